From an optimization exercise on the open Yosys and OpenROAD flow, aimed at small area; shortcuts taken in it are not production practice. The RTL was checked by simulation tests, not by an equivalence proof against the original design. The runs stand in the order in which they began. Some may have run side by side, so a run need not build on the results above it, and the first need not be the original design. Not every run is shown, and edits may drop behaviour that the tests do not exercise. No activity file was given, so power comes from the tool's default toggle rates.

--- constraint.sdc ---
create_clock -name core_clock -period 4.0 [get_ports {clk}]
set_input_delay 0.8000 -clock core_clock [delete_from_list [all_inputs] [get_ports {clk}]]
set_output_delay 0.8000 -clock core_clock [all_outputs]
set_load 0.01 [all_outputs]
--- config.mk ---
export PLATFORM = sky130hd
export DESIGN_NAME = dsp_krnl_load_ctrl
export DESIGN_NICKNAME = dsp_krnl_load_ctrl
export VERILOG_FILES = /design/flow/design.v
export SDC_FILE = /design/flow/constraint.sdc
export NUM_CORES = 4
export LEC_CHECK = 0
export CAP_MARGIN = 20
export CORE_AREA = 10 10 550 550
export DIE_AREA = 0 0 560 560
export SLEW_MARGIN = 20
--- design.v ---
package dsp_conv_pkg;
  typedef enum logic [1:0] {
    IDLE = 2'd0,
    LOAD = 2'd1,
    SWAP = 2'd2,
    DONE = 2'd3
  } krnl_state_t;
  function automatic integer krnl_words(input integer kern_sz, input integer img_d);
    krnl_words = kern_sz * kern_sz * img_d;
  endfunction
endpackage
module dsp_onehot_dec #(
  parameter int N = 8,
  parameter int W = 3
) (
  input  logic         i_en,
  input  logic [W-1:0] i_idx,
  output logic [N-1:0] o_onehot
);
  generate
    for (genvar gi = 0; gi < N; gi++) begin : g_bit
      assign o_onehot[gi] = i_en && (i_idx == W'(gi));
    end
  endgenerate
endmodule
module dsp_krnl_load_ctrl #(
  parameter int NUM_TILES = 480,
  parameter int KERN_SZ   = 3,
  parameter int IMG_D     = 6,
  parameter int A_W       = 14,
  parameter int M_W       = 18,
  localparam int KRNL_WORDS = dsp_conv_pkg::krnl_words(KERN_SZ, IMG_D),
  localparam int TILE_W     = $clog2(NUM_TILES)
) (
  input  logic                 clk,
  input  logic                 rst,
  input  logic                 ce,
  input  logic                 cmd_valid,
  output logic                 cmd_ready,
  input  logic [TILE_W-1:0]    cmd_tile,
  input  logic                 cmd_bank,
  input  logic                 cmd_swap,
  input  logic                 s_valid,
  output logic                 s_ready,
  input  logic [M_W-1:0]       s_data,
  output logic [A_W-1:0]       krnl_wraddr,
  output logic [M_W-1:0]       krnl_wrdata,
  output logic [NUM_TILES-1:0] krnl_bram1_wren,
  output logic [NUM_TILES-1:0] krnl_bram2_wren,
  output logic [NUM_TILES-1:0] ld_new_kernel,
  output logic                 busy,
  output logic                 done,
  output logic                 cmd_err
);
  localparam int                 CNT_W    = $clog2(KRNL_WORDS + 1);
  localparam logic [CNT_W-1:0]   LAST_CNT = CNT_W'(KRNL_WORDS - 1);
  localparam logic [TILE_W:0]    TILE_LIM = (TILE_W + 1)'(NUM_TILES);
  dsp_conv_pkg::krnl_state_t          r_state;
  dsp_conv_pkg::krnl_state_t          w_state_next;
  logic [CNT_W-1:0]     r_word_cnt;
  logic [TILE_W-1:0]    r_tile;
  logic                 r_bank;
  logic                 r_swap;
  logic [A_W-1:0]       r_wraddr;
  logic [M_W-1:0]       r_wrdata;
  logic [NUM_TILES-1:0] r_bram1_wren;
  logic [NUM_TILES-1:0] r_bram2_wren;
  logic [NUM_TILES-1:0] r_ld_new;
  logic                 r_done;
  logic                 r_cmd_err;
  logic [NUM_TILES-1:0] w_tile_oh;
  logic                 w_cmd_ready;
  logic                 w_s_ready;
  logic                 w_cmd_fire;
  logic                 w_tile_ok;
  logic                 w_beat;
  logic                 w_last;
  dsp_onehot_dec #(
    .N (NUM_TILES),
    .W (TILE_W)
  ) u_tile_dec (
    .i_en     (ce),
    .i_idx    (r_tile),
    .o_onehot (w_tile_oh)
  );
  assign w_cmd_ready = (r_state == dsp_conv_pkg::IDLE) && ce && !rst;
  assign w_s_ready   = (r_state == dsp_conv_pkg::LOAD) && ce && !rst;
  assign w_cmd_fire  = cmd_valid && w_cmd_ready;
  assign w_tile_ok   = ({1'b0, cmd_tile} < TILE_LIM);
  assign w_beat      = s_valid && w_s_ready;
  assign w_last      = (r_word_cnt == LAST_CNT);
  always_ff @(posedge clk) begin
    if (rst) begin
      r_state <= dsp_conv_pkg::IDLE;
    end else begin
      r_state <= w_state_next;
    end
  end
  always_comb begin
    w_state_next = r_state;
    if (ce) begin
      case (r_state)
        dsp_conv_pkg::IDLE: begin
          if (w_cmd_fire && w_tile_ok) begin
            w_state_next = dsp_conv_pkg::LOAD;
          end
        end
        dsp_conv_pkg::LOAD: begin
          if (w_beat && w_last) begin
            w_state_next = r_swap ? dsp_conv_pkg::SWAP : dsp_conv_pkg::DONE;
          end
        end
        dsp_conv_pkg::SWAP:    w_state_next = dsp_conv_pkg::DONE;
        dsp_conv_pkg::DONE:    w_state_next = dsp_conv_pkg::IDLE;
        default: w_state_next = dsp_conv_pkg::IDLE;
      endcase
    end
  end
  always_ff @(posedge clk) begin
    if (rst) begin
      r_word_cnt   <= '0;
      r_tile       <= '0;
      r_bank       <= 1'b0;
      r_swap       <= 1'b0;
      r_wraddr     <= '0;
      r_wrdata     <= '0;
      r_bram1_wren <= '0;
      r_bram2_wren <= '0;
      r_ld_new     <= '0;
      r_done       <= 1'b0;
      r_cmd_err    <= 1'b0;
    end else begin
      r_bram1_wren <= '0;
      r_bram2_wren <= '0;
      r_ld_new     <= '0;
      r_done       <= 1'b0;
      r_cmd_err    <= 1'b0;
      if (w_cmd_fire) begin
        if (w_tile_ok) begin
          r_tile     <= cmd_tile;
          r_bank     <= cmd_bank;
          r_swap     <= cmd_swap;
          r_word_cnt <= '0;
        end else begin
          r_cmd_err <= 1'b1;
        end
      end
      if (w_beat) begin
        r_wraddr <= A_W'(r_word_cnt);
        r_wrdata <= s_data;
        if (r_bank) begin
          r_bram2_wren <= w_tile_oh;
        end else begin
          r_bram1_wren <= w_tile_oh;
        end
        if (!w_last) begin
          r_word_cnt <= r_word_cnt + CNT_W'(1);
        end
      end
      if (ce && (r_state == dsp_conv_pkg::SWAP)) begin
        r_ld_new <= w_tile_oh;
      end
      if (ce && (r_state == dsp_conv_pkg::DONE)) begin
        r_done <= 1'b1;
      end
    end
  end
  assign cmd_ready       = w_cmd_ready;
  assign s_ready         = w_s_ready;
  assign busy            = (r_state != dsp_conv_pkg::IDLE);
  assign krnl_wraddr     = r_wraddr;
  assign krnl_wrdata     = r_wrdata;
  assign krnl_bram1_wren = r_bram1_wren;
  assign krnl_bram2_wren = r_bram2_wren;
  assign ld_new_kernel   = r_ld_new;
  assign done            = r_done;
  assign cmd_err         = r_cmd_err;
endmodule
--- run.sh ---
#!/bin/bash
# synth_recipe.tcl (not shown) runs the flow's synth.tcl, then flattens the netlist and writes it again
# the make line also repeats each setting of config.mk as NAME=value (left out here)
make -C /OpenROAD-flow-scripts/flow DESIGN_CONFIG=/design/flow/config.mk WORK_HOME=/design/flow/orfs CLKGATE_MAP_FILE= SYNTH_SCRIPT=/design/flow/synth_recipe.tcl finish
==> run summary, run 1 <==
dpl cells=about 9000; Die H=about 560 um; Max Fclk=around 290 MHz; overall track demand over capacity in global routing=13.86%; number of ports placed on the die boundary=about 1500; Clock Skew=0.04977 ns; number of buffers added for setup after CTS=0; total half-perimeter wirelength after legalization and detailed placement=~160 mm; global-route congestion overflow total=0; reg2reg setup slack=around 1.1 ns; Post-Synthesis Cells=about 3500; routed len/inst=25.49 um; most frequent cell on the critical path=sky130_fd_sc_hd__clkdlybuf4s50_1; Final Slew Violations=0; Synth Warn #=1; DR pass1 iterations=5; Fin Setup TNS=0 ns; mux share of post-synthesis cell area=less than 1%; Initial Utilization=between 10% and 20%; wire length of the first global-routing pass=roughly 300 mm; Die Wd=~560 um; mapped cell area=~0.038 sq mm; Root Buffer Master=sky130_fd_sc_hd__clkbuf_16; number of nets with antenna violations after detailed routing=0; slew of the pin with the lowest slew margin=1.091 ns; category of cells accounting for the largest share of critical-path delay=buffers and inverters; fin util=roughly 22%; Clock Sinks=around 1500; run status=no timing/DRC/antenna violations; CTS tree=built; data required time of the worst path=approximately 3.2 ns; Yosys cell types=34; type of the worst setup path=primary input to output port; Final nets=5053; share of the synthesized netlist area taken by xor and xnor gates=0%; # port buffers=roughly 1500; routability congestion estimate from global placement=0.7751; delay of the slowest cell on the worst path=roughly 0.6 ns; number of buffer and inverter instances along the worst setup path=2; drt via density=between 3 and 4; area share of fa/ha/maj cells after synthesis=0.2317%; cts bufs inserted=around 160; number of buffers on the longest clock path=4; Core Box Area=0.2906 sq mm; instance area at placement=around 0.058 sq mm; maximum capacitance violations=0; share of synthesized area occupied by flip-flops and latches=78.65%; synthesized-area fraction occupied by and/or/nand/nor cells=around 17%; number of antenna violations at the first check in global routing=44; Layout Cell Area excl Fill=between 0.06 and 0.07 sq mm; number of cells in the finished layout apart from fillers=about 9100; post-CTS resize count=0; maximum fanout encountered on the critical timing path=3; routed via count=30700; area share of the leading cell type in the synthesized netlist=around four fifths; final setup violation count=0; count of unresolved DRC violations after routing=0; crit path cell chain=clkdlybuf4s50_1 -> nor2b_1 -> and2_1 -> clkdlybuf4s50_1; htree depth=4; source-to-sink clock delay at the later pin of the worst-skew pair=roughly 0.83 ns; layout-stage area growth over the synthesis result=68.92%; share of cells above drive strength 1=under 10%; type of element capturing the critical path=output port; pin count of the biggest net entering global routing=between 40 and 50; library cell occupying the most area in the post-synthesis netlist=sky130_fd_sc_hd__dfxtp_1; sort of element at the start of the critical path=primary input; hold crit path type=primary input to flop; ranking of synthesized cells by area=sky130_fd_sc_hd__dfxtp_1, sky130_fd_sc_hd__nor2_1, sky130_fd_sc_hd__clkbuf_1; synthesized area per cell=10.76 sq um; main combinational cell family by area after synthesis=simple AND/OR/NAND/NOR gates; total routed wirelength=231.0 mm; vias in the first global route=31300; fillcell total=31110; fraction of the mapped netlist area in compound gates=less than 1%; Row Count=198; setup repair after global routing missed its margin=false; minimum clock period=roughly 3.5 ns; clock transition time at the flip-flop clock pins of the worst setup and hold paths=0.06 ns; floorplan die area=0.3136 sq mm; hold bufs inserted after CTS=0; final-report hold violation count=0; number of synthesized register bits=about 1500; period utilization=87.00%; Iteration-0 DRC Markers=between 2000 and 3000; critical path arrival=~2.7 ns; critical path's slowest cell=sky130_fd_sc_hd__clkdlybuf4s50_1; worst-case headroom to the max-slew limit=26.59%
-- registers in the layout, indices dropped and copies added (netlist names) --
signal / flops
r_wrdata: 18
r_tile: 9
r_bram1_wren: 480
r_wraddr: 6
r_bank: 1
r_done: 1
r_word_cnt: 6
r_bram2_wren: 480
r_ld_new: 480
r_state: 2
r_cmd_err: 1
r_swap: 1
-- per-layer routing --
metal | routed length, um | track usage, %
met1 | 86770 | 15.40
met2 | 114700 | 24.80
met3 | 21690 | 4.544
met4 | 7821 | 4.589
met5 | 12 | 0
-- cells in the mapped netlist --
| cell type | number |
|---|---|
| sky130_fd_sc_hd__buf_1 | 22 |
| sky130_fd_sc_hd__o32a_1 | 1 |
| sky130_fd_sc_hd__buf_2 | 77 |
| sky130_fd_sc_hd__o221a_2 | 4 |
| sky130_fd_sc_hd__dfxtp_1 | 1485 |
| sky130_fd_sc_hd__nor4_1 | 1 |
| sky130_fd_sc_hd__nand3b_1 | 1 |
| sky130_fd_sc_hd__nor2_2 | 1 |
| sky130_fd_sc_hd__a211oi_1 | 3 |
| sky130_fd_sc_hd__mux2_2 | 1 |
| sky130_fd_sc_hd__mux2i_1 | 3 |
| sky130_fd_sc_hd__o21ai_0 | 6 |
| sky130_fd_sc_hd__nand2_1 | 152 |
| sky130_fd_sc_hd__nor2b_1 | 3 |
| sky130_fd_sc_hd__nand4b_1 | 1 |
| sky130_fd_sc_hd__and2_1 | 7 |
| sky130_fd_sc_hd__nor3_2 | 1 |
| sky130_fd_sc_hd__nand4_1 | 1 |
| sky130_fd_sc_hd__nand3_1 | 5 |
| sky130_fd_sc_hd__buf_4 | 9 |
| sky130_fd_sc_hd__a21oi_1 | 36 |
| sky130_fd_sc_hd__a41oi_1 | 1 |
| sky130_fd_sc_hd__and4b_1 | 2 |
| sky130_fd_sc_hd__clkbuf_1 | 196 |
| sky130_fd_sc_hd__nand4b_2 | 1 |
| sky130_fd_sc_hd__a211oi_2 | 1 |
| sky130_fd_sc_hd__o31a_1 | 1 |
| sky130_fd_sc_hd__inv_1 | 7 |
| sky130_fd_sc_hd__conb_1 | 1 |
| sky130_fd_sc_hd__nor3_1 | 9 |
| sky130_fd_sc_hd__nor2_1 | 1458 |
| sky130_fd_sc_hd__ha_1 | 7 |
| sky130_fd_sc_hd__o21a_1 | 1 |
| sky130_fd_sc_hd__nand2b_1 | 9 |
-- cell usage in the layout (no fill, tap or decap), drive strengths merged, types with 13 or more instances in the layout --
master	synthesis	routed
a21oi	36	36
buf	108	130
bufinv	0	13
clkbuf	196	227
clkdlybuf4s50	0	1501
clkinv	0	32
dfxtp	1485	1485
diode	0	21
inv	7	22
nand2	152	152
nor2	1459	1459
-- worst register-to-register path: cells and delay by family (launching register included) --
| family | cells | cell delay, ns |
|---|---|---|
| buffers and inverters | 1 | 0.47 |
| AND/OR/NAND/NOR | 3 | 1.80 |
| flip-flops | 1 | 0.60 |
-- area by class of cell --
cell class | instances | area, sq um | area share (%)
sequential | 1485 | 29730 | 46.56
timing repair buffer | 1631 | 16440 | 25.74
multi-input combinational | 1725 | 7177 | 11.24
tap | 3900 | 4880 | 7.643
clock buffer | 227 | 4638 | 7.265
clock inverter | 63 | 907.1 | 1.421
antenna | 21 | 52.55 | 0.08231
inverter | 7 | 26.28 | 0.04115
-- logic make-up (layout without fill, tap and decap cells) --
group | count (synthesis) | count (layout)
DFF | 1485 | 1485
buffers and inverters | 311 | 1928
muxes | 4 | 4
AOI/OAI and AO/OA | 54 | 54
adders and majority gates | 7 | 7
other | 1 | 29
and+or+nand+nor | 1652 | 1652
-- final timing paths --
kind / start / endpoint / depth (start not counted)
setup / recovery: ce / s_ready / 4
hold / removal: rst / r_swap$_SDFFE_PP0P_ / 2
setup reg to reg: r_tile[8]$_SDFFE_PP0P_ / r_bram2_wren[384]$_SDFF_PP0_ / 4
hold reg to reg: r_wraddr[2]$_SDFFE_PP0P_ / r_wraddr[2]$_SDFFE_PP0P_ / 2
-- stage by stage --
stage	setup slack [ns]	hold slack, ns
2_1_floorplan	2.020	0.4311
3_3_place_gp	0.3268	0.4527
3_5_place_dp	0.4031	0.4511
4_1_cts	0.3939	0.3520
5_1_grt	0.4017	0.3984
6_report	0.5198	0.4411
Power of run 1 is not shown: the default activity estimate is doubtful for this run.
==> run 2, diff against run 1 <==
==> design.v (replaced) <==
package dsp_conv_pkg;
  typedef enum logic [1:0] {
    IDLE = 2'd0,
    LOAD = 2'd1,
    SWAP = 2'd2,
    DONE = 2'd3
  } krnl_state_t;
  function automatic integer krnl_words(input integer kern_sz, input integer img_d);
    krnl_words = kern_sz * kern_sz * img_d;
  endfunction
endpackage
module dsp_onehot_dec #(
  parameter int N = 8,
  parameter int W = 3
) (
  input  logic         i_en,
  input  logic [W-1:0] i_idx,
  output logic [N-1:0] o_onehot
);
  generate
    for (genvar gi = 0; gi < N; gi++) begin : g_bit
      assign o_onehot[gi] = i_en && (i_idx == W'(gi));
    end
  endgenerate
endmodule
module dsp_krnl_load_ctrl #(
  parameter int NUM_TILES = 480,
  parameter int KERN_SZ   = 3,
  parameter int IMG_D     = 6,
  parameter int A_W       = 14,
  parameter int M_W       = 18,
  localparam int KRNL_WORDS = dsp_conv_pkg::krnl_words(KERN_SZ, IMG_D),
  localparam int TILE_W     = $clog2(NUM_TILES)
) (
  input  logic                 clk,
  input  logic                 rst,
  input  logic                 ce,
  input  logic                 cmd_valid,
  output logic                 cmd_ready,
  input  logic [TILE_W-1:0]    cmd_tile,
  input  logic                 cmd_bank,
  input  logic                 cmd_swap,
  input  logic                 s_valid,
  output logic                 s_ready,
  input  logic [M_W-1:0]       s_data,
  output logic [A_W-1:0]       krnl_wraddr,
  output logic [M_W-1:0]       krnl_wrdata,
  output logic [NUM_TILES-1:0] krnl_bram1_wren,
  output logic [NUM_TILES-1:0] krnl_bram2_wren,
  output logic [NUM_TILES-1:0] ld_new_kernel,
  output logic                 busy,
  output logic                 done,
  output logic                 cmd_err
);
  localparam int               IDX_W    = $clog2(KRNL_WORDS);
  localparam logic [IDX_W-1:0] PREV_IDX = IDX_W'(KRNL_WORDS - 2);
  localparam int               LO_W     = 5;
  localparam int               LO_N     = 1 << LO_W;
  localparam int               HI_N     = (NUM_TILES + LO_N - 1) / LO_N;
  dsp_conv_pkg::krnl_state_t r_state;
  logic [TILE_W-1:0]    r_tile;
  logic                 r_bank;
  logic                 r_swap;
  logic                 r_first;    
  logic [IDX_W-1:0]     r_wraddr;   
  logic [M_W-1:0]       r_wrdata;
  logic                 r_wr1;
  logic                 r_wr2;
  logic                 r_ld;
  logic                 r_done;
  logic                 r_cmd_err;
  logic w_cmd_ready, w_s_ready, w_cmd_fire, w_tile_ok, w_beat, w_last;
  assign w_cmd_ready = (r_state == dsp_conv_pkg::IDLE) && ce && !rst;
  assign w_s_ready   = (r_state == dsp_conv_pkg::LOAD) && ce && !rst;
  assign w_cmd_fire  = cmd_valid && w_cmd_ready;
  assign w_tile_ok   = (cmd_tile < TILE_W'(NUM_TILES));
  assign w_beat      = s_valid && w_s_ready;
  assign w_last      = !r_first && (r_wraddr == PREV_IDX);
  always_ff @(posedge clk) begin
    if (rst) begin
      r_state   <= dsp_conv_pkg::IDLE;
      r_tile    <= '0;
      r_bank    <= 1'b0;
      r_swap    <= 1'b0;
      r_first   <= 1'b0;
      r_wraddr  <= '0;
      r_wrdata  <= '0;
      r_wr1     <= 1'b0;
      r_wr2     <= 1'b0;
      r_ld      <= 1'b0;
      r_done    <= 1'b0;
      r_cmd_err <= 1'b0;
    end else begin
      r_wr1     <= w_beat && !r_bank;
      r_wr2     <= w_beat && r_bank;
      r_ld      <= ce && (r_state == dsp_conv_pkg::SWAP);
      r_done    <= ce && (r_state == dsp_conv_pkg::DONE);
      r_cmd_err <= w_cmd_fire && !w_tile_ok;
      if (w_cmd_fire && w_tile_ok) begin
        r_state <= dsp_conv_pkg::LOAD;
        r_tile  <= cmd_tile;
        r_bank  <= cmd_bank;
        r_swap  <= cmd_swap;
        r_first <= 1'b1;
      end
      if (w_beat) begin
        r_wraddr <= r_first ? '0 : r_wraddr + IDX_W'(1);
        r_wrdata <= s_data;
        r_first  <= 1'b0;
        if (w_last) begin
          r_state <= r_swap ? dsp_conv_pkg::SWAP : dsp_conv_pkg::DONE;
        end
      end
      if (ce && (r_state == dsp_conv_pkg::SWAP)) begin
        r_state <= dsp_conv_pkg::DONE;
      end
      if (ce && (r_state == dsp_conv_pkg::DONE)) begin
        r_state <= dsp_conv_pkg::IDLE;
      end
    end
  end
  logic [LO_N-1:0] w_lo_n;
  logic [HI_N-1:0] w_hi1_n, w_hi2_n, w_hild_n;
  logic [TILE_W-LO_W-1:0] w_hi;
  assign w_hi = r_tile[TILE_W-1:LO_W];
  generate
    for (genvar gl = 0; gl < LO_N; gl++) begin : g_lo
      assign w_lo_n[gl] = !(r_tile[LO_W-1:0] == LO_W'(gl));
    end
    for (genvar gh = 0; gh < HI_N; gh++) begin : g_hi
      assign w_hi1_n[gh]  = !(r_wr1 && (w_hi == (TILE_W-LO_W)'(gh)));
      assign w_hi2_n[gh]  = !(r_wr2 && (w_hi == (TILE_W-LO_W)'(gh)));
      assign w_hild_n[gh] = !(r_ld  && (w_hi == (TILE_W-LO_W)'(gh)));
    end
    for (genvar gi = 0; gi < NUM_TILES; gi++) begin : g_out
      assign krnl_bram1_wren[gi] = !(w_hi1_n[gi / LO_N]  || w_lo_n[gi % LO_N]);
      assign krnl_bram2_wren[gi] = !(w_hi2_n[gi / LO_N]  || w_lo_n[gi % LO_N]);
      assign ld_new_kernel[gi]   = !(w_hild_n[gi / LO_N] || w_lo_n[gi % LO_N]);
    end
  endgenerate
  assign cmd_ready   = w_cmd_ready;
  assign s_ready     = w_s_ready;
  assign busy        = (r_state != dsp_conv_pkg::IDLE);
  assign krnl_wraddr = A_W'(r_wraddr);
  assign krnl_wrdata = r_wrdata;
  assign done        = r_done;
  assign cmd_err     = r_cmd_err;
endmodule
==> flow/run.sh (new file) <==
#!/bin/bash
# The standard ORFS layout, except that the port buffers are the smallest buffer
# cell instead of the one buffer_ports picks by default.
set -euo pipefail
export BUFFER_PORTS_ARGS="-buffer_cell sky130_fd_sc_hd__buf_1"
bash standard.sh > standard_flow.log 2>&1
==> standard.sh (new file) <==
#!/bin/bash
# synth_recipe.tcl (not shown) runs the flow's synth.tcl, then flattens the netlist and writes it again
# the make line also repeats each setting of config.mk as NAME=value (left out here)
make -C /OpenROAD-flow-scripts/flow DESIGN_CONFIG=/design/flow/config.mk WORK_HOME=/design/flow/orfs CLKGATE_MAP_FILE= SYNTH_SCRIPT=/design/flow/synth_recipe.tcl "${@:-finish}"
--- a/config.mk
+++ b/config.mk
@@ -8,4 +8,6 @@
 export CAP_MARGIN = 20
-export CORE_AREA = 10 10 550 550
-export DIE_AREA = 0 0 560 560
+export CORE_AREA = 3 2.72 757 59.84
+export CTS_CLUSTER_DIAMETER = 40
+export CTS_CLUSTER_SIZE = 10
+export DIE_AREA = 0 0 760 62
 export SLEW_MARGIN = 20
removed: run.sh
==> run 2 against run 1 <==
  * Design area down 77%
  * Count of clock-buffer cells in the layout down 221
  * Worst hold slack better by 0.017 ns
  * Register-to-register slack better by 0.87 ns
  * Maximum frequency down 9.1%
  * Critical endpoint is now ld_new_kernel[257]
  * Sequential share of layout area down 41 points
  * Non-clock buffer count down 64
  * Synthesized cell count down 43%
  * Clock skew down 0.043 ns
  * Critical path type is now flop to output port
  * Core utilization up 12 points
  * Sequential cell count down 1442
==> run summary, run 2 <==
run status=no timing/DRC/antenna violations; count of flip-flops with a built-in enable after synthesis=0; post-CTS resize count=0; Max Fclk=about 260 MHz; max reg flops=18; Synth Warn #=1; Initial Utilization=about 20%; area share of the leading cell type in the synthesized netlist=a little over three fifths; number of antenna violations at the first check in global routing=6; Root Buffer Master=sky130_fd_sc_hd__clkbuf_16; hold bufs inserted after CTS=0; Final nets=3343; top register by number of flip-flops=r_wrdata; Fin Setup TNS=0 ns; number of buffers added for setup after CTS=0; Post-Synthesis Cells=2020; DR pass1 iterations=6; minimum clock period=~3.8 ns; maximum capacitance violations=0; slew of the pin with the lowest slew margin=between 1 and 1.5 ns; pin count of the biggest net entering global routing=46; routed via count=~20000; floorplan die area=0.04712 sq mm; number of synthesized register bits=43; instance area at placement=0.01465 sq mm; Final Slew Violations=0; CTS tree=built; routability congestion estimate from global placement=about 0.96; routed len/inst=22.15 um; ranking of synthesized cells by area=sky130_fd_sc_hd__nor2_1, sky130_fd_sc_hd__dfxtp_1, sky130_fd_sc_hd__clkbuf_1; critical path arrival=about 3 ns; Row Count=21; count of unresolved DRC violations after routing=0; most numerous cell types in the synthesized netlist=sky130_fd_sc_hd__nor2_1, sky130_fd_sc_hd__clkbuf_1, sky130_fd_sc_hd__nand2_1, sky130_fd_sc_hd__buf_1, sky130_fd_sc_hd__buf_2; most numerous cell in the Yosys netlist=sky130_fd_sc_hd__nor2_1; number of nets with antenna violations after detailed routing=0; post-placement worst setup slack=0.8042 ns; number of ports placed on the die boundary=between 1500 and 2000; htree depth=2; overall track demand over capacity in global routing=a little under a third; synthesized area per cell=4.330 sq um; number of buffers on the longest clock path=2; sort of element at the start of the critical path=flop; Final WS setup=approximately 0.17 ns; primary flip-flop cell chosen by synthesis mapping=sky130_fd_sc_hd__dfxtp_1; top library cells by usage in the layout, fill and taps aside=sky130_fd_sc_hd__buf_1, sky130_fd_sc_hd__nor2_1, sky130_fd_sc_hd__nand2_1; worst-case headroom to the max-slew limit=roughly 25%; Die Wd=about 760 um; wire length of the first global-routing pass=about 100 mm; antenna cell count=0; data required time of the worst path=3.20 ns; vias in the first global route=between 10000 and 15000; library cell occupying the most area in the post-synthesis netlist=sky130_fd_sc_hd__nor2_1; total routed wirelength=slightly below 90 mm; cts bufs inserted=5; share of cells above drive strength 1=4.262%; final-report hold violation count=0; period utilization=about 96%; Die H=roughly 62 um; most frequent standard cell in the layout excluding fill and tap cells=sky130_fd_sc_hd__buf_1; Clock Sinks=43; Layout Cell Area excl Fill=about 0.015 sq mm; layout-stage area growth over the synthesis result=69.53%; Clock Skew=0.006482 ns; type of element capturing the critical path=output port; hold crit path type=flop to flop; total half-perimeter wirelength after legalization and detailed placement=66.81 mm; source-to-sink clock delay at the later pin of the worst-skew pair=0.30 ns; clock transition time at the flip-flop clock pins of the worst setup and hold paths=0.07 ns; type of the worst setup path=flop to output port; final setup violation count=0; Iteration-0 DRC Markers=approximately 4000; share of synthesized area occupied by flip-flops and latches=roughly a tenth; Yosys cell types=39; setup repair after global routing missed its margin=false; # port buffers=between 1500 and 2000; fillcell total=around 5300; drt via density=4.963; async set-reset flop share out of synthesis=0%; Core Box Area=0.04304 sq mm; maximum fanout encountered on the critical timing path=32; global-route congestion overflow total=0; mapped cell area=a little under 0.009 sq mm; Largest regs=r_wrdata (18), r_tile (9), r_wraddr (6)
-- run 2: final timing paths --
check	from	endpoint	slack, ns	cells after the start
setup / recovery	r_tile[8]$_SDFFE_PP0P_	ld_new_kernel[257]	0.17	5
setup reg to reg	r_state[0]$_SDFF_PP0_	r_swap$_SDFFE_PP0P_	1.93	4
hold / removal	r_wrdata[3]$_SDFFE_PP0N_	r_wrdata[3]$_SDFFE_PP0N_	0.46	2
hold reg to reg	r_wrdata[3]$_SDFFE_PP0N_	r_wrdata[3]$_SDFFE_PP0N_	0.46	2
-- run 2: cell families (layout without fill, tap and decap cells) --
family / after synthesis / after routing / synth area share, %
XOR/XNOR: 4 / 4 / 0.4006
other: 1 / 8 / 0.04287
AND/OR/NAND/NOR: 1641 / 1641 / 72.74
buffers and inverters: 298 / 1579 / 14.40
adder cells (fa/ha/maj): 2 / 2 / 0.2860
multiplexers: 7 / 7 / 0.8011
flip-flops: 43 / 43 / 9.841
AO/OA/AOI/OAI: 24 / 24 / 1.488
-- run 2: critical path, stage by stage (launching register included) --
cell and delay, ns:
sky130_fd_sc_hd__dfxtp_1 0.47, sky130_fd_sc_hd__nor2b_1 0.22, sky130_fd_sc_hd__and2_1 0.31, sky130_fd_sc_hd__nand2_2 0.64, sky130_fd_sc_hd__nor2_1 0.85, sky130_fd_sc_hd__buf_1 0.23
-- run 2: final cells by class --
type                    count  area, sq um  share of cell area (%)
clock inverters             2        12.51                 0.08437
clock buffers               6        128.9                  0.8691
repair buffers           1567         6172                   41.62
multi-input cells        1686         6863                   46.28
flip-flops and latches     43        860.8                   5.805
well taps                 621        777.0                   5.240
inverters                   4        15.01                  0.1012
-- run 2: metrics by stage --
stage	hold slack, ns	cells	util [%]
6_report	0.4584	3929	34.46
5_1_grt	0.4734	3929	34.46
4_1_cts	0.4570	3929	34.37
3_5_place_dp	0.4482	3921	34.04
3_3_place_gp	0.4470	3920	33.98
2_1_floorplan	0.4059	2027	-
-- run 2: layer usage --
| layer | track usage [%] | share of wire, % | up-vias | wire length (um) |
|---|---|---|---|---|
| met5 | 2.018 | 0.18 | - | 160 |
| met4 | 2.306 | 0.67 | 6 | 581 |
| met3 | 16.52 | 17 | 83 | 14720 |
| met2 | 36.51 | 37 | 1522 | 31830 |
| met1 | 49.21 | 46 | 9473 | 39710 |
| li1 | - | - | 8416 | - |
Power of run 2 is not shown: the default activity estimate is doubtful for this run.
==> run 3, diff against run 2 <==
==> flow/run.sh (replaced) <==
#!/bin/bash
# The standard ORFS layout, except that the port buffers are the smallest buffer
# cell instead of the one buffer_ports picks by default, and the pins may sit on
# adjacent routing tracks so that a small die still holds them all.
set -euo pipefail
export BUFFER_PORTS_ARGS="-buffer_cell sky130_fd_sc_hd__buf_1"
export PLACE_PINS_ARGS="-min_distance 1 -min_distance_in_tracks"
bash standard.sh > standard_flow.log 2>&1
--- a/config.mk
+++ b/config.mk
@@ -8,6 +8,6 @@
 export CAP_MARGIN = 20
-export CORE_AREA = 3 2.72 757 59.84
+export CORE_AREA = 3 2.72 417 59.84
 export CTS_CLUSTER_DIAMETER = 40
 export CTS_CLUSTER_SIZE = 10
-export DIE_AREA = 0 0 760 62
+export DIE_AREA = 0 0 420 62
 export SLEW_MARGIN = 20
==> run 3 against run 2 <==
  * Critical path depth up 1
  * Wire length decreased by 9.9%
  * Final cell count decreased by 7.6%
  * Count of clock-buffer cells in the layout is the same
  * Core utilization is 27 points higher
  * Worst hold slack got worse by 0.0026 ns
  * Clock skew grew 0.029 ns
  * Register-to-register slack lost 0.09 ns
  * Non-clock buffer count fell by 12
==> run summary, run 3 <==
Fin Setup TNS=0 ns; most frequent standard cell in the layout excluding fill and tap cells=sky130_fd_sc_hd__buf_1; Synth Warn #=1; async set-reset flop share out of synthesis=0%; synthesized area per cell=between 4 and 5 sq um; critical path arrival=roughly 3 ns; most numerous cell in the Yosys netlist=sky130_fd_sc_hd__nor2_1; Clock Sinks=43; most numerous cell types in the synthesized netlist=sky130_fd_sc_hd__nor2_1, sky130_fd_sc_hd__clkbuf_1, sky130_fd_sc_hd__nand2_1, sky130_fd_sc_hd__buf_1, sky130_fd_sc_hd__buf_2; routed via count=about 22000; Die Wd=approximately 420 um; hold crit path type=flop to flop; worst-case headroom to the max-slew limit=between 10% and 20%; sort of element at the start of the critical path=flop; pin count of the biggest net entering global routing=46; Iteration-0 DRC Markers=between 6000 and 7000; count of unresolved DRC violations after routing=0; Die H=approximately 62 um; Largest regs=r_wrdata (18), r_tile (9), r_wraddr (6); type of the worst setup path=flop to output port; primary flip-flop cell chosen by synthesis mapping=sky130_fd_sc_hd__dfxtp_1; clock transition time at the flip-flop clock pins of the worst setup and hold paths=about 0.1 ns; Root Buffer Master=sky130_fd_sc_hd__clkbuf_16; htree depth=2; fillcell total=about 2600; routability congestion estimate from global placement=between 1 and 1.5; Max Fclk=roughly 260 MHz; Final Slew Violations=0; slew of the pin with the lowest slew margin=1.227 ns; drt via density=a little under 6; share of cells above drive strength 1=roughly 3.6%; vias in the first global route=15420; wire length of the first global-routing pass=97.67 mm; Post-Synthesis Cells=2020; total routed wirelength=roughly 78 mm; Yosys cell types=39; setup repair after global routing missed its margin=false; number of antenna violations at the first check in global routing=2; maximum capacitance violations=0; multi-input logic area=slightly below 0.007 sq mm; source-to-sink clock delay at the later pin of the worst-skew pair=approximately 0.33 ns; number of nets with antenna violations after detailed routing=0; Core Box Area=0.02362 sq mm; area of all sequential standard cells=~860 sq um; count of flip-flops with a built-in enable after synthesis=0; floorplan die area=between 0.02 and 0.03 sq mm; number of cells in the finished layout apart from fillers=3631; global-route congestion overflow total=0; period utilization=a little over nine tenths; type of element capturing the critical path=output port; max reg flops=18; total half-perimeter wirelength after legalization and detailed placement=55.43 mm; routed len/inst=between 20 and 25 um; number of buffers on the longest clock path=2; top library cells by usage in the layout, fill and taps aside=sky130_fd_sc_hd__buf_1, sky130_fd_sc_hd__nor2_1, sky130_fd_sc_hd__nand2_1; library cell occupying the most area in the post-synthesis netlist=sky130_fd_sc_hd__nor2_1; # port buffers=about 1500; dpl cells=about 3600; number of ports placed on the die boundary=between 1500 and 2000; minimum clock period=3.817 ns; final-report hold violation count=0; number of buffers added for setup after CTS=0; number of synthesized register bits=43; top register by number of flip-flops=r_wrdata; hold bufs inserted after CTS=0; CTS tree=built; Initial Utilization=a little under two fifths; cts bufs inserted=5; area share of the leading cell type in the synthesized netlist=between 60 and 70%; Final nets=3331; share of synthesized area occupied by flip-flops and latches=9.841%; layout-stage area growth over the synthesis result=65.04%; final setup violation count=0; mapped cell area=slightly below 0.009 sq mm; data required time of the worst path=about 3.2 ns; run status=no timing/DRC/antenna violations; ranking of synthesized cells by area=sky130_fd_sc_hd__nor2_1, sky130_fd_sc_hd__dfxtp_1, sky130_fd_sc_hd__clkbuf_1; Row Count=21; Clock Skew=0.03542 ns; DR pass1 iterations=17; post-CTS resize count=0; maximum fanout encountered on the critical timing path=18; overall track demand over capacity in global routing=a little over 50%
## run 3: cell count changes in the layout (fill, tap and decap cells not counted), moves of 2 or more
cell,change
sky130_fd_sc_hd__buf_4,-16
sky130_fd_sc_hd__nand2_1,+6
sky130_fd_sc_hd__buf_8,+5
sky130_fd_sc_hd__nand2_2,-5
sky130_fd_sc_hd__buf_12,-2
sky130_fd_sc_hd__bufinv_16,+2
sky130_fd_sc_hd__diode_2,+2
sky130_fd_sc_hd__nor2b_1,+2
sky130_fd_sc_hd__nor2b_2,-2
## run 3: path summary, 6_finish.rpt
kind | from | endpoint | slack, ns | cells past startpoint
max | r_tile[7]$_SDFFE_PP0P_ | krnl_bram2_wren[225] | 0.18 | 6
min | r_wrdata[13]$_SDFFE_PP0N_ | r_wrdata[13]$_SDFFE_PP0N_ | 0.46 | 2
max reg2reg | r_state[0]$_SDFF_PP0_ | r_state[0]$_SDFF_PP0_ | 1.84 | 5
min reg2reg | r_wrdata[13]$_SDFFE_PP0N_ | r_wrdata[13]$_SDFFE_PP0N_ | 0.46 | 2
## run 3: cell type report
type,instances,area share (%)
diodes,2,0.03467
clock buffers,6,0.8927
clock inverters,2,0.4160
inverters,4,0.1040
multi-input cells,1686,47.35
flip-flops and latches,43,5.963
well taps,333,2.886
repair buffers,1555,42.36
## run 3: per-layer routing
layer,track usage [%],share of wire [%]
met5,4.407,0.38
met3,32.56,19
met4,37.03,8.9
met2,67.69,38
met1,59.57,34
## run 3: cells by family (layout without fill, tap and decap cells)
logic type               after synthesis  count (layout)  synth area share, %
adder cells (fa/ha/maj)                2               2               0.2860
multiplexers                           7               7               0.8011
AND/OR/NAND/NOR                     1641            1641                72.74
other                                  1              10              0.04287
buffers and inverters                298            1567                14.40
flip-flops                            43              43                9.841
AO/OA/AOI/OAI                         24              24                1.488
XOR/XNOR                               4               4               0.4006
## run 3: through the flow
stage / util (%) / setup WS (ns) / hold WS (ns) / cell area [sq um]
finish: 61.12 / 0.1833 / 0.4558 / 14440
global route: 61.09 / 0.1150 / 0.4785 / 14430
CTS: 60.40 / 0.3572 / 0.4507 / 14270
detailed placement: 59.60 / 0.7122 / 0.4403 / 14080
global placement: 59.36 / 0.7217 / 0.4290 / 14020
floorplan: - / 1.864 / 0.4059 / 8773
## run 3: worst max-delay path: stages (launching register included)
cell                      delay, ns
sky130_fd_sc_hd__dfxtp_1       0.44
sky130_fd_sc_hd__nor2b_1       0.71
sky130_fd_sc_hd__and2_1        0.37
sky130_fd_sc_hd__nand2_1       0.42
sky130_fd_sc_hd__buf_4         0.40
sky130_fd_sc_hd__nor2_1        0.11
sky130_fd_sc_hd__buf_1         0.24
Power of run 3 is not shown: the default activity estimate is doubtful for this run.
==> run 4, diff against run 3 <==
--- a/design.v
+++ b/design.v
@@ -59,3 +59,10 @@
   localparam int               HI_N     = (NUM_TILES + LO_N - 1) / LO_N;
-  dsp_conv_pkg::krnl_state_t r_state;
+  localparam logic [2:0] S_IDLE   = 3'b000;
+  localparam logic [2:0] S_IDLE_D = 3'b001;   
+  localparam logic [2:0] S_IDLE_E = 3'b010;   
+  localparam logic [2:0] S_LOAD   = 3'b100;
+  localparam logic [2:0] S_SWAP   = 3'b101;
+  localparam logic [2:0] S_DONE   = 3'b110;
+  localparam logic [2:0] S_DONE_L = 3'b111;   
+  logic [2:0]           r_state;
   logic [TILE_W-1:0]    r_tile;
@@ -66,10 +73,11 @@
   logic [M_W-1:0]       r_wrdata;
-  logic                 r_wr1;
-  logic                 r_wr2;
-  logic                 r_ld;
-  logic                 r_done;
-  logic                 r_cmd_err;
+  logic                 r_wr;       
+  logic w_idle, w_load, w_swap, w_done;
   logic w_cmd_ready, w_s_ready, w_cmd_fire, w_tile_ok, w_beat, w_last;
-  assign w_cmd_ready = (r_state == dsp_conv_pkg::IDLE) && ce && !rst;
-  assign w_s_ready   = (r_state == dsp_conv_pkg::LOAD) && ce && !rst;
+  assign w_idle      = !r_state[2];
+  assign w_load      = (r_state == S_LOAD);
+  assign w_swap      = (r_state == S_SWAP);
+  assign w_done      = r_state[2] && r_state[1];
+  assign w_cmd_ready = w_idle && ce && !rst;
+  assign w_s_ready   = w_load && ce && !rst;
   assign w_cmd_fire  = cmd_valid && w_cmd_ready;
@@ -80,22 +88,29 @@
     if (rst) begin
-      r_state   <= dsp_conv_pkg::IDLE;
-      r_tile    <= '0;
-      r_bank    <= 1'b0;
-      r_swap    <= 1'b0;
-      r_first   <= 1'b0;
-      r_wraddr  <= '0;
-      r_wrdata  <= '0;
-      r_wr1     <= 1'b0;
-      r_wr2     <= 1'b0;
-      r_ld      <= 1'b0;
-      r_done    <= 1'b0;
-      r_cmd_err <= 1'b0;
+      r_state  <= S_IDLE;
+      r_tile   <= '0;
+      r_bank   <= 1'b0;
+      r_swap   <= 1'b0;
+      r_first  <= 1'b0;
+      r_wraddr <= '0;
+      r_wrdata <= '0;
+      r_wr     <= 1'b0;
     end else begin
-      r_wr1     <= w_beat && !r_bank;
-      r_wr2     <= w_beat && r_bank;
-      r_ld      <= ce && (r_state == dsp_conv_pkg::SWAP);
-      r_done    <= ce && (r_state == dsp_conv_pkg::DONE);
-      r_cmd_err <= w_cmd_fire && !w_tile_ok;
+      r_wr <= w_beat;
+      if (w_idle) begin
+        r_state <= S_IDLE;
+        if (w_cmd_fire) begin
+          r_state <= w_tile_ok ? S_LOAD : S_IDLE_E;
+        end
+      end else if (ce) begin
+        if (w_swap) begin
+          r_state <= S_DONE_L;
+        end else if (w_done) begin
+          r_state <= S_IDLE_D;
+        end else if (w_beat && w_last) begin
+          r_state <= r_swap ? S_SWAP : S_DONE;
+        end
+      end else if (r_state == S_DONE_L) begin
+        r_state <= S_DONE;
+      end
       if (w_cmd_fire && w_tile_ok) begin
-        r_state <= dsp_conv_pkg::LOAD;
         r_tile  <= cmd_tile;
@@ -109,11 +124,2 @@
         r_first  <= 1'b0;
-        if (w_last) begin
-          r_state <= r_swap ? dsp_conv_pkg::SWAP : dsp_conv_pkg::DONE;
-        end
-      end
-      if (ce && (r_state == dsp_conv_pkg::SWAP)) begin
-        r_state <= dsp_conv_pkg::DONE;
-      end
-      if (ce && (r_state == dsp_conv_pkg::DONE)) begin
-        r_state <= dsp_conv_pkg::IDLE;
       end
@@ -121,2 +127,3 @@
   end
+  logic w_fl1, w_fl2, w_flld;
   logic [LO_N-1:0] w_lo_n;
@@ -124,3 +131,6 @@
   logic [TILE_W-LO_W-1:0] w_hi;
-  assign w_hi = r_tile[TILE_W-1:LO_W];
+  assign w_hi   = r_tile[TILE_W-1:LO_W];
+  assign w_fl1  = r_wr && !r_bank;
+  assign w_fl2  = r_wr && r_bank;
+  assign w_flld = (r_state == S_DONE_L);
   generate
@@ -130,5 +140,5 @@
     for (genvar gh = 0; gh < HI_N; gh++) begin : g_hi
-      assign w_hi1_n[gh]  = !(r_wr1 && (w_hi == (TILE_W-LO_W)'(gh)));
-      assign w_hi2_n[gh]  = !(r_wr2 && (w_hi == (TILE_W-LO_W)'(gh)));
-      assign w_hild_n[gh] = !(r_ld  && (w_hi == (TILE_W-LO_W)'(gh)));
+      assign w_hi1_n[gh]  = !(w_fl1  && (w_hi == (TILE_W-LO_W)'(gh)));
+      assign w_hi2_n[gh]  = !(w_fl2  && (w_hi == (TILE_W-LO_W)'(gh)));
+      assign w_hild_n[gh] = !(w_flld && (w_hi == (TILE_W-LO_W)'(gh)));
     end
@@ -142,7 +152,7 @@
   assign s_ready     = w_s_ready;
-  assign busy        = (r_state != dsp_conv_pkg::IDLE);
+  assign busy        = r_state[2];
   assign krnl_wraddr = A_W'(r_wraddr);
   assign krnl_wrdata = r_wrdata;
-  assign done        = r_done;
-  assign cmd_err     = r_cmd_err;
+  assign done        = !r_state[2] && r_state[0];
+  assign cmd_err     = !r_state[2] && r_state[1];
 endmodule
==> flow/run.sh (replaced) <==
#!/bin/bash
# The standard ORFS layout, except that the port buffers are the smallest buffer
# cell instead of the one buffer_ports picks by default.
set -euo pipefail
export BUFFER_PORTS_ARGS="-buffer_cell sky130_fd_sc_hd__buf_1"
bash standard.sh > standard_flow.log 2>&1
--- a/config.mk
+++ b/config.mk
@@ -8,6 +8,6 @@
 export CAP_MARGIN = 20
-export CORE_AREA = 3 2.72 417 59.84
+export CORE_AREA = 3 2.72 757 59.84
 export CTS_CLUSTER_DIAMETER = 40
 export CTS_CLUSTER_SIZE = 10
-export DIE_AREA = 0 0 420 62
+export DIE_AREA = 0 0 760 62
 export SLEW_MARGIN = 20
==> run 4 against run 3 <==
  * Critical path depth down 1
  * Clock skew down 0.031 ns
  * Non-clock buffer count up 26
  * Core utilization down 26 points
  * Sequential share of layout area down 0.59 points
  * Sequential cell count down 3
  * Synthesized area down 1.4%
  * Via count down 10%
  * Worst setup slack better by 0.074 ns
  * First-iteration DRC count down 44%
  * Die area up 81%
==> run summary, run 4 <==
run status=no timing/DRC/antenna violations; area share of the leading cell type in the synthesized netlist=a little under two thirds; mapped cell area=~0.0086 sq mm; Final WS setup=around 0.26 ns; multi-input logic area=between 0.006 and 0.007 sq mm; top library cells by usage in the layout, fill and taps aside=sky130_fd_sc_hd__buf_1, sky130_fd_sc_hd__nor2_1, sky130_fd_sc_hd__nand2_1; clock transition time at the flip-flop clock pins of the worst setup and hold paths=approximately 0.070 ns; maximum capacitance violations=0; maximum fanout encountered on the critical timing path=32; post-CTS resize count=0; total routed wirelength=85.68 mm; data required time of the worst path=3.20 ns; critical path arrival=just under 3 ns; number of synthesized register bits=40; ranking of synthesized cells by area=sky130_fd_sc_hd__nor2_1, sky130_fd_sc_hd__clkbuf_1, sky130_fd_sc_hd__dfxtp_1; top register by number of flip-flops=r_wrdata; area of all sequential standard cells=800.8 sq um; Max Fclk=roughly 270 MHz; Final nets=3377; hold crit path type=flop to flop; count of unresolved DRC violations after routing=0; overall track demand over capacity in global routing=a little under a third; DR pass1 iterations=6; Clock Skew=between 0.004 and 0.005 ns; number of buffers added for setup after CTS=0; Initial Utilization=between 20% and 30%; Post-Synthesis Cells=a little over 2000; source-to-sink clock delay at the later pin of the worst-skew pair=0.29 ns; Largest regs=r_wrdata (18), r_tile (9), r_wraddr (6); Root Buffer Master=sky130_fd_sc_hd__clkbuf_16; type of element capturing the critical path=output port; minimum clock period=approximately 3.7 ns; floorplan die area=~0.047 sq mm; share of synthesized area occupied by flip-flops and latches=a little under a tenth; htree depth=2; cts bufs inserted=5; number of buffers on the longest clock path=2; period utilization=between 90 and 100%; vias in the first global route=approximately 12000; Yosys cell types=34; most numerous cell in the Yosys netlist=sky130_fd_sc_hd__nor2_1; slew of the pin with the lowest slew margin=around 1.2 ns; hold bufs inserted after CTS=0; Die H=just over 60 um; routed len/inst=around 22 um; library cell occupying the most area in the post-synthesis netlist=sky130_fd_sc_hd__nor2_1; total half-perimeter wirelength after legalization and detailed placement=between 60 and 70 mm; final-report hold violation count=0; worst-case headroom to the max-slew limit=about a fifth; number of antenna violations at the first check in global routing=4; Synth Warn #=1; final setup violation count=0; setup repair after global routing missed its margin=false; post-placement worst setup slack=between 0.7 and 0.8 ns; number of ports placed on the die boundary=between 1500 and 2000; Clock Sinks=40; share of cells above drive strength 1=about 4.3%; drt via density=~5; count of flip-flops with a built-in enable after synthesis=0; Fin Setup TNS=0 ns; antenna cell count=0; primary flip-flop cell chosen by synthesis mapping=sky130_fd_sc_hd__dfxtp_1; pin count of the biggest net entering global routing=46; wire length of the first global-routing pass=around 100 mm; Row Count=21; most numerous cell types in the synthesized netlist=sky130_fd_sc_hd__nor2_1, sky130_fd_sc_hd__clkbuf_1, sky130_fd_sc_hd__nand2_1, sky130_fd_sc_hd__dfxtp_1, sky130_fd_sc_hd__buf_1; synthesized area per cell=between 4 and 5 sq um; Final Slew Violations=0; max reg flops=18; layout-stage area growth over the synthesis result=72.96%; Core Box Area=about 0.043 sq mm; routability congestion estimate from global placement=~0.98; routed via count=between 15000 and 20000; type of the worst setup path=flop to output port; # port buffers=roughly 1500; async set-reset flop share out of synthesis=0%; global-route congestion overflow total=0; CTS tree=built; fillcell total=approximately 5200; Iteration-0 DRC Markers=approximately 3700; sort of element at the start of the critical path=flop; Die Wd=between 700 and 800 um; most frequent standard cell in the layout excluding fill and tap cells=sky130_fd_sc_hd__buf_1; number of nets with antenna violations after detailed routing=0
[run 4: changes by cell type after synthesis, moves of 8 or more]
cell / previous run / this run
sky130_fd_sc_hd__clkbuf_1: 158 / 242
sky130_fd_sc_hd__buf_2: 55 / 7
sky130_fd_sc_hd__nand3b_1: 1 / 20
sky130_fd_sc_hd__a21oi_1: 21 / 13
sky130_fd_sc_hd__buf_1: 66 / 38
sky130_fd_sc_hd__and2_1: 11 / 2
sky130_fd_sc_hd__nand2_1: 121 / 139
[run 4: cell type report]
cell class	count	area share [%]
Clock buffer	5	0.8391
Inverter	5	0.1259
Tap cell	621	5.211
Multi-Input combinational cell	1708	46.02
Clock inverter	3	0.3105
Sequential cell	40	5.370
Timing Repair Buffer	1581	42.12
[run 4: metal layers]
metal	routed length [um]	global-route usage, %	vias to the layer above
met5	333	4.312	-
met4	426	2.756	2
met3	16500	20.41	66
met2	30810	36.70	1372
met1	37610	46.46	9416
li1	-	-	8521
[run 4: metrics by stage]
stage	hold WS, ns	util [%]	std cells	instance area, sq um
3_5_place_dp	0.4705	34.20	3955	14720
6_report	0.4800	34.64	3963	14910
4_1_cts	0.4818	34.60	3963	14890
5_1_grt	0.5014	34.64	3963	14910
3_3_place_gp	0.4662	34.20	3955	14720
2_1_floorplan	0.4451	-	2048	8647
[run 4: logic make-up after synthesis]
kind of cell	after synthesis	synth area share, %
flops	40	9.289
buf+inv	300	13.51
xor+xnor	2	0.2032
other cells	1	0.04350
fa+ha+maj	2	0.2902
compound gates	20	1.277
simple gates	1676	75.38
[run 4: critical path: stages, from the launching register on]
cell and delay [ns]:
sky130_fd_sc_hd__dfxtp_1 0.53, sky130_fd_sc_hd__and3_1 0.72, sky130_fd_sc_hd__buf_4 0.26, sky130_fd_sc_hd__nand2_2 0.63, sky130_fd_sc_hd__nor2_1 0.31, sky130_fd_sc_hd__buf_1 0.18
[run 4: path summary, 6_finish.rpt]
kind	startpoint	to	slack [ns]	cells past startpoint
worst min register to register	r_wrdata[12]$_SDFFE_PP0P_	r_wrdata[12]$_SDFFE_PP0P_	0.48	2
worst max register to register	r_state[2]$_SDFF_PP0_	r_state[1]$_SDFFE_PP0P_	1.84	4
worst max-delay path	r_state[2]$_SDFF_PP0_	ld_new_kernel[412]	0.26	5
worst min-delay path	r_wrdata[12]$_SDFFE_PP0P_	r_wrdata[12]$_SDFFE_PP0P_	0.48	2
Power of run 4 is not shown: the default activity estimate is doubtful for this run.
==> run 5, diff against run 4 <==
==> design.v: back to that of run 2 <==
--- a/config.mk
+++ b/config.mk
@@ -9,2 +9,3 @@
 export CORE_AREA = 3 2.72 757 59.84
+export CTS_BUF_LIST = sky130_fd_sc_hd__clkbuf_8
 export CTS_CLUSTER_DIAMETER = 40
@@ -12,2 +13,4 @@
 export DIE_AREA = 0 0 760 62
+export GPL_TIMING_DRIVEN = 0
+export PLACE_DENSITY = 0.9
 export SLEW_MARGIN = 20
==> run 5 against run 4 <==
  * The run now fails in 5_1_grt
  * Synthesized area is 1.5% higher
  * Synthesized cell count is 1.0% lower
==> run summary, run 5 <==
htree depth=2; Synth Warn #=1; dpl cells=4153; most numerous cell in the Yosys netlist=sky130_fd_sc_hd__nor2_1; primary flip-flop cell chosen by synthesis mapping=sky130_fd_sc_hd__dfxtp_1; library cell occupying the most area in the post-synthesis netlist=sky130_fd_sc_hd__nor2_1; async set-reset flop share out of synthesis=0%; synthesized area per cell=roughly 4.3 sq um; share of synthesized area occupied by flip-flops and latches=9.841%; total half-perimeter wirelength after legalization and detailed placement=about 110 mm; # port buffers=approximately 1500; routability congestion estimate from global placement=between 1 and 1.5; number of ports placed on the die boundary=roughly 1500; mapped cell area=0.008747 sq mm; Yosys cell types=39; most numerous cell types in the synthesized netlist=sky130_fd_sc_hd__nor2_1, sky130_fd_sc_hd__clkbuf_1, sky130_fd_sc_hd__nand2_1, sky130_fd_sc_hd__buf_1, sky130_fd_sc_hd__buf_2; number of buffers on the longest clock path=2; area share of the leading cell type in the synthesized netlist=a little over three fifths; ranking of synthesized cells by area=sky130_fd_sc_hd__nor2_1, sky130_fd_sc_hd__dfxtp_1, sky130_fd_sc_hd__clkbuf_1; overall track demand over capacity in global routing=55.56%; global-route congestion overflow total=66; wire length of the first global-routing pass=173.9 mm; Initial Utilization=~20%; run status=aborted with a tool error; Post-Synthesis Cells=between 2000 and 2500; Row Count=21; last stage reached=5_1_grt; pin count of the biggest net entering global routing=15; number of synthesized register bits=43; instance area at placement=between 0.015 and 0.02 sq mm; number of buffers added for setup after CTS=0; Root Buffer Master=sky130_fd_sc_hd__clkbuf_8; Clock Sinks=between 40 and 50; Die H=roughly 62 um; cts bufs inserted=5; first error=[ERROR GRT-0116] Global routing finished with congestion. Check the congestion regions in the DRC Viewer.; vias in the first global route=between 15000 and 20000; count of flip-flops with a built-in enable after synthesis=0; Die Wd=~760 um
-- run 5: timing repair --
action,4_1_cts
endpoints found under the setup margin,13
gates resized for setup,20
hold buffers,0
-- run 5: cells by family after synthesis --
family,Yosys count,synth area share [%]
adder cells (fa/ha/maj),2,0.2860
AND/OR/NAND/NOR,1641,72.74
AO/OA/AOI/OAI,24,1.488
other,1,0.04287
multiplexers,7,0.8011
XOR/XNOR,4,0.4006
buffers and inverters,298,14.40
flip-flops,43,9.841
-- run 5: layer usage --
| metal | overflow | global-route usage (%) |
|---|---|---|
| met1 | 26 | 68.30 |
| met2 | 0 | 61.36 |
| met3 | 37 | 50.29 |
| met4 | 2 | 13.41 |
| met5 | 1 | 41.38 |
-- run 5: through the flow --
step / hold WS [ns] / setup slack [ns]
CTS: 0.4589 / -0.07411
detailed placement: 0.4461 / 0.1208
global placement: 0.4438 / 0.06195
floorplan: 0.4059 / 1.864
-- run 5: power by group through the flow --
stage | registers (uW) | clock network, uW | logic (uW)
after floorplan | 451 | 0 | 93.5
after global placement | 453 | 0 | 216
after detailed placement | 453 | 0 | 224
after CTS | 443 | 363 | 226
-- run 5: how the worst max path moves through the flow --
stage	from	endpoint
after CTS	r_tile[0]$_SDFFE_PP0P_	ld_new_kernel[316]
after detailed placement	r_tile[0]$_SDFFE_PP0P_	ld_new_kernel[313]
after global placement	r_tile[0]$_SDFFE_PP0P_	ld_new_kernel[100]
after floorplan	r_tile[4]$_SDFFE_PP0P_	krnl_bram1_wren[336]
==> run 6, diff against run 5 <==
--- a/config.mk
+++ b/config.mk
@@ -9,8 +9,7 @@
 export CORE_AREA = 3 2.72 757 59.84
-export CTS_BUF_LIST = sky130_fd_sc_hd__clkbuf_8
-export CTS_CLUSTER_DIAMETER = 40
-export CTS_CLUSTER_SIZE = 10
+export CTS_BUF_LIST = sky130_fd_sc_hd__clkbuf_4 sky130_fd_sc_hd__clkbuf_8
+export CTS_CLUSTER_DIAMETER = 30
+export CTS_CLUSTER_SIZE = 6
 export DIE_AREA = 0 0 760 62
 export GPL_TIMING_DRIVEN = 0
-export PLACE_DENSITY = 0.9
 export SLEW_MARGIN = 20
==> run 6 against run 5 <==
  * The layout now fails its checks (negative setup slack)
  * Synthesized area did not move
  * Synthesized cell count unchanged
==> run summary, run 6 <==
critical path arrival=roughly 3.7 ns; pin count of the biggest net entering global routing=14; clock transition time at the flip-flop clock pins of the worst setup and hold paths=around 0.090 ns; fillcell total=5415; period utilization=111.6%; Final WS setup=-0.4624 ns; critical path's slowest cell=sky130_fd_sc_hd__nand2_1; Clock Sinks=43; Iteration-0 DRC Markers=between 5000 and 6000; htree depth=2; overall track demand over capacity in global routing=around half; most frequent standard cell in the layout excluding fill and tap cells=sky130_fd_sc_hd__buf_1; total routed wirelength=~130 mm; Die Wd=760 um; Post-Synthesis Cells=2020; routability congestion estimate from global placement=roughly 1.2; Root Buffer Master=sky130_fd_sc_hd__clkbuf_8; mapped cell area=around 0.0087 sq mm; DR pass1 iterations=7; top register by number of flip-flops=r_wrdata; wire length of the first global-routing pass=148.1 mm; run status=complete, but fails checks; total power draw=~1100 uW; delay of the slowest cell on the worst path=approximately 0.97 ns; CTS tree=built; number of ports placed on the die boundary=1511; Die H=~62 um; layout-stage area growth over the synthesis result=78.23%; primary flip-flop cell chosen by synthesis mapping=sky130_fd_sc_hd__dfxtp_1; Core Box Area=roughly 0.043 sq mm; routed len/inst=30.12 um; hold crit path type=flop to flop; library cell occupying the most area in the post-synthesis netlist=sky130_fd_sc_hd__nor2_1; crit path cell chain=and2_1 -> clkbuf_1 -> nand2_1 -> buf_2 -> nor2_1 -> buf_1; max reg flops=18; most numerous cell types in the synthesized netlist=sky130_fd_sc_hd__nor2_1, sky130_fd_sc_hd__clkbuf_1, sky130_fd_sc_hd__nand2_1, sky130_fd_sc_hd__buf_1, sky130_fd_sc_hd__buf_2; number of synthesized register bits=43; type of the worst setup path=flop to output port; Final nets=about 3600; total half-perimeter wirelength after legalization and detailed placement=~110 mm; drt via density=5.586; power density over the cells=between 70 and 80 mW/mm^2; category of cells accounting for the largest share of critical-path delay=simple AND/OR/NAND/NOR gates; type of element capturing the critical path=output port; Failing Checks=negative setup slack; global-route congestion overflow total=0; sort of element at the start of the critical path=flop; final setup violation count=approximately 310; cts bufs inserted=5; Final Slew Violations=0; vias in the first global route=between 10000 and 15000; maximum fanout encountered on the critical timing path=10; routed via count=approximately 23000; Initial Utilization=20.32%; instance area at placement=0.01534 sq mm; ranking of synthesized cells by area=sky130_fd_sc_hd__nor2_1, sky130_fd_sc_hd__dfxtp_1, sky130_fd_sc_hd__clkbuf_1; Synth Warn #=1; setup repair after global routing missed its margin=true; top library cells by usage in the layout, fill and taps aside=sky130_fd_sc_hd__buf_1, sky130_fd_sc_hd__nor2_1, sky130_fd_sc_hd__clkbuf_1; Yosys cell types=39; area share of the leading cell type in the synthesized netlist=between 60% and 70%; source-to-sink clock delay at the later pin of the worst-skew pair=around 0.32 ns; Clock Skew=~0.016 ns; synthesized area per cell=between 4 and 5 sq um; maximum capacitance violations=0; share of cells above drive strength 1=roughly 4.2%; number of nets with antenna violations after detailed routing=0; # port buffers=1502; VDD IR max=105.2 uV; minimum clock period=4.462 ns; number of buffer and inverter instances along the worst setup path=3; Layout Cell Area excl Fill=between 0.015 and 0.02 sq mm; data required time of the worst path=between 3 and 4 ns; count of flip-flops with a built-in enable after synthesis=0; worst-case headroom to the max-slew limit=under 10%; floorplan die area=about 0.047 sq mm; Max Fclk=224.1 MHz; number of buffers on the longest clock path=2; Largest regs=r_wrdata (18), r_tile (9), r_wraddr (6); final-report hold violation count=0; Row Count=21; share of synthesized area occupied by flip-flops and latches=9.841%; async set-reset flop share out of synthesis=0%; static power due to leakage=between 0.003 and 0.004 uW; count of unresolved DRC violations after routing=0; slew of the pin with the lowest slew margin=approximately 1.3 ns; number of antenna violations at the first check in global routing=16; most numerous cell in the Yosys netlist=sky130_fd_sc_hd__nor2_1
run 6: path summary, 6_finish.rpt:
kind / from / end / slack, ns / depth (start not counted)
max: r_tile[0]$_SDFFE_PP0P_ / krnl_bram2_wren[127] / -0.46 / 6
min: r_bank$_SDFFE_PP0P_ / r_wr1$_SDFF_PP0_ / 0.45 / 1
max reg2reg: r_state[0]$_SDFF_PP0_ / r_tile[4]$_SDFFE_PP0P_ / 2.25 / 6
min reg2reg: r_bank$_SDFFE_PP0P_ / r_wr1$_SDFF_PP0_ / 0.45 / 1
run 6: final cells by class:
cell class	count	area (sq um)	share of cell area [%]
Multi-Input combinational cell	1686	6730	43.17
Timing Repair Buffer	1508	5751	36.89
Antenna cell	23	57.56	0.3692
Clock buffer	6	82.58	0.5297
Inverter	4	15.01	0.09631
Clock inverter	2	35.03	0.2247
Buffer	293	1281	8.218
Tap cell	621	777.0	4.984
Sequential cell	43	860.8	5.522
run 6: routing by layer:
metal	wire length [um]	GRT usage (%)	vias to the layer above
met4	2093	8.549	30
met1	53060	63.98	11540
met2	37720	44.56	2571
met3	31370	48.00	305
li1	-	-	8943
met5	1821	34.77	-
run 6: cells by family (layout without fill, tap and decap cells):
logic type	Yosys count	count (layout)	share of synthesized area, %
DFF	43	43	9.841
muxes	7	7	0.8011
other	1	31	0.04287
buffers and inverters	298	1813	14.40
and+or+nand+nor	1641	1641	72.74
AOI/OAI and AO/OA	24	24	1.488
adders and majority gates	2	2	0.2860
xor gates and xnor gates	4	4	0.4006
run 6: report_power, final:
| part | internal [uW] | leakage, uW | switching [uW] |
|---|---|---|---|
| clock network | 202 | 0.0000614 | 173 |
| logic | 49.7 | 0.00338 | 225 |
| registers | 435 | 0.000348 | 12.1 |
| total | 687 | 0.00379 | 411 |
run 6: per-stage QoR:
step	hold WS [ns]	setup TNS, ns	cells	utilization, %	setup slack [ns]
after detailed placement	0.4338	0	4156	35.65	0.2224
after global routing	0.4712	-8.127	4175	36.16	-0.2197
final	0.4484	-30.47	4186	36.22	-0.4624
after global placement	0.4258	-0.01712	4150	35.29	-0.009018
after CTS	0.4375	0	4163	35.92	0.03034
after floorplan	0.4059	0	2027	-	1.864
run 6: timing repair:
action	CTS	global route
gates resized for setup	2	20
hold buffers	0	0
endpoints found under the hold margin	0	0
setup endpoints to repair	8	160
setup buffers	0	0
==> run 7, diff against run 6 <==
==> design.v: back to that of run 4 <==
==> flow/run.sh (replaced) <==
#!/bin/bash
# The standard ORFS layout, except that:
# - the port buffers are the smallest buffer cell instead of the one
#   buffer_ports picks by default;
# - gates off the critical paths are downsized after global routing, and
#   flow/post_grt.tcl then repairs the slew, capacitance and timing limits.
set -euo pipefail
export BUFFER_PORTS_ARGS="-buffer_cell sky130_fd_sc_hd__buf_1"
export POST_GLOBAL_ROUTE_TCL="$PWD/flow/post_grt.tcl"
bash standard.sh RECOVER_POWER=100 finish > standard_flow.log 2>&1
==> flow/post_grt.tcl (new file) <==
# Runs after global routing. Power recovery has downsized the gates that have
# timing slack, which can break the slew and capacitance limits: repair them,
# then any setup violations, legalising and rerouting after each repair.
estimate_parasitics -global_routing
repair_design_helper
global_route -start_incremental
detailed_placement
global_route -end_incremental
estimate_parasitics -global_routing
repair_timing_helper
global_route -start_incremental
detailed_placement
global_route -end_incremental
check_placement -verbose
--- a/config.mk
+++ b/config.mk
@@ -13,3 +13,3 @@
 export DIE_AREA = 0 0 760 62
-export GPL_TIMING_DRIVEN = 0
+export SETUP_SLACK_MARGIN = 0.1
 export SLEW_MARGIN = 20
==> run 7 against run 6 <==
  * The run now finishes clean
  * Core utilization shrank 2.0 points
  * Maximum frequency grew 18%
  * Critical path depth shrank 1
  * Count of clock-buffer cells in the layout shrank 1
  * Non-clock buffer count shrank 220
  * Clock skew shrank 0.0089 ns
  * Worst setup slack gained 0.69 ns
  * Sequential share of layout area shrank 0.082 points
  * Via count shrank 17%
  * Worst hold slack gained 0.036 ns
==> run summary, run 7 <==
minimum clock period=3.769 ns; clock transition time at the flip-flop clock pins of the worst setup and hold paths=roughly 0.090 ns; htree depth=2; wire length of the first global-routing pass=104.8 mm; critical path's slowest cell=sky130_fd_sc_hd__and3_1; hold crit path type=flop to flop; CTS tree=built; area share of the leading cell type in the synthesized netlist=a little under two thirds; floorplan die area=about 0.047 sq mm; Final Slew Violations=0; Clock Skew=between 0.006 and 0.007 ns; number of cells in the finished layout apart from fillers=slightly below 4000; cts bufs inserted=5; Largest regs=r_wrdata (18), r_tile (9), r_wraddr (6); routability congestion estimate from global placement=0.9798; Die H=62 um; Root Buffer Master=sky130_fd_sc_hd__clkbuf_8; library cell occupying the most area in the post-synthesis netlist=sky130_fd_sc_hd__nor2_1; max reg flops=18; pin count of the biggest net entering global routing=46; number of nets with antenna violations after detailed routing=0; wire length on met3=between 15 and 20 mm; Final nets=3377; source-to-sink clock delay at the later pin of the worst-skew pair=roughly 0.32 ns; share of cells above drive strength 1=3.860%; Top Metal Used=met5; ranking of synthesized cells by area=sky130_fd_sc_hd__nor2_1, sky130_fd_sc_hd__clkbuf_1, sky130_fd_sc_hd__dfxtp_1; fillcell total=~5200; count of unresolved DRC violations after routing=0; Die Wd=around 760 um; wl on met1=around 38 mm; DR pass1 iterations=6; slew of the pin with the lowest slew margin=1.171 ns; run status=no timing/DRC/antenna violations; maximum capacitance violations=0; most frequent standard cell in the layout excluding fill and tap cells=sky130_fd_sc_hd__buf_1; top library cells by usage in the layout, fill and taps aside=sky130_fd_sc_hd__buf_1, sky130_fd_sc_hd__nor2_1, sky130_fd_sc_hd__nand2_1; sort of element at the start of the critical path=flop; period utilization=94.23%; Core Box Area=between 0.04 and 0.05 sq mm; number of ports placed on the die boundary=1511; critical path arrival=about 3.0 ns; layout-stage area growth over the synthesis result=70.76%; delay of the slowest cell on the worst path=~0.72 ns; antenna cell count=0; dpl cells=between 3000 and 4000; total half-perimeter wirelength after legalization and detailed placement=65.26 mm; share of synthesized area occupied by flip-flops and latches=under 10%; drt via density=about 4.9; mapped cell area=0.008621 sq mm; number of buffers added for setup after CTS=0; async set-reset flop share out of synthesis=0%; hold bufs inserted after CTS=0; number of buffer and inverter instances along the worst setup path=2; synthesized area per cell=4.224 sq um; data required time of the worst path=~3.2 ns; Layout Cell Area excl Fill=0.01472 sq mm; count of cell instances traversed by the critical path=5; overall track demand over capacity in global routing=31.94%; r2r worst-path depth=4; type of element capturing the critical path=output port; global-route congestion overflow total=0; Post-Synthesis Cells=2041; vias in the first global route=approximately 12000; count of cells along the worst hold path=2; Fin Setup TNS=0 ns; final setup violation count=0; number of antenna violations at the first check in global routing=4; Clock Sinks=40; primary flip-flop cell chosen by synthesis mapping=sky130_fd_sc_hd__dfxtp_1; most numerous cell types in the synthesized netlist=sky130_fd_sc_hd__nor2_1, sky130_fd_sc_hd__clkbuf_1, sky130_fd_sc_hd__nand2_1, sky130_fd_sc_hd__dfxtp_1, sky130_fd_sc_hd__buf_1; Row Count=21; Yosys cell types=34; number of synthesized register bits=40; Iteration-0 DRC Markers=between 3000 and 4000; Met2 Wirelength=approximately 30 mm; number of buffers on the longest clock path=2; total routed wirelength=roughly 85 mm; routed via count=slightly below 20000; maximum fanout encountered on the critical timing path=21; Synth Warn #=1; count of flip-flops with a built-in enable after synthesis=0; Max Fclk=around 270 MHz; Initial Utilization=20.03%; instance area at placement=about 0.015 sq mm; top register by number of flip-flops=r_wrdata; routed len/inst=~22 um; most numerous cell in the Yosys netlist=sky130_fd_sc_hd__nor2_1; post-CTS resize count=0; crit path cell chain=and3_1 -> nand2_2 -> buf_2 -> nor2_1 -> buf_1; type of the worst setup path=flop to output port; category of cells accounting for the largest share of critical-path delay=simple AND/OR/NAND/NOR gates; # port buffers=approximately 1500; worst-case headroom to the max-slew limit=a little over a fifth; final-report hold violation count=0
## run 7: cell types whose count changed after synthesis, moves of 4 or more
cell | before | now
sky130_fd_sc_hd__nand2_1 | 121 | 139
sky130_fd_sc_hd__mux2i_1 | 7 | 0
sky130_fd_sc_hd__nand2b_1 | 0 | 5
sky130_fd_sc_hd__nor3b_1 | 1 | 5
sky130_fd_sc_hd__buf_2 | 55 | 7
sky130_fd_sc_hd__and3_1 | 6 | 2
sky130_fd_sc_hd__clkbuf_1 | 158 | 242
sky130_fd_sc_hd__and2_1 | 11 | 2
sky130_fd_sc_hd__a21oi_1 | 21 | 13
sky130_fd_sc_hd__nor3_1 | 8 | 14
sky130_fd_sc_hd__buf_1 | 66 | 38
sky130_fd_sc_hd__nand3b_1 | 1 | 20
## run 7: path summary, 6_finish.rpt
kind                                  start  slack (ns)                        end
hold / removal    r_wrdata[12]$_SDFFE_PP0P_        0.48  r_wrdata[12]$_SDFFE_PP0P_
setup / recovery      r_state[2]$_SDFF_PP0_        0.23          ld_new_kernel[10]
hold reg to reg   r_wrdata[12]$_SDFFE_PP0P_        0.48  r_wrdata[12]$_SDFFE_PP0P_
setup reg to reg      r_state[2]$_SDFF_PP0_        1.85    r_state[1]$_SDFFE_PP0P_
## run 7: cell families (layout without fill, tap and decap cells)
family,after synthesis,in the layout,synth area share (%)
AO/OA/AOI/OAI,20,20,1.277
XOR/XNOR,2,2,0.2032
adder cells (fa/ha/maj),2,2,0.2902
buffers and inverters,300,1594,13.51
flip-flops,40,40,9.289
other,1,8,0.04350
AND/OR/NAND/NOR,1676,1676,75.38
## run 7: cell type report
class | count | area [sq um] | area share, %
flip-flops and latches | 40 | 800.8 | 5.440
well taps | 621 | 777.0 | 5.278
repair buffers | 1581 | 6170 | 41.91
inverters | 5 | 18.77 | 0.1275
clock buffers | 5 | 68.82 | 0.4675
multi-input cells | 1708 | 6839 | 46.46
clock inverters | 3 | 46.29 | 0.3145
## run 7: worst reg2reg max path, cell delays in order (launching register included)
cell	delay [ns]
sky130_fd_sc_hd__dfxtp_1	0.53
sky130_fd_sc_hd__nand4bb_1	0.39
sky130_fd_sc_hd__nor4_1	0.73
sky130_fd_sc_hd__nor2_1	0.08
sky130_fd_sc_hd__o41ai_1	0.32
## run 7: through the flow
stage	hold WS, ns	utilization (%)	setup WS [ns]
global placement	0.4662	34.20	0.8189
finish	0.4842	34.20	0.2307
CTS	0.4851	34.47	0.4037
detailed placement	0.4705	34.20	0.7716
floorplan	0.4451	-	1.735
## run 7: per-layer routing
metal	track usage [%]	vias up
li1	-	8521
met1	46.44	9456
met2	36.83	1354
met3	20.43	80
met4	2.643	2
met5	4.312	-
Power of run 7 is not shown: the default activity estimate is doubtful for this run.
==> run 8, diff against run 7 <==
==> design.v: back to that of run 2 <==
==> run 8 against run 7 <==
  * Still clean on timing, DRC and antenna
  * Clock skew increased by 0.0095 ns
  * Die area is the same
  * Final cell count fell by 0.78%
  * Critical endpoint is now ld_new_kernel[387]
  * Largest cell class unchanged
==> run summary, run 8 <==
total routed wirelength=about 87 mm; run status=no timing/DRC/antenna violations; sort of element at the start of the critical path=flop; vias in the first global route=roughly 12000; post-CTS resize count=0; Post-Synthesis Cells=approximately 2000; Synth Warn #=1; type of element capturing the critical path=output port; critical path arrival=approximately 3.1 ns; Clock Sinks=43; maximum fanout encountered on the critical timing path=36; ranking of synthesized cells by area=sky130_fd_sc_hd__nor2_1, sky130_fd_sc_hd__dfxtp_1, sky130_fd_sc_hd__clkbuf_1; minimum clock period=3.874 ns; number of antenna violations at the first check in global routing=5; final-report hold violation count=0; Final nets=3345; clock transition time at the flip-flop clock pins of the worst setup and hold paths=approximately 0.090 ns; floorplan die area=0.04712 sq mm; share of cells above drive strength 1=~3.7%; Core Box Area=0.04304 sq mm; DR pass1 iterations=6; number of synthesized register bits=43; max reg flops=18; count of flip-flops with a built-in enable after synthesis=0; primary flip-flop cell chosen by synthesis mapping=sky130_fd_sc_hd__dfxtp_1; synthesized area per cell=around 4.3 sq um; area share of the leading cell type in the synthesized netlist=63.04%; drt via density=approximately 5.0; Yosys cell types=39; Root Buffer Master=sky130_fd_sc_hd__clkbuf_8; hold bufs inserted after CTS=0; routed via count=approximately 20000; most frequent standard cell in the layout excluding fill and tap cells=sky130_fd_sc_hd__buf_1; overall track demand over capacity in global routing=approximately a third; number of nets with antenna violations after detailed routing=0; multi-input logic area=a little under 0.007 sq mm; post-placement worst setup slack=0.8042 ns; library cell occupying the most area in the post-synthesis netlist=sky130_fd_sc_hd__nor2_1; cts bufs inserted=5; CTS tree=built; Final WS setup=between 0.1 and 0.15 ns; routability congestion estimate from global placement=just under 1; htree depth=2; worst-case headroom to the max-slew limit=between 20% and 30%; most numerous cell in the Yosys netlist=sky130_fd_sc_hd__nor2_1; Clock Skew=between 0.015 and 0.02 ns; routed len/inst=between 20 and 25 um; Die Wd=around 760 um; source-to-sink clock delay at the later pin of the worst-skew pair=0.32 ns; total half-perimeter wirelength after legalization and detailed placement=between 60 and 70 mm; # port buffers=about 1500; Fin Setup TNS=0 ns; most numerous cell types in the synthesized netlist=sky130_fd_sc_hd__nor2_1, sky130_fd_sc_hd__clkbuf_1, sky130_fd_sc_hd__nand2_1, sky130_fd_sc_hd__buf_1, sky130_fd_sc_hd__buf_2; layout-stage area growth over the synthesis result=67.59%; area of all sequential standard cells=roughly 860 sq um; maximum capacitance violations=0; top register by number of flip-flops=r_wrdata; Die H=between 60 and 70 um; hold crit path type=flop to flop; share of synthesized area occupied by flip-flops and latches=about a tenth; number of buffers added for setup after CTS=0; Max Fclk=~260 MHz; Initial Utilization=20.32%; wire length of the first global-routing pass=about 100 mm; top library cells by usage in the layout, fill and taps aside=sky130_fd_sc_hd__buf_1, sky130_fd_sc_hd__nor2_1, sky130_fd_sc_hd__nand2_1; number of ports placed on the die boundary=about 1500; data required time of the worst path=~3.2 ns; period utilization=96.86%; Largest regs=r_wrdata (18), r_tile (9), r_wraddr (6); mapped cell area=0.008747 sq mm; number of buffers on the longest clock path=2; type of the worst setup path=flop to output port; Row Count=21; async set-reset flop share out of synthesis=0%; fillcell total=around 5300; count of unresolved DRC violations after routing=0; slew of the pin with the lowest slew margin=approximately 1.1 ns; pin count of the biggest net entering global routing=46; Final Slew Violations=0; Iteration-0 DRC Markers=3931; final setup violation count=0; global-route congestion overflow total=0
-- run 8: cell type report --
type | instances | area share (%)
Antenna cell | 1 | 0.01707
Clock buffer | 6 | 0.5207
Clock inverter | 2 | 0.08535
Inverter | 4 | 0.1024
Multi-Input combinational cell | 1686 | 46.36
Sequential cell | 43 | 5.872
Tap cell | 621 | 5.300
Timing Repair Buffer | 1569 | 41.74
-- run 8: cells by family (layout without fill, tap and decap cells) --
family          Yosys count  count (layout)  synth area share, %
flops                    43              43                9.841
buf+inv                 298            1581                14.40
other cells               1               9              0.04287
xor+xnor                  4               4               0.4006
fa+ha+maj                 2               2               0.2860
compound gates           24              24                1.488
simple gates           1641            1641                72.74
mux                       7               7               0.8011
-- run 8: final timing paths --
path,depth (start not counted),from,to,slack (ns)
worst max-delay path,5,r_tile[1]$_SDFFE_PP0P_,ld_new_kernel[387],0.13
worst min-delay path,2,r_wrdata[11]$_SDFFE_PP0N_,r_wrdata[11]$_SDFFE_PP0N_,0.46
worst min register to register,2,r_wrdata[11]$_SDFFE_PP0N_,r_wrdata[11]$_SDFFE_PP0N_,0.46
worst max register to register,4,r_state[0]$_SDFF_PP0_,r_bank$_SDFFE_PP0P_,1.49
-- run 8: stage by stage --
step                instance area (sq um)  util (%)  hold slack (ns)  instances
floorplan                            8773         -           0.4059       2027
global placement                    14620     33.98           0.4470       3920
detailed placement                  14650     34.04           0.4482       3921
CTS                                 14740     34.25           0.4606       3929
finish                              14660     34.06           0.4618       3932
-- run 8: worst max-delay path, stage by stage (launching register included) --
cell                      delay, ns
sky130_fd_sc_hd__dfxtp_1       0.40
sky130_fd_sc_hd__and2_0        0.68
sky130_fd_sc_hd__nand2_1       0.68
sky130_fd_sc_hd__buf_4         0.51
sky130_fd_sc_hd__nor2_1        0.22
sky130_fd_sc_hd__buf_1         0.17
-- run 8: metal layers --
metal / vias up / GRT usage [%] / wire, um / share of wire [%]
li1: 8422 / - / - / -
met1: 9490 / 49.38 / 39170 / 45
met2: 1490 / 36.41 / 31850 / 37
met3: 98 / 16.21 / 14980 / 17
met4: 10 / 2.418 / 646 / 0.74
met5: - / 2.661 / 277 / 0.32
Power of run 8 is not shown: the default activity estimate is doubtful for this run.
==> run 9, diff against run 8 <==
--- a/design.v
+++ b/design.v
@@ -79,8 +79,16 @@
   always_ff @(posedge clk) begin
+    if (w_cmd_fire && w_tile_ok) begin
+      r_tile  <= cmd_tile;
+      r_bank  <= cmd_bank;
+      r_swap  <= cmd_swap;
+    end
+    if (w_cmd_fire && w_tile_ok) begin
+      r_first <= 1'b1;
+    end else if (w_beat) begin
+      r_first <= 1'b0;
+    end
+  end
+  always_ff @(posedge clk) begin
     if (rst) begin
       r_state   <= dsp_conv_pkg::IDLE;
-      r_tile    <= '0;
-      r_bank    <= 1'b0;
-      r_swap    <= 1'b0;
-      r_first   <= 1'b0;
       r_wraddr  <= '0;
@@ -100,6 +108,2 @@
         r_state <= dsp_conv_pkg::LOAD;
-        r_tile  <= cmd_tile;
-        r_bank  <= cmd_bank;
-        r_swap  <= cmd_swap;
-        r_first <= 1'b1;
       end
@@ -108,3 +112,2 @@
         r_wrdata <= s_data;
-        r_first  <= 1'b0;
         if (w_last) begin
==> run 9 against run 8 <==
  * Die area unchanged
  * Wire length fell by 3.1%
  * Non-clock buffer count rose by 11
  * Global-route usage decreased by 0.98 points
  * Synthesized area rose by 1.7%
  * Sequential share of layout area increased by 0.70 points
  * Clock skew shrank 0.0070 ns
  * Worst hold slack worse by 0.028 ns
  * Register-to-register slack better by 0.08 ns
==> run summary, run 9 <==
run status=no timing/DRC/antenna violations; final-report hold violation count=0; total routed wirelength=84.22 mm; worst-case headroom to the max-slew limit=16.66%; cts bufs inserted=5; critical path arrival=slightly above 3 ns; htree depth=2; async set-reset flop share out of synthesis=0%; number of buffers on the longest clock path=2; Post-Synthesis Cells=1998; crit path cell chain=nor2b_2 -> nand2_1 -> clkbuf_1 -> nor2_1 -> buf_1; number of nets with antenna violations after detailed routing=0; hold crit path type=flop to flop; share of synthesized area occupied by flip-flops and latches=a little over a tenth; total half-perimeter wirelength after legalization and detailed placement=64.44 mm; source-to-sink clock delay at the later pin of the worst-skew pair=around 0.32 ns; number of buffers added for setup after CTS=0; Final nets=around 3300; Initial Utilization=roughly a fifth; number of synthesized register bits=43; routed via count=between 15000 and 20000; top register by number of flip-flops=r_wrdata; synthesized area per cell=4.451 sq um; routability congestion estimate from global placement=0.9296; Yosys cell types=39; primary flip-flop cell chosen by synthesis mapping=sky130_fd_sc_hd__dfxtp_1; DR pass1 iterations=6; most numerous cell in the Yosys netlist=sky130_fd_sc_hd__nor2_1; most numerous cell types in the synthesized netlist=sky130_fd_sc_hd__nor2_1, sky130_fd_sc_hd__buf_2, sky130_fd_sc_hd__buf_1, sky130_fd_sc_hd__nand2_1, sky130_fd_sc_hd__clkbuf_1; number of buffer and inverter instances along the worst setup path=2; wl on met1=38.30 mm; fin util=around a third; slew of the pin with the lowest slew margin=1.250 ns; Top Metal Used=met5; Die H=around 62 um; max reg flops=18; wire length of the first global-routing pass=102.0 mm; Fin Setup TNS=0 ns; floorplan die area=0.04712 sq mm; Met2 Wirelength=between 30 and 40 mm; mapped cell area=between 0.008 and 0.009 sq mm; number of antenna violations at the first check in global routing=1; global-route congestion overflow total=0; hold bufs inserted after CTS=0; number of ports placed on the die boundary=1511; delay of the slowest cell on the worst path=roughly 0.77 ns; fillcell total=~5200; Largest regs=r_wrdata (18), r_tile (9), r_wraddr (6); period utilization=between 90 and 100%; Die Wd=760 um; post-CTS resize count=0; ranking of synthesized cells by area=sky130_fd_sc_hd__nor2_1, sky130_fd_sc_hd__buf_2, sky130_fd_sc_hd__dfxtp_1; category of cells accounting for the largest share of critical-path delay=simple AND/OR/NAND/NOR gates; Row Count=21; overall track demand over capacity in global routing=between 30 and 40%; pin count of the biggest net entering global routing=46; Core Box Area=between 0.04 and 0.05 sq mm; wire length on met3=14.42 mm; critical path's slowest cell=sky130_fd_sc_hd__nand2_1; routed len/inst=about 21 um; Synth Warn #=1; count of flip-flops with a built-in enable after synthesis=11; maximum capacitance violations=0; minimum clock period=3.847 ns; drt via density=4.905; data required time of the worst path=3.20 ns; final setup violation count=0; clock transition time at the flip-flop clock pins of the worst setup and hold paths=roughly 0.090 ns; share of cells above drive strength 1=3.700%; type of the worst setup path=flop to output port; layout-stage area growth over the synthesis result=66.10%; Clock Skew=around 0.0091 ns; sort of element at the start of the critical path=flop; Max Fclk=about 260 MHz; maximum fanout encountered on the critical timing path=22; Clock Sinks=43; vias in the first global route=about 12000; Root Buffer Master=sky130_fd_sc_hd__clkbuf_8; area share of the leading cell type in the synthesized netlist=between 60% and 70%; # port buffers=approximately 1500; top library cells by usage in the layout, fill and taps aside=sky130_fd_sc_hd__buf_1, sky130_fd_sc_hd__nor2_1, sky130_fd_sc_hd__nand2_1; CTS tree=built; count of unresolved DRC violations after routing=0; Iteration-0 DRC Markers=roughly 3700; most frequent standard cell in the layout excluding fill and tap cells=sky130_fd_sc_hd__buf_1; library cell occupying the most area in the post-synthesis netlist=sky130_fd_sc_hd__nor2_1; Final Slew Violations=0; type of element capturing the critical path=output port
[run 9: cell types whose count changed in the layout (fill, tap and decap cells not counted), sizes merged, moves of 8 or more]
cell,before,now
edfxtp,0,11
nand3,3,22
clkbuf,50,38
and2,11,2
nor3,9,1
o21ai,0,24
buf,1525,1547
dfxtp,43,32
nor2,1469,1446
nand2,121,83
[run 9: worst paths after layout]
path | cells after the start | endpoint | from | slack, ns
worst max register to register | 6 | r_first$_SDFFE_PP1N_ | r_state[0]$_SDFF_PP0_ | 1.57
worst min register to register | 1 | r_wr1$_SDFF_PP0_ | r_bank$_DFFE_PP_ | 0.43
worst max-delay path | 5 | ld_new_kernel[75] | r_tile[4]$_DFFE_PP_ | 0.15
worst min-delay path | 1 | r_wr1$_SDFF_PP0_ | r_bank$_DFFE_PP_ | 0.43
[run 9: cell type report]
type | count | area, sq um | area share (%)
clock buffers | 5 | 68.82 | 0.4659
flip-flops and latches | 43 | 970.9 | 6.573
diodes | 2 | 5.005 | 0.03388
repair buffers | 1580 | 6158 | 41.69
clock inverters | 3 | 43.79 | 0.2965
inverters | 6 | 22.52 | 0.1525
well taps | 621 | 777.0 | 5.260
multi-input cells | 1660 | 6724 | 45.52
[run 9: logic make-up after synthesis]
kind of cell | synth area share (%)
AND/OR/NAND/NOR | 70.20
buffers and inverters | 15.11
AO/OA/AOI/OAI | 3.447
flip-flops | 10.92
adder cells (fa/ha/maj) | 0.2814
other | 0.04217
[run 9: through the flow]
step | area, sq um | setup slack [ns] | hold WS [ns] | cells
detailed placement | 14720 | 0.6826 | 0.4241 | 3907
CTS | 14830 | 0.3165 | 0.4358 | 3915
global placement | 14700 | 0.7901 | 0.4234 | 3906
finish | 14770 | 0.1531 | 0.4342 | 3920
floorplan | 8919 | 1.675 | 0.4014 | 2005
[run 9: layer usage]
metal | track usage [%] | vias to the layer above
met5 | 4.495 | -
met4 | 2.165 | 4
met3 | 16.91 | 74
met2 | 35.56 | 1362
met1 | 46.89 | 9351
li1 | - | 8436
Power of run 9 is not shown: the default activity estimate is doubtful for this run.
==> run 10, diff against run 9 <==
--- a/design.v
+++ b/design.v
@@ -56,3 +56,3 @@
   localparam logic [IDX_W-1:0] PREV_IDX = IDX_W'(KRNL_WORDS - 2);
-  localparam int               LO_W     = 5;
+  localparam int               LO_W     = 4;
   localparam int               LO_N     = 1 << LO_W;
@@ -79,16 +79,8 @@
   always_ff @(posedge clk) begin
-    if (w_cmd_fire && w_tile_ok) begin
-      r_tile  <= cmd_tile;
-      r_bank  <= cmd_bank;
-      r_swap  <= cmd_swap;
-    end
-    if (w_cmd_fire && w_tile_ok) begin
-      r_first <= 1'b1;
-    end else if (w_beat) begin
-      r_first <= 1'b0;
-    end
-  end
-  always_ff @(posedge clk) begin
     if (rst) begin
       r_state   <= dsp_conv_pkg::IDLE;
+      r_tile    <= '0;
+      r_bank    <= 1'b0;
+      r_swap    <= 1'b0;
+      r_first   <= 1'b0;
       r_wraddr  <= '0;
@@ -108,2 +100,6 @@
         r_state <= dsp_conv_pkg::LOAD;
+        r_tile  <= cmd_tile;
+        r_bank  <= cmd_bank;
+        r_swap  <= cmd_swap;
+        r_first <= 1'b1;
       end
@@ -112,2 +108,3 @@
         r_wrdata <= s_data;
+        r_first  <= 1'b0;
         if (w_last) begin
==> run 10 against run 9 <==
  * Clock skew grew 0.0024 ns
  * Core utilization shrank 0.36 points
  * Largest cell class unchanged
  * Still clean
  * Highest routed layer unchanged
  * Final cell count grew 0.97%
  * Via count increased by 0.88%
==> run summary, run 10 <==
run status=no timing/DRC/antenna violations; Clock Sinks=43; Final nets=between 3000 and 4000; source-to-sink clock delay at the later pin of the worst-skew pair=0.31 ns; period utilization=~97%; number of synthesized register bits=between 40 and 50; r2r worst-path depth=5; most frequent standard cell in the layout excluding fill and tap cells=sky130_fd_sc_hd__buf_1; number of buffers on the longest clock path=2; Die H=~62 um; type of the worst setup path=flop to output port; slew of the pin with the lowest slew margin=about 1.2 ns; htree depth=2; instance area at placement=between 0.01 and 0.015 sq mm; final setup violation count=0; synthesized area per cell=around 4.6 sq um; Final Slew Violations=0; drt via density=~5; hold crit path type=flop to flop; number of ports placed on the die boundary=about 1500; final-report hold violation count=0; vias in the first global route=roughly 12000; most numerous cell in the Yosys netlist=sky130_fd_sc_hd__nor2_1; layout-stage area growth over the synthesis result=56.47%; minimum clock period=around 3.9 ns; total half-perimeter wirelength after legalization and detailed placement=slightly above 60 mm; number of nets with antenna violations after detailed routing=0; count of unresolved DRC violations after routing=0; primary flip-flop cell chosen by synthesis mapping=sky130_fd_sc_hd__dfxtp_1; total power draw=roughly 940 uW; routed len/inst=about 20 um; Synth Warn #=1; routability congestion estimate from global placement=0.9426; relative contribution of combinational cells to total power=21.7%; wire length of the first global-routing pass=95.61 mm; CTS tree=built; DR pass1 iterations=8; maximum capacitance violations=0; VDD IR max=~110 uV; switching power total=around 340 uW; Largest regs=r_wrdata (18), r_tile (9), r_wraddr (6); routed via count=between 15000 and 20000; Die Wd=about 760 um; Core Box Area=around 0.043 sq mm; count of flip-flops with a built-in enable after synthesis=0; Initial Utilization=~22%; count of cells along the worst hold path=2; Iteration-0 DRC Markers=between 3000 and 4000; data required time of the worst path=between 3 and 4 ns; power share of the clock group=between 30 and 40%; Layout Cell Area excl Fill=roughly 0.015 sq mm; cell internal pwr=a little under 600 uW; share of cells above drive strength 1=2.188%; most frequent cell on the critical path=sky130_fd_sc_hd__nor2_1; overall track demand over capacity in global routing=between 20 and 30%; area share of the leading cell type in the synthesized netlist=59.11%; startpoint of the worst hold path=r_wrdata[4]$_SDFFE_PP0N_; async set-reset flop share out of synthesis=0%; global-route congestion overflow total=0; share of synthesized area occupied by flip-flops and latches=just over 9%; share of power burned in registers=between 40% and 50%; switching share of power=between 30% and 40%; worst-case headroom to the max-slew limit=about 18%; number of buffers added for setup after CTS=0; delay of the slowest cell on the worst path=around 0.74 ns; fillcell total=between 5000 and 6000; Root Buffer Master=sky130_fd_sc_hd__clkbuf_8; Post-Synthesis Cells=just over 2000; critical path's slowest cell=sky130_fd_sc_hd__nand2_1; number of antenna violations at the first check in global routing=0; top library cells by usage in the layout, fill and taps aside=sky130_fd_sc_hd__buf_1, sky130_fd_sc_hd__nor2_1, sky130_fd_sc_hd__nand2_1; mapped cell area=0.009341 sq mm; endpoint of the worst hold-timing path=r_wrdata[4]$_SDFFE_PP0N_; Clock Skew=about 0.011 ns; maximum fanout encountered on the critical timing path=16; Row Count=21; cts bufs inserted=5; worst hold slack=0.4581 ns; clock transition time at the flip-flop clock pins of the worst setup and hold paths=roughly 0.08 ns; crit path cell chain=or3b_1 -> nor2_1 -> nand2_1 -> nor2_1 -> buf_1; static power due to leakage=0.003556 uW; max reg flops=18; Fin Setup TNS=0 ns; # port buffers=between 1500 and 2000; top register by number of flip-flops=r_wrdata; library cell occupying the most area in the post-synthesis netlist=sky130_fd_sc_hd__nor2_1; multi-input logic area=approximately 0.0069 sq mm; pin count of the biggest net entering global routing=just under 90; worst reg2reg endpoint=r_wraddr[0]$_SDFFE_PP0N_; sort of element at the start of the critical path=flop; most numerous cell types in the synthesized netlist=sky130_fd_sc_hd__nor2_1, sky130_fd_sc_hd__clkbuf_1, sky130_fd_sc_hd__nand2_1, sky130_fd_sc_hd__buf_6, sky130_fd_sc_hd__dfxtp_1; area of all sequential standard cells=864.6 sq um; post-CTS resize count=0; total routed wirelength=approximately 79 mm; type of element capturing the critical path=output port; hold bufs inserted after CTS=0; Yosys cell types=38; power density over the cells=approximately 64 mW/mm^2; FF-to-FF Start=r_state[0]$_SDFF_PP0_; ranking of synthesized cells by area=sky130_fd_sc_hd__nor2_1, sky130_fd_sc_hd__dfxtp_1, sky130_fd_sc_hd__clkbuf_1; reg2reg setup slack=~1.8 ns; floorplan die area=around 0.047 sq mm; Max Fclk=about 260 MHz; critical path arrival=around 3.1 ns; antenna cell count=0
## run 10: cells by family (layout without fill, tap and decap cells)
logic type      Yosys count  count (layout)  share of synthesized area (%)
simple gates           1694            1694                          72.19
buf+inv                 273            1553                          16.09
flops                    43              43                          9.215
compound gates           33              33                          1.822
xor+xnor                  4               4                         0.3750
fa+ha+maj                 2               2                         0.2678
other cells               1               8                        0.04014
## run 10: area by class of cell
class | instances | share of cell area (%)
clock buffers | 6 | 0.5222
clock inverters | 2 | 0.08560
inverters | 2 | 0.05136
multi-input cells | 1741 | 47.35
flip-flops and latches | 43 | 5.915
well taps | 621 | 5.316
repair buffers | 1543 | 40.76
## run 10: through the flow
step                      setup WS [ns]  instances  utilization [%]
final                            0.1255       3958            33.96
after CTS                        0.4995       3957            34.79
after detailed placement         0.8381       3949            34.59
after global placement           0.8887       3949            34.59
after floorplan                   1.736       2057                -
## run 10: how the worst max path moves through the flow
stage                                       from                  end  slack, ns  cells after the start
final                     r_tile[7]$_SDFFE_PP0P_   ld_new_kernel[148]       0.13                      5
after detailed placement  r_tile[1]$_SDFFE_PP0P_   ld_new_kernel[286]       0.84                      6
after global placement    r_tile[3]$_SDFFE_PP0P_  krnl_bram2_wren[43]       0.89                      5
after floorplan           r_tile[5]$_SDFFE_PP0P_  krnl_bram1_wren[32]       1.74                      5
after CTS                 r_tile[1]$_SDFFE_PP0P_   ld_new_kernel[286]       0.50                      6
## run 10: power groups by stage
stage | sequential (uW) | combinational, uW | clock (uW)
after floorplan | 451 | 124 | 0
after global placement | 458 | 202 | 0
after detailed placement | 458 | 202 | 0
after CTS | 448 | 203 | 301
final | 448 | 204 | 289
## run 10: routing by layer
metal	GRT usage (%)	part of all wire [%]	vias up	wire, um
met4	1.294	0.40	4	316
met5	3.211	0.16	-	129
met3	13.98	17	55	13200
met1	44.58	46	9430	36160
met2	32.60	37	1371	29400
li1	-	-	8537	-
## run 10: critical path, delay by kind of cell, from the launching register on
kind	cells	cell delay, ns
flops	1	0.48
simple gates	4	2.08
buf+inv	1	0.18
==> run 11, diff against run 10 <==
--- a/flow/run.sh
+++ b/flow/run.sh
@@ -5,5 +5,7 @@
 # - gates off the critical paths are downsized after global routing, and
-#   flow/post_grt.tcl then repairs the slew, capacitance and timing limits.
+#   flow/post_grt.tcl then repairs the slew, capacitance and timing limits;
+# - pins may sit on adjacent routing tracks, so that a shorter die holds them.
 set -euo pipefail
 export BUFFER_PORTS_ARGS="-buffer_cell sky130_fd_sc_hd__buf_1"
+export PLACE_PINS_ARGS="-min_distance 1 -min_distance_in_tracks"
 export POST_GLOBAL_ROUTE_TCL="$PWD/flow/post_grt.tcl"
--- a/config.mk
+++ b/config.mk
@@ -8,3 +8,3 @@
 export CAP_MARGIN = 20
-export CORE_AREA = 3 2.72 757 59.84
+export CORE_AREA = 3 2.72 557 59.84
 export CTS_BUF_LIST = sky130_fd_sc_hd__clkbuf_4 sky130_fd_sc_hd__clkbuf_8
@@ -12,4 +12,4 @@
 export CTS_CLUSTER_SIZE = 6
-export DIE_AREA = 0 0 760 62
-export SETUP_SLACK_MARGIN = 0.1
+export DIE_AREA = 0 0 560 62
+export SETUP_SLACK_MARGIN = 0.15
 export SLEW_MARGIN = 20
==> run 11 against run 10 <==
  * Core utilization increased by 13 points
  * Critical path depth unchanged
  * Non-clock buffer count grew 29
  * Global-route usage rose by 13 points
  * Maximum frequency fell by 0.48%
  * Synthesized area did not move
  * Critical endpoint is now krnl_bram2_wren[444]
  * Worst hold slack got worse by 0.013 ns
  * Worst setup slack lost 0.019 ns
  * Largest power group unchanged
  * Via count is 12% higher
  * Combinational power up 2%
  * Largest cell class unchanged
==> run summary, run 11 <==
fraction of met2 tracks used by global routing=a little over half; maximum fanout encountered on the critical timing path=43; number of antenna violations at the first check in global routing=9; Most Used Layer, Global Route=met2; worst hold slack=0.4448 ns; FF-to-FF Start=r_state[0]$_SDFF_PP0_; final-report hold violation count=0; power density over the cells=approximately 70 mW/mm^2; Die H=slightly above 60 um; Iteration-0 DRC Markers=between 6000 and 7000; most numerous cell types in the synthesized netlist=sky130_fd_sc_hd__nor2_1, sky130_fd_sc_hd__clkbuf_1, sky130_fd_sc_hd__nand2_1, sky130_fd_sc_hd__buf_6, sky130_fd_sc_hd__dfxtp_1; met1 track utilization from global routing=between 50 and 60%; vias in the first global route=~16000; critical path's slowest cell=sky130_fd_sc_hd__nand3_4; Final Slew Violations=0; number of buffer and inverter instances along the worst setup path=2; Initial Utilization=between 20% and 30%; fillcell total=3668; Critical Path Start=r_tile[0]$_SDFFE_PP0P_; number of ports placed on the die boundary=between 1500 and 2000; VDD IR max=about 130 uV; number of buffers added for setup after CTS=0; count of cells along the worst hold path=1; routed via count=21710; share of cells above drive strength 1=under 10%; most frequent cell on the critical path=sky130_fd_sc_hd__nor2_1; primary flip-flop cell chosen by synthesis mapping=sky130_fd_sc_hd__dfxtp_1; routability congestion estimate from global placement=roughly 1.5; Max Fclk=256.8 MHz; total routed wirelength=between 80 and 90 mm; Clock Skew=between 0.008 and 0.009 ns; Row Count=21; worst-case headroom to the max-slew limit=16.18%; max reg flops=18; DR pass1 iterations=35; worst reg2reg endpoint=r_wraddr[0]$_SDFFE_PP0N_; hold bufs inserted after CTS=0; synthesized area per cell=about 4.6 sq um; count of unresolved DRC violations after routing=0; top library cells by usage in the layout, fill and taps aside=sky130_fd_sc_hd__nor2_1, sky130_fd_sc_hd__buf_1, sky130_fd_sc_hd__nand2_1; static power due to leakage=~0.0037 uW; routed len/inst=21.94 um; Yosys cell types=38; run status=no timing/DRC/antenna violations; async set-reset flop share out of synthesis=0%; type of element capturing the critical path=output port; layout-stage area growth over the synthesis result=58.08%; most numerous cell in the Yosys netlist=sky130_fd_sc_hd__nor2_1; slew of the pin with the lowest slew margin=~1.3 ns; source-to-sink clock delay at the later pin of the worst-skew pair=roughly 0.30 ns; met3 global-route usage=approximately a quarter; final setup violation count=0; type of the worst setup path=flop to output port; Root Buffer Master=sky130_fd_sc_hd__clkbuf_8; minimum clock period=roughly 4 ns; category of cells accounting for the largest share of critical-path delay=simple AND/OR/NAND/NOR gates; Core Box Area=roughly 0.032 sq mm; area share of the leading cell type in the synthesized netlist=between 50 and 60%; # port buffers=1502; hold crit path type=flop to flop; overall track demand over capacity in global routing=between 40% and 50%; maximum capacitance violations=0; cts bufs inserted=5; number of buffers on the longest clock path=2; ranking of synthesized cells by area=sky130_fd_sc_hd__nor2_1, sky130_fd_sc_hd__dfxtp_1, sky130_fd_sc_hd__clkbuf_1; Post-Synthesis Cells=about 2100; Largest regs=r_wrdata (18), r_tile (9), r_wraddr (6); pin count of the biggest net entering global routing=91; top register by number of flip-flops=r_wrdata; Synth Warn #=1; sort of element at the start of the critical path=flop; Die Wd=560 um; r2r worst-path depth=4; number of synthesized register bits=43; delay of the slowest cell on the worst path=roughly 0.69 ns; htree depth=2; CTS tree=built; critical path arrival=~3.1 ns; Final nets=3401; period utilization=a little over nine tenths; share of synthesized area occupied by flip-flops and latches=9.215%; mapped cell area=roughly 0.0093 sq mm; total half-perimeter wirelength after legalization and detailed placement=roughly 61 mm; count of flip-flops with a built-in enable after synthesis=0; Clock Sinks=43; clock transition time at the flip-flop clock pins of the worst setup and hold paths=~0.080 ns; global-route congestion overflow total=0; post-CTS resize count=0; drt via density=roughly 5.7; number of nets with antenna violations after detailed routing=0; crit path cell chain=nor2_1 -> nand3_4 -> clkbuf_4 -> nor2_1 -> buf_1; reg2reg setup slack=roughly 1.9 ns; library cell occupying the most area in the post-synthesis netlist=sky130_fd_sc_hd__nor2_1; wire length of the first global-routing pass=around 110 mm; endpoint of the worst hold-timing path=r_wr1$_SDFF_PP0_; data required time of the worst path=around 3.2 ns; most frequent standard cell in the layout excluding fill and tap cells=sky130_fd_sc_hd__nor2_1; floorplan die area=between 0.03 and 0.04 sq mm; Fin Setup TNS=0 ns; startpoint of the worst hold path=r_bank$_SDFFE_PP0P_
run 11: cell counts after synthesis:
Identical to the previous run, type by type.
run 11: logic make-up (layout without fill, tap and decap cells):
family | after synthesis | count (layout) | share of synthesized area (%)
buffers and inverters | 273 | 1582 | 16.09
other | 1 | 17 | 0.04014
AND/OR/NAND/NOR | 1694 | 1694 | 72.19
flip-flops | 43 | 43 | 9.215
XOR/XNOR | 4 | 4 | 0.3750
adder cells (fa/ha/maj) | 2 | 2 | 0.2678
AO/OA/AOI/OAI | 33 | 33 | 1.822
run 11: layer usage:
layer,share of wire [%],vias up
li1,-,8616
met1,35,9340
met2,37,2670
met3,20,1051
met4,7.5,32
met5,0.65,-
run 11: how the worst max path moves through the flow:
stage | slack [ns] | cells after the start | endpoint
6_report | 0.11 | 5 | krnl_bram2_wren[444]
4_1_cts | 0.38 | 5 | krnl_bram2_wren[137]
3_5_place_dp | 0.73 | 5 | krnl_bram2_wren[137]
3_3_place_gp | 0.72 | 5 | krnl_bram2_wren[137]
2_1_floorplan | 1.74 | 5 | krnl_bram1_wren[32]
run 11: final cells by class:
| class | count | area [sq um] | area share (%) |
|---|---|---|---|
| inverters | 2 | 7.507 | 0.05084 |
| well taps | 460 | 575.6 | 3.898 |
| clock inverters | 3 | 46.29 | 0.3135 |
| flip-flops and latches | 43 | 864.6 | 5.855 |
| clock buffers | 5 | 68.82 | 0.4660 |
| multi-input cells | 1741 | 6974 | 47.23 |
| repair buffers | 1572 | 6207 | 42.04 |
| diodes | 9 | 22.52 | 0.1525 |
run 11: power breakdown:
part           switching [uW]  total (uW)  internal, uW  leakage (uW)
clock                     162         350           188     0.0000548
combinational             167         208          40.9       0.00332
sequential               20.5         456           435      0.000349
total                     350        1010           664       0.00373
run 11: per-stage QoR:
| stage | instances | power [uW] | cell area, sq um | util [%] | worst slack [ns] |
|---|---|---|---|---|---|
| 2_1_floorplan | 2057 | 575.1 | 9368 | - | 1.736 |
| 3_3_place_gp | 3811 | 649.0 | 14750 | 46.67 | 0.7193 |
| 3_5_place_dp | 3811 | 650.5 | 14750 | 46.67 | 0.7295 |
| 4_1_cts | 3819 | 998.7 | 14870 | 47.04 | 0.3789 |
| 6_report | 3835 | 1014 | 14770 | 46.72 | 0.1066 |
==> run 12, diff against run 11 <==
--- a/design.v
+++ b/design.v
@@ -121,6 +121,14 @@
   end
+  localparam int HA_W = 2;
+  localparam int HA_N = 1 << HA_W;
+  localparam int HB_W = TILE_W - LO_W - HA_W;
+  localparam int HB_N = 1 << HB_W;
   logic [LO_N-1:0] w_lo_n;
   logic [HI_N-1:0] w_hi1_n, w_hi2_n, w_hild_n;
-  logic [TILE_W-LO_W-1:0] w_hi;
-  assign w_hi = r_tile[TILE_W-1:LO_W];
+  logic [HA_N-1:0] w_ha1, w_ha2, w_hald;
+  logic [HB_N-1:0] w_hb;
+  logic [HA_W-1:0] w_ha_idx;
+  logic [HB_W-1:0] w_hb_idx;
+  assign w_ha_idx = r_tile[LO_W +: HA_W];
+  assign w_hb_idx = r_tile[LO_W + HA_W +: HB_W];
   generate
@@ -129,6 +137,14 @@
     end
+    for (genvar ga = 0; ga < HA_N; ga++) begin : g_ha
+      assign w_ha1[ga]  = r_wr1 && (w_ha_idx == HA_W'(ga));
+      assign w_ha2[ga]  = r_wr2 && (w_ha_idx == HA_W'(ga));
+      assign w_hald[ga] = r_ld  && (w_ha_idx == HA_W'(ga));
+    end
+    for (genvar gb = 0; gb < HB_N; gb++) begin : g_hb
+      assign w_hb[gb] = (w_hb_idx == HB_W'(gb));
+    end
     for (genvar gh = 0; gh < HI_N; gh++) begin : g_hi
-      assign w_hi1_n[gh]  = !(r_wr1 && (w_hi == (TILE_W-LO_W)'(gh)));
-      assign w_hi2_n[gh]  = !(r_wr2 && (w_hi == (TILE_W-LO_W)'(gh)));
-      assign w_hild_n[gh] = !(r_ld  && (w_hi == (TILE_W-LO_W)'(gh)));
+      assign w_hi1_n[gh]  = !(w_ha1[gh % HA_N]  && w_hb[gh / HA_N]);
+      assign w_hi2_n[gh]  = !(w_ha2[gh % HA_N]  && w_hb[gh / HA_N]);
+      assign w_hild_n[gh] = !(w_hald[gh % HA_N] && w_hb[gh / HA_N]);
     end
==> flow/run.sh (replaced) <==
#!/bin/bash
# The standard ORFS layout, except that:
# - the port buffers are the smallest buffer cell instead of the one
#   buffer_ports picks by default;
# - gates off the critical paths are downsized after global routing, and
#   flow/post_grt.tcl then repairs the slew, capacitance and timing limits.
set -euo pipefail
export BUFFER_PORTS_ARGS="-buffer_cell sky130_fd_sc_hd__buf_1"
export POST_GLOBAL_ROUTE_TCL="$PWD/flow/post_grt.tcl"
bash standard.sh RECOVER_POWER=100 finish > standard_flow.log 2>&1
--- a/config.mk
+++ b/config.mk
@@ -8,3 +8,3 @@
 export CAP_MARGIN = 20
-export CORE_AREA = 3 2.72 557 59.84
+export CORE_AREA = 3 2.72 757 59.84
 export CTS_BUF_LIST = sky130_fd_sc_hd__clkbuf_4 sky130_fd_sc_hd__clkbuf_8
@@ -12,4 +12,4 @@
 export CTS_CLUSTER_SIZE = 6
-export DIE_AREA = 0 0 560 62
-export SETUP_SLACK_MARGIN = 0.15
+export DIE_AREA = 0 0 760 62
+export SETUP_SLACK_MARGIN = 0.1
 export SLEW_MARGIN = 20
==> run 12 against run 11 <==
  * Clock power shrank 3%
  * Core utilization shrank 13 points
  * Sequential share of layout area is essentially flat
  * Clock skew grew 0.00073 ns
  * Power shrank 1.6%
  * Die area grew 36%
  * Count of clock-buffer cells in the layout grew 2
  * Worst hold slack gained 0.016 ns
  * Design area shrank 0.48%
  * Final cell count grew 2.9%
  * Critical path type unchanged
  * Largest cell class unchanged
==> run summary, run 12 <==
Largest regs=r_wrdata (18), r_tile (9), r_wraddr (6); Iteration-0 DRC Markers=4001; CTS tree=built; most numerous cell types in the synthesized netlist=sky130_fd_sc_hd__nor2_1, sky130_fd_sc_hd__clkbuf_1, sky130_fd_sc_hd__nand2_1, sky130_fd_sc_hd__buf_2, sky130_fd_sc_hd__dfxtp_1; number of antenna violations at the first check in global routing=0; delay of the slowest cell on the worst path=0.59 ns; minimum clock period=around 3.9 ns; total half-perimeter wirelength after legalization and detailed placement=60.37 mm; sort of element at the start of the critical path=flop; count of unresolved DRC violations after routing=0; number of buffer and inverter instances along the worst setup path=3; clock transition time at the flip-flop clock pins of the worst setup and hold paths=approximately 0.09 ns; relative contribution of combinational cells to total power=about a fifth; ranking of synthesized cells by area=sky130_fd_sc_hd__nor2_1, sky130_fd_sc_hd__dfxtp_1, sky130_fd_sc_hd__clkbuf_1; cts bufs inserted=5; FF-to-FF Start=r_state[0]$_SDFF_PP0_; antenna cell count=0; hold crit path type=flop to flop; Final Slew Violations=0; async set-reset flop share out of synthesis=0%; top register by number of flip-flops=r_wrdata; power density over the cells=67.89 mW/mm^2; drt via density=about 5; count of flip-flops with a built-in enable after synthesis=0; DR pass1 iterations=6; category of cells accounting for the largest share of critical-path delay=buffers and inverters; synthesized area per cell=approximately 4.4 sq um; count of cell instances traversed by the critical path=6; worst-case headroom to the max-slew limit=around 17%; Clock Skew=between 0.009 and 0.01 ns; total routed wirelength=~80 mm; pin count of the biggest net entering global routing=82; mapped cell area=roughly 0.0089 sq mm; hold bufs inserted after CTS=0; routed len/inst=between 20 and 25 um; number of ports placed on the die boundary=1511; Final nets=around 3400; overall track demand over capacity in global routing=roughly 28%; final setup violation count=0; fillcell total=approximately 5300; global-route congestion overflow total=0; # port buffers=roughly 1500; fin util=between 30 and 40%; share of power burned in registers=44.9%; Synth Warn #=1; r2r worst-path depth=5; run status=no timing/DRC/antenna violations; slew of the pin with the lowest slew margin=between 1 and 1.5 ns; routability congestion estimate from global placement=0.9050; share of synthesized area occupied by flip-flops and latches=roughly 9.7%; Row Count=21; maximum fanout encountered on the critical timing path=12; post-placement worst setup slack=between 0.7 and 0.8 ns; VDD IR max=approximately 110 uV; critical path's slowest cell=sky130_fd_sc_hd__nand2_1; endpoint of the worst hold-timing path=r_wrdata[0]$_SDFFE_PP0N_; Root Buffer Master=sky130_fd_sc_hd__clkbuf_8; switching share of power=between 30% and 40%; most frequent cell on the critical path=sky130_fd_sc_hd__clkbuf_2; top library cells by usage in the layout, fill and taps aside=sky130_fd_sc_hd__buf_1, sky130_fd_sc_hd__nor2_1, sky130_fd_sc_hd__nand2_1; power share of the clock group=around 34%; Yosys cell types=39; number of nets with antenna violations after detailed routing=0; reg2reg setup slack=around 1.4 ns; count of cells along the worst hold path=2; Post-Synthesis Cells=around 2000; most numerous cell in the Yosys netlist=sky130_fd_sc_hd__nor2_1; Die Wd=760 um; layout-stage area growth over the synthesis result=65.66%; number of buffers on the longest clock path=2; share of cells above drive strength 1=2.315%; routed via count=between 15000 and 20000; wire length of the first global-routing pass=around 93 mm; Initial Utilization=between 20% and 30%; crit path cell chain=nor3b_1 -> clkbuf_2 -> nand2_1 -> clkbuf_2 -> nor2_1 -> buf_1; switching power total=between 300 and 400 uW; primary flip-flop cell chosen by synthesis mapping=sky130_fd_sc_hd__dfxtp_1; Core Box Area=around 0.043 sq mm; period utilization=between 90% and 100%; Fin Setup TNS=0 ns; most frequent standard cell in the layout excluding fill and tap cells=sky130_fd_sc_hd__buf_1; final-report hold violation count=0; vias in the first global route=11000; floorplan die area=approximately 0.047 sq mm; Die H=~62 um; type of element capturing the critical path=output port; static power due to leakage=around 0.0036 uW; max reg flops=18; number of buffers added for setup after CTS=0; worst hold slack=between 0.4 and 0.5 ns; number of synthesized register bits=43; startpoint of the worst hold path=r_wrdata[0]$_SDFFE_PP0N_; type of the worst setup path=flop to output port; Final WS setup=0.1419 ns; post-CTS resize count=0; worst reg2reg endpoint=r_wraddr[0]$_SDFFE_PP0N_; htree depth=2; Clock Sinks=43; maximum capacitance violations=0; area share of the leading cell type in the synthesized netlist=just over 60%; data required time of the worst path=around 3.2 ns; cell internal pwr=between 600 and 700 uW; critical path arrival=between 3 and 4 ns; source-to-sink clock delay at the later pin of the worst-skew pair=approximately 0.32 ns; library cell occupying the most area in the post-synthesis netlist=sky130_fd_sc_hd__nor2_1; Max Fclk=roughly 260 MHz
-- run 12: cell types whose count changed in the layout (fill, tap and decap cells not counted), moves of 7 or more --
cell                       before   now
sky130_fd_sc_hd__clkbuf_1      43    17
sky130_fd_sc_hd__buf_1       1478  1495
sky130_fd_sc_hd__nor2_1      1481  1467
sky130_fd_sc_hd__diode_2        9     0
sky130_fd_sc_hd__nand2_1      143   134
sky130_fd_sc_hd__a21oi_1       29    21
sky130_fd_sc_hd__and2_0         0     8
sky130_fd_sc_hd__mux2i_1        0     7
-- run 12: power by group through the flow --
| stage | clock, uW | sequential (uW) | combinational, uW |
|---|---|---|---|
| after floorplan | 0 | 450 | 123 |
| after global placement | 0 | 458 | 206 |
| after detailed placement | 0 | 459 | 208 |
| after CTS | 345 | 449 | 208 |
| final | 340 | 448 | 210 |
-- run 12: final cells by class --
class | instances | area [sq um] | share of cell area, %
clock buffer | 7 | 96.34 | 0.6556
multi-input combinational | 1713 | 6857 | 46.66
clock inverter | 1 | 7.507 | 0.05109
sequential | 43 | 860.8 | 5.858
tap | 621 | 777.0 | 5.287
timing repair buffer | 1558 | 6082 | 41.39
inverter | 4 | 15.01 | 0.1022
-- run 12: worst max-delay path by stage --
| stage | startpoint | to | slack [ns] |
|---|---|---|---|
| 2_1_floorplan | r_tile[6]$_SDFFE_PP0P_ | krnl_bram2_wren[304] | 1.82 |
| 3_3_place_gp | r_tile[0]$_SDFFE_PP0P_ | ld_new_kernel[333] | 0.80 |
| 4_1_cts | r_tile[0]$_SDFFE_PP0P_ | ld_new_kernel[333] | 0.42 |
| 3_5_place_dp | r_tile[0]$_SDFFE_PP0P_ | ld_new_kernel[333] | 0.79 |
| 6_report | r_tile[8]$_SDFFE_PP0P_ | ld_new_kernel[312] | 0.14 |
-- run 12: logic make-up after synthesis --
family / share of synthesized area, %
adders and majority gates: 0.2820
and+or+nand+nor: 73.22
other: 0.04227
AOI/OAI and AO/OA: 1.467
muxes: 0.7899
buffers and inverters: 14.10
xor gates and xnor gates: 0.3950
DFF: 9.704
-- run 12: routing by layer --
metal	part of all wire [%]	vias to the layer above	GRT usage, %	wire length (um)
met3	16	66	8.401	12620
met2	37	1489	29.11	28870
met5	0	-	0.4587	0
li1	-	8494	-	-
met4	0.31	0	0.8999	244
met1	47	9298	48.93	37250
-- run 12: per-stage QoR --
stage | instance area [sq um] | power, uW | std cells
6_report | 14700 | 997.7 | 3947
2_1_floorplan | 8897 | 572.4 | 2043
3_3_place_gp | 14820 | 664.6 | 3938
4_1_cts | 14930 | 1002 | 3946
3_5_place_dp | 14820 | 666.4 | 3938
-- run 12: worst register-to-register path, cell delays in order (launching register included) --
cell,delay (ns)
sky130_fd_sc_hd__dfxtp_1,0.48
sky130_fd_sc_hd__nand4bb_1,0.44
sky130_fd_sc_hd__inv_1,0.38
sky130_fd_sc_hd__nand2_1,0.55
sky130_fd_sc_hd__or3_1,0.52
sky130_fd_sc_hd__a21oi_1,0.12
==> run 13, diff against run 12 <==
--- a/design.v
+++ b/design.v
@@ -121,14 +121,6 @@
   end
-  localparam int HA_W = 2;
-  localparam int HA_N = 1 << HA_W;
-  localparam int HB_W = TILE_W - LO_W - HA_W;
-  localparam int HB_N = 1 << HB_W;
   logic [LO_N-1:0] w_lo_n;
   logic [HI_N-1:0] w_hi1_n, w_hi2_n, w_hild_n;
-  logic [HA_N-1:0] w_ha1, w_ha2, w_hald;
-  logic [HB_N-1:0] w_hb;
-  logic [HA_W-1:0] w_ha_idx;
-  logic [HB_W-1:0] w_hb_idx;
-  assign w_ha_idx = r_tile[LO_W +: HA_W];
-  assign w_hb_idx = r_tile[LO_W + HA_W +: HB_W];
+  logic [TILE_W-LO_W-1:0] w_hi;
+  assign w_hi = r_tile[TILE_W-1:LO_W];
   generate
@@ -137,14 +129,6 @@
     end
-    for (genvar ga = 0; ga < HA_N; ga++) begin : g_ha
-      assign w_ha1[ga]  = r_wr1 && (w_ha_idx == HA_W'(ga));
-      assign w_ha2[ga]  = r_wr2 && (w_ha_idx == HA_W'(ga));
-      assign w_hald[ga] = r_ld  && (w_ha_idx == HA_W'(ga));
-    end
-    for (genvar gb = 0; gb < HB_N; gb++) begin : g_hb
-      assign w_hb[gb] = (w_hb_idx == HB_W'(gb));
-    end
     for (genvar gh = 0; gh < HI_N; gh++) begin : g_hi
-      assign w_hi1_n[gh]  = !(w_ha1[gh % HA_N]  && w_hb[gh / HA_N]);
-      assign w_hi2_n[gh]  = !(w_ha2[gh % HA_N]  && w_hb[gh / HA_N]);
-      assign w_hild_n[gh] = !(w_hald[gh % HA_N] && w_hb[gh / HA_N]);
+      assign w_hi1_n[gh]  = !(r_wr1 && (w_hi == (TILE_W-LO_W)'(gh)));
+      assign w_hi2_n[gh]  = !(r_wr2 && (w_hi == (TILE_W-LO_W)'(gh)));
+      assign w_hild_n[gh] = !(r_ld  && (w_hi == (TILE_W-LO_W)'(gh)));
     end
--- a/config.mk
+++ b/config.mk
@@ -8,3 +8,3 @@
 export CAP_MARGIN = 20
-export CORE_AREA = 3 2.72 757 59.84
+export CORE_AREA = 3 2.72 697 59.84
 export CTS_BUF_LIST = sky130_fd_sc_hd__clkbuf_4 sky130_fd_sc_hd__clkbuf_8
@@ -12,3 +12,4 @@
 export CTS_CLUSTER_SIZE = 6
-export DIE_AREA = 0 0 760 62
+export DIE_AREA = 0 0 700 62
+export PLACE_DENSITY = 0.7
 export SETUP_SLACK_MARGIN = 0.1
==> run 13 against run 12 <==
  * Sequential share of layout area about the same
  * Wire length increased by 2.3%
  * Core utilization grew 2.9 points
==> run summary, run 13 <==
fillcell total=approximately 4700; share of synthesized area occupied by flip-flops and latches=slightly above 9%; Synth Warn #=1; area share of the leading cell type in the synthesized netlist=around 59%; Die H=approximately 62 um; Initial Utilization=a little under a quarter; sort of element at the start of the critical path=flop; Critical Path Start=r_tile[6]$_SDFFE_PP0P_; Post-Synthesis Cells=2050; total routed wirelength=slightly above 80 mm; FF-to-FF Start=r_state[0]$_SDFF_PP0_; synthesized area per cell=4.557 sq um; pin count of the biggest net entering global routing=91; most numerous cell in the Yosys netlist=sky130_fd_sc_hd__nor2_1; multi-input logic area=approximately 0.007 sq mm; data required time of the worst path=approximately 3.2 ns; critical path arrival=3.10 ns; clock transition time at the flip-flop clock pins of the worst setup and hold paths=around 0.090 ns; number of nets with antenna violations after detailed routing=0; count of unresolved DRC violations after routing=0; power density over the cells=approximately 65 mW/mm^2; Clock Skew=approximately 0.0074 ns; routed len/inst=between 20 and 25 um; type of element capturing the critical path=output port; Clock Sinks=43; total half-perimeter wirelength after legalization and detailed placement=roughly 62 mm; minimum clock period=about 3.9 ns; share of cells above drive strength 1=slightly above 3%; drt via density=5.142; number of buffers added for setup after CTS=0; most frequent standard cell in the layout excluding fill and tap cells=sky130_fd_sc_hd__buf_1; layout-stage area growth over the synthesis result=57.10%; library cell occupying the most area in the post-synthesis netlist=sky130_fd_sc_hd__nor2_1; cts bufs inserted=5; type of the worst setup path=flop to output port; maximum fanout encountered on the critical timing path=14; top library cells by usage in the layout, fill and taps aside=sky130_fd_sc_hd__buf_1, sky130_fd_sc_hd__nor2_1, sky130_fd_sc_hd__nand2_1; source-to-sink clock delay at the later pin of the worst-skew pair=0.32 ns; delay of the slowest cell on the worst path=about 0.58 ns; number of ports placed on the die boundary=1511; # port buffers=1502; async set-reset flop share out of synthesis=0%; max reg flops=18; startpoint of the worst hold path=r_wrdata[6]$_SDFFE_PP0N_; primary flip-flop cell chosen by synthesis mapping=sky130_fd_sc_hd__dfxtp_1; post-CTS resize count=0; area of all sequential standard cells=roughly 860 sq um; floorplan die area=roughly 0.043 sq mm; Final WS setup=between 0.09 and 0.1 ns; hold crit path type=flop to flop; worst-case headroom to the max-slew limit=about 17%; routability congestion estimate from global placement=around 0.98; DR pass1 iterations=12; Root Buffer Master=sky130_fd_sc_hd__clkbuf_8; Row Count=21; period utilization=between 90 and 100%; ranking of synthesized cells by area=sky130_fd_sc_hd__nor2_1, sky130_fd_sc_hd__dfxtp_1, sky130_fd_sc_hd__clkbuf_1; most numerous cell types in the synthesized netlist=sky130_fd_sc_hd__nor2_1, sky130_fd_sc_hd__clkbuf_1, sky130_fd_sc_hd__nand2_1, sky130_fd_sc_hd__buf_6, sky130_fd_sc_hd__dfxtp_1; Core Box Area=slightly below 0.04 sq mm; routed via count=about 20000; run status=no timing/DRC/antenna violations; number of buffers on the longest clock path=2; crit path cell chain=or3_1 -> nor2_2 -> nand2_1 -> clkbuf_2 -> nor2_1 -> buf_1; Yosys cell types=38; overall track demand over capacity in global routing=31.01%; Final Slew Violations=0; reg2reg setup slack=approximately 1.8 ns; number of antenna violations at the first check in global routing=0; count of flip-flops with a built-in enable after synthesis=0; Die Wd=around 700 um; hold bufs inserted after CTS=0; post-placement worst setup slack=just under 0.8 ns; Max Fclk=approximately 260 MHz; Final nets=between 3000 and 4000; global-route congestion overflow total=0; final setup violation count=0; Largest regs=r_wrdata (18), r_tile (9), r_wraddr (6); Fin Setup TNS=0 ns; static power due to leakage=approximately 0.0036 uW; Iteration-0 DRC Markers=a little under 5000; maximum capacitance violations=0; slew of the pin with the lowest slew margin=around 1.2 ns; final-report hold violation count=0; count of cells along the worst hold path=2; wire length of the first global-routing pass=approximately 94 mm; VDD IR max=between 100 and 150 uV; critical path's slowest cell=sky130_fd_sc_hd__nand2_1; vias in the first global route=between 10000 and 15000; htree depth=2; mapped cell area=~0.0093 sq mm; number of synthesized register bits=43; top register by number of flip-flops=r_wrdata; CTS tree=built; r2r worst-path depth=4
==> run 13: path summary, 6_finish.rpt <==
kind                                    to
setup / recovery      krnl_bram2_wren[269]
hold / removal    r_wrdata[6]$_SDFFE_PP0N_
setup reg to reg  r_wraddr[0]$_SDFFE_PP0N_
hold reg to reg   r_wrdata[6]$_SDFFE_PP0N_
==> run 13: metal layers <==
metal	up-vias	global-route usage, %	routed length (um)
met2	1825	31.37	28540
met1	9564	51.83	36610
met5	-	0	145
met3	180	14.10	14810
met4	4	1.385	698
li1	8556	-	-
==> run 13: final cells by class <==
class / count / area share, %
clock buffers: 6 / 0.5201
repair buffers: 1545 / 40.86
diodes: 1 / 0.01705
well taps: 575 / 4.902
clock inverters: 2 / 0.08526
inverters: 2 / 0.05116
flip-flops and latches: 43 / 5.891
multi-input cells: 1741 / 47.68
==> run 13: kinds of logic (layout without fill, tap and decap cells) <==
kind of cell	count (synthesis)	count (layout)	synth area share, %
AND/OR/NAND/NOR	1694	1694	72.19
buffers and inverters	273	1555	16.09
flip-flops	43	43	9.215
AO/OA/AOI/OAI	33	33	1.822
XOR/XNOR	4	4	0.3750
adder cells (fa/ha/maj)	2	2	0.2678
other	1	9	0.04014
==> run 13: through the flow <==
stage / power, uW / cell area, sq um / instances / hold WS (ns) / util (%)
after floorplan: 575.1 / 9368 / 2057 / 0.4064 / -
after global placement: 655.7 / 14860 / 3905 / 0.4360 / 37.51
after detailed placement: 656.5 / 14860 / 3905 / 0.4491 / 37.51
after CTS: 954.7 / 14950 / 3913 / 0.4627 / 37.73
final: 950.1 / 14680 / 3915 / 0.4626 / 37.04
==> run 13: where the power goes <==
group	switching, uW	leakage, uW	internal [uW]
Sequential	13.2	0.000349	435
Clock	174	0.0000446	129
Combinational	169	0.00321	30.6
==> run 13: worst max-delay path, delay by kind of cell (launching register included) <==
family,cells,cell delay (ns)
and+or+nand+nor,4,1.70
buffers and inverters,2,0.67
DFF,1,0.40
==> run 14, diff against run 13 <==
--- a/config.mk
+++ b/config.mk
@@ -8,3 +8,3 @@
 export CAP_MARGIN = 20
-export CORE_AREA = 3 2.72 697 59.84
+export CORE_AREA = 3 2.72 757 59.84
 export CTS_BUF_LIST = sky130_fd_sc_hd__clkbuf_4 sky130_fd_sc_hd__clkbuf_8
@@ -12,4 +12,4 @@
 export CTS_CLUSTER_SIZE = 6
-export DIE_AREA = 0 0 700 62
-export PLACE_DENSITY = 0.7
+export DIE_AREA = 0 0 760 62
+export GPL_ROUTABILITY_DRIVEN = 0
 export SETUP_SLACK_MARGIN = 0.1
==> run 14 against run 13 <==
  * Register-to-register slack improved by 0.03 ns
  * Worst hold slack worse by 0.0045 ns
  * Core utilization fell by 3.1 points
  * Via count is 3.6% lower
  * Critical path depth shrank 1
  * Count of clock-buffer cells in the layout stayed put
  * First-iteration DRC count decreased by 25%
  * Final cell count up 1.1%
  * Sequential cell count unchanged
  * Still clean
  * Clock skew rose by 0.0041 ns
==> run summary, run 14 <==
htree depth=2; Root Buffer Master=sky130_fd_sc_hd__clkbuf_8; routed via count=around 19000; Clock Sinks=43; Clock Skew=0.01149 ns; Core Box Area=between 0.04 and 0.05 sq mm; period utilization=between 90% and 100%; hold bufs inserted after CTS=0; synthesized area per cell=between 4 and 5 sq um; number of synthesized register bits=43; Initial Utilization=21.70%; type of element capturing the critical path=output port; count of flip-flops with a built-in enable after synthesis=0; vias in the first global route=11850; number of ports placed on the die boundary=1511; number of nets with antenna violations after detailed routing=0; share of cells above drive strength 1=approximately 2.2%; count of unresolved DRC violations after routing=0; Die H=roughly 62 um; r2r worst-path depth=5; cts bufs inserted=5; most numerous cell types in the synthesized netlist=sky130_fd_sc_hd__nor2_1, sky130_fd_sc_hd__clkbuf_1, sky130_fd_sc_hd__nand2_1, sky130_fd_sc_hd__buf_6, sky130_fd_sc_hd__dfxtp_1; Final Slew Violations=0; VDD IR max=roughly 110 uV; reg2reg setup slack=approximately 1.8 ns; most frequent standard cell in the layout excluding fill and tap cells=sky130_fd_sc_hd__buf_1; wire length of the first global-routing pass=about 96 mm; library cell occupying the most area in the post-synthesis netlist=sky130_fd_sc_hd__nor2_1; cell internal pwr=596.8 uW; type of the worst setup path=flop to output port; worst reg2reg endpoint=r_wraddr[0]$_SDFFE_PP0N_; clock transition time at the flip-flop clock pins of the worst setup and hold paths=approximately 0.08 ns; multi-input logic area=0.006922 sq mm; area share of the leading cell type in the synthesized netlist=between 50% and 60%; async set-reset flop share out of synthesis=0%; minimum clock period=between 3 and 4 ns; static power due to leakage=between 0.003 and 0.004 uW; ranking of synthesized cells by area=sky130_fd_sc_hd__nor2_1, sky130_fd_sc_hd__dfxtp_1, sky130_fd_sc_hd__clkbuf_1; mapped cell area=between 0.009 and 0.01 sq mm; startpoint of the worst hold path=r_wrdata[4]$_SDFFE_PP0N_; Largest regs=r_wrdata (18), r_tile (9), r_wraddr (6); Final nets=3372; worst-case headroom to the max-slew limit=17.62%; # port buffers=about 1500; share of power burned in registers=a little under half; hold crit path type=flop to flop; final setup violation count=0; post-CTS resize count=0; total power draw=about 940 uW; Layout Cell Area excl Fill=~0.015 sq mm; routed len/inst=approximately 20 um; switching share of power=a little over a third; global-route congestion overflow total=0; drt via density=4.901; source-to-sink clock delay at the later pin of the worst-skew pair=0.31 ns; fillcell total=around 5300; data required time of the worst path=3.20 ns; share of synthesized area occupied by flip-flops and latches=about 9%; pin count of the biggest net entering global routing=a little under 90; total half-perimeter wirelength after legalization and detailed placement=just over 60 mm; switching power total=about 340 uW; Critical Path Start=r_tile[7]$_SDFFE_PP0P_; Yosys cell types=38; final-report hold violation count=0; top library cells by usage in the layout, fill and taps aside=sky130_fd_sc_hd__buf_1, sky130_fd_sc_hd__nor2_1, sky130_fd_sc_hd__nand2_1; primary flip-flop cell chosen by synthesis mapping=sky130_fd_sc_hd__dfxtp_1; most numerous cell in the Yosys netlist=sky130_fd_sc_hd__nor2_1; floorplan die area=~0.047 sq mm; maximum fanout encountered on the critical timing path=16; FF-to-FF Start=r_state[0]$_SDFF_PP0_; power density over the cells=64.38 mW/mm^2; antenna cell count=0; layout-stage area growth over the synthesis result=56.47%; DR pass1 iterations=8; top register by number of flip-flops=r_wrdata; area of all sequential standard cells=~860 sq um; maximum capacitance violations=0; Row Count=21; critical path arrival=3.07 ns; Fin Setup TNS=0 ns; Post-Synthesis Cells=2050; Die Wd=around 760 um; relative contribution of combinational cells to total power=between 20% and 30%; max reg flops=18; overall track demand over capacity in global routing=between 20 and 30%; sort of element at the start of the critical path=flop; instance area at placement=0.01489 sq mm; number of antenna violations at the first check in global routing=0; number of buffers on the longest clock path=2; slew of the pin with the lowest slew margin=~1.2 ns; total routed wirelength=around 80 mm; Max Fclk=between 200 and 300 MHz; Iteration-0 DRC Markers=roughly 3600; count of cells along the worst hold path=2; power share of the clock group=around 31%; endpoint of the worst hold-timing path=r_wrdata[4]$_SDFFE_PP0N_; number of buffers added for setup after CTS=0; run status=no timing/DRC/antenna violations; CTS tree=built; Synth Warn #=1
run 14: power by group through the flow:
stage / clock [uW] / combinational [uW] / sequential [uW]
final: 289 / 204 / 448
after CTS: 301 / 203 / 448
after detailed placement: 0 / 202 / 458
after global placement: 0 / 202 / 458
after floorplan: 0 / 124 / 451
run 14: final cells by class:
cell class,instances,share of cell area (%)
Clock buffer,6,0.5222
Clock inverter,2,0.08560
Inverter,2,0.05136
Multi-Input combinational cell,1741,47.35
Timing Repair Buffer,1543,40.76
Tap cell,621,5.316
Sequential cell,43,5.915
run 14: stage by stage:
stage / util, % / setup WS, ns / cells / hold slack (ns)
floorplan: - / 1.736 / 2057 / 0.4064
global placement: 34.59 / 0.8887 / 3949 / 0.4416
detailed placement: 34.59 / 0.8381 / 3949 / 0.4482
CTS: 34.79 / 0.4995 / 3957 / 0.4605
finish: 33.96 / 0.1255 / 3958 / 0.4581
run 14: critical path, cell delays in order, from the launching register on:
cell and delay (ns):
sky130_fd_sc_hd__dfxtp_1 0.48, sky130_fd_sc_hd__or3b_1 0.55, sky130_fd_sc_hd__nor2_1 0.50, sky130_fd_sc_hd__nand2_1 0.74
sky130_fd_sc_hd__nor2_1 0.29, sky130_fd_sc_hd__buf_1 0.18
run 14: cell families after synthesis:
logic type	after synthesis	share of synthesized area [%]
AND/OR/NAND/NOR	1694	72.19
other	1	0.04014
buffers and inverters	273	16.09
flip-flops	43	9.215
AO/OA/AOI/OAI	33	1.822
XOR/XNOR	4	0.3750
adder cells (fa/ha/maj)	2	0.2678
run 14: how the worst max path moves through the flow:
stage | to | cells past startpoint
after detailed placement | ld_new_kernel[286] | 6
after CTS | ld_new_kernel[286] | 6
final | ld_new_kernel[148] | 5
after floorplan | krnl_bram1_wren[32] | 5
after global placement | krnl_bram2_wren[43] | 5
run 14: per-layer routing:
| layer | GRT usage, % | vias up | wire (um) |
|---|---|---|---|
| li1 | - | 8537 | - |
| met1 | 44.58 | 9430 | 36160 |
| met2 | 32.60 | 1371 | 29400 |
| met3 | 13.98 | 55 | 13200 |
| met4 | 1.294 | 4 | 316 |
| met5 | 3.211 | - | 129 |
==> run 15, diff against run 14 <==
--- a/config.mk
+++ b/config.mk
@@ -13,3 +13,3 @@
 export DIE_AREA = 0 0 760 62
-export GPL_ROUTABILITY_DRIVEN = 0
+export PLACE_DENSITY = 0.45
 export SETUP_SLACK_MARGIN = 0.1
==> run 15 against run 14 <==
  * Still clean on timing, DRC and antenna
  * Count of clock-buffer cells in the layout shrank 1
  * Final cell count grew 1.2%
  * Sequential cell count is the same
  * Core utilization grew 0.66 points
  * Synthesized area is the same
  * Wire length grew 5.5%
  * Clock skew grew 0.0010 ns
  * Power grew 8.3%
  * Register-to-register slack lost 0.14 ns
  * Non-clock buffer count grew 46
==> run summary, run 15 <==
source-to-sink clock delay at the later pin of the worst-skew pair=roughly 0.32 ns; final setup violation count=0; async set-reset flop share out of synthesis=0%; fillcell total=approximately 5500; power density over the cells=just under 70 mW/mm^2; routability congestion estimate from global placement=between 0.9 and 1; minimum clock period=roughly 3.8 ns; power share of the clock group=a little over a third; Max Fclk=between 200 and 300 MHz; most numerous cell types in the synthesized netlist=sky130_fd_sc_hd__nor2_1, sky130_fd_sc_hd__clkbuf_1, sky130_fd_sc_hd__nand2_1, sky130_fd_sc_hd__buf_6, sky130_fd_sc_hd__dfxtp_1; routed via count=~19000; mapped cell area=between 0.009 and 0.01 sq mm; cell internal pwr=662.1 uW; maximum fanout encountered on the critical timing path=31; number of ports placed on the die boundary=roughly 1500; static power due to leakage=approximately 0.0037 uW; area share of the leading cell type in the synthesized netlist=59.11%; number of buffer and inverter instances along the worst setup path=3; floorplan die area=0.04712 sq mm; run status=no timing/DRC/antenna violations; hold crit path type=flop to flop; vias in the first global route=between 10000 and 15000; total routed wirelength=83.57 mm; share of cells above drive strength 1=2.720%; Post-Synthesis Cells=~2100; Die H=between 60 and 70 um; Final Slew Violations=0; library cell occupying the most area in the post-synthesis netlist=sky130_fd_sc_hd__nor2_1; number of nets with antenna violations after detailed routing=0; switching share of power=35.02%; endpoint of the worst hold-timing path=r_wrdata[5]$_SDFFE_PP0N_; hold bufs inserted after CTS=0; Largest regs=r_wrdata (18), r_tile (9), r_wraddr (6); top register by number of flip-flops=r_wrdata; worst hold slack=0.4557 ns; switching power total=356.8 uW; Synth Warn #=1; pin count of the biggest net entering global routing=between 80 and 90; r2r worst-path depth=5; share of power burned in registers=a little over two fifths; slew of the pin with the lowest slew margin=around 1.2 ns; drt via density=slightly below 5; Initial Utilization=21.70%; critical path arrival=between 3 and 4 ns; Fin Setup TNS=0 ns; Clock Skew=roughly 0.013 ns; # port buffers=1502; sort of element at the start of the critical path=flop; routed len/inst=around 21 um; overall track demand over capacity in global routing=30.79%; cts bufs inserted=5; number of synthesized register bits=between 40 and 50; wire length of the first global-routing pass=about 100 mm; FF-to-FF Start=r_state[0]$_SDFF_PP0_; Row Count=21; count of flip-flops with a built-in enable after synthesis=0; VDD IR max=between 100 and 150 uV; type of the worst setup path=flop to output port; most frequent standard cell in the layout excluding fill and tap cells=sky130_fd_sc_hd__buf_1; most numerous cell in the Yosys netlist=sky130_fd_sc_hd__nor2_1; worst reg2reg endpoint=r_wraddr[2]$_SDFFE_PP0N_; number of buffers added for setup after CTS=0; data required time of the worst path=roughly 3.2 ns; count of unresolved DRC violations after routing=0; Yosys cell types=38; startpoint of the worst hold path=r_wrdata[5]$_SDFFE_PP0N_; Die Wd=760 um; max reg flops=18; primary flip-flop cell chosen by synthesis mapping=sky130_fd_sc_hd__dfxtp_1; reg2reg setup slack=1.65 ns; synthesized area per cell=about 4.6 sq um; DR pass1 iterations=6; Clock Sinks=43; final-report hold violation count=0; crit path cell chain=nor2b_1 -> buf_4 -> nand2_2 -> buf_2 -> nor2_1 -> buf_1; total half-perimeter wirelength after legalization and detailed placement=just under 70 mm; number of antenna violations at the first check in global routing=6; relative contribution of combinational cells to total power=a little over a fifth; Root Buffer Master=sky130_fd_sc_hd__clkbuf_8; layout-stage area growth over the synthesis result=59.51%; category of cells accounting for the largest share of critical-path delay=buffers and inverters; clock transition time at the flip-flop clock pins of the worst setup and hold paths=around 0.09 ns; count of cells along the worst hold path=2; delay of the slowest cell on the worst path=around 0.73 ns; Core Box Area=about 0.043 sq mm; htree depth=2; maximum capacitance violations=0; Final nets=around 3400; critical path's slowest cell=sky130_fd_sc_hd__buf_2; type of element capturing the critical path=output port; post-CTS resize count=0; ranking of synthesized cells by area=sky130_fd_sc_hd__nor2_1, sky130_fd_sc_hd__dfxtp_1, sky130_fd_sc_hd__clkbuf_1; global-route congestion overflow total=0; period utilization=about 95%; number of buffers on the longest clock path=2; worst-case headroom to the max-slew limit=19.73%; Iteration-0 DRC Markers=approximately 2900; CTS tree=built; share of synthesized area occupied by flip-flops and latches=between 9 and 10%; top library cells by usage in the layout, fill and taps aside=sky130_fd_sc_hd__buf_1, sky130_fd_sc_hd__nor2_1, sky130_fd_sc_hd__nand2_1
-- run 15: area by class of cell --
type	instances	area, sq um	share of cell area (%)
timing repair buffer	1589	6280	42.14
sequential	43	864.6	5.802
tap	621	777.0	5.215
clock inverter	2	37.54	0.2519
inverter	2	7.507	0.05038
antenna	4	10.01	0.06718
multi-input combinational	1741	6855	46.01
clock buffer	5	68.82	0.4618
-- run 15: stage by stage --
stage,util (%),power (uW),setup slack [ns],std cells,instance area [sq um]
finish,34.62,1019,0.1801,4007,14900
CTS,35.91,1043,0.5178,4002,15450
detailed placement,35.66,689.4,0.8671,3995,15350
global placement,35.66,688.5,0.9040,3995,15350
floorplan,-,575.1,1.736,2057,9368
-- run 15: how the worst max path moves through the flow --
stage / start / to / slack, ns / cells past startpoint
after CTS: r_tile[8]$_SDFFE_PP0P_ / ld_new_kernel[26] / 0.52 / 5
after global placement: r_tile[8]$_SDFFE_PP0P_ / ld_new_kernel[31] / 0.90 / 5
after floorplan: r_tile[5]$_SDFFE_PP0P_ / krnl_bram1_wren[32] / 1.74 / 5
after detailed placement: r_tile[8]$_SDFFE_PP0P_ / ld_new_kernel[26] / 0.87 / 5
final: r_tile[1]$_SDFFE_PP0P_ / ld_new_kernel[113] / 0.18 / 6
-- run 15: cell families (layout without fill, tap and decap cells) --
logic type                 Yosys count  after routing  synth area share, %
DFF                                 43             43                9.215
buffers and inverters              273           1598                16.09
xor gates and xnor gates             4              4               0.3750
other                                1             12              0.04014
and+or+nand+nor                   1694           1694                72.19
adders and majority gates            2              2               0.2678
AOI/OAI and AO/OA                   33             33                1.822
-- run 15: worst register-to-register path, cell delays in order, from the launching register on --
cell and delay, ns:
sky130_fd_sc_hd__dfxtp_1 0.48, sky130_fd_sc_hd__and4bb_1 0.48, sky130_fd_sc_hd__and2_0 0.18, sky130_fd_sc_hd__clkbuf_1 0.76
sky130_fd_sc_hd__a21o_1 0.29, sky130_fd_sc_hd__nor2_1 0.07
-- run 15: per-layer routing --
metal | vias up | share of wire (%) | GRT usage [%]
li1 | 8643 | - | -
met1 | 9722 | 49 | 49.58
met2 | 1079 | 38 | 38.13
met3 | 48 | 12 | 9.889
met4 | 0 | 0.36 | 1.772
met5 | - | 0 | 0
-- run 15: power groups by stage --
stage	Sequential [uW]	Combinational, uW	Clock, uW
2_1_floorplan	451	124	0
3_3_place_gp	458	231	0
3_5_place_dp	458	232	0
4_1_cts	448	232	363
6_report	447	217	354
==> run 16, diff against run 15 <==
--- a/config.mk
+++ b/config.mk
@@ -13,4 +13,3 @@
 export DIE_AREA = 0 0 760 62
-export PLACE_DENSITY = 0.45
-export SETUP_SLACK_MARGIN = 0.1
+export SETUP_SLACK_MARGIN = 0.05
 export SLEW_MARGIN = 20
==> run 16 against run 15 <==
  * Sequential power about the same
  * Worst hold slack better by 0.0025 ns
  * Die area unchanged
  * Sequential share of layout area up 0.11 points
  * Critical endpoint is now ld_new_kernel[148]
  * Sequential cell count unchanged
  * Maximum frequency down 1.4%
  * Worst setup slack worse by 0.055 ns
  * Largest cell class unchanged
  * Highest routed layer is now met5
  * Clock power down 18%
  * Synthesized area unchanged
==> run summary, run 16 <==
run status=no timing/DRC/antenna violations; area share of the leading cell type in the synthesized netlist=between 50% and 60%; number of antenna violations at the first check in global routing=0; Root Buffer Master=sky130_fd_sc_hd__clkbuf_8; ranking of synthesized cells by area=sky130_fd_sc_hd__nor2_1, sky130_fd_sc_hd__dfxtp_1, sky130_fd_sc_hd__clkbuf_1; share of synthesized area occupied by flip-flops and latches=9.215%; Yosys cell types=38; sort of element at the start of the critical path=flop; library cell occupying the most area in the post-synthesis netlist=sky130_fd_sc_hd__nor2_1; overall track demand over capacity in global routing=28.54%; data required time of the worst path=3.20 ns; CTS tree=built; Post-Synthesis Cells=about 2000; critical path arrival=a little over 3 ns; Fin Setup TNS=0 ns; Clock Sinks=43; synthesized-area fraction occupied by and/or/nand/nor cells=between 70% and 80%; primary flip-flop cell chosen by synthesis mapping=sky130_fd_sc_hd__dfxtp_1; maximum capacitance violations=0; count of flip-flops with a built-in enable after synthesis=0; most frequent standard cell in the layout excluding fill and tap cells=sky130_fd_sc_hd__buf_1; Die Wd=about 760 um; Iteration-0 DRC Markers=about 3600; main combinational cell family by area after synthesis=simple AND/OR/NAND/NOR gates; mapped cell area=~0.0093 sq mm; final-report hold violation count=0; total routed wirelength=79.20 mm; relative contribution of combinational cells to total power=21.7%; hold crit path type=flop to flop; share of cells above drive strength 1=under 10%; total half-perimeter wirelength after legalization and detailed placement=a little over 60 mm; drt via density=around 4.9; type of element capturing the critical path=output port; r2r worst-path depth=5; global-route congestion overflow total=0; cts bufs inserted=5; met3 global-route usage=13.98%; worst-case headroom to the max-slew limit=between 10% and 20%; switching power total=344.2 uW; Synth Warn #=1; power density over the cells=~64 mW/mm^2; floorplan die area=between 0.04 and 0.05 sq mm; most numerous cell types in the synthesized netlist=sky130_fd_sc_hd__nor2_1, sky130_fd_sc_hd__clkbuf_1, sky130_fd_sc_hd__nand2_1, sky130_fd_sc_hd__buf_6, sky130_fd_sc_hd__dfxtp_1; max reg flops=18; DR pass1 iterations=8; type of the worst setup path=flop to output port; Clock Skew=roughly 0.011 ns; number of nets with antenna violations after detailed routing=0; minimum clock period=slightly below 4 ns; routed len/inst=about 20 um; hold bufs inserted after CTS=0; power share of the clock group=a little under a third; Final Slew Violations=0; routed via count=19400; htree depth=2; multi-input logic area=between 0.006 and 0.007 sq mm; Initial Utilization=between 20% and 30%; number of buffers on the longest clock path=2; cell internal pwr=~600 uW; static power due to leakage=0.003556 uW; fillcell total=approximately 5300; fraction of the mapped netlist area in compound gates=1.822%; share of the synthesized netlist area taken by xor and xnor gates=less than 1%; maximum fanout encountered on the critical timing path=16; top library cells by usage in the layout, fill and taps aside=sky130_fd_sc_hd__buf_1, sky130_fd_sc_hd__nor2_1, sky130_fd_sc_hd__nand2_1; Max Fclk=258.1 MHz; routability congestion estimate from global placement=~0.94; number of synthesized register bits=43; period utilization=between 90 and 100%; area share of fa/ha/maj cells after synthesis=0.2679%; Row Count=21; most numerous cell in the Yosys netlist=sky130_fd_sc_hd__nor2_1; fraction of met2 tracks used by global routing=about a third; met1 track utilization from global routing=44.58%; top register by number of flip-flops=r_wrdata; vias in the first global route=about 12000; Core Box Area=approximately 0.043 sq mm; area of all sequential standard cells=roughly 860 sq um; total power draw=about 940 uW; share of power burned in registers=a little under half; wire length of the first global-routing pass=~96 mm; synthesized area per cell=4.557 sq um; layout-stage area growth over the synthesis result=56.47%; count of unresolved DRC violations after routing=0; clock transition time at the flip-flop clock pins of the worst setup and hold paths=roughly 0.080 ns; Final nets=3372; Most Used Layer, Global Route=met1; count of cells along the worst hold path=2; source-to-sink clock delay at the later pin of the worst-skew pair=0.31 ns; final setup violation count=0; number of ports placed on the die boundary=about 1500; async set-reset flop share out of synthesis=0%; # port buffers=approximately 1500; number of buffers added for setup after CTS=0; mux share of post-synthesis cell area=0%; Die H=~62 um; switching share of power=between 30% and 40%; pin count of the biggest net entering global routing=between 80 and 90; Largest regs=r_wrdata (18), r_tile (9), r_wraddr (6); slew of the pin with the lowest slew margin=roughly 1.2 ns; VDD IR max=111.6 uV; antenna cell count=0; post-CTS resize count=0
[run 16: final cells by class]
| cell class | count | share of cell area (%) |
|---|---|---|
| repair buffers | 1543 | 40.76 |
| inverters | 2 | 0.05136 |
| multi-input cells | 1741 | 47.35 |
| clock buffers | 6 | 0.5222 |
| well taps | 621 | 5.316 |
| clock inverters | 2 | 0.08560 |
| flip-flops and latches | 43 | 5.915 |
[run 16: cells by family after synthesis]
logic type,count (synthesis)
adders and majority gates,2
AOI/OAI and AO/OA,33
xor gates and xnor gates,4
DFF,43
and+or+nand+nor,1694
other,1
buffers and inverters,273
[run 16: worst max-delay path, cell delays in order (launching register included)]
cell and delay [ns]:
sky130_fd_sc_hd__dfxtp_1 0.48, sky130_fd_sc_hd__or3b_1 0.55, sky130_fd_sc_hd__nor2_1 0.50, sky130_fd_sc_hd__nand2_1 0.74
sky130_fd_sc_hd__nor2_1 0.29, sky130_fd_sc_hd__buf_1 0.18
[run 16: power groups by stage]
stage               combinational, uW  sequential, uW  clock [uW]
CTS                               203             448         301
global placement                  202             458           0
detailed placement                202             458           0
floorplan                         124             451           0
finish                            204             448         289
[run 16: routing by layer]
layer	wire (um)	vias up	share of wire, %
li1	-	8537	-
met1	36160	9430	46
met2	29400	1371	37
met3	13200	55	17
met4	316	4	0.40
met5	129	-	0.16
[run 16: path summary, 6_finish.rpt]
kind	from	to	slack, ns
worst max-delay path	r_tile[7]$_SDFFE_PP0P_	ld_new_kernel[148]	0.13
worst min-delay path	r_wrdata[4]$_SDFFE_PP0N_	r_wrdata[4]$_SDFFE_PP0N_	0.46
worst max register to register	r_state[0]$_SDFF_PP0_	r_wraddr[0]$_SDFFE_PP0N_	1.79
worst min register to register	r_wrdata[4]$_SDFFE_PP0N_	r_wrdata[4]$_SDFFE_PP0N_	0.46
[run 16: stage by stage]
stage	worst slack [ns]	utilization, %	hold slack [ns]	cells	cell area, sq um
floorplan	1.736	-	0.4064	2057	9368
global placement	0.8887	34.59	0.4416	3949	14890
detailed placement	0.8381	34.59	0.4482	3949	14890
CTS	0.4995	34.79	0.4605	3957	14970
finish	0.1255	33.96	0.4581	3958	14620
==> run 17, diff against run 16 <==
--- a/design.v
+++ b/design.v
@@ -66,4 +66,3 @@
   logic [M_W-1:0]       r_wrdata;
-  logic                 r_wr1;
-  logic                 r_wr2;
+  logic                 r_wr;       
   logic                 r_ld;
@@ -87,4 +86,3 @@
       r_wrdata  <= '0;
-      r_wr1     <= 1'b0;
-      r_wr2     <= 1'b0;
+      r_wr      <= 1'b0;
       r_ld      <= 1'b0;
@@ -93,4 +91,3 @@
     end else begin
-      r_wr1     <= w_beat && !r_bank;
-      r_wr2     <= w_beat && r_bank;
+      r_wr      <= w_beat;
       r_ld      <= ce && (r_state == dsp_conv_pkg::SWAP);
@@ -130,4 +127,4 @@
     for (genvar gh = 0; gh < HI_N; gh++) begin : g_hi
-      assign w_hi1_n[gh]  = !(r_wr1 && (w_hi == (TILE_W-LO_W)'(gh)));
-      assign w_hi2_n[gh]  = !(r_wr2 && (w_hi == (TILE_W-LO_W)'(gh)));
+      assign w_hi1_n[gh]  = !(r_wr && !r_bank && (w_hi == (TILE_W-LO_W)'(gh)));
+      assign w_hi2_n[gh]  = !(r_wr && r_bank && (w_hi == (TILE_W-LO_W)'(gh)));
       assign w_hild_n[gh] = !(r_ld  && (w_hi == (TILE_W-LO_W)'(gh)));
--- a/config.mk
+++ b/config.mk
@@ -13,3 +13,3 @@
 export DIE_AREA = 0 0 760 62
-export SETUP_SLACK_MARGIN = 0.05
+export SETUP_SLACK_MARGIN = 0.1
 export SLEW_MARGIN = 20
==> run 17 against run 16 <==
  * Worst setup slack better by 0.098 ns
  * Worst hold slack better by 0.012 ns
  * Largest power group unchanged
  * Via count up 0.82%
  * Largest cell class unchanged
  * Synthesized area hardly changed
  * Critical path depth is the same
  * Still clean
  * Die area unchanged
==> run summary, run 17 <==
run status=no timing/DRC/antenna violations; Final nets=roughly 3400; static power due to leakage=about 0.0037 uW; mapped cell area=0.009338 sq mm; final setup violation count=0; most numerous cell in the Yosys netlist=sky130_fd_sc_hd__nor2_1; floorplan die area=0.04712 sq mm; pin count of the biggest net entering global routing=roughly 90; Row Count=21; Iteration-0 DRC Markers=~3900; top register by number of flip-flops=r_wrdata; final-report hold violation count=0; startpoint of the worst hold path=r_wrdata[14]$_SDFFE_PP0P_; count of unresolved DRC violations after routing=0; slew of the pin with the lowest slew margin=about 1.3 ns; Final Slew Violations=0; number of buffers added for setup after CTS=0; Initial Utilization=between 20 and 25%; wire length of the first global-routing pass=around 95 mm; switching share of power=roughly 38%; Layout Cell Area excl Fill=around 0.015 sq mm; number of buffers on the longest clock path=2; number of nets with antenna violations after detailed routing=0; data required time of the worst path=3.20 ns; critical path arrival=slightly below 3 ns; drt via density=4.956; number of buffer and inverter instances along the worst setup path=2; VDD IR max=between 90 and 100 uV; instance area at placement=around 0.015 sq mm; layout-stage area growth over the synthesis result=57.66%; fin util=34.21%; source-to-sink clock delay at the later pin of the worst-skew pair=between 0.3 and 0.4 ns; Clock Skew=roughly 0.012 ns; number of synthesized register bits=42; maximum fanout encountered on the critical timing path=76; total power draw=941.7 uW; dpl cells=around 3900; share of cells above drive strength 1=under 10%; number of ports placed on the die boundary=1511; # port buffers=1502; relative contribution of combinational cells to total power=approximately 22%; ranking of synthesized cells by area=sky130_fd_sc_hd__nor2_1, sky130_fd_sc_hd__dfxtp_1, sky130_fd_sc_hd__clkbuf_1; share of power burned in registers=46.6%; Die Wd=760 um; count of flip-flops with a built-in enable after synthesis=0; category of cells accounting for the largest share of critical-path delay=simple AND/OR/NAND/NOR gates; sort of element at the start of the critical path=flop; cell internal pwr=585.1 uW; minimum clock period=3.777 ns; vias in the first global route=approximately 11000; routability congestion estimate from global placement=around 0.97; Largest regs=r_wrdata (18), r_tile (9), r_wraddr (6); Max Fclk=264.8 MHz; critical path's slowest cell=sky130_fd_sc_hd__nor2b_1; crit path cell chain=nor2b_1 -> nand2_4 -> buf_4 -> nor2_1 -> buf_1; maximum capacitance violations=0; synthesized area per cell=around 4.6 sq um; routed via count=a little under 20000; Post-Synthesis Cells=2038; total routed wirelength=80.46 mm; area share of the leading cell type in the synthesized netlist=about three fifths; power density over the cells=63.97 mW/mm^2; Root Buffer Master=sky130_fd_sc_hd__clkbuf_8; max reg flops=18; most frequent standard cell in the layout excluding fill and tap cells=sky130_fd_sc_hd__buf_1; type of element capturing the critical path=output port; period utilization=around 94%; Critical Path Start=r_tile[2]$_SDFFE_PP0P_; Fin Setup TNS=0 ns; type of the worst setup path=flop to output port; Core Box Area=0.04304 sq mm; top library cells by usage in the layout, fill and taps aside=sky130_fd_sc_hd__buf_1, sky130_fd_sc_hd__nor2_1, sky130_fd_sc_hd__nand2_1; Clock Sinks=42; FF-to-FF Start=r_state[0]$_SDFF_PP0_; hold bufs inserted after CTS=0; clock transition time at the flip-flop clock pins of the worst setup and hold paths=roughly 0.090 ns; Synth Warn #=1; Die H=approximately 62 um; total half-perimeter wirelength after legalization and detailed placement=roughly 62 mm; library cell occupying the most area in the post-synthesis netlist=sky130_fd_sc_hd__nor2_1; power share of the clock group=between 30% and 40%; primary flip-flop cell chosen by synthesis mapping=sky130_fd_sc_hd__dfxtp_1; overall track demand over capacity in global routing=28.76%; most numerous cell types in the synthesized netlist=sky130_fd_sc_hd__nor2_1, sky130_fd_sc_hd__clkbuf_1, sky130_fd_sc_hd__nand2_1, sky130_fd_sc_hd__buf_6, sky130_fd_sc_hd__dfxtp_1; routed len/inst=20.39 um; number of antenna violations at the first check in global routing=1; Yosys cell types=42; DR pass1 iterations=6; post-CTS resize count=0; worst-case headroom to the max-slew limit=approximately 16%; htree depth=2; share of synthesized area occupied by flip-flops and latches=a little under a tenth; cts bufs inserted=5; number of cells in the finished layout apart from fillers=~3900; delay of the slowest cell on the worst path=between 0.6 and 0.7 ns; async set-reset flop share out of synthesis=0%; CTS tree=built; global-route congestion overflow total=0; hold crit path type=flop to flop; switching power total=~360 uW
[run 17: cell types whose count changed in the layout (fill, tap and decap cells not counted), moves of 4 or more]
cell	change
sky130_fd_sc_hd__nand3b_1	+16
sky130_fd_sc_hd__a21oi_1	-26
sky130_fd_sc_hd__nand2_1	-27
sky130_fd_sc_hd__buf_4	+4
sky130_fd_sc_hd__buf_12	-4
sky130_fd_sc_hd__clkbuf_2	-6
sky130_fd_sc_hd__clkbuf_1	-7
sky130_fd_sc_hd__nor2_1	+5
sky130_fd_sc_hd__and3_1	-4
sky130_fd_sc_hd__mux2i_1	+7
sky130_fd_sc_hd__nand2_2	+11
sky130_fd_sc_hd__buf_6	+4
sky130_fd_sc_hd__nor2_4	+4
[run 17: path summary, 6_finish.rpt]
path	cells after the start	slack [ns]	endpoint
worst max-delay path	5	0.22	ld_new_kernel[21]
worst min-delay path	2	0.47	r_wrdata[14]$_SDFFE_PP0P_
worst max register to register	6	1.59	r_wraddr[0]$_SDFFE_PP0P_
worst min register to register	2	0.47	r_wrdata[14]$_SDFFE_PP0P_
[run 17: cells by family after synthesis]
kind of cell | after synthesis | synth area share, %
muxes | 7 | 0.7504
AOI/OAI and AO/OA | 9 | 0.6835
buffers and inverters | 275 | 16.04
adders and majority gates | 2 | 0.2679
DFF | 42 | 9.004
other | 1 | 0.04016
xor gates and xnor gates | 4 | 0.3753
and+or+nand+nor | 1698 | 72.84
[run 17: tightest hold or removal path: stages (launching register included)]
cell and delay (ns):
sky130_fd_sc_hd__dfxtp_1 0.32, sky130_fd_sc_hd__nand2_1 0.05, sky130_fd_sc_hd__a21oi_1 0.05
[run 17: power groups by stage]
stage | registers [uW] | logic (uW) | clock network (uW)
after floorplan | 443 | 131 | 0
after CTS | 440 | 207 | 320
after global placement | 449 | 205 | 0
after detailed placement | 450 | 206 | 0
final | 439 | 202 | 301
[run 17: layout make-up]
| cell class | count | area (sq um) |
|---|---|---|
| fillers | 5217 | 28320 |
| multi-input cells | 1728 | 7009 |
| repair buffers | 1540 | 5981 |
| flip-flops and latches | 42 | 840.8 |
| well taps | 621 | 777.0 |
| clock buffers | 5 | 68.82 |
| clock inverters | 3 | 21.27 |
| inverters | 5 | 18.77 |
| diodes | 2 | 5.005 |
[run 17: per-layer routing]
layer	part of all wire (%)	GRT usage (%)	vias up
li1	-	-	8501
met1	46	47.41	9451
met2	36	29.73	1506
met3	18	13.71	92
met4	0.46	1.069	6
met5	0.29	0	-
[run 17: per-stage QoR]
step / worst slack [ns] / hold WS, ns
after floorplan: 1.726 / 0.4189
after global placement: 0.8838 / 0.4454
after detailed placement: 0.8387 / 0.4565
after CTS: 0.4579 / 0.4718
final: 0.2230 / 0.4697

[static timing again, ports no longer ideal]
Ports are ideal in the flow. The routed layouts listed here were re-timed in OpenROAD.
Step 1: set_driving_cell puts a clkbuf_16 on clk and a buf_2 on each other input, an assumption about the parent block.
Step 2, shift: input delay + t, output delay - t, t = (earliest + latest rising clock arrival at the registers) / 2. This alone moves slack from input paths to output paths.
a / b / c = ideal / step 1 / step 2; a / b = the first two.
| run | t, ns | setup WS [ns] | clock arrival spread, ns | worst data-port slew with drivers (ns) |
|---|---|---|---|---|
| run 1 | 0.881 | 0.520 / 0.484 / 0.484 | 0.066 / 0.066 | 0.17 |
| run 2 | 0.325 | 0.171 / 0.140 / 0.465 | 0.010 / 0.010 | 0.13 |
| run 3 | 0.371 | 0.183 / 0.128 / 0.499 | 0.038 / 0.038 | 0.07 |
| run 4 | 0.327 | 0.257 / 0.224 / 0.551 | 0.008 / 0.008 | 0.06 |
| run 6 | 0.346 | -0.462 / -0.493 / -0.147 | 0.016 / 0.016 | 0.10 |
| run 7 | 0.346 | 0.231 / 0.201 / 0.546 | 0.007 / 0.007 | 0.06 |
| run 8 | 0.340 | 0.126 / 0.099 / 0.438 | 0.019 / 0.019 | 0.13 |
| run 9 | 0.341 | 0.153 / 0.127 / 0.468 | 0.010 / 0.010 | 0.12 |
| run 10 | 0.323 | 0.125 / 0.103 / 0.426 | 0.012 / 0.012 | 0.05 |
| run 11 | 0.327 | 0.107 / 0.080 / 0.407 | 0.010 / 0.010 | 0.12 |
| run 12 | 0.344 | 0.142 / 0.117 / 0.460 | 0.011 / 0.011 | 0.06 |
| run 13 | 0.343 | 0.097 / 0.075 / 0.418 | 0.009 / 0.010 | 0.08 |
| run 14 | 0.323 | 0.125 / 0.103 / 0.426 | 0.012 / 0.012 | 0.05 |
| run 15 | 0.341 | 0.180 / 0.150 / 0.491 | 0.014 / 0.014 | 0.11 |
| run 16 | 0.323 | 0.125 / 0.103 / 0.426 | 0.012 / 0.012 | 0.05 |
| run 17 | 0.347 | 0.223 / 0.199 / 0.546 | 0.012 / 0.013 | 0.06 |
The setup slack of run 1, which loses most, moves by -0.036 ns with the drivers and by -0.036 ns with both steps.
